Background: an optimization exercise with open tools, aiming at small area, a short achievable clock period and few clock cycles per item. Do not read the settings as production practice. At most, simulation tests tie the RTL to the original design; equivalence was not proved. Order is by start time. A run may have started before the one above it ended, and the first run may already hold edits. Not every run is shown, and edits may drop behaviour that the tests do not exercise. For runs 8 to 13, 16, 17, 20, 21 and 26, only the layout was checked, not whether the RTL still works.

==> design/flow/design.v <==
`default_nettype none
package polar_pkg;
    typedef enum logic [2:0] {
        IDLE,
        READ_COUNT,
        READ_HEADER,
        READ_LLR,
        DECODE,
        WRITE,
        FINISH
    } seq_state_t;
    typedef enum logic {
        PE_F,    
        PE_G     
    } pe_op_t;
    typedef logic signed [12-1:0] llr_t;
    typedef logic signed [12+4-1:0] stage_llr_t;
    typedef logic [16*12-1:0] llr_vec_t;
    typedef logic [16-1:0] msg_t;
    localparam logic [16*4-1:0] RELIABILITY = {
        4'd15, 4'd14, 4'd13, 4'd11,
        4'd7,  4'd12, 4'd10, 4'd9,
        4'd6,  4'd5,  4'd3,  4'd8,
        4'd4,  4'd2,  4'd1,  4'd0
    };
endpackage
`default_nettype wire
`default_nettype none
module llr_stage_array
(
    input  wire                          clk,
    input  wire                          rst_n,
    input  wire                          load,
    input  wire  polar_pkg::llr_vec_t    channel_llr,
    input  wire  [1:0]                   stage_sel,
    input  wire  polar_pkg::pe_op_t      op,
    input  wire  [16/2-1:0]        partial_sums,
    output logic [1:0][12+4-1:0] leaf_llr
);
    localparam int unsigned NUM_PE = 16 / 2;
    localparam int unsigned SW = 12 + 4;
    polar_pkg::llr_vec_t                    chan_q;
    logic [NUM_PE-1:0][SW-1:0]   buf8_q;
    logic [NUM_PE/2-1:0][SW-1:0] buf4_q;
    logic [NUM_PE/4-1:0][SW-1:0] buf2_q;
    logic [NUM_PE-1:0][SW-1:0]   pe_a;
    logic [NUM_PE-1:0][SW-1:0]   pe_b;
    logic [NUM_PE-1:0][SW-1:0]   pe_out;
    function automatic logic signed [SW-1:0] pe_calc(input polar_pkg::pe_op_t f_op,
                                           input logic signed [SW-1:0] a,
                                           input logic signed [SW-1:0] b,
                                           input logic u);
        logic signed [SW-1:0] mag_a;
        logic signed [SW-1:0] mag_b;
        logic signed [SW-1:0] mag_min;
        mag_a   = (a < 0) ? -a : a;
        mag_b   = (b < 0) ? -b : b;
        mag_min = (mag_a < mag_b) ? mag_a : mag_b;
        if (f_op == polar_pkg::PE_G) begin
            pe_calc = u ? (b - a) : (b + a);
        end else begin
            pe_calc = ((a < 0) ^ (b < 0)) ? -mag_min : mag_min;
        end
    endfunction
    always_comb begin
        for (int i = 0; i < NUM_PE; i++) begin
            pe_a[i] = '0;
            pe_b[i] = '0;
        end
        case (stage_sel)
            2'd3: begin
                for (int i = 0; i < NUM_PE; i++) begin
                    pe_a[i] = {{4{chan_q[i*12 + 12-1]}},
                               chan_q[i*12 +: 12]};
                    pe_b[i] = {{4{chan_q[(i + NUM_PE)*12 + 12-1]}},
                               chan_q[(i + NUM_PE)*12 +: 12]};
                end
            end
            2'd2: begin
                for (int i = 0; i < NUM_PE/2; i++) begin
                    pe_a[i] = buf8_q[i];
                    pe_b[i] = buf8_q[i + NUM_PE/2];
                end
            end
            2'd1: begin
                for (int i = 0; i < NUM_PE/4; i++) begin
                    pe_a[i] = buf4_q[i];
                    pe_b[i] = buf4_q[i + NUM_PE/4];
                end
            end
            default: ;
        endcase
        for (int i = 0; i < NUM_PE; i++) begin
            pe_out[i] = pe_calc(op, pe_a[i], pe_b[i], partial_sums[i]);
        end
    end
    always_ff @(posedge clk) begin
        if (load) begin
            chan_q <= channel_llr;
        end
        case (stage_sel)
            2'd3: begin
                for (int i = 0; i < NUM_PE; i++) begin
                    buf8_q[i] <= pe_out[i];
                end
            end
            2'd2: begin
                for (int i = 0; i < NUM_PE/2; i++) begin
                    buf4_q[i] <= pe_out[i];
                end
            end
            2'd1: begin
                for (int i = 0; i < NUM_PE/4; i++) begin
                    buf2_q[i] <= pe_out[i];
                end
            end
            default: ;
        endcase
    end
    assign leaf_llr = buf2_q;
endmodule
`default_nettype wire
`default_nettype none
module sc_controller
(
    input  wire                         clk,
    input  wire                         rst_n,
    input  wire                         start,
    input  wire  [8-1:0]             k_value,
    input  wire  [1:0][12+4-1:0] leaf_llr,
    output logic                        load,
    output logic [1:0]                  stage_sel,
    output polar_pkg::pe_op_t           op,
    output logic [16/2-1:0]       partial_sums,
    output logic                        done,
    output polar_pkg::msg_t             message
);
    localparam int unsigned PAIRS = 16 / 2;
    logic                        busy;
    logic [1:0]                  stage_ptr;    
    logic [4-2:0]     pair_idx;     
    logic [4-2:0]     pair_inc;
    logic [1:0]                  next_ptr;
    logic [4:0]       msg_cnt;
    logic [4:0]       cnt_next;
    polar_pkg::msg_t                        msg_next;
    logic                        leaf_step;
    logic                        frozen0;
    logic                        frozen1;
    logic                        u0;
    logic                        u1;
    polar_pkg::stage_llr_t                  leaf0;
    polar_pkg::stage_llr_t                  leaf1;
    polar_pkg::stage_llr_t                  g_leaf;
    logic [1:0]                  enc1;
    logic [3:0]                  enc2;
    logic [7:0]                  enc3;
    logic [1:0]                  left1;
    logic [3:0]                  left2;
    logic [7:0]                  left3;
    function automatic logic is_frozen(input logic [4-1:0] idx,
                                       input logic [8-1:0] k);
        logic [4-1:0] rank;
        case (idx)
            4'd0:  rank = 4'd0;
            4'd1:  rank = 4'd1;
            4'd2:  rank = 4'd2;
            4'd4:  rank = 4'd3;
            4'd8:  rank = 4'd4;
            4'd3:  rank = 4'd5;
            4'd5:  rank = 4'd6;
            4'd6:  rank = 4'd7;
            4'd9:  rank = 4'd8;
            4'd10: rank = 4'd9;
            4'd12: rank = 4'd10;
            4'd7:  rank = 4'd11;
            4'd11: rank = 4'd12;
            4'd13: rank = 4'd13;
            4'd14: rank = 4'd14;
            default: rank = 4'd15;
        endcase
        is_frozen = ({{(8-4+1){1'b0}}, rank} + {1'b0, k}) < (8+1)'(16);
    endfunction
    assign leaf_step = busy && !load && (stage_ptr == 2'd0);
    assign frozen0   = is_frozen({pair_idx, 1'b0}, k_value);
    assign frozen1   = is_frozen({pair_idx, 1'b1}, k_value);
    assign leaf0  = leaf_llr[0];
    assign leaf1  = leaf_llr[1];
    assign u0 = !frozen0 && (leaf0 != 0) && (leaf1 != 0) &&
                ((leaf0 < 0) ^ (leaf1 < 0));
    assign g_leaf = u0 ? (leaf1 - leaf0) : (leaf1 + leaf0);
    assign u1 = !frozen1 && (g_leaf < 0);
    assign enc1 = {u1, u0 ^ u1};
    assign enc2 = {enc1, left1 ^ enc1};
    assign enc3 = {enc2, left2 ^ enc2};
    always_comb begin
        msg_next = message;
        cnt_next = msg_cnt;
        if (!frozen0) begin
            msg_next[cnt_next[4-1:0]] = u0;
            cnt_next = cnt_next + 1'b1;
        end
        if (!frozen1) begin
            msg_next[cnt_next[4-1:0]] = u1;
            cnt_next = cnt_next + 1'b1;
        end
    end
    assign pair_inc = pair_idx + 1'b1;
    assign next_ptr = pair_inc[0] ? 2'd1 : (pair_inc[1] ? 2'd2 : 2'd3);
    assign stage_sel = (busy && !load) ? stage_ptr : 2'd0;
    always_comb begin
        op           = polar_pkg::PE_F;
        partial_sums = '0;
        case (stage_sel)
            2'd1: begin
                op                = pair_idx[0] ? polar_pkg::PE_G : polar_pkg::PE_F;
                partial_sums[1:0] = left1;
            end
            2'd2: begin
                op                = pair_idx[1] ? polar_pkg::PE_G : polar_pkg::PE_F;
                partial_sums[3:0] = left2;
            end
            2'd3: begin
                op           = pair_idx[2] ? polar_pkg::PE_G : polar_pkg::PE_F;
                partial_sums = left3;
            end
            default: ;
        endcase
    end
    always_ff @(posedge clk or negedge rst_n) begin
        if (!rst_n) begin
            busy      <= 1'b0;
            stage_ptr <= '0;
            pair_idx  <= '0;
            msg_cnt   <= '0;
            load      <= 1'b0;
            done      <= 1'b0;
        end else begin
            load <= start;
            done <= 1'b0;
            if (start) begin
                busy      <= 1'b1;
                stage_ptr <= 2'd3;
                pair_idx  <= '0;
                msg_cnt   <= '0;
            end else if (busy && !load) begin
                if (stage_ptr != 2'd0) begin
                    stage_ptr <= stage_ptr - 1'b1;
                end else begin
                    msg_cnt <= cnt_next;
                    if (pair_idx == (4-1)'(PAIRS - 1)) begin
                        busy <= 1'b0;
                        done <= 1'b1;
                    end else begin
                        pair_idx  <= pair_inc;
                        stage_ptr <= next_ptr;
                    end
                end
            end
        end
    end
    always_ff @(posedge clk) begin
        if (start) begin
            message <= '0;
        end else if (leaf_step) begin
            message <= msg_next;
            if (!pair_idx[0]) begin
                left1 <= enc1;
            end else if (!pair_idx[1]) begin
                left2 <= enc2;
            end else if (!pair_idx[2]) begin
                left3 <= enc3;
            end
        end
    end
endmodule
`default_nettype wire
`default_nettype none
module frame_sequencer
(
    input  wire                  clk,
    input  wire                  rst_n,
    input  wire                  module_en,
    input  wire  [192-1:0]  rdata,
    output logic [11-1:0]  raddr,
    output logic                 start,
    output logic [8-1:0]      k_value,
    output polar_pkg::llr_vec_t  channel_llr,
    input  wire                  done,
    input  wire  polar_pkg::msg_t message,
    output logic [6-1:0]  waddr,
    output polar_pkg::msg_t      wdata,
    output logic                 wen,
    output logic                 proc_done
);
    polar_pkg::seq_state_t             state;
    polar_pkg::seq_state_t             next_state;
    logic [7-1:0]  pkt_left;
    always_comb begin
        next_state = state;
        case (state)
            polar_pkg::IDLE: begin
                if (module_en) begin
                    next_state = polar_pkg::READ_COUNT;
                end
            end
            polar_pkg::READ_COUNT: begin
                next_state = (rdata[7-1:0] == '0) ? polar_pkg::FINISH : polar_pkg::READ_HEADER;
            end
            polar_pkg::READ_HEADER: next_state = polar_pkg::READ_LLR;
            polar_pkg::READ_LLR:    next_state = polar_pkg::DECODE;
            polar_pkg::DECODE: begin
                if (done) begin
                    next_state = polar_pkg::WRITE;
                end
            end
            polar_pkg::WRITE:   next_state = (pkt_left == '0) ? polar_pkg::FINISH : polar_pkg::READ_HEADER;
            default: next_state = polar_pkg::IDLE;
        endcase
    end
    always_ff @(posedge clk or negedge rst_n) begin
        if (!rst_n) begin
            state     <= polar_pkg::IDLE;
            raddr     <= '0;
            waddr     <= '0;
            pkt_left  <= '0;
            start     <= 1'b0;
            wen       <= 1'b0;
            proc_done <= 1'b0;
        end else begin
            state     <= next_state;
            start     <= (state == polar_pkg::READ_LLR);
            wen       <= (state == polar_pkg::DECODE) && done;
            proc_done <= (next_state == polar_pkg::FINISH);
            case (state)
                polar_pkg::READ_COUNT: begin
                    pkt_left <= rdata[7-1:0];
                    raddr    <= raddr + 1'b1;
                end
                polar_pkg::READ_HEADER, polar_pkg::READ_LLR: raddr <= raddr + 1'b1;
                polar_pkg::DECODE: begin
                    if (done) begin
                        pkt_left <= pkt_left - 1'b1;
                    end
                end
                polar_pkg::WRITE: waddr <= waddr + 1'b1;
                polar_pkg::FINISH: begin
                    raddr <= '0;
                    waddr <= '0;
                end
                default: ;
            endcase
        end
    end
    always_ff @(posedge clk) begin
        if (state == polar_pkg::READ_HEADER) begin
            k_value <= rdata[10 +: 8];
        end
        if (state == polar_pkg::READ_LLR) begin
            channel_llr <= rdata;
        end
        if ((state == polar_pkg::DECODE) && done) begin
            wdata <= message;
        end
    end
endmodule
`default_nettype wire
`default_nettype none
module polar_decoder
(
    input  wire                  clk,
    input  wire                  rst_n,
    input  wire                  module_en,
    input  wire  [192-1:0]  rdata,
    output logic [11-1:0]  raddr,
    output logic [6-1:0]  waddr,
    output logic [16-1:0]  wdata,
    output logic                 wen,
    output logic                 proc_done
);
    logic                   start;
    logic                   done;
    logic [8-1:0]        k_value;
    polar_pkg::llr_vec_t               channel_llr;
    polar_pkg::msg_t                   message;
    logic                   load;
    logic [1:0]             stage_sel;
    polar_pkg::pe_op_t                 op;
    logic [16/2-1:0]  partial_sums;
    logic [1:0][12+4-1:0] leaf_llr;
    frame_sequencer u_seq (
        .clk         (clk),
        .rst_n       (rst_n),
        .module_en   (module_en),
        .rdata       (rdata),
        .raddr       (raddr),
        .start       (start),
        .k_value     (k_value),
        .channel_llr (channel_llr),
        .done        (done),
        .message     (message),
        .waddr       (waddr),
        .wdata       (wdata),
        .wen         (wen),
        .proc_done   (proc_done)
    );
    sc_controller u_ctrl (
        .clk          (clk),
        .rst_n        (rst_n),
        .start        (start),
        .k_value      (k_value),
        .leaf_llr     (leaf_llr),
        .load         (load),
        .stage_sel    (stage_sel),
        .op           (op),
        .partial_sums (partial_sums),
        .done         (done),
        .message      (message)
    );
    llr_stage_array u_array (
        .clk          (clk),
        .rst_n        (rst_n),
        .load         (load),
        .channel_llr  (channel_llr),
        .stage_sel    (stage_sel),
        .op           (op),
        .partial_sums (partial_sums),
        .leaf_llr     (leaf_llr)
    );
endmodule
`default_nettype wire
==> design/flow/run.sh <==
#!/bin/bash
# synth_recipe.tcl (not shown) runs the flow's synth.tcl, then flattens the netlist and writes it again
# the make line also repeats each setting of config.mk as NAME=value (left out here)
make -C /OpenROAD-flow-scripts/flow DESIGN_CONFIG=/design/flow/config.mk WORK_HOME=/design/flow/orfs CLKGATE_MAP_FILE= SYNTH_SCRIPT=/design/flow/synth_recipe.tcl finish
==> design/flow/config.mk <==
export PLATFORM = sky130hd
export DESIGN_NAME = polar_decoder
export DESIGN_NICKNAME = polar_decoder
export VERILOG_FILES = /design/flow/design.v
export SDC_FILE = /design/flow/constraint.sdc
export NUM_CORES = 4
export LEC_CHECK = 0
export CAP_MARGIN = 20
export CORE_MARGIN = 2
export CORE_UTILIZATION = 40
export SLEW_MARGIN = 20
==> design/flow/constraint.sdc <==
create_clock -name core_clock -period 10.0 [get_ports {clk}]
set_input_delay 2.0000 -clock core_clock [delete_from_list [all_inputs] [get_ports {clk}]]
set_output_delay 2.0000 -clock core_clock [all_outputs]
set_load 0.01 [all_outputs]
==> flow_summary.ini, run 1 <==
[grt]
grt.total_usage_pct = 22.4
overflow = 0
grt_first_pass_wirelength_um = 220000
grt_max_degree = 106
antenna_found_initial = 3
grt_pass1_vias = 37193

[routing]
antenna_left = 0
drt_first_pass_iters = 5
met3_length_um = 8460
drc = 0
wl_per_cell_um = 20.7
maxUsedRoutingLayer = met5
initialDrtViolationCount = 3633
via_count = 39110
vias_per_cell = 5.66
route.met2.wl_um = 67000
finalWirelength_um = 143000
wl_met1_um = 63900

[place]
placed_cells = 6762
io_buffer_count = 229
gp_congestion = 0.966
hpwlAfterDp_um = 109000
place_area_um2 = 53100

[sta]
period_minus_slack_ns = 7.86
hold_viol = 0
fin_crit_sh_pct = 78.6
skew_ns = 0.0397
fin_tns_setup_ns = 0
slew_headroom_pct = 27.0
worst_pin_slew_ns = 1.09
final_max_slew_viol_count = 0
rsz0062_at_grt = no
max_freq_mhz = 127
finalSetupViolations = 0

[synthesis]
syn-cell-area_um2 = 49200
synth_area_leaders = edfxtp_1 39%, ha_1 8.6%, xnor2_1 4.6%, a21oi_1 4.3%, nor2_1 3.9%
yosysTopAreaCell = edfxtp_1
ys_ff_latch = 704
synthArstFlopShare_pct = 5.97
ys.flop_type = edfxtp_1
synth_cell_types = 114
syn_inst = 5056
synth_seq_area_share_pct = 42.2
syn-mean-instance-area_um2 = 9.74
synth_top_area_share_pct = 39.4
synth_warnings = 3
synth_edf_count = 646

[setup_path]
r2r_slack_ns = 2.14
timing.rr.start = u_ctrl.load
cp_max_fo = 72
critPathKind = flip-flop to flip-flop
required_ns = 10.40
critical_path.top_delay_family = simple AND/OR/NAND/NOR gates
cpMostUsedCell = nand2_1
worstPathArrival_ns = 8.26
worstReg2RegEnd = u_array.buf8_q[12]
critPathBufInv = 3
cp_slowest_cell = a2111oi_1
r2r_cells = 24
critical_path.max_stage_delay_ns = 0.75
crit_path_end_kind = flip-flop
startpoint_type = flip-flop
cp_cell_sequence = buf_4, nand4b_4, inv_8, and2_1, a2111oi_4, nand2_1, or3_1, or4_1, ha_1, nand4_1, nor3_1, a2111oi_1, a21oi_1, nor2_1, buf_4, nand2_1, o21ai_0, ha_1, o21ai_0, nor3_1, a31oi_1, xnor2_1, nand2_1, o21ai_1

[floorplan]
rows = 128
start_util_pct = 40.4
die-area_um2 = 126000
die_width_um = 355
fp.dieH_um = 355
core_um2 = 122000
ios = 230

[finish]
final_common_cell = edfxtp_1
drive_gt1_share_pct = 5.75
final_area_um2 = 55900
antenna_cells = 0
fin_nets = 5761
fillers = 11453
layout_common_cells = 646 x edfxtp_1, 510 x nor2_1, 418 x a21oi_1
final-instance-count-excl-fill = 6911
syn_to_final_growth_pct = 13.5

[clock_tree]
h-tree-depth = 3
root_buffer = clkbuf_16
post_cts_buffers = 0
clk_latency_ns = 0.70
cts_max_path_buffers = 3
cts.sinks = 704
path_clk_slew_ns = 0.06
post_cts_resized = 0
numCtsBuffers = 80
tritoncts = built
ctsHoldBuffers = 0

[hold_path]
holdCritPathClass = flip-flop to flip-flop
worstHoldStart = u_seq.channel_llr[169]
hold_depth = 0
whs_endpoint = u_array.chan_q[169]

[run_status]
status = complete, no violations

[job]
maxCapViolCount = 0
cell usage after synthesis (13+ instances only):
library cell and n:
a211o_1 13, a211oi_1 42, a21o_1 86, a21oi_1 418
a22o_1 21, a22oi_1 34, a311o_1 15, a31oi_1 62
a41oi_1 15, and2_1 80, and3_1 35, buf_1 32
buf_2 34, clkbuf_1 130, dfrtp_1 42, dfxtp_1 16
edfxtp_1 646, ha_1 339, inv_1 178, mux2_2 47
mux2i_1 155, nand2_1 417, nand2b_1 63, nand3_1 81
nand3b_1 23, nand4_1 20, nor2_1 511, nor2b_1 56
nor3_1 113, nor4_1 29, o211ai_1 29, o21a_1 29
o21ai_0 306, o21ai_1 13, o22ai_1 20, o31a_1 13
o31ai_1 58, o41ai_1 25, or2_2 17, or3_1 61
or4_1 26, xnor2_1 261, xor2_1 211
how the worst max path moves through the flow:
stage	start	to	slack, ns	depth (start not counted)
floorplan	u_ctrl.load	u_array.buf8_q[127]	0.08	23
global placement	u_ctrl.load	u_array.buf2_q[12]	2.24	24
detailed placement	u_ctrl.load	u_array.buf2_q[12]	2.00	24
CTS	u_ctrl.load	u_array.buf4_q[12]	2.00	24
global route	u_ctrl.load	u_array.buf4_q[8]	1.32	23
finish	u_ctrl.load	u_array.buf8_q[12]	2.14	24
metal layers:
metal  vias up  global-route usage [%]
met5         -                       0
met4         2                    6.31
met3       188                    3.01
met2      1232                    37.1
met1     18713                    30.6
li1      18975                       -
worst register-to-register path, cell delays in order (launching register included):
cell and delay [ns]:
dfrtp_4 0.55, buf_4 0.69, nand4b_4 0.41, inv_8 0.20
and2_1 0.27, a2111oi_4 0.65, nand2_1 0.24, or3_1 0.42
or4_1 0.45, ha_1 0.38, nand4_1 0.16, nor3_1 0.07
a2111oi_1 0.75, a21oi_1 0.23, nor2_1 0.26, buf_4 0.28
nand2_1 0.07, o21ai_0 0.12, ha_1 0.22, o21ai_0 0.14
nor3_1 0.49, a31oi_1 0.18, xnor2_1 0.16, nand2_1 0.06
o21ai_1 0.11
per-stage QoR:
stage	util (%)	setup WS (ns)	hold WS, ns
after floorplan	-	0.0787	0.352
after global placement	43.6	2.24	0.402
after detailed placement	43.6	2.00	0.405
after CTS	45.9	2.00	0.408
after global routing	45.9	1.32	0.419
final	45.9	2.14	0.402
area by class of cell:
class / instances / area [um^2] / share of cell area (%)
Multi-Input combinational cell: 3971 / 26900 / 48.2
Tap cell: 1625 / 2030 / 3.64
Timing Repair Buffer: 278 / 2680 / 4.80
Sequential cell: 704 / 20800 / 37.2
Inverter: 184 / 701 / 1.25
Clock buffer: 98 / 2110 / 3.78
Clock inverter: 51 / 659 / 1.18
sequential cells by signal, indices dropped and copies added, names as in the netlist, 6 cells and up:
register	flops
u_seq.waddr	6
u_seq.raddr	11
u_array.chan_q	192
u_array.buf8_q	128
u_seq.wdata	16
u_seq.pkt_left	7
u_ctrl.left3	8
u_seq.k_value	8
u_array.buf2_q	32
u_array.buf4_q	64
u_seq.channel_llr	192
u_ctrl.message	16
logic make-up after synthesis:
logic type      after synthesis  share of synthesized area (%)
fa+ha+maj                   347                           8.94
other cells                   1                        0.00762
xor+xnor                    472                           8.40
simple gates               1599                           15.7
buf+inv                     396                           3.29
mux                         207                           4.35
flops                       704                           42.2
compound gates             1330                           17.1
Testbench counts, summed over its fixed seeds: cycles 21,560, packets 760.
Power of run 1 is left out: the tool's default activity adds up to more than one toggle a clock period on the data nets, which glitch-free logic cannot reach.
==> inputs of run 2 (changes only) <==
==> design/flow/design.v (replaced) <==
`default_nettype none
package polar_pkg;
    typedef logic [16*12-1:0] llr_vec_t;
    typedef logic [16-1:0] msg_t;
endpackage
`default_nettype wire
`default_nettype none
module leaf_pair #(parameter int W = 15)
(
    input  wire signed [W-1:0] l0,
    input  wire signed [W-1:0] l1,
    input  wire                fr0,
    input  wire                fr1,
    output logic               u0,
    output logic               u1
);
    logic [W:0] sum;
    assign sum = {l1[W-1], l1} + {l0[W-1], l0};
    assign u0 = !fr0 && (l0 != '0) && (l1 != '0) && (l0[W-1] ^ l1[W-1]);
    assign u1 = !fr1 && (u0 ? l1[W-1] : sum[W]);
endmodule
module pe_f #(parameter int W = 12)
(
    input  wire signed [W-1:0] a,
    input  wire signed [W-1:0] b,
    output logic signed [W:0]  y
);
    logic [W-1:0] ma;
    logic [W-1:0] mb;
    logic [W-1:0] mm;
    logic signed [W:0] me;
    assign ma = a[W-1] ? -a : a;
    assign mb = b[W-1] ? -b : b;
    assign mm = (ma < mb) ? ma : mb;
    assign me = {1'b0, mm};
    assign y  = (a[W-1] ^ b[W-1]) ? -me : me;
endmodule
module sc_quarter #(parameter int W = 14)
(
    input  wire [4*W-1:0] y,
    input  wire [3:0]     fr,
    output logic [3:0]    u,
    output logic [3:0]    ps
);
    logic signed [W-1:0] y0, y1, y2, y3;
    logic signed [W:0]   l0, l1;
    logic signed [W:0]   c0p, c0m, c1p, c1m;
    logic [3:0]          v0, v1;
    logic [1:0]          sel;
    assign y0 = y[0*W +: W];
    assign y1 = y[1*W +: W];
    assign y2 = y[2*W +: W];
    assign y3 = y[3*W +: W];
    pe_f #(.W(W)) u_f0 (.a(y0), .b(y2), .y(l0));
    pe_f #(.W(W)) u_f1 (.a(y1), .b(y3), .y(l1));
    leaf_pair #(.W(W+1)) u_la (.l0(l0), .l1(l1), .fr0(fr[0]), .fr1(fr[1]), .u0(u[0]), .u1(u[1]));
    assign c0p = {y2[W-1], y2} + {y0[W-1], y0};
    assign c0m = {y2[W-1], y2} - {y0[W-1], y0};
    assign c1p = {y3[W-1], y3} + {y1[W-1], y1};
    assign c1m = {y3[W-1], y3} - {y1[W-1], y1};
    for (genvar j = 0; j < 4; j++) begin : g_spec
        leaf_pair #(.W(W+1)) u_lb (.l0(j[0] ? c0m : c0p), .l1(j[1] ? c1m : c1p),
                                   .fr0(fr[2]), .fr1(fr[3]),
                                   .u0(v0[j]), .u1(v1[j]));
    end
    assign sel  = {u[1], u[0] ^ u[1]};
    assign u[2] = v0[sel];
    assign u[3] = v1[sel];
    assign ps   = {u[3], u[2] ^ u[3], u[1] ^ u[3], u[0] ^ u[1] ^ u[2] ^ u[3]};
endmodule
module llr_stage_array #(parameter int W = 13)
(
    input  wire  [8*W-1:0] x,
    input  wire  [7:0]     fr,
    output logic [7:0]     u,
    output logic [7:0]     ps
);
    logic [4*(W+1)-1:0] yl;
    logic [4*(W+1)-1:0] yr;
    logic [3:0]         psl;
    logic [3:0]         psr;
    for (genvar i = 0; i < 4; i++) begin : g_l
        pe_f #(.W(W)) u_f (.a(x[i*W +: W]), .b(x[(i+4)*W +: W]), .y(yl[i*(W+1) +: W+1]));
    end
    sc_quarter #(.W(W+1)) u_ql (.y(yl), .fr(fr[3:0]), .u(u[3:0]), .ps(psl));
    for (genvar i = 0; i < 4; i++) begin : g_r
        logic signed [W-1:0] a, b;
        assign a = x[i*W +: W];
        assign b = x[(i+4)*W +: W];
        assign yr[i*(W+1) +: W+1] = psl[i] ? ({b[W-1], b} - {a[W-1], a})
                                           : ({b[W-1], b} + {a[W-1], a});
    end
    sc_quarter #(.W(W+1)) u_qr (.y(yr), .fr(fr[7:4]), .u(u[7:4]), .ps(psr));
    assign ps = {psr, psl ^ psr};
endmodule
`default_nettype wire
`default_nettype none
module sc_controller
(
    input  wire                   clk,
    input  wire  polar_pkg::llr_vec_t llr,       
    input  wire  [4:0]            k_eff,         
    input  wire                   second,        
    input  wire                   first_en,      
    output polar_pkg::msg_t       message        
);
    logic [8*13-1:0] x;
    logic [7:0]      u_half;
    logic [7:0]      ps_half;
    logic [7:0]      u_lo;
    logic [7:0]      left3;
    logic [15:0]     frozen;
    logic [15:0]     u_all;
    localparam logic [63:0] RANK = {
        4'd15, 4'd14, 4'd13, 4'd10, 4'd12, 4'd9, 4'd8, 4'd4,
        4'd11, 4'd7,  4'd6,  4'd3,  4'd5,  4'd2, 4'd1, 4'd0
    };
    for (genvar i = 0; i < 16; i++) begin : g_frz
        assign frozen[i] = ({1'b0, RANK[4*i +: 4]} + {1'b0, k_eff}) < 6'd16;
    end
    for (genvar i = 0; i < 8; i++) begin : g_root
        logic signed [11:0] a, b;
        logic signed [12:0] fv, gv;
        assign a = llr[12*i +: 12];
        assign b = llr[12*(i+8) +: 12];
        pe_f #(.W(12)) u_f (.a(a), .b(b), .y(fv));
        assign gv = left3[i] ? ({b[11], b} - {a[11], a})
                             : ({b[11], b} + {a[11], a});
        assign x[13*i +: 13] = second ? gv : fv;
    end
    llr_stage_array #(.W(13)) u_half8 (
        .x  (x),
        .fr (second ? frozen[15:8] : frozen[7:0]),
        .u  (u_half),
        .ps (ps_half)
    );
    always_ff @(posedge clk) begin
        if (first_en) begin
            u_lo  <= u_half;
            left3 <= ps_half;
        end
    end
    assign u_all = {u_half, u_lo};
    always_comb begin
        logic [4:0] cnt;
        message = '0;
        cnt     = '0;
        for (int i = 0; i < 16; i++) begin
            if (!frozen[i]) begin
                message[cnt[3:0]] = u_all[i];
                cnt = cnt + 1'b1;
            end
        end
    end
endmodule
`default_nettype wire
`default_nettype none
module frame_sequencer
(
    input  wire                  clk,
    input  wire                  rst_n,
    input  wire                  module_en,
    input  wire  [192-1:0]  rdata,
    output logic [11-1:0]  raddr,
    output polar_pkg::llr_vec_t  llr_q,
    output logic [4:0]           k_q,
    output logic                 second,
    output logic                 first_en,
    input  wire  polar_pkg::msg_t message,
    output logic [6-1:0]  waddr,
    output polar_pkg::msg_t      wdata,
    output logic                 wen,
    output logic                 proc_done
);
    typedef enum logic [2:0] {
        IDLE,
        READ_COUNT,
        READ_HEADER,
        READ_LLR,
        DRAIN
    } state_t;
    state_t                 state;
    logic [7:0]             addr;
    logic [7-1:0]  n_q;
    logic [7-1:0]  w_cnt;
    logic [4:0]             k_hdr;
    logic                   v1;
    logic                   v2;
    logic [8-1:0]        k_raw;
    assign raddr    = {{(11-8){1'b0}}, addr};
    assign waddr    = w_cnt[6-1:0];
    assign first_en = v1;
    assign second   = v2;
    assign k_raw    = rdata[10 +: 8];
    always_ff @(posedge clk or negedge rst_n) begin
        if (!rst_n) begin
            state     <= IDLE;
            addr      <= '0;
            n_q       <= '0;
            w_cnt     <= '0;
            v1        <= 1'b0;
            v2        <= 1'b0;
            wen       <= 1'b0;
            proc_done <= 1'b0;
        end else begin
            v1        <= (state == READ_LLR);
            v2        <= v1;
            wen       <= v2;
            proc_done <= 1'b0;
            if (wen) begin
                w_cnt <= w_cnt + 1'b1;
            end
            case (state)
                IDLE: begin
                    if (module_en) begin
                        state <= READ_COUNT;
                        w_cnt <= '0;
                    end
                end
                READ_COUNT: begin
                    n_q <= rdata[7-1:0];
                    if (rdata[7-1:0] == '0) begin
                        state     <= IDLE;
                        proc_done <= 1'b1;
                    end else begin
                        state <= READ_HEADER;
                        addr  <= addr + 1'b1;
                    end
                end
                READ_HEADER: begin
                    state <= READ_LLR;
                    addr  <= addr + 1'b1;
                end
                READ_LLR: begin
                    if (addr[7:1] == n_q) begin
                        state <= DRAIN;
                    end else begin
                        state <= READ_HEADER;
                        addr  <= addr + 1'b1;
                    end
                end
                DRAIN: begin
                    if (v2 && (w_cnt == n_q - 1'b1)) begin
                        state     <= IDLE;
                        addr      <= '0;
                        proc_done <= 1'b1;
                    end
                end
                default: state <= IDLE;
            endcase
        end
    end
    always_ff @(posedge clk) begin
        if (state == READ_HEADER) begin
            k_hdr <= (k_raw >= 8'(16)) ? 5'd16 : k_raw[4:0];
        end
        if (state == READ_LLR) begin
            llr_q <= rdata;
            k_q   <= k_hdr;
        end
        if (v2) begin
            wdata <= message;
        end
    end
endmodule
`default_nettype wire
`default_nettype none
module polar_decoder
(
    input  wire                  clk,
    input  wire                  rst_n,
    input  wire                  module_en,
    input  wire  [192-1:0]  rdata,
    output logic [11-1:0]  raddr,
    output logic [6-1:0]  waddr,
    output logic [16-1:0]  wdata,
    output logic                 wen,
    output logic                 proc_done
);
    polar_pkg::llr_vec_t  llr_q;
    polar_pkg::msg_t      message;
    logic [4:0]           k_q;
    logic                 second;
    logic                 first_en;
    frame_sequencer u_seq (
        .clk       (clk),
        .rst_n     (rst_n),
        .module_en (module_en),
        .rdata     (rdata),
        .raddr     (raddr),
        .llr_q     (llr_q),
        .k_q       (k_q),
        .second    (second),
        .first_en  (first_en),
        .message   (message),
        .waddr     (waddr),
        .wdata     (wdata),
        .wen       (wen),
        .proc_done (proc_done)
    );
    sc_controller u_ctrl (
        .clk      (clk),
        .llr      (llr_q),
        .k_eff    (k_q),
        .second   (second),
        .first_en (first_en),
        .message  (message)
    );
endmodule
`default_nettype wire
==> run 2 against run 1 <==
  * Now fails the layout checks on setup timing
  * Utilization grew 15 points
  * Flip-flop and latch count shrank 442
  * First-iteration DRC count grew 65%
  * Area after synthesis grew 27%
  * Synthesized cell count grew 66%
  * Worst hold slack lost 0.010 ns
  * Routed wire length grew 78%
  * Final area grew 70%
  * Clock skew shrank 0.0080 ns
==> flow_summary.ini, run 2 <==
[routing]
initialDrtViolationCount = 6011
wl_per_cell_um = 18.8
antenna_left = 0
drc = 0
finalWirelength_um = 256000
drt_first_pass_iters = 6
vias_per_cell = 5.62
via_count = 76511

[grt]
grt_pass1_vias = 73485
grt.total_usage_pct = 30.3
grt_first_pass_wirelength_um = 394000
overflow = 0
grt_max_degree = 67
antenna_found_initial = 5

[clock_tree]
clk_latency_ns = 0.65
cts.sinks = 262
cts_max_path_buffers = 3
tritoncts = built
numCtsBuffers = 36
root_buffer = clkbuf_16
h-tree-depth = 2
path_clk_slew_ns = 0.07

[synthesis]
ys.flop_type = edfxtp_1
yosysTopAreaCell = ha_1
syn_inst = 8403
syn-mean-instance-area_um2 = 7.46
synth_area_leaders = ha_1 14%, edfxtp_1 11%, xnor2_1 8.3%, nor2_1 4.7%, xor2_1 4.1%
yosysMostFrequentCell = nor2_1
synthMuxAreaShare_pct = 4.67
synth_cell_types = 137
ys_top_cells_by_count = 782 x nor2_1, 688 x ha_1, 592 x xnor2_1
synth-xor-area-share_pct = 12.5
synth_edf_count = 233
synth_warnings = 2
ys_ff_latch = 262
synth_comb_area_leader = compound AO/OA/AOI/OAI gates
yosys.area_share.simple_pct = 24.5
syn-cell-area_um2 = 62700
synth_top_area_share_pct = 13.7
synth_adder_area_share_pct = 14.4
synth_seq_area_share_pct = 12.3
synth-compound-area-share_pct = 26.0
synthArstFlopShare_pct = 11.1

[finish]
reg.largest.list = u_seq.llr_q (192), u_seq.wdata (16)
final_util_pct = 61.0
layout_common_cells = 3179 x buf_4, 762 x nor2_1, 644 x ha_1
largest_reg_flops = 192
final_common_cell = buf_4
regMostFlops = u_seq.llr_q
fillers = 14111
syn_to_final_growth_pct = 51.9
drive_gt1_share_pct = 35.0
fin_nets = 12422
antenna_cells = 0

[sta]
holdWs_ns = 0.391
slew_headroom_pct = 40.2
skew_ns = 0.0317
rsz0062_at_grt = yes
max_freq_mhz = 41.1
finalSetupViolations = 31
worst_pin_slew_ns = 0.897
timing.final.ws_setup_ns = -14.34
hold_viol = 0
fin_crit_sh_pct = 243
final_max_slew_viol_count = 0
period_minus_slack_ns = 24.34

[setup_path]
startpoint_type = flip-flop
cp_max_fo = 12
cpMostUsedCell = o21a_1
required_ns = 10.38
critical_path.max_stage_delay_ns = 0.58
cp_slowest_cell = or4_4
critPathKind = flip-flop to flip-flop
crit_path_end_kind = flip-flop
worstPathArrival_ns = 24.72

[place]
gp_congestion = 1.02
io_buffer_count = 226
hpwlAfterDp_um = 212000

[run_status]
status = complete, but fails checks
so_faults = setup timing

[floorplan]
fp.dieH_um = 400
die-area_um2 = 160000
die_width_um = 400
rows = 145
core_um2 = 156000
start_util_pct = 40.2
ios = 230

[job]
maxCapViolCount = 0

[hold_path]
holdCritPathClass = flip-flop to flip-flop
-- run 2: changes by cell type after synthesis, sizes merged, moves of 86 or more --
cell    previous run  this run
edfxtp           646       233
ha               339       688
xnor2            261       594
inv              184       483
nor2             514       785
o21ai            320       490
nor3             115       278
nand2            418       578
nand3             81       233
clkbuf           130       276
a21oi            421       509
nand2b            63       149
xor2             211       297
-- run 2: final timing paths --
path                       depth (start not counted)            start             end  slack, ns
setup / recovery                                 134  u_seq.llr_q[60]  u_seq.wdata[2]     -14.34
max in group asynchronous                          2            rst_n        u_seq.v2       7.95
hold reg to reg                                    0   u_seq.k_hdr[0]    u_seq.k_q[0]       0.39
setup reg to reg                                 134  u_seq.llr_q[60]  u_seq.wdata[2]     -14.34
min in group asynchronous                          2            rst_n   u_seq.addr[4]       1.74
hold / removal                                     0   u_seq.k_hdr[0]    u_seq.k_q[0]       0.39
-- run 2: final cells by class --
class                   count  area [um^2]  area share, %
multi-input cells        7262        54700           57.5
repair buffers           3468        27100           28.5
flip-flops and latches    262         7730           8.11
well taps                2058         2570           2.70
inverters                 488         1840           1.94
clock buffers              38          908          0.954
clock inverters            28          358          0.376
-- run 2: critical path: cells and delay by family, from the launching register on --
family,cells,cell delay (ns)
compound gates,57,9.39
xor+xnor,8,1.17
fa+ha+maj,11,2.75
buf+inv,13,1.65
flops,1,0.41
mux,4,1.13
simple gates,41,7.52
-- run 2: cells by family after synthesis --
family,count (synthesis)
mux,280
buf+inv,881
flops,262
compound gates,2380
simple gates,2996
fa+ha+maj,710
other cells,1
xor+xnor,893
-- run 2: stage by stage --
step                std cells  worst slack (ns)  TNS (ns)  cell area, um^2
floorplan                8405            -14.50   -401.85            63700
global placement        13332            -14.82   -412.32            89600
detailed placement      13332            -15.32   -425.92            89600
CTS                     13514            -13.87   -383.53            93100
global route            13604            -15.57   -431.02            95200
finish                  13604            -14.34   -395.82            95200
-- run 2: per-layer routing --
metal  part of all wire, %  GRT usage, %
met1                    45          41.0
met2                    46          50.6
met3                   6.3          3.73
met4                   2.9          8.40
met5                 0.011             0
-- run 2: repair_timing --
action,in CTS,in global routing
pin swaps,105,175
gates resized for setup,252,326
gates cloned,4,1
hold buffers,0,0
endpoints found under the setup margin,31,31
setup buffers,118,92
Testbench counts for the RTL of run 2, summed over its fixed seeds: cycles 1,992, packets 760.
Power of run 2 is left out for the same reason.
==> inputs of run 3 (changes only) <==
==> design/flow/design.v (replaced) <==
`default_nettype none
package polar_pkg;
    typedef logic [16*12-1:0] llr_vec_t;
    typedef logic [16-1:0] msg_t;
endpackage
`default_nettype wire
`default_nettype none
module pfx_carry #(parameter int W = 8)
(
    input  wire [W-1:0] x,
    input  wire [W-1:0] y,
    input  wire         cin,
    output logic        cout
);
    always_comb begin
        logic [W-1:0] g;
        logic [W-1:0] p;
        g = x & y;
        p = x | y;
        g[0] = g[0] | (p[0] & cin);
        for (int d = 1; d < W; d = d * 2) begin
            for (int i = W - 1; i >= d; i--) begin
                g[i] = g[i] | (p[i] & g[i-d]);
                p[i] = p[i] & p[i-d];
            end
        end
        cout = g[W-1];
    end
endmodule
module pfx_add #(parameter int W = 8)
(
    input  wire [W-1:0] x,
    input  wire [W-1:0] y,
    input  wire         cin,
    output logic [W-1:0] s
);
    always_comb begin
        logic [W-1:0] g;
        logic [W-1:0] p;
        logic [W-1:0] h;
        g = x & y;
        p = x ^ y;
        h = p;
        g[0] = g[0] | (p[0] & cin);
        for (int d = 1; d < W; d = d * 2) begin
            for (int i = W - 1; i >= d; i--) begin
                g[i] = g[i] | (p[i] & g[i-d]);
                p[i] = p[i] & p[i-d];
            end
        end
        s[0] = h[0] ^ cin;
        for (int i = 1; i < W; i++) begin
            s[i] = h[i] ^ g[i-1];
        end
    end
endmodule
module mag_gt #(parameter int W = 8)
(
    input  wire [W-1:0] a,
    input  wire [W-1:0] b,
    output logic        gt
);
    logic ge_b;      
    pfx_carry #(.W(W)) u_c (.x(b), .y(~a), .cin(1'b1), .cout(ge_b));
    assign gt = ~ge_b;
endmodule
module pe_f #(parameter int W = 12)
(
    input  wire [W:0]   a,
    input  wire [W:0]   b,
    output logic [W:0]  y
);
    logic a_lt;
    mag_gt #(.W(W)) u_gt (.a(b[W-1:0]), .b(a[W-1:0]), .gt(a_lt));
    assign y = {a[W] ^ b[W], a_lt ? a[W-1:0] : b[W-1:0]};
endmodule
module pe_g_pre #(parameter int W = 12, parameter bit FAST = 1)
(
    input  wire [W:0]   a,
    input  wire [W:0]   b,
    output logic [W:0]  sum,
    output logic [W:0]  dif,         
    output logic        b_ge,        
    output logic        eq           
);
    logic [W:0] d1;
    logic [W:0] d2;
    if (FAST) begin : g_fast
        pfx_add #(.W(W+1)) u_s  (.x({1'b0, b[W-1:0]}), .y({1'b0, a[W-1:0]}), .cin(1'b0), .s(sum));
        pfx_add #(.W(W+1)) u_d1 (.x({1'b0, b[W-1:0]}), .y(~{1'b0, a[W-1:0]}), .cin(1'b1), .s(d1));
        pfx_add #(.W(W+1)) u_d2 (.x({1'b0, a[W-1:0]}), .y(~{1'b0, b[W-1:0]}), .cin(1'b1), .s(d2));
    end else begin : g_slow
        assign sum = {1'b0, b[W-1:0]} + {1'b0, a[W-1:0]};
        assign d1  = {1'b0, b[W-1:0]} - {1'b0, a[W-1:0]};
        assign d2  = {1'b0, a[W-1:0]} - {1'b0, b[W-1:0]};
    end
    assign b_ge = ~d1[W];
    assign dif  = b_ge ? d1 : d2;
    assign eq   = (a[W-1:0] == b[W-1:0]);
endmodule
module pe_g_sel #(parameter int W = 12)
(
    input  wire         sa,
    input  wire         sb,
    input  wire         nza,
    input  wire         nzb,
    input  wire [W:0]   sum,
    input  wire [W:0]   dif,
    input  wire         b_ge,
    input  wire         eq,
    input  wire         t,
    output logic [W+1:0] y,          
    output logic        nz
);
    logic sa_t;
    logic sub;
    assign sa_t = sa ^ t;
    assign sub  = sa_t ^ sb;
    assign y    = sub ? {(b_ge ? sb : sa_t), dif} : {sb, sum};
    assign nz   = sub ? !eq : (nza | nzb);
endmodule
module leaf_pair #(parameter int W = 14)
(
    input  wire [W:0]   l0,
    input  wire [W:0]   l1,
    input  wire         nz0,
    input  wire         nz1,
    input  wire         fr0,
    input  wire         fr1,
    output logic        u0,
    output logic        u1
);
    logic s0, s1;
    logic gt10, gt01;
    logic sum_neg;
    assign s0 = l0[W];
    assign s1 = l1[W];
    mag_gt #(.W(W)) u_a (.a(l1[W-1:0]), .b(l0[W-1:0]), .gt(gt10));
    mag_gt #(.W(W)) u_b (.a(l0[W-1:0]), .b(l1[W-1:0]), .gt(gt01));
    assign sum_neg = gt10 ? s1 : (gt01 ? s0 : (s0 & s1 & nz0));
    assign u0 = !fr0 && nz0 && nz1 && (s0 ^ s1);
    assign u1 = !fr1 && (u0 ? s1 : sum_neg);
endmodule
module sc_quarter #(parameter int W = 13)
(
    input  wire [4*(W+1)-1:0] y,
    input  wire [3:0]         nz,
    input  wire [3:0]         fr,
    output logic [3:0]        u,
    output logic [3:0]        ps
);
    logic [W:0]   y0, y1, y2, y3;
    logic [W:0]   l0, l1;
    logic [W:0]   sum0, dif0, sum1, dif1;
    logic         ge0, eq0, ge1, eq1;
    logic [3:0]   v0, v1;
    logic [1:0]   sel;
    assign y0 = y[0*(W+1) +: W+1];
    assign y1 = y[1*(W+1) +: W+1];
    assign y2 = y[2*(W+1) +: W+1];
    assign y3 = y[3*(W+1) +: W+1];
    pe_f #(.W(W)) u_f0 (.a(y0), .b(y2), .y(l0));
    pe_f #(.W(W)) u_f1 (.a(y1), .b(y3), .y(l1));
    leaf_pair #(.W(W)) u_la (.l0(l0), .l1(l1), .nz0(nz[0] & nz[2]), .nz1(nz[1] & nz[3]),
                             .fr0(fr[0]), .fr1(fr[1]), .u0(u[0]), .u1(u[1]));
    pe_g_pre #(.W(W)) u_g0 (.a(y0), .b(y2), .sum(sum0), .dif(dif0), .b_ge(ge0), .eq(eq0));
    pe_g_pre #(.W(W)) u_g1 (.a(y1), .b(y3), .sum(sum1), .dif(dif1), .b_ge(ge1), .eq(eq1));
    for (genvar j = 0; j < 4; j++) begin : g_spec
        logic [W+1:0] c0, c1;
        logic         nzc0, nzc1;
        pe_g_sel #(.W(W)) u_s0 (.sa(y0[W]), .sb(y2[W]), .nza(nz[0]), .nzb(nz[2]),
                                .sum(sum0), .dif(dif0), .b_ge(ge0), .eq(eq0), .t(j[0]),
                                .y(c0), .nz(nzc0));
        pe_g_sel #(.W(W)) u_s1 (.sa(y1[W]), .sb(y3[W]), .nza(nz[1]), .nzb(nz[3]),
                                .sum(sum1), .dif(dif1), .b_ge(ge1), .eq(eq1), .t(j[1]),
                                .y(c1), .nz(nzc1));
        leaf_pair #(.W(W+1)) u_lb (.l0(c0), .l1(c1), .nz0(nzc0), .nz1(nzc1),
                                   .fr0(fr[2]), .fr1(fr[3]), .u0(v0[j]), .u1(v1[j]));
    end
    assign sel  = {u[1], u[0] ^ u[1]};
    assign u[2] = v0[sel];
    assign u[3] = v1[sel];
    assign ps   = {u[3], u[2] ^ u[3], u[1] ^ u[3], u[0] ^ u[1] ^ u[2] ^ u[3]};
endmodule
module half_stage_a #(parameter int W = 13)
(
    input  wire  [8*(W+1)-1:0] x,
    input  wire  [3:0]         fr,
    output logic [3:0]         u,
    output logic [3:0]         ps,
    output logic [4*(2*W+8)-1:0] gpre       
);
    logic [4*(W+1)-1:0] yl;
    logic [3:0]         nzl;
    for (genvar i = 0; i < 4; i++) begin : g_l
        logic [W:0] a, b;
        logic [W:0] sum, dif;
        logic       ge, eq, nza, nzb;
        assign a   = x[i*(W+1) +: W+1];
        assign b   = x[(i+4)*(W+1) +: W+1];
        assign nza = |a[W-1:0];
        assign nzb = |b[W-1:0];
        pe_f #(.W(W)) u_f (.a(a), .b(b), .y(yl[i*(W+1) +: W+1]));
        assign nzl[i] = nza & nzb;
        pe_g_pre #(.W(W), .FAST(0)) u_p (.a(a), .b(b), .sum(sum), .dif(dif), .b_ge(ge), .eq(eq));
        assign gpre[i*(2*W+8) +: 2*W+8] = {a[W], b[W], nza, nzb, ge, eq, dif, sum};
    end
    sc_quarter #(.W(W)) u_ql (.y(yl), .nz(nzl), .fr(fr), .u(u), .ps(ps));
endmodule
module half_stage_b #(parameter int W = 13)
(
    input  wire  [4*(2*W+8)-1:0] gpre,
    input  wire  [3:0]         psl,
    input  wire  [3:0]         fr,
    output logic [3:0]         u,
    output logic [3:0]         ps
);
    logic [4*(W+2)-1:0] yr;
    logic [3:0]         nzr;
    for (genvar i = 0; i < 4; i++) begin : g_r
        logic [2*W+7:0] p;
        assign p = gpre[i*(2*W+8) +: 2*W+8];
        pe_g_sel #(.W(W)) u_s (.sa(p[2*W+7]), .sb(p[2*W+6]), .nza(p[2*W+5]), .nzb(p[2*W+4]),
                               .sum(p[W:0]), .dif(p[2*W+1:W+1]), .b_ge(p[2*W+3]), .eq(p[2*W+2]),
                               .t(psl[i]), .y(yr[i*(W+2) +: W+2]), .nz(nzr[i]));
    end
    sc_quarter #(.W(W+1)) u_qr (.y(yr), .nz(nzr), .fr(fr), .u(u), .ps(ps));
endmodule
`default_nettype wire
`default_nettype none
module sc_controller
(
    input  wire                   clk,
    input  wire  [192-1:0]   rdata,
    input  wire                   llr_cycle,     
    input  wire  [4:0]            a_k,           
    input  wire                   a_right,       
    output logic                  b_right,       
    output polar_pkg::msg_t       message        
);
    localparam int XW = 14;                      
    localparam int GW = 2*13+8;
    logic [16*13-1:0]    ch_sm;                  
    logic [16*13-1:0]    ch_a;
    logic [16*13-1:0]    ch_b;
    logic [8*XW-1:0]     x_a;
    logic [8*XW-1:0]     x_d;
    logic [15:0]         frozen_a;
    logic [15:0]         frozen_b;
    logic [7:0]          fr_a;
    logic [3:0]          u_a;
    logic [3:0]          ps_a;
    logic [4*GW-1:0]     gpre_a;
    logic [4*GW-1:0]     gpre_b;
    logic [3:0]          psl_b;
    logic [3:0]          ul_b;
    logic [3:0]          fr_b;
    logic [4:0]          k_b;
    logic [3:0]          u_b;
    logic [3:0]          ps_b;
    logic [7:0]          left;
    logic [7:0]          u_half;
    logic [7:0]          u_lo1;
    logic [7:0]          u_lo2;
    logic [15:0]         u_all;
    localparam logic [63:0] RANK = {
        4'd15, 4'd14, 4'd13, 4'd10, 4'd12, 4'd9, 4'd8, 4'd4,
        4'd11, 4'd7,  4'd6,  4'd3,  4'd5,  4'd2, 4'd1, 4'd0
    };
    for (genvar i = 0; i < 16; i++) begin : g_frz
        assign frozen_a[i] = ({1'b0, RANK[4*i +: 4]} + {1'b0, a_k}) < 6'd16;
        assign frozen_b[i] = ({1'b0, RANK[4*i +: 4]} + {1'b0, k_b}) < 6'd16;
    end
    assign fr_a = a_right ? frozen_a[15:8] : frozen_a[7:0];
    for (genvar i = 0; i < 16; i++) begin : g_sm
        logic [11:0] c;
        logic [11:0] below;      
        assign c = rdata[12*i +: 12];
        always_comb begin
            below[0] = 1'b0;
            for (int j = 1; j < 12; j++) begin
                below[j] = below[j-1] | c[j-1];
            end
        end
        assign ch_sm[13*i +: 13] = {c[11], c ^ ({12{c[11]}} & below)};
    end
    for (genvar i = 0; i < 8; i++) begin : g_root
        logic [12:0] fa, fb, fv;
        logic [12:0] ga, gb;
        logic [12:0] sum, dif;
        logic        ge, eq;
        logic [13:0] gv;
        logic        gnz;
        assign fa = ch_sm[13*i +: 13];
        assign fb = ch_sm[13*(i+8) +: 13];
        pe_f #(.W(12)) u_f (.a(fa), .b(fb), .y(fv));
        assign ga = ch_b[13*i +: 13];
        assign gb = ch_b[13*(i+8) +: 13];
        pe_g_pre #(.W(12), .FAST(0)) u_p (.a(ga), .b(gb), .sum(sum), .dif(dif), .b_ge(ge), .eq(eq));
        pe_g_sel #(.W(12)) u_s (.sa(ga[12]), .sb(gb[12]), .nza(|ga[11:0]), .nzb(|gb[11:0]),
                                .sum(sum), .dif(dif), .b_ge(ge), .eq(eq), .t(left[i]),
                                .y(gv), .nz(gnz));
        assign x_d[XW*i +: XW] = llr_cycle ? {fv[12], 1'b0, fv[11:0]} : gv;
    end
    half_stage_a #(.W(13)) u_sa (
        .x    (x_a),
        .fr   (fr_a[3:0]),
        .u    (u_a),
        .ps   (ps_a),
        .gpre (gpre_a)
    );
    half_stage_b #(.W(13)) u_sb (
        .gpre (gpre_b),
        .psl  (psl_b),
        .fr   (fr_b),
        .u    (u_b),
        .ps   (ps_b)
    );
    assign left   = {ps_b, psl_b ^ ps_b};
    assign u_half = {u_b, ul_b};
    always_ff @(posedge clk) begin
        ch_a    <= ch_sm;
        ch_b    <= ch_a;
        x_a     <= x_d;
        gpre_b  <= gpre_a;
        psl_b   <= ps_a;
        ul_b    <= u_a;
        fr_b    <= fr_a[7:4];
        k_b     <= a_k;
        b_right <= a_right;
        u_lo1   <= u_half;
        u_lo2   <= u_lo1;
    end
    assign u_all = {u_half, u_lo2};
    always_comb begin
        logic [4:0] pos;
        message = '0;
        pos     = '0;
        for (int i = 0; i < 16; i++) begin
            for (int j = 0; j < 16; j++) begin
                if (!frozen_b[i] && (pos == 5'(j))) begin
                    message[j] = message[j] | u_all[i];
                end
            end
            pos = pos + {4'd0, !frozen_b[i]};
        end
    end
endmodule
`default_nettype wire
`default_nettype none
module frame_sequencer
(
    input  wire                  clk,
    input  wire                  rst_n,
    input  wire                  module_en,
    input  wire  [192-1:0]  rdata,
    output logic [11-1:0]  raddr,
    output logic                 llr_cycle,
    output logic [4:0]           a_k,
    output logic                 a_right,
    input  wire                  b_right,
    input  wire  polar_pkg::msg_t message,
    output logic [6-1:0]  waddr,
    output polar_pkg::msg_t      wdata,
    output logic                 wen,
    output logic                 proc_done
);
    typedef enum logic [1:0] {
        IDLE,
        READ_COUNT,
        RUN
    } state_t;
    state_t                 state;
    logic [1:0]             slot;        
    logic [6:0]             frame;
    logic [8:0]             addr;
    logic [8:0]             addr_next;
    logic [1:0]             slot_next;
    logic [6:0]             frame_next;
    logic [7-1:0]  n_q;
    logic [7-1:0]  w_cnt;
    logic [4:0]             k_hdr0, k_hdr1;
    logic [4:0]             k_q0, k_q1;
    logic [4:0]             k_clip;
    logic                   a_odd;
    logic [7:0]             a_pkt;
    logic                   a_valid;
    logic                   a_last;
    logic                   b_valid;
    logic                   b_last;
    assign raddr     = {{(11-9){1'b0}}, addr};
    assign waddr     = w_cnt[6-1:0];
    assign llr_cycle = (state == RUN) && slot[1];
    assign k_clip    = (rdata[10 +: 8] >= 8'(16)) ? 5'd16 : rdata[10 +: 5];
    assign a_odd   = ~slot[0];
    assign a_right = (slot == 2'd1) || (slot == 2'd2);
    assign a_pkt   = (slot == 2'd3) ? {frame, 1'b0} : ({frame, 1'b0} - 8'd2 + {7'd0, a_odd});
    assign a_valid = (state == RUN) && ((slot == 2'd3) || (frame != '0)) && (a_pkt < {1'b0, n_q});
    assign a_last  = (a_pkt == {1'b0, n_q} - 8'd1);
    assign a_k     = a_odd ? k_q1 : k_q0;
    assign slot_next  = slot + 2'd1;
    assign frame_next = (slot == 2'd3) ? frame + 7'd1 : frame;
    always_comb begin
        case (slot_next)
            2'd0:    addr_next = {frame_next, 2'd1};
            2'd1:    addr_next = {frame_next, 2'd3};
            2'd2:    addr_next = {frame_next, 2'd2};
            default: addr_next = {frame_next, 2'd0} + 9'd4;
        endcase
    end
    always_ff @(posedge clk or negedge rst_n) begin
        if (!rst_n) begin
            state     <= IDLE;
            slot      <= '0;
            frame     <= '0;
            addr      <= '0;
            n_q       <= '0;
            w_cnt     <= '0;
            b_valid   <= 1'b0;
            b_last    <= 1'b0;
            wen       <= 1'b0;
            proc_done <= 1'b0;
        end else begin
            b_valid   <= a_valid && a_right;
            b_last    <= a_last;
            wen       <= 1'b0;
            proc_done <= 1'b0;
            if (wen) begin
                w_cnt <= w_cnt + 1'b1;
            end
            case (state)
                IDLE: begin
                    if (module_en) begin
                        state <= READ_COUNT;
                        w_cnt <= '0;
                    end
                end
                READ_COUNT: begin
                    n_q <= rdata[7-1:0];
                    if (rdata[7-1:0] == '0) begin
                        state     <= IDLE;
                        proc_done <= 1'b1;
                    end else begin
                        state <= RUN;
                        slot  <= 2'd0;
                        frame <= '0;
                        addr  <= 9'd1;
                    end
                end
                RUN: begin
                    slot  <= slot_next;
                    frame <= frame_next;
                    addr  <= addr_next;
                    if (b_valid) begin
                        wen <= 1'b1;
                        if (b_last) begin
                            state     <= IDLE;
                            addr      <= '0;
                            proc_done <= 1'b1;
                        end
                    end
                end
                default: state <= IDLE;
            endcase
        end
    end
    always_ff @(posedge clk) begin
        if (state == RUN) begin
            case (slot)
                2'd0:    k_hdr0 <= k_clip;
                2'd1:    k_hdr1 <= k_clip;
                2'd2:    k_q0   <= k_hdr0;
                default: k_q1   <= k_hdr1;
            endcase
        end
        wdata <= message;
    end
endmodule
`default_nettype wire
`default_nettype none
module polar_decoder
(
    input  wire                  clk,
    input  wire                  rst_n,
    input  wire                  module_en,
    input  wire  [192-1:0]  rdata,
    output logic [11-1:0]  raddr,
    output logic [6-1:0]  waddr,
    output logic [16-1:0]  wdata,
    output logic                 wen,
    output logic                 proc_done
);
    polar_pkg::msg_t  message;
    logic [4:0]       a_k;
    logic             llr_cycle;
    logic             a_right;
    logic             b_right;
    frame_sequencer u_seq (
        .clk       (clk),
        .rst_n     (rst_n),
        .module_en (module_en),
        .rdata     (rdata),
        .raddr     (raddr),
        .llr_cycle (llr_cycle),
        .a_k       (a_k),
        .a_right   (a_right),
        .b_right   (b_right),
        .message   (message),
        .waddr     (waddr),
        .wdata     (wdata),
        .wen       (wen),
        .proc_done (proc_done)
    );
    sc_controller u_ctrl (
        .clk       (clk),
        .rdata     (rdata),
        .llr_cycle (llr_cycle),
        .a_k       (a_k),
        .a_right   (a_right),
        .b_right   (b_right),
        .message   (message)
    );
endmodule
`default_nettype wire
==> run 3 against run 2 <==
  * The run now finishes clean
  * Critical path depth is 108 lower
  * Worst hold slack worse by 0.088 ns
  * Non-clock buffer count fell by 3160
  * Setup slack gained 15 ns
  * Utilization is 16 points lower
  * Maximum frequency is 150% higher
  * Synthesized cell count decreased by 7.3%
  * Die area increased by 2.0%
  * Via count down 25%
  * First-iteration DRC count shrank 22%
  * Register-to-register slack gained 15 ns
  * Sequential share of layout area grew 14 points
==> flow_summary.ini, run 3 <==
[setup_path]
cp_slowest_cell = ha_1
critPathKind = flip-flop to flip-flop
cpMostUsedCell = mux2i_1
worstPathArrival_ns = 10.32
startpoint = u_ctrl.psl_b[3]
critical_path.max_stage_delay_ns = 0.71
crit_path_end_kind = flip-flop
required_ns = 10.55
cp_max_fo = 16
startpoint_type = flip-flop
timing.rr.start = u_ctrl.psl_b[3]

[sta]
skew_ns = 0.0584
fin_tns_setup_ns = 0
slew_headroom_pct = 25.5
finalSetupViolations = 0
period_minus_slack_ns = 9.78
final_max_slew_viol_count = 0
max_freq_mhz = 102
holdWs_ns = 0.303
fin_crit_sh_pct = 97.8
timing.final.ws_setup_ns = 0.223
worst_pin_slew_ns = 1.09
hold_viol = 0
rsz0062_at_grt = no

[routing]
initialDrtViolationCount = 4682
antenna_left = 0
drc = 0
vias_per_cell = 5.67
wl_per_cell_um = 20.7
via_count = 57003
finalWirelength_um = 208000
drt_first_pass_iters = 7

[place]
hpwlAfterDp_um = 172000
io_buffer_count = 227
post-place-ws_ns = 0.182
gp_congestion = 1.01

[finish]
drive_gt1_share_pct = 5.77
syn_to_final_growth_pct = 11.8
reg.largest.list = u_ctrl.ch_a (208), u_ctrl.ch_b (208), u_ctrl.gpre_b (132)
final_common_cell = inv_1
layout_common_cells = 766 x inv_1, 708 x dfxtp_1, 663 x ha_1
fin_nets = 8818

[job]
maxCapViolCount = 0

[synthesis]
yosysMostFrequentCell = inv_1
ys.flop_type = dfxtp_1
synth_seq_area_share_pct = 24.5
ys_top_cells_by_count = 766 x inv_1, 708 x dfxtp_1, 663 x ha_1
syn-mean-instance-area_um2 = 8.21
synth_area_leaders = dfxtp_1 22%, ha_1 13%, mux2i_1 6.2%, inv_1 4.5%, xnor2_1 4.3%
synth_top_area_share_pct = 22.2
synthArstFlopShare_pct = 4.84
synth_edf_count = 20
syn-cell-area_um2 = 64000
syn_inst = 7786
synth_warnings = 8
synth_cell_types = 144
yosysTopAreaCell = dfxtp_1
ys_ff_latch = 765

[floorplan]
start_util_pct = 40.3
die-area_um2 = 163000
ios = 230
core_um2 = 159000
rows = 146
die_width_um = 404
fp.dieH_um = 404

[run_status]
status = complete, no violations

[clock_tree]
h-tree-depth = 3
clk_latency_ns = 0.73
root_buffer = clkbuf_16
tritoncts = built
ctsHoldBuffers = 0
cts_max_path_buffers = 3
numCtsBuffers = 85
path_clk_slew_ns = 0.06
cts.sinks = 765

[grt]
grt_max_degree = 64
grt_pass1_vias = 54318
antenna_found_initial = 2
grt.total_usage_pct = 24.7
overflow = 0
grt_first_pass_wirelength_um = 320000

[hold_path]
worstHoldStart = u_ctrl.ch_a[115]
holdCritPathClass = flip-flop to flip-flop
run 3: cell types whose count changed after synthesis, moves of 152 or more:
cell and delta:
dfxtp_1 +708, edfxtp_1 -213, inv_1 +306, mux2i_1 +197
nor2_1 -175, nor3_1 -152, xnor2_1 -280
run 3: per-stage QoR:
step	util, %	instance area (um^2)	cells
after floorplan	-	64000	7787
after global placement	43.1	68400	9893
after detailed placement	43.1	68400	9893
after CTS	45.0	71400	10048
after global routing	45.1	71500	10056
final	45.1	71500	10059
run 3: layout make-up:
type                    count  area [um^2]
diodes                      3         7.51
clock buffers             108         2380
clock inverters            47          659
fillers                 15765        87000
inverters                 777         2920
multi-input cells        5979        44400
flip-flops and latches    765        15700
well taps                2072         2590
repair buffers            308         2880
run 3: kinds of logic after synthesis:
logic type,after synthesis,share of synthesized area [%]
AO/OA/AOI/OAI,2107,22.6
XOR/XNOR,521,7.46
adder cells (fa/ha/maj),833,16.3
buffers and inverters,1043,6.38
flip-flops,765,24.5
multiplexers,441,7.01
other,1,0.00586
AND/OR/NAND/NOR,2075,15.7
run 3: path summary, 6_finish.rpt:
| kind | cells after the start | endpoint | slack, ns |
|---|---|---|---|
| max reg2reg | 26 | u_ctrl.x_a[65] | 0.22 |
| max in group asynchronous | 1 | u_seq.addr[1] | 8.08 |
| min | 0 | u_ctrl.ch_b[115] | 0.30 |
| min reg2reg | 0 | u_ctrl.ch_b[115] | 0.30 |
| min in group asynchronous | 1 | u_seq.w_cnt[5] | 1.37 |
| max | 26 | u_ctrl.x_a[65] | 0.22 |
run 3: critical path, delay by kind of cell, from the launching register on:
kind | cells | cell delay [ns]
fa+ha+maj | 2 | 1.13
flops | 1 | 0.63
simple gates | 4 | 0.82
mux | 3 | 1.54
buf+inv | 3 | 0.79
compound gates | 10 | 3.37
xor+xnor | 4 | 1.29
run 3: per-layer routing:
layer	vias up	wire length (um)	track usage, %	share of wire [%]
li1	27874	-	-	-
met5	-	12	0	0.0058
met3	260	11400	2.80	5.5
met4	2	5840	6.98	2.8
met1	27171	97400	34.4	47
met2	1696	93600	40.1	45
run 3: timing repair:
item / 4_1_cts / 5_1_grt
setup buffers: 0 / 8
setup endpoints to repair: 0 / 10
gates resized for setup: 0 / 4
Testbench counts for the RTL of run 3, summed over its fixed seeds: cycles 2,238, packets 760.
Power of run 3 is left out for the same reason.
==> inputs of run 4 (changes only) <==
--- a/design/flow/design.v
+++ b/design/flow/design.v
@@ -84,18 +84,22 @@
     output logic        eq           
 );
     logic [W:0] d1;
-    logic [W:0] d2;
+    logic [W:0] below;       
     if (FAST) begin : g_fast
         pfx_add #(.W(W+1)) u_s  (.x({1'b0, b[W-1:0]}), .y({1'b0, a[W-1:0]}), .cin(1'b0), .s(sum));
         pfx_add #(.W(W+1)) u_d1 (.x({1'b0, b[W-1:0]}), .y(~{1'b0, a[W-1:0]}), .cin(1'b1), .s(d1));
-        pfx_add #(.W(W+1)) u_d2 (.x({1'b0, a[W-1:0]}), .y(~{1'b0, b[W-1:0]}), .cin(1'b1), .s(d2));
     end else begin : g_slow
         assign sum = {1'b0, b[W-1:0]} + {1'b0, a[W-1:0]};
         assign d1  = {1'b0, b[W-1:0]} - {1'b0, a[W-1:0]};
-        assign d2  = {1'b0, a[W-1:0]} - {1'b0, b[W-1:0]};
+    end
+    always_comb begin
+        below[0] = 1'b0;
+        for (int j = 1; j <= W; j++) begin
+            below[j] = below[j-1] | d1[j-1];
+        end
     end
     assign b_ge = ~d1[W];
-    assign dif  = b_ge ? d1 : d2;
+    assign dif  = d1 ^ ({(W+1){d1[W]}} & below);
     assign eq   = (a[W-1:0] == b[W-1:0]);
 endmodule
 module pe_g_sel #(parameter int W = 12)
--- a/design/flow/config.mk
+++ b/design/flow/config.mk
@@ -5,7 +5,9 @@
 export SDC_FILE = /design/flow/constraint.sdc
 export NUM_CORES = 4
 export LEC_CHECK = 0
+export ABC_AREA = 1
 export CAP_MARGIN = 20
 export CORE_MARGIN = 2
-export CORE_UTILIZATION = 40
+export CORE_UTILIZATION = 55
+export SETUP_SLACK_MARGIN = 2.5
 export SLEW_MARGIN = 20
==> run 4 against run 3 <==
  * Global-route usage grew 6.3 points
  * Clock-buffer cell count is the same
  * Synthesized cell count grew 12%
==> flow_summary.ini, run 4 <==
[clock_tree]
numCtsBuffers = 80
cts.sinks = 765
h-tree-depth = 3
tritoncts = built
clk_latency_ns = 0.66
path_clk_slew_ns = 0.06
cts_max_path_buffers = 3
root_buffer = clkbuf_16

[setup_path]
critPathKind = flip-flop to flip-flop
critical_path.max_stage_delay_ns = 0.94
required_ns = 10.53
r2r_cells = 37
r2r_slack_ns = 2.84
cpMostUsedCell = nand2_1
startpoint_type = flip-flop
critical_path.top_delay_family = simple AND/OR/NAND/NOR gates
worstPathArrival_ns = 7.69
timing.rr.start = u_ctrl.psl_b[3]
cp_max_fo = 27
critPathBufInv = 4
cp_slowest_cell = o21ai_0
crit_path_end_kind = flip-flop
worstReg2RegEnd = u_ctrl.x_a[12]

[synthesis]
synth_adder_area_share_pct = 13.2
ys_ff_latch = 765
syn-mean-instance-area_um2 = 6.82
synth_area_leaders = dfxtp_1 24%, ha_1 12%, nand2_1 11%, inv_1 9.2%, xor2_1 6.7%
ys_top_cells_by_count = 1752 x nand2_1, 1452 x inv_1, 754 x nor2_1
yosys.area_share.simple_pct = 24.0
yosysMostFrequentCell = nand2_1
yosysTopAreaCell = dfxtp_1
synthArstFlopShare_pct = 4.84
synth_comb_area_leader = simple AND/OR/NAND/NOR gates
synth_seq_area_share_pct = 26.4
synth_edf_count = 20
synth_cell_types = 73
syn_inst = 8731
syn-cell-area_um2 = 59500
ys.flop_type = dfxtp_1
synth_top_area_share_pct = 23.8
synth-compound-area-share_pct = 15.6
synthMuxAreaShare_pct = 0.0378
synth-xor-area-share_pct = 10.2
synth_warnings = 12

[finish]
layout_common_cells = 1735 x nand2_1, 1451 x inv_1, 754 x nor2_1
multi_input_area_um2 = 37700
fin_nets = 9690
seqCellArea_um2 = 15700
fillers = 10062
final_area_um2 = 66000
reg.largest.list = u_ctrl.ch_a (208), u_ctrl.ch_b (208), u_ctrl.gpre_b (132)
drive_gt1_share_pct = 3.61
syn_to_final_growth_pct = 10.9
final_common_cell = nand2_1
final-instance-count-excl-fill = 10354

[floorplan]
start_util_pct = 55.5
die_width_um = 333
ios = 230
die-area_um2 = 111000
core_um2 = 107000
fp.dieH_um = 333
rows = 120

[sta]
rsz0062_at_grt = yes
holdWs_ns = 0.311
skew_ns = 0.0342
period_minus_slack_ns = 7.16
final_max_slew_viol_count = 0
finalSetupViolations = 0
hold_viol = 0
worst_pin_slew_ns = 1.12
slew_headroom_pct = 24.2
max_freq_mhz = 140
fin_tns_setup_ns = 0
fin_crit_sh_pct = 71.6

[routing]
wl_per_cell_um = 17.1
via_count = 55560
drt_first_pass_iters = 6
drc = 0
antenna_left = 0
met3_length_um = 10100
vias_per_cell = 5.37
maxUsedRoutingLayer = met5
route.met2.wl_um = 79400
finalWirelength_um = 177000
initialDrtViolationCount = 4221
wl_met1_um = 80300

[place]
placed_cells = 10206
io_buffer_count = 227
hpwlAfterDp_um = 147000
place_area_um2 = 63000
gp_congestion = 0.992

[hold_path]
whs_endpoint = u_ctrl.u_lo2[0]
holdCritPathClass = flip-flop to flip-flop
hold_depth = 0
worstHoldStart = u_ctrl.u_lo1[0]

[grt]
antenna_found_initial = 7
overflow = 0
grt_pass1_vias = 52072
grt_first_pass_wirelength_um = 277000
grt_max_degree = 79
grt.total_usage_pct = 31.0

[job]
maxCapViolCount = 0

[run_status]
status = complete, no violations
run 4: changes by cell type after synthesis, sizes merged, moves of 98 or more:
cell	before	now
mux2i	399	0
maj3	126	0
xnor2	316	218
o21ai	428	661
nor2	610	760
a21o	134	9
xor2	196	463
nand2b	105	0
nand2	568	1783
inv	774	1471
nand3	115	499
run 4: kinds of logic after synthesis:
group | count (synthesis)
xor gates and xnor gates | 681
AOI/OAI and AO/OA | 1638
and+or+nand+nor | 3380
muxes | 2
buffers and inverters | 1655
DFF | 765
adders and majority gates | 609
other | 1
run 4: timing repair:
action                     CTS  global route
pin swaps                    1             0
resized for setup           15            72
setup buffers                1             0
hold buffers                 0             0
setup endpoints to repair   79           117
run 4: area by class of cell:
cell class                      instances  area share [%]
Clock buffer                          108            3.47
Multi-Input combinational cell       6312            57.2
Sequential cell                       765            23.8
Inverter                             1473            8.39
Clock inverter                         37           0.764
Antenna cell                            2         0.00758
Timing Repair Buffer                  254            3.74
Tap cell                             1403            2.66
run 4: metal layers:
layer | global-route usage, % | up-vias
met4 | 11.7 | 6
li1 | - | 28303
met1 | 41.8 | 25419
met2 | 51.0 | 1552
met5 | 0 | -
met3 | 3.26 | 280
run 4: worst max path at each step:
| stage | startpoint | endpoint | slack, ns | depth (start not counted) |
|---|---|---|---|---|
| 3_3_place_gp | u_ctrl.x_a[57] | u_ctrl.psl_b[2] | 2.30 | 40 |
| 6_report | u_ctrl.psl_b[3] | u_ctrl.x_a[12] | 2.84 | 37 |
| 2_1_floorplan | u_ctrl.k_b[2] | u_seq.wdata[13] | 3.20 | 28 |
| 5_1_grt | u_ctrl.psl_b[1] | u_ctrl.x_a[2] | 2.47 | 38 |
| 4_1_cts | u_ctrl.x_a[99] | u_ctrl.psl_b[0] | 2.51 | 38 |
| 3_5_place_dp | u_ctrl.x_a[57] | u_ctrl.psl_b[0] | 2.15 | 40 |
run 4: through the flow:
| stage | util (%) | setup WS, ns |
|---|---|---|
| after global placement | 58.8 | 2.30 |
| after global routing | 61.6 | 2.47 |
| after detailed placement | 58.8 | 2.15 |
| after CTS | 61.4 | 2.51 |
| after floorplan | - | 3.20 |
| final | 61.6 | 2.84 |
run 4: worst register-to-register path, delay by kind of cell (launching register included):
kind,cells,cell delay (ns)
simple gates,23,3.05
compound gates,6,1.80
buf+inv,4,0.97
fa+ha+maj,1,0.20
xor+xnor,3,0.63
flops,1,0.41
Testbench counts for the RTL of run 4, summed over its fixed seeds: cycles 2,238, packets 760.
Power of run 4 is left out for the same reason.
==> inputs of run 5 (changes only) <==
--- a/design/flow/config.mk
+++ b/design/flow/config.mk
@@ -5,9 +5,8 @@
 export SDC_FILE = /design/flow/constraint.sdc
 export NUM_CORES = 4
 export LEC_CHECK = 0
-export ABC_AREA = 1
 export CAP_MARGIN = 20
 export CORE_MARGIN = 2
 export CORE_UTILIZATION = 55
-export SETUP_SLACK_MARGIN = 2.5
+export SETUP_SLACK_MARGIN = 1.5
 export SLEW_MARGIN = 20
==> run 5 against run 4 <==
  * Still clean
  * Via count down 5.4%
  * Flip-flop and latch count is the same
  * Critical path depth fell by 6
  * Worst hold slack gained 0.0041 ns
  * Die area rose by 0.48%
  * Area after synthesis rose by 0.48%
  * Synthesized cell count decreased by 16%
  * Clock-buffer cell count is 2 lower
  * Maximum frequency is 13% lower
  * First-iteration DRC count rose by 0.47%
  * Largest cell class unchanged
==> flow_summary.ini, run 5 <==
[run_status]
status = complete, no violations

[synthesis]
yosysMostFrequentCell = nor2_1
synth_warnings = 12
syn-mean-instance-area_um2 = 8.13
synth_edf_count = 20
synth_top_area_share_pct = 23.7
yosysTopAreaCell = dfxtp_1
syn_inst = 7354
ys.flop_type = dfxtp_1
syn-cell-area_um2 = 59800
ys_top_cells_by_count = 754 x nor2_1, 708 x dfxtp_1, 643 x inv_1
synth_area_leaders = dfxtp_1 24%, ha_1 12%, xnor2_1 6.8%, nor2_1 4.7%, mux2i_1 4.4%
synth_seq_area_share_pct = 26.2
synthArstFlopShare_pct = 4.84
synth_cell_types = 112
ys_ff_latch = 765

[routing]
initialDrtViolationCount = 4241
via_count = 52565
finalWirelength_um = 178000
drt_first_pass_iters = 6
vias_per_cell = 5.86
wl_per_cell_um = 19.9
antenna_left = 0
drc = 0

[setup_path]
critPathBufInv = 2
cp_slowest_cell = dfxtp_1
critical_path.top_delay_family = compound AO/OA/AOI/OAI gates
worstPathArrival_ns = 8.82
cp_max_fo = 15
crit_path_end_kind = flip-flop
required_ns = 10.55
critical_path.max_stage_delay_ns = 0.59
startpoint_type = flip-flop
critPathKind = flip-flop to flip-flop

[grt]
grt_pass1_vias = 49855
grt_max_degree = 72
grt_first_pass_wirelength_um = 275000
grt.total_usage_pct = 30.8
antenna_found_initial = 3
overflow = 0

[sta]
worst_pin_slew_ns = 1.00
rsz0062_at_grt = yes
hold_viol = 0
fin_tns_setup_ns = 0
max_freq_mhz = 121
skew_ns = 0.0304
finalSetupViolations = 0
period_minus_slack_ns = 8.28
slew_headroom_pct = 32.7
final_max_slew_viol_count = 0
fin_crit_sh_pct = 82.8

[place]
io_buffer_count = 227
gp_congestion = 0.987
placed_cells = 8795
hpwlAfterDp_um = 144000

[floorplan]
start_util_pct = 55.6
rows = 120
fp.dieH_um = 334
die-area_um2 = 111000
core_um2 = 108000
ios = 230
die_width_um = 334

[clock_tree]
h-tree-depth = 3
cts.sinks = 765
clk_latency_ns = 0.68
path_clk_slew_ns = 0.07
ctsHoldBuffers = 0
cts_max_path_buffers = 3
tritoncts = built
root_buffer = clkbuf_16
numCtsBuffers = 81

[finish]
fin_nets = 8299
final-instance-count-excl-fill = 8966
reg.largest.list = u_ctrl.ch_a (208), u_ctrl.ch_b (208), u_ctrl.gpre_b (132)
seqCellArea_um2 = 15700
fillers = 9499
syn_to_final_growth_pct = 12.5
drive_gt1_share_pct = 6.43
layout_common_cells = 751 x nor2_1, 705 x dfxtp_1, 643 x inv_1
multi_input_area_um2 = 41500
final_common_cell = nor2_1

[hold_path]
holdCritPathClass = flip-flop to flip-flop

[job]
maxCapViolCount = 0
[run 5: cell count changes after synthesis, moves of 78 or more]
cell / change
nand2b_1: +126
clkbuf_1: +87
inv_1: -809
nand2_1: -1243
mux2i_1: +261
a21o_1: +162
a211oi_1: +78
a21oi_1: -121
maj3_1: +101
o21ai_0: -272
xor2_1: -175
nand3_1: -376
xnor2_1: +252
[run 5: cell type report]
class	count	share of cell area (%)
clock inverters	44	0.805
repair buffers	321	4.46
inverters	652	3.64
flip-flops and latches	765	23.3
well taps	1403	2.61
clock buffers	106	3.47
diodes	1	0.00372
multi-input cells	5674	61.7
[run 5: worst paths after layout]
| path | start | end | slack [ns] | depth (start not counted) |
|---|---|---|---|---|
| worst max-delay path | u_ctrl.x_a[85] | u_ctrl.psl_b[0] | 1.72 | 31 |
| worst min-delay path | u_ctrl.ch_a[191] | u_ctrl.ch_b[191] | 0.31 | 0 |
| worst max register to register | u_ctrl.x_a[85] | u_ctrl.psl_b[0] | 1.72 | 31 |
| worst min register to register | u_ctrl.ch_a[191] | u_ctrl.ch_b[191] | 0.31 | 0 |
| max in group asynchronous | rst_n | u_seq.frame[2] | 8.06 | 1 |
| min in group asynchronous | rst_n | u_seq.wen | 1.42 | 1 |
[run 5: cells by family (layout without fill, tap and decap cells)]
group	count (synthesis)	count (layout)	share of synthesized area [%]
mux	284	284	4.83
compound gates	1835	1835	20.4
buf+inv	917	1123	5.84
flops	765	765	26.2
simple gates	2081	2081	16.4
xor+xnor	761	762	11.4
fa+ha+maj	710	710	14.8
other cells	1	3	0.00627
[run 5: repair_timing]
| item | 4_1_cts | 5_1_grt |
|---|---|---|
| gates cloned | 0 | 1 |
| pin swaps | 2 | 11 |
| setup buffers | 3 | 16 |
| setup endpoints to repair | 122 | 120 |
| resized for setup | 54 | 116 |
[run 5: metal layers]
metal | vias to the layer above | global-route usage (%) | wire [um]
li1 | 25959 | - | -
met3 | 343 | 3.37 | 9100
met1 | 24731 | 40.1 | 78600
met5 | - | 0 | 10
met2 | 1530 | 52.0 | 82500
met4 | 2 | 12.6 | 8170
[run 5: per-stage QoR]
step | util (%) | hold WS, ns | cell area [um^2] | setup slack [ns]
6_report | 62.6 | 0.315 | 67300 | 1.72
5_1_grt | 62.6 | 0.319 | 67300 | 1.42
4_1_cts | 62.0 | 0.311 | 66600 | 1.53
3_5_place_dp | 59.1 | 0.312 | 63500 | 0.525
3_3_place_gp | 59.1 | 0.310 | 63500 | 0.697
2_1_floorplan | - | 0.310 | 59800 | 2.20
Power of run 5 is left out for the same reason.
==> inputs of run 6 (changes only) <==
--- a/design/flow/config.mk
+++ b/design/flow/config.mk
@@ -5,8 +5,9 @@
 export SDC_FILE = /design/flow/constraint.sdc
 export NUM_CORES = 4
 export LEC_CHECK = 0
+export ABC_AREA = 1
 export CAP_MARGIN = 20
 export CORE_MARGIN = 2
-export CORE_UTILIZATION = 55
-export SETUP_SLACK_MARGIN = 1.5
+export CORE_UTILIZATION = 65
+export SETUP_SLACK_MARGIN = 4
 export SLEW_MARGIN = 20
==> run 6 against run 5 <==
  * Setup slack gained 2.0 ns
  * Critical path depth rose by 7
  * Highest routed layer unchanged
  * Critical endpoint is now u_seq.wdata[10]
  * Register-to-register slack improved by 2.0 ns
  * Synthesized cell count increased by 19%
  * Area after synthesis decreased by 0.48%
  * Cell count grew 16%
  * Non-clock buffer count up 147
  * Routed wire length is 15% higher
  * Still clean
  * Via count is 17% higher
  * Worst hold slack better by 0.0028 ns
==> flow_summary.ini, run 6 <==
[clock_tree]
root_buffer = clkbuf_16
cts_max_path_buffers = 3
numCtsBuffers = 79
cts.sinks = 765
path_clk_slew_ns = 0.07
clk_latency_ns = 0.67
ctsHoldBuffers = 0
h-tree-depth = 3
tritoncts = built

[job]
maxCapViolCount = 0

[place]
gp_congestion = 1.05
hpwlAfterDp_um = 148000
post-place-ws_ns = 2.13
place_area_um2 = 62800
io_buffer_count = 227

[synthesis]
synthArstFlopShare_pct = 4.84
syn-cell-area_um2 = 59500
synth_top_area_share_pct = 23.8
synth_area_leaders = dfxtp_1 24%, ha_1 12%, nand2_1 11%, inv_1 9.2%, xor2_1 6.7%
yosysMostFrequentCell = nand2_1
yosysTopAreaCell = dfxtp_1
synth_cell_types = 73
synth_edf_count = 20
syn-mean-instance-area_um2 = 6.82
synth_warnings = 12
synth_seq_area_share_pct = 26.4
ys.flop_type = dfxtp_1
ys_ff_latch = 765
ys_top_cells_by_count = 1752 x nand2_1, 1452 x inv_1, 754 x nor2_1
syn_inst = 8731

[setup_path]
cp_slowest_cell = dfxtp_4
cp_max_fo = 12
startpoint_type = flip-flop
r2r_slack_ns = 3.70
critPathKind = flip-flop to flip-flop
critical_path.max_stage_delay_ns = 0.36
timing.rr.start = u_ctrl.gpre_b[67]
cpMostUsedCell = nand2_1
worstPathArrival_ns = 6.84
required_ns = 10.54
r2r_cells = 38
crit_path_end_kind = flip-flop
worstReg2RegEnd = u_seq.wdata[10]

[finish]
fillers = 6210
final_common_cell = nand2_1
final_area_um2 = 71400
reg.largest.list = u_ctrl.ch_a (208), u_ctrl.ch_b (208), u_ctrl.gpre_b (132)
fin_nets = 9928
syn_to_final_growth_pct = 19.9
layout_common_cells = 1640 x nand2_1, 1404 x inv_1, 702 x nor2_1
drive_gt1_share_pct = 12.6

[floorplan]
start_util_pct = 65.8
ios = 230
die-area_um2 = 94000
die_width_um = 307
fp.dieH_um = 307
core_um2 = 90400
rows = 110

[grt]
grt_first_pass_wirelength_um = 293000
grt_max_degree = 75
antenna_found_initial = 11
grt_pass1_vias = 56472
grt.total_usage_pct = 38.8
overflow = 0

[sta]
max_freq_mhz = 159
period_minus_slack_ns = 6.30
finalSetupViolations = 0
slew_headroom_pct = 21.2
hold_viol = 0
rsz0062_at_grt = yes
timing.final.ws_setup_ns = 3.70
skew_ns = 0.0511
fin_tns_setup_ns = 0
worst_pin_slew_ns = 1.18
fin_crit_sh_pct = 63.0
holdWs_ns = 0.317
final_max_slew_viol_count = 0

[hold_path]
hold_depth = 0
worstHoldStart = u_ctrl.ch_a[18]
holdCritPathClass = flip-flop to flip-flop
whs_endpoint = u_ctrl.ch_b[18]

[routing]
antenna_left = 0
vias_per_cell = 5.93
drc = 0
initialDrtViolationCount = 6685
via_count = 61506
wl_per_cell_um = 19.8
drt_first_pass_iters = 19
finalWirelength_um = 205000

[run_status]
status = complete, no violations
-- run 6: area by class of cell --
cell class	instances	area [um^2]	share of cell area (%)
Antenna cell	3	7.51	0.0105
Clock buffer	104	2230	3.13
Clock inverter	38	453	0.635
Inverter	1473	5610	7.86
Multi-Input combinational cell	6335	41400	58.1
Sequential cell	765	15800	22.1
Tap cell	1176	1470	2.06
Timing Repair Buffer	468	4340	6.08
Timing Repair inverter	2	11.3	0.0158
-- run 6: worst max-delay path by stage --
stage / startpoint / to / cells after the start
after detailed placement: u_ctrl.psl_b[3] / u_ctrl.x_a[36] / 34
after floorplan: u_ctrl.k_b[2] / u_seq.wdata[13] / 37
final: u_ctrl.gpre_b[67] / u_seq.wdata[10] / 38
after global routing: u_ctrl.psl_b[3] / u_seq.wdata[10] / 40
after CTS: u_ctrl.k_b[1] / u_seq.wdata[10] / 37
after global placement: u_ctrl.x_a[57] / u_ctrl.psl_b[2] / 40
-- run 6: per-stage QoR --
| step | utilization [%] | cells |
|---|---|---|
| after detailed placement | 69.4 | 9969 |
| final | 78.9 | 10364 |
| after CTS | 74.3 | 10223 |
| after global routing | 78.9 | 10362 |
| after global placement | 69.4 | 9969 |
| after floorplan | - | 8732 |
-- run 6: kinds of logic after synthesis --
kind of cell,count (synthesis),share of synthesized area (%)
AND/OR/NAND/NOR,3380,24.0
buffers and inverters,1655,10.6
AO/OA/AOI/OAI,1638,15.6
flip-flops,765,26.4
XOR/XNOR,681,10.2
adder cells (fa/ha/maj),609,13.2
multiplexers,2,0.0378
other,1,0.00630
-- run 6: per-layer routing --
layer / vias to the layer above / global-route usage [%] / wire, um
met2: 3406 / 65.2 / 92900
li1: 28800 / - / -
met5: - / 0 / 82
met1: 28341 / 47.8 / 77500
met3: 953 / 6.07 / 19900
met4: 6 / 21.2 / 14900
-- run 6: critical path: cells and delay by family (launching register included) --
kind                       cells  cell delay (ns)
buffers and inverters          6             1.03
adders and majority gates      1             0.26
and+or+nand+nor               21             2.45
AOI/OAI and AO/OA              8             1.54
xor gates and xnor gates       2             0.49
DFF                            1             0.36
-- run 6: timing repair --
item,CTS,global route
cloned,9,21
resized for setup,350,805
pin swaps,72,250
setup buffers,103,117
endpoints found under the setup margin,128,125
Power of run 6 is left out for the same reason.
==> inputs of run 7 (changes only) <==
--- a/design/flow/config.mk
+++ b/design/flow/config.mk
@@ -8,6 +8,7 @@
 export ABC_AREA = 1
 export CAP_MARGIN = 20
 export CORE_MARGIN = 2
-export CORE_UTILIZATION = 65
-export SETUP_SLACK_MARGIN = 4
+export CORE_UTILIZATION = 55
+export SETUP_SLACK_MARGIN = 3.5
 export SLEW_MARGIN = 20
+export TNS_END_PERCENT = 100
==> run 7 against run 6 <==
  * Register-to-register slack about the same
  * Non-clock buffer count is 145 lower
  * Setup slack better by 0.0097 ns
  * Die area is 18% higher
  * Flip-flop and latch count stayed put
  * Highest routed layer unchanged
==> flow_summary.ini, run 7 <==
[finish]
layout_common_cells = 1708 x nand2_1, 1437 x inv_1, 735 x nor2_1
syn_to_final_growth_pct = 14.0
fin_nets = 9775
final-instance-count-excl-fill = 10444
drive_gt1_share_pct = 6.88
reg.largest.list = u_ctrl.ch_a (208), u_ctrl.ch_b (208), u_ctrl.gpre_b (132)
final_common_cell = nand2_1
final_util_pct = 63.3

[synthesis]
syn-mean-instance-area_um2 = 6.82
ys.flop_type = dfxtp_1
syn_inst = 8731
yosysTopAreaCell = dfxtp_1
yosysMostFrequentCell = nand2_1
synth_warnings = 12
synth_cell_types = 73
synthArstFlopShare_pct = 4.84
ys_ff_latch = 765
synth_edf_count = 20
synth_area_leaders = dfxtp_1 24%, ha_1 12%, nand2_1 11%, inv_1 9.2%, xor2_1 6.7%
ys_top_cells_by_count = 1752 x nand2_1, 1452 x inv_1, 754 x nor2_1
synth_seq_area_share_pct = 26.4
syn-cell-area_um2 = 59500
synth_top_area_share_pct = 23.8

[floorplan]
core_um2 = 107000
die_width_um = 333
die-area_um2 = 111000
start_util_pct = 55.5
fp.dieH_um = 333
rows = 120
ios = 230

[routing]
met3_length_um = 10600
drt_first_pass_iters = 6
finalWirelength_um = 180000
wl_per_cell_um = 17.2
wl_met1_um = 81100
antenna_left = 0
drc = 0
via_count = 56314
route.met2.wl_um = 80500
maxUsedRoutingLayer = met5
initialDrtViolationCount = 4352
vias_per_cell = 5.39

[sta]
period_minus_slack_ns = 6.29
skew_ns = 0.0241
slew_headroom_pct = 15.8
worst_pin_slew_ns = 1.25
hold_viol = 0
holdWs_ns = 0.308
rsz0062_at_grt = no
fin_tns_setup_ns = 0
final_max_slew_viol_count = 0
finalSetupViolations = 0
fin_crit_sh_pct = 62.9
max_freq_mhz = 159

[run_status]
status = complete, no violations

[setup_path]
critPathBufInv = 6
required_ns = 10.52
crit_path_end_kind = flip-flop
cp_max_fo = 8
cp.depth = 42
timing.rr.start = u_ctrl.x_a[99]
worstPathArrival_ns = 6.81
cp_slowest_cell = o21ai_0
worstReg2RegEnd = u_ctrl.psl_b[2]
critical_path.top_delay_family = simple AND/OR/NAND/NOR gates
critPathCapture = u_ctrl.psl_b[2]
critPathKind = flip-flop to flip-flop
cpMostUsedCell = nand2_1
startpoint = u_ctrl.x_a[99]
r2r_cells = 42
critical_path.max_stage_delay_ns = 0.43
startpoint_type = flip-flop
r2r_slack_ns = 3.71

[clock_tree]
ctsHoldBuffers = 0
clk_latency_ns = 0.65
path_clk_slew_ns = 0.06
cts_max_path_buffers = 3
h-tree-depth = 3
tritoncts = built
numCtsBuffers = 81
cts.sinks = 765
root_buffer = clkbuf_16

[job]
maxCapViolCount = 0

[place]
io_buffer_count = 227
hpwlAfterDp_um = 148000
gp_congestion = 0.974
placed_cells = 10209

[grt]
grt_pass1_vias = 51642
antenna_found_initial = 2
grt_first_pass_wirelength_um = 274000
overflow = 0
grt_max_degree = 96
grt.total_usage_pct = 30.8

[hold_path]
holdCritPathClass = flip-flop to flip-flop
-- run 7: cell counts after synthesis --
No cell type changed its count.
-- run 7: cell families (layout without fill, tap and decap cells) --
group	count (synthesis)	count (layout)	synth area share (%)
multiplexers	2	2	0.0378
XOR/XNOR	681	681	10.2
buffers and inverters	1655	1947	10.6
adder cells (fa/ha/maj)	609	609	13.2
flip-flops	765	765	26.4
AND/OR/NAND/NOR	3380	3394	24.0
other	1	4	0.00630
AO/OA/AOI/OAI	1638	1639	15.6
-- run 7: repair_timing --
action,CTS,global route
pin swaps,4,85
setup endpoints to repair,124,126
gates cloned,0,16
setup buffers,4,62
gates resized for setup,132,348
-- run 7: routing by layer --
metal / GRT usage (%) / vias up
li1: - / 28464
met1: 41.5 / 25699
met2: 50.5 / 1813
met3: 2.73 / 336
met4: 12.8 / 2
met5: 0 / -
-- run 7: worst min path at each step --
| stage | depth (start not counted) | to | startpoint | slack, ns |
|---|---|---|---|---|
| finish | 0 | u_ctrl.ch_b[64] | u_ctrl.ch_a[64] | 0.31 |
| global route | 0 | u_ctrl.ch_b[133] | u_ctrl.ch_a[133] | 0.32 |
| CTS | 0 | u_ctrl.ch_b[64] | u_ctrl.ch_a[64] | 0.31 |
| detailed placement | 0 | u_ctrl.ch_b[13] | u_ctrl.ch_a[13] | 0.31 |
| global placement | 0 | u_ctrl.ch_b[44] | u_ctrl.ch_a[44] | 0.31 |
| floorplan | 0 | u_ctrl.ch_b[0] | u_ctrl.ch_a[0] | 0.31 |
-- run 7: stage by stage --
stage | setup slack [ns] | cell area (um^2)
6_report | 3.71 | 67800
5_1_grt | 3.33 | 67800
3_5_place_dp | 2.08 | 63100
3_3_place_gp | 2.22 | 63100
2_1_floorplan | 3.59 | 59600
4_1_cts | 3.50 | 66200
-- run 7: cell type report --
class                           count  area, um^2
Clock inverter                     43         409
Clock buffer                      108        2350
Multi-Input combinational cell   6327       39000
Inverter                         1473        5560
Antenna cell                        2        5.00
Fill cell                        9843       39400
Sequential cell                   765       15700
Tap cell                         1403        1760
Timing Repair Buffer              323        3030
-- run 7: worst register-to-register path, delay by kind of cell, from the launching register on --
| kind | cells | cell delay [ns] |
|---|---|---|
| adders and majority gates | 2 | 0.51 |
| AOI/OAI and AO/OA | 11 | 2.05 |
| DFF | 1 | 0.40 |
| xor gates and xnor gates | 2 | 0.25 |
| buffers and inverters | 6 | 0.81 |
| and+or+nand+nor | 21 | 2.14 |
Power of run 7 is left out for the same reason.
==> inputs of run 8 (changes only) <==
--- a/design/flow/design.v
+++ b/design/flow/design.v
@@ -250,7 +250,6 @@
     logic [8*XW-1:0]     x_a;
     logic [8*XW-1:0]     x_d;
     logic [15:0]         frozen_a;
-    logic [15:0]         frozen_b;
     logic [7:0]          fr_a;
     logic [3:0]          u_a;
     logic [3:0]          ps_a;
@@ -273,7 +272,6 @@
     };
     for (genvar i = 0; i < 16; i++) begin : g_frz
         assign frozen_a[i] = ({1'b0, RANK[4*i +: 4]} + {1'b0, a_k}) < 6'd16;
-        assign frozen_b[i] = ({1'b0, RANK[4*i +: 4]} + {1'b0, k_b}) < 6'd16;
     end
     assign fr_a = a_right ? frozen_a[15:8] : frozen_a[7:0];
     for (genvar i = 0; i < 16; i++) begin : g_sm
@@ -337,17 +335,26 @@
     end
     assign u_all = {u_half, u_lo2};
     always_comb begin
-        logic [4:0] pos;
-        message = '0;
-        pos     = '0;
-        for (int i = 0; i < 16; i++) begin
-            for (int j = 0; j < 16; j++) begin
-                if (!frozen_b[i] && (pos == 5'(j))) begin
-                    message[j] = message[j] | u_all[i];
-                end
-            end
-            pos = pos + {4'd0, !frozen_b[i]};
-        end
+        case (k_b)
+            5'd0: message = {1'b0, 1'b0, 1'b0, 1'b0, 1'b0, 1'b0, 1'b0, 1'b0, 1'b0, 1'b0, 1'b0, 1'b0, 1'b0, 1'b0, 1'b0, 1'b0};
+            5'd1: message = {1'b0, 1'b0, 1'b0, 1'b0, 1'b0, 1'b0, 1'b0, 1'b0, 1'b0, 1'b0, 1'b0, 1'b0, 1'b0, 1'b0, 1'b0, u_all[15]};
+            5'd2: message = {1'b0, 1'b0, 1'b0, 1'b0, 1'b0, 1'b0, 1'b0, 1'b0, 1'b0, 1'b0, 1'b0, 1'b0, 1'b0, 1'b0, u_all[15], u_all[14]};
+            5'd3: message = {1'b0, 1'b0, 1'b0, 1'b0, 1'b0, 1'b0, 1'b0, 1'b0, 1'b0, 1'b0, 1'b0, 1'b0, 1'b0, u_all[15], u_all[14], u_all[13]};
+            5'd4: message = {1'b0, 1'b0, 1'b0, 1'b0, 1'b0, 1'b0, 1'b0, 1'b0, 1'b0, 1'b0, 1'b0, 1'b0, u_all[15], u_all[14], u_all[13], u_all[11]};
+            5'd5: message = {1'b0, 1'b0, 1'b0, 1'b0, 1'b0, 1'b0, 1'b0, 1'b0, 1'b0, 1'b0, 1'b0, u_all[15], u_all[14], u_all[13], u_all[11], u_all[7]};
+            5'd6: message = {1'b0, 1'b0, 1'b0, 1'b0, 1'b0, 1'b0, 1'b0, 1'b0, 1'b0, 1'b0, u_all[15], u_all[14], u_all[13], u_all[12], u_all[11], u_all[7]};
+            5'd7: message = {1'b0, 1'b0, 1'b0, 1'b0, 1'b0, 1'b0, 1'b0, 1'b0, 1'b0, u_all[15], u_all[14], u_all[13], u_all[12], u_all[11], u_all[10], u_all[7]};
+            5'd8: message = {1'b0, 1'b0, 1'b0, 1'b0, 1'b0, 1'b0, 1'b0, 1'b0, u_all[15], u_all[14], u_all[13], u_all[12], u_all[11], u_all[10], u_all[9], u_all[7]};
+            5'd9: message = {1'b0, 1'b0, 1'b0, 1'b0, 1'b0, 1'b0, 1'b0, u_all[15], u_all[14], u_all[13], u_all[12], u_all[11], u_all[10], u_all[9], u_all[7], u_all[6]};
+            5'd10: message = {1'b0, 1'b0, 1'b0, 1'b0, 1'b0, 1'b0, u_all[15], u_all[14], u_all[13], u_all[12], u_all[11], u_all[10], u_all[9], u_all[7], u_all[6], u_all[5]};
+            5'd11: message = {1'b0, 1'b0, 1'b0, 1'b0, 1'b0, u_all[15], u_all[14], u_all[13], u_all[12], u_all[11], u_all[10], u_all[9], u_all[7], u_all[6], u_all[5], u_all[3]};
+            5'd12: message = {1'b0, 1'b0, 1'b0, 1'b0, u_all[15], u_all[14], u_all[13], u_all[12], u_all[11], u_all[10], u_all[9], u_all[8], u_all[7], u_all[6], u_all[5], u_all[3]};
+            5'd13: message = {1'b0, 1'b0, 1'b0, u_all[15], u_all[14], u_all[13], u_all[12], u_all[11], u_all[10], u_all[9], u_all[8], u_all[7], u_all[6], u_all[5], u_all[4], u_all[3]};
+            5'd14: message = {1'b0, 1'b0, u_all[15], u_all[14], u_all[13], u_all[12], u_all[11], u_all[10], u_all[9], u_all[8], u_all[7], u_all[6], u_all[5], u_all[4], u_all[3], u_all[2]};
+            5'd15: message = {1'b0, u_all[15], u_all[14], u_all[13], u_all[12], u_all[11], u_all[10], u_all[9], u_all[8], u_all[7], u_all[6], u_all[5], u_all[4], u_all[3], u_all[2], u_all[1]};
+            5'd16: message = {u_all[15], u_all[14], u_all[13], u_all[12], u_all[11], u_all[10], u_all[9], u_all[8], u_all[7], u_all[6], u_all[5], u_all[4], u_all[3], u_all[2], u_all[1], u_all[0]};
+            default: message = '0;
+        endcase
     end
 endmodule
 `default_nettype wire
==> run 8 against run 7 <==
  * Still clean on timing, DRC and antenna
  * Final area fell by 2.5%
  * Critical path depth down 3
  * Cell count fell by 4.0%
  * Routed wire length fell by 4.7%
  * Clock-buffer cell count fell by 1
  * Sequential share of layout area grew 0.63 points
==> flow_summary.ini, run 8 <==
[finish]
multi_input_area_um2 = 37500
drive_gt1_share_pct = 7.49
reg.largest.list = u_ctrl.ch_a (208), u_ctrl.ch_b (208), u_ctrl.gpre_b (132)
fin_nets = 9349
layout_common_cells = 1668 x nand2_1, 1377 x inv_1, 675 x dfxtp_1
final_util_pct = 63.6
fillers = 9514
seqCellArea_um2 = 15800
final_common_cell = nand2_1
final-instance-count-excl-fill = 10023
syn_to_final_growth_pct = 14.4

[synthesis]
synth_top_area_share_pct = 24.5
yosysTopAreaCell = dfxtp_1
ys.flop_type = dfxtp_1
synth_warnings = 12
syn-cell-area_um2 = 57800
synthArstFlopShare_pct = 4.84
syn-mean-instance-area_um2 = 6.93
synth_cell_types = 76
yosysMostFrequentCell = nand2_1
syn_inst = 8345
synth_seq_area_share_pct = 27.2
synth_edf_count = 20
synth_area_leaders = dfxtp_1 25%, ha_1 12%, nand2_1 11%, inv_1 9.0%, xor2_1 7.0%
ys_ff_latch = 765
ys_top_cells_by_count = 1691 x nand2_1, 1387 x inv_1, 708 x dfxtp_1

[place]
io_buffer_count = 227
placed_cells = 9784
gp_congestion = 1.01
post-place-ws_ns = 1.80
hpwlAfterDp_um = 138000

[clock_tree]
ctsHoldBuffers = 0
cts_max_path_buffers = 3
clk_latency_ns = 0.67
h-tree-depth = 3
numCtsBuffers = 80
tritoncts = built
cts.sinks = 765
path_clk_slew_ns = 0.06
root_buffer = clkbuf_16

[sta]
slew_headroom_pct = 27.4
max_freq_mhz = 159
rsz0062_at_grt = no
final_max_slew_viol_count = 0
skew_ns = 0.0297
timing.final.ws_setup_ns = 3.72
fin_crit_sh_pct = 62.8
period_minus_slack_ns = 6.28
fin_tns_setup_ns = 0
worst_pin_slew_ns = 1.08
hold_viol = 0
finalSetupViolations = 0

[floorplan]
ios = 230
die-area_um2 = 108000
core_um2 = 104000
die_width_um = 328
start_util_pct = 55.6
rows = 118
fp.dieH_um = 328

[job]
maxCapViolCount = 0

[hold_path]
holdCritPathClass = flip-flop to flip-flop
hold_depth = 0

[routing]
drc = 0
via_count = 53864
vias_per_cell = 5.37
initialDrtViolationCount = 4134
antenna_left = 0
wl_per_cell_um = 17.1
finalWirelength_um = 171000
drt_first_pass_iters = 6

[setup_path]
crit_path_end_kind = flip-flop
cp_slowest_cell = dfxtp_1
required_ns = 10.47
startpoint_type = flip-flop
r2r_cells = 39
cpMostUsedCell = nand2_1
critPathKind = flip-flop to flip-flop
worstPathArrival_ns = 6.74
cp_max_fo = 18
critical_path.max_stage_delay_ns = 0.39

[grt]
grt_max_degree = 126
grt.total_usage_pct = 30.6
grt_first_pass_wirelength_um = 265000
antenna_found_initial = 5
overflow = 0
grt_pass1_vias = 49769

[run_status]
status = complete, no violations
-- run 8: cell types whose count changed after synthesis, moves of 28 or more --
cell	delta
nor2_1	-123
ha_1	-28
inv_1	-65
nand2_1	-61
o21ai_0	-88
a21oi_1	-43
nand3_1	+30
-- run 8: path summary, 6_finish.rpt --
kind,slack (ns),endpoint,from
min in group asynchronous,1.44,u_seq.w_cnt[4],rst_n
min,0.30,u_ctrl.ch_b[34],u_ctrl.ch_a[34]
max,3.72,u_ctrl.x_a[1],u_ctrl.psl_b[2]
min reg2reg,0.30,u_ctrl.ch_b[34],u_ctrl.ch_a[34]
max reg2reg,3.72,u_ctrl.x_a[1],u_ctrl.psl_b[2]
max in group asynchronous,8.02,u_seq.n_q[5],rst_n
-- run 8: cells by family after synthesis --
kind of cell | after synthesis | share of synthesized area (%)
multiplexers | 3 | 0.0563
XOR/XNOR | 665 | 10.2
buffers and inverters | 1588 | 10.6
flip-flops | 765 | 27.2
other | 1 | 0.00649
AND/OR/NAND/NOR | 3210 | 23.6
AO/OA/AOI/OAI | 1533 | 15.4
adder cells (fa/ha/maj) | 580 | 12.9
-- run 8: cell type report --
cell class	count	share of cell area, %
antenna	2	0.00757
clock buffer	107	3.51
clock inverter	41	0.777
inverter	1404	7.99
multi-input combinational	6010	56.7
sequential	765	23.8
tap	1380	2.61
timing repair buffer	313	4.53
timing repair inverter	1	0.00757
-- run 8: worst max-delay path: cells and delay by family (launching register included) --
| family | cells | cell delay (ns) |
|---|---|---|
| fa+ha+maj | 1 | 0.28 |
| buf+inv | 7 | 0.90 |
| compound gates | 3 | 0.60 |
| simple gates | 28 | 3.86 |
| flops | 1 | 0.39 |
-- run 8: per-stage QoR --
step | area, um^2 | hold WS (ns)
global route | 66200 | 0.308
CTS | 64500 | 0.298
floorplan | 57800 | 0.310
finish | 66200 | 0.301
global placement | 61100 | 0.310
detailed placement | 61100 | 0.312
-- run 8: what timing repair did --
| action | 4_1_cts | 5_1_grt |
|---|---|---|
| gates cloned | 5 | 16 |
| setup buffers | 12 | 56 |
| endpoints found under the setup margin | 127 | 108 |
| resized for setup | 172 | 296 |
| pin swaps | 8 | 39 |
-- run 8: metal layers --
layer / vias to the layer above / wire length (um) / track usage, %
met5: - / 16 / 0
met1: 24869 / 77900 / 41.1
met2: 1514 / 76700 / 49.9
met4: 2 / 7550 / 12.5
li1: 27200 / - / -
met3: 279 / 9210 / 3.53
Power of run 8 is left out for the same reason.
==> inputs of run 9 (changes only) <==
--- a/design/flow/config.mk
+++ b/design/flow/config.mk
@@ -9,6 +9,6 @@
 export CAP_MARGIN = 20
 export CORE_MARGIN = 2
 export CORE_UTILIZATION = 55
-export SETUP_SLACK_MARGIN = 3.5
+export SETUP_SLACK_MARGIN = 3.0
 export SLEW_MARGIN = 20
 export TNS_END_PERCENT = 100
==> run 9 against run 8 <==
  * Non-clock buffer count decreased by 52
  * Synthesized cell count is the same
  * Cell count down 0.63%
  * Worst hold slack improved by 0.0022 ns
  * Sequential share of layout area grew 0.44 points
  * Utilization fell by 1.3 points
  * Final area is 2.1% lower
  * Critical path type unchanged
  * Critical endpoint unchanged
  * Highest routed layer unchanged
==> flow_summary.ini, run 9 <==
[sta]
worst_pin_slew_ns = 1.08
skew_ns = 0.0303
finalSetupViolations = 0
rsz0062_at_grt = yes
period_minus_slack_ns = 6.65
final_max_slew_viol_count = 0
max_freq_mhz = 150
slew_headroom_pct = 27.2
fin_tns_setup_ns = 0
fin_crit_sh_pct = 66.5
timing.final.ws_setup_ns = 3.35
hold_viol = 0

[setup_path]
crit_path_end_kind = flip-flop
required_ns = 10.48
critical_path.max_stage_delay_ns = 0.44
critical_path.top_delay_family = simple AND/OR/NAND/NOR gates
worstPathArrival_ns = 7.13
startpoint_type = flip-flop
cp_slowest_cell = dfxtp_1
critPathBufInv = 4
cp_max_fo = 26
cpMostUsedCell = nand2_1
critPathKind = flip-flop to flip-flop

[synthesis]
synth_cell_types = 76
synth_warnings = 12
yosysTopAreaCell = dfxtp_1
yosysMostFrequentCell = nand2_1
synth_area_leaders = dfxtp_1 25%, ha_1 12%, nand2_1 11%, inv_1 9.0%, xor2_1 7.0%
syn-cell-area_um2 = 57800
syn_inst = 8345
ys.flop_type = dfxtp_1
synth_top_area_share_pct = 24.5
synthArstFlopShare_pct = 4.84
synth_seq_area_share_pct = 27.2
ys_ff_latch = 765
syn-mean-instance-area_um2 = 6.93
synth_edf_count = 20
ys_top_cells_by_count = 1691 x nand2_1, 1387 x inv_1, 708 x dfxtp_1

[clock_tree]
numCtsBuffers = 80
path_clk_slew_ns = 0.06
clk_latency_ns = 0.67
h-tree-depth = 3
cts_max_path_buffers = 3
ctsHoldBuffers = 0
cts.sinks = 765
tritoncts = built
root_buffer = clkbuf_16

[finish]
seqCellArea_um2 = 15700
fillers = 9700
final_common_cell = nand2_1
drive_gt1_share_pct = 5.12
layout_common_cells = 1678 x nand2_1, 1385 x inv_1, 693 x dfxtp_1
reg.largest.list = u_ctrl.ch_a (208), u_ctrl.ch_b (208), u_ctrl.gpre_b (132)
syn_to_final_growth_pct = 12.0
multi_input_area_um2 = 36600
final_util_pct = 62.3
fin_nets = 9286

[routing]
vias_per_cell = 5.33
drt_first_pass_iters = 7
initialDrtViolationCount = 4205
antenna_left = 0
via_count = 53087
wl_per_cell_um = 16.9
drc = 0
finalWirelength_um = 168000

[hold_path]
holdCritPathClass = flip-flop to flip-flop

[floorplan]
die-area_um2 = 108000
fp.dieH_um = 328
rows = 118
ios = 230
start_util_pct = 55.6
core_um2 = 104000
die_width_um = 328

[job]
maxCapViolCount = 0

[grt]
antenna_found_initial = 5
grt_max_degree = 126
grt_first_pass_wirelength_um = 265000
grt.total_usage_pct = 30.6
overflow = 0
grt_pass1_vias = 49635

[run_status]
status = complete, no violations

[place]
hpwlAfterDp_um = 138000
io_buffer_count = 227
gp_congestion = 1.01
post-place-ws_ns = 1.80
-- run 9: cell count changes in the layout (fill, tap and decap cells not counted), moves of 11 or more --
cell / previous run / this run
o21ai_2: 71 / 36
buf_4: 75 / 28
ha_1: 535 / 546
o21ai_0: 419 / 458
nand3_1: 506 / 517
o21ai_4: 15 / 2
dfxtp_1: 675 / 693
dfxtp_4: 11 / 0
-- run 9: worst reg2reg max path: cells and delay by family (launching register included) --
kind | cells | cell delay [ns]
AOI/OAI and AO/OA | 2 | 0.52
xor gates and xnor gates | 2 | 0.50
adders and majority gates | 1 | 0.31
buffers and inverters | 4 | 0.51
DFF | 1 | 0.44
and+or+nand+nor | 28 | 4.19
-- run 9: layer usage --
layer	part of all wire, %	global-route usage [%]	vias to the layer above
met4	4.4	12.3	2
met2	45	49.9	1473
met1	46	41.1	24277
met3	5.5	3.47	267
li1	-	-	27068
met5	0.0095	0	-
-- run 9: logic make-up (layout without fill, tap and decap cells) --
| logic type | Yosys count | in the layout | synth area share (%) |
|---|---|---|---|
| simple gates | 3210 | 3212 | 23.6 |
| buf+inv | 1588 | 1814 | 10.6 |
| compound gates | 1533 | 1534 | 15.4 |
| flops | 765 | 765 | 27.2 |
| xor+xnor | 665 | 668 | 10.2 |
| fa+ha+maj | 580 | 580 | 12.9 |
| mux | 3 | 3 | 0.0563 |
| other cells | 1 | 4 | 0.00649 |
-- run 9: worst paths after layout --
kind | start | to | slack (ns) | depth (start not counted)
max reg2reg | u_ctrl.psl_b[1] | u_ctrl.x_a[1] | 3.35 | 37
min | u_ctrl.ch_a[34] | u_ctrl.ch_b[34] | 0.30 | 0
max in group asynchronous | rst_n | u_seq.n_q[5] | 8.02 | 1
min reg2reg | u_ctrl.ch_a[34] | u_ctrl.ch_b[34] | 0.30 | 0
max | u_ctrl.psl_b[1] | u_ctrl.x_a[1] | 3.35 | 37
min in group asynchronous | rst_n | u_seq.w_cnt[4] | 1.44 | 1
-- run 9: metrics by stage --
step	hold slack, ns	area (um^2)	instances
global route	0.308	64800	9959
floorplan	0.310	57800	8346
detailed placement	0.312	61100	9784
global placement	0.310	61100	9784
CTS	0.298	64100	9939
finish	0.303	64800	9960
-- run 9: layout make-up --
cell class                      count  area share [%]
Multi-Input combinational cell   5999            56.5
Sequential cell                   765            24.3
Inverter                         1404            8.15
Timing Repair Buffer              261            3.98
Clock buffer                      107            3.58
Tap cell                         1380            2.67
Clock inverter                     41           0.794
Timing Repair inverter              1         0.00773
Antenna cell                        2         0.00773
-- run 9: repair_timing --
action                                  4_1_cts  5_1_grt
pin swaps                                     4        9
endpoints found under the setup margin      105      105
resized for setup                            72      148
setup buffers                                 2       17
cloned                                        5        2
Power of run 9 is left out for the same reason.
==> inputs of run 10 (changes only) <==
--- a/design/flow/design.v
+++ b/design/flow/design.v
@@ -84,22 +84,25 @@
     output logic        eq           
 );
     logic [W:0] d1;
-    logic [W:0] below;       
     if (FAST) begin : g_fast
+        logic [W:0] d2;
         pfx_add #(.W(W+1)) u_s  (.x({1'b0, b[W-1:0]}), .y({1'b0, a[W-1:0]}), .cin(1'b0), .s(sum));
         pfx_add #(.W(W+1)) u_d1 (.x({1'b0, b[W-1:0]}), .y(~{1'b0, a[W-1:0]}), .cin(1'b1), .s(d1));
+        pfx_add #(.W(W+1)) u_d2 (.x({1'b0, a[W-1:0]}), .y(~{1'b0, b[W-1:0]}), .cin(1'b1), .s(d2));
+        assign dif = d1[W] ? d2 : d1;
     end else begin : g_slow
+        logic [W:0] below;
         assign sum = {1'b0, b[W-1:0]} + {1'b0, a[W-1:0]};
         assign d1  = {1'b0, b[W-1:0]} - {1'b0, a[W-1:0]};
-    end
-    always_comb begin
-        below[0] = 1'b0;
-        for (int j = 1; j <= W; j++) begin
-            below[j] = below[j-1] | d1[j-1];
+        always_comb begin
+            below[0] = 1'b0;
+            for (int j = 1; j <= W; j++) begin
+                below[j] = below[j-1] | d1[j-1];
+            end
         end
+        assign dif = d1 ^ ({(W+1){d1[W]}} & below);
     end
     assign b_ge = ~d1[W];
-    assign dif  = d1 ^ ({(W+1){d1[W]}} & below);
     assign eq   = (a[W-1:0] == b[W-1:0]);
 endmodule
 module pe_g_sel #(parameter int W = 12)
--- a/design/flow/config.mk
+++ b/design/flow/config.mk
@@ -9,6 +9,6 @@
 export CAP_MARGIN = 20
 export CORE_MARGIN = 2
 export CORE_UTILIZATION = 55
-export SETUP_SLACK_MARGIN = 3.0
+export SETUP_SLACK_MARGIN = 3.5
 export SLEW_MARGIN = 20
 export TNS_END_PERCENT = 100
==> run 10 against run 9 <==
  * Critical path depth shrank 5
  * Worst hold slack worse by 0.0052 ns
  * Flip-flop and latch count did not move
  * Via count rose by 12%
  * Cell count up 8.5%
  * Routed wire length grew 17%
  * Final area is 5.1% higher
  * Maximum frequency increased by 6.9%
  * Utilization grew 0.12 points
  * Synthesized cell count up 9.5%
  * Critical endpoint is now u_ctrl.x_a[102]
==> flow_summary.ini, run 10 <==
[run_status]
status = complete, no violations

[place]
hpwlAfterDp_um = 161000
io_buffer_count = 227
gp_congestion = 1.07

[routing]
via_count = 59210
vias_per_cell = 5.48
drc = 0
antenna_left = 0
drt_first_pass_iters = 8
finalWirelength_um = 197000
wl_per_cell_um = 18.2
initialDrtViolationCount = 5191

[grt]
antenna_found_initial = 14
grt_max_degree = 63
grt.total_usage_pct = 33.8
grt_first_pass_wirelength_um = 301000
grt_pass1_vias = 55482
overflow = 0

[synthesis]
synth_edf_count = 20
synth_cell_types = 67
synth_top_area_share_pct = 23.4
ys.flop_type = dfxtp_1
syn_inst = 9138
synthArstFlopShare_pct = 4.84
syn-cell-area_um2 = 60500
syn-mean-instance-area_um2 = 6.62
synth_warnings = 10
yosysMostFrequentCell = nand2_1
ys_ff_latch = 765
synth_seq_area_share_pct = 26.0
ys_top_cells_by_count = 2266 x nand2_1, 1446 x inv_1, 764 x nor2_1
yosysTopAreaCell = dfxtp_1
synth_area_leaders = dfxtp_1 23%, nand2_1 14%, ha_1 11%, inv_1 9.0%, xor2_1 6.2%

[sta]
skew_ns = 0.0588
finalSetupViolations = 0
fin_crit_sh_pct = 62.2
final_max_slew_viol_count = 0
worst_pin_slew_ns = 1.09
hold_viol = 0
max_freq_mhz = 161
period_minus_slack_ns = 6.22
fin_tns_setup_ns = 0
rsz0062_at_grt = no
slew_headroom_pct = 27.3

[floorplan]
core_um2 = 109000
rows = 121
start_util_pct = 55.5
ios = 230
die-area_um2 = 113000
fp.dieH_um = 336
die_width_um = 336

[clock_tree]
path_clk_slew_ns = 0.06
ctsHoldBuffers = 0
clk_latency_ns = 0.69
numCtsBuffers = 83
cts.sinks = 765
cts_max_path_buffers = 3
root_buffer = clkbuf_16
h-tree-depth = 3
tritoncts = built

[setup_path]
cpMostUsedCell = nand2_1
timing.rr.start = u_ctrl.psl_b[2]
startpoint_type = flip-flop
cp_slowest_cell = ha_2
r2r_slack_ns = 3.78
worstReg2RegEnd = u_ctrl.x_a[102]
critPathKind = flip-flop to flip-flop
required_ns = 10.53
crit_path_end_kind = flip-flop
cp_max_fo = 16
r2r_cells = 32
critical_path.max_stage_delay_ns = 0.47
worstPathArrival_ns = 6.76

[job]
maxCapViolCount = 0

[hold_path]
hold_depth = 0
holdCritPathClass = flip-flop to flip-flop
whs_endpoint = u_ctrl.ch_b[140]
worstHoldStart = u_ctrl.ch_a[140]

[finish]
drive_gt1_share_pct = 4.90
fillers = 10091
reg.largest.list = u_ctrl.ch_a (208), u_ctrl.ch_b (208), u_ctrl.gpre_b (132)
fin_nets = 10093
syn_to_final_growth_pct = 12.5
final_common_cell = nand2_1
layout_common_cells = 2238 x nand2_1, 1441 x inv_1, 760 x nor2_1
run 10: cell types whose count changed after synthesis, moves of 40 or more:
| cell | previous run | this run |
|---|---|---|
| nand2_1 | 1691 | 2266 |
| nor2_1 | 631 | 764 |
| nand3_1 | 525 | 639 |
| inv_1 | 1387 | 1446 |
| nand4_1 | 50 | 101 |
| o21ai_0 | 550 | 510 |
run 10: worst max-delay path by stage:
stage                         start         endpoint  slack, ns  cells past startpoint
floorplan            u_ctrl.x_a[32]  u_ctrl.psl_b[2]       4.99                     42
global placement    u_ctrl.psl_b[0]   u_ctrl.x_a[30]       1.19                     34
detailed placement  u_ctrl.psl_b[0]   u_ctrl.x_a[30]       1.66                     34
CTS                  u_ctrl.x_a[85]  u_ctrl.psl_b[2]       3.50                     36
global route        u_ctrl.psl_b[2]   u_ctrl.x_a[40]       3.46                     37
finish              u_ctrl.psl_b[2]  u_ctrl.x_a[102]       3.78                     32
run 10: critical path: cells and delay by family (launching register included):
family	cells	cell delay, ns
adders and majority gates	1	0.47
buffers and inverters	4	0.50
AOI/OAI and AO/OA	6	1.73
and+or+nand+nor	18	2.22
DFF	1	0.40
xor gates and xnor gates	3	0.71
run 10: area by class of cell:
type | count | area (um^2) | area share, %
sequential | 765 | 15700 | 23.1
timing repair inverter | 1 | 5.00 | 0.00736
clock inverter | 44 | 552 | 0.811
multi-input combinational | 6716 | 39400 | 57.9
timing repair buffer | 279 | 2750 | 4.03
antenna | 8 | 20.0 | 0.0294
clock buffer | 108 | 2330 | 3.42
inverter | 1472 | 5540 | 8.14
tap | 1414 | 1770 | 2.60
run 10: logic make-up after synthesis:
family	count (synthesis)	share of synthesized area [%]
AOI/OAI and AO/OA	1454	13.8
buffers and inverters	1667	10.7
adders and majority gates	581	12.4
xor gates and xnor gates	635	9.32
other	1	0.00620
muxes	2	0.0372
and+or+nand+nor	4033	27.8
DFF	765	26.0
run 10: repair_timing:
action                     in CTS  in global routing
setup buffers                  18                 21
cloned                          5                  5
setup endpoints to repair     125                108
resized for setup             166                138
pin swaps                       8                 11
run 10: per-layer routing:
layer / share of wire (%) / track usage (%) / wire length (um)
met1: 43 / 43.5 / 84800
met2: 45 / 56.3 / 88800
met5: 0.014 / 0 / 27
met3: 6.8 / 4.79 / 13400
met4: 4.9 / 15.1 / 9540
run 10: stage by stage:
| stage | cell area (um^2) | cells | worst slack [ns] | utilization (%) | hold slack [ns] |
|---|---|---|---|---|---|
| after floorplan | 60500 | 9139 | 4.99 | - | 0.310 |
| after global placement | 63700 | 10598 | 1.19 | 58.4 | 0.310 |
| after detailed placement | 63700 | 10598 | 1.66 | 58.4 | 0.312 |
| after CTS | 67200 | 10773 | 3.50 | 61.7 | 0.293 |
| after global routing | 68000 | 10799 | 3.46 | 62.4 | 0.299 |
| final | 68000 | 10807 | 3.78 | 62.4 | 0.298 |
Power of run 10 is left out for the same reason.
==> inputs of run 11 (changes only) <==
--- a/design/flow/design.v
+++ b/design/flow/design.v
@@ -294,18 +294,24 @@
         logic [12:0] ga, gb;
         logic [12:0] sum, dif;
         logic        ge, eq;
-        logic [13:0] gv;
-        logic        gnz;
+        logic [13:0] gv0, gv1;
+        logic        gnz0, gnz1;
+        logic [13:0] xv0, xv1;
         assign fa = ch_sm[13*i +: 13];
         assign fb = ch_sm[13*(i+8) +: 13];
         pe_f #(.W(12)) u_f (.a(fa), .b(fb), .y(fv));
         assign ga = ch_b[13*i +: 13];
         assign gb = ch_b[13*(i+8) +: 13];
         pe_g_pre #(.W(12), .FAST(0)) u_p (.a(ga), .b(gb), .sum(sum), .dif(dif), .b_ge(ge), .eq(eq));
-        pe_g_sel #(.W(12)) u_s (.sa(ga[12]), .sb(gb[12]), .nza(|ga[11:0]), .nzb(|gb[11:0]),
-                                .sum(sum), .dif(dif), .b_ge(ge), .eq(eq), .t(left[i]),
-                                .y(gv), .nz(gnz));
-        assign x_d[XW*i +: XW] = llr_cycle ? {fv[12], 1'b0, fv[11:0]} : gv;
+        pe_g_sel #(.W(12)) u_s0 (.sa(ga[12]), .sb(gb[12]), .nza(|ga[11:0]), .nzb(|gb[11:0]),
+                                 .sum(sum), .dif(dif), .b_ge(ge), .eq(eq), .t(1'b0),
+                                 .y(gv0), .nz(gnz0));
+        pe_g_sel #(.W(12)) u_s1 (.sa(ga[12]), .sb(gb[12]), .nza(|ga[11:0]), .nzb(|gb[11:0]),
+                                 .sum(sum), .dif(dif), .b_ge(ge), .eq(eq), .t(1'b1),
+                                 .y(gv1), .nz(gnz1));
+        assign xv0 = llr_cycle ? {fv[12], 1'b0, fv[11:0]} : gv0;
+        assign xv1 = llr_cycle ? {fv[12], 1'b0, fv[11:0]} : gv1;
+        assign x_d[XW*i +: XW] = left[i] ? xv1 : xv0;
     end
     half_stage_a #(.W(13)) u_sa (
         .x    (x_a),
==> run 11 against run 10 <==
  * Setup slack worse by 0.012 ns
  * Global-route usage rose by 0.14 points
  * Synthesized cell count rose by 2.7%
  * Worst hold slack better by 0.020 ns
  * Flip-flop and latch count unchanged
  * Clock skew is 0.023 ns lower
  * Final area grew 1.9%
  * Area after synthesis is 2.3% higher
  * First-iteration DRC count is 17% higher
  * Non-clock buffer count grew 24
==> flow_summary.ini, run 11 <==
[grt]
grt_pass1_vias = 55748
grt_max_degree = 129
overflow = 0
antenna_found_initial = 33
grt.total_usage_pct = 34.0
grt_first_pass_wirelength_um = 310000

[setup_path]
startpoint = u_ctrl.psl_b[3]
critPathCapture = u_seq.wdata[15]
worstReg2RegEnd = u_seq.wdata[15]
cpMostUsedCell = nand2_1
startpoint_type = flip-flop
timing.rr.start = u_ctrl.psl_b[3]
crit_path_end_kind = flip-flop
worstPathArrival_ns = 6.72
critical_path.max_stage_delay_ns = 0.69
critPathKind = flip-flop to flip-flop
r2r_slack_ns = 3.76
required_ns = 10.48
r2r_cells = 31
cp_slowest_cell = nor2_1
cp_max_fo = 15

[synthesis]
ys_ff_latch = 765
synth_edf_count = 20
synth_area_leaders = dfxtp_1 23%, nand2_1 14%, ha_1 11%, inv_1 8.2%, xor2_1 6.9%
ys.flop_type = dfxtp_1
yosysMostFrequentCell = nand2_1
synth_cell_types = 67
synth_warnings = 10
syn-cell-area_um2 = 61900
syn_inst = 9383
synth_top_area_share_pct = 22.9
synth_seq_area_share_pct = 25.4
yosysTopAreaCell = dfxtp_1
syn-mean-instance-area_um2 = 6.59
synthArstFlopShare_pct = 4.84
ys_top_cells_by_count = 2305 x nand2_1, 1351 x inv_1, 776 x o21ai_0

[routing]
via_count = 61325
drt_first_pass_iters = 8
wl_per_cell_um = 18.5
drc = 0
initialDrtViolationCount = 6086
vias_per_cell = 5.53
antenna_left = 0
finalWirelength_um = 205000

[sta]
fin_tns_setup_ns = 0
skew_ns = 0.0354
slew_headroom_pct = 26.5
rsz0062_at_grt = yes
finalSetupViolations = 0
timing.final.ws_setup_ns = 3.76
hold_viol = 0
worst_pin_slew_ns = 1.09
fin_crit_sh_pct = 62.4
period_minus_slack_ns = 6.24
final_max_slew_viol_count = 0
max_freq_mhz = 160

[job]
maxCapViolCount = 0

[floorplan]
die_width_um = 339
rows = 123
ios = 230
core_um2 = 112000
fp.dieH_um = 339
die-area_um2 = 115000
start_util_pct = 55.2

[clock_tree]
path_clk_slew_ns = 0.08
cts_max_path_buffers = 3
ctsHoldBuffers = 0
numCtsBuffers = 84
cts.sinks = 765
tritoncts = built
clk_latency_ns = 0.68
root_buffer = clkbuf_16
h-tree-depth = 3

[finish]
fillers = 10568
multi_input_area_um2 = 40500
layout_common_cells = 2291 x nand2_1, 1347 x inv_1, 716 x o21ai_0
seqCellArea_um2 = 15700
syn_to_final_growth_pct = 12.1
final_common_cell = nand2_1
fin_nets = 10296
reg.largest.list = u_ctrl.ch_a (208), u_ctrl.ch_b (208), u_ctrl.gpre_b (132)
drive_gt1_share_pct = 4.66

[place]
post-place-ws_ns = 2.57
hpwlAfterDp_um = 168000
io_buffer_count = 227
gp_congestion = 1.10

[run_status]
status = complete, no violations

[hold_path]
holdCritPathClass = flip-flop to flip-flop
-- run 11: layout make-up --
type	instances	area share, %
multi-input cells	6970	58.4
repair inverters	1	0.0108
inverters	1395	7.60
repair buffers	303	4.22
flip-flops and latches	765	22.6
clock buffers	102	3.27
diodes	8	0.0289
well taps	1500	2.71
clock inverters	53	1.08
-- run 11: worst min-delay path by stage --
stage | startpoint | end | cells after the start
after global placement | u_ctrl.ch_a[106] | u_ctrl.ch_b[106] | 0
after CTS | u_ctrl.ch_a[92] | u_ctrl.ch_b[92] | 0
after global routing | u_ctrl.ch_a[53] | u_ctrl.ch_b[53] | 0
final | u_ctrl.ch_a[160] | u_ctrl.ch_b[160] | 0
after detailed placement | u_ctrl.ch_a[136] | u_ctrl.ch_b[136] | 0
after floorplan | u_ctrl.ch_a[0] | u_ctrl.ch_b[0] | 0
-- run 11: worst max-delay path, delay by kind of cell, from the launching register on --
| family | cells | cell delay (ns) |
|---|---|---|
| compound gates | 8 | 1.52 |
| xor+xnor | 3 | 0.69 |
| fa+ha+maj | 1 | 0.44 |
| buf+inv | 5 | 0.77 |
| flops | 1 | 0.34 |
| simple gates | 14 | 2.23 |
-- run 11: metal layers --
metal  vias up  part of all wire (%)  GRT usage (%)  wire length [um]
met2      2501                    43           53.4             88600
met3       375                   9.1           6.01             18700
li1      30433                     -              -                 -
met4        22                   4.2           13.0              8660
met5         -                 0.077              0               157
met1     27994                    43           46.4             89100
-- run 11: cells by family (layout without fill, tap and decap cells) --
kind of cell	count (synthesis)	after routing	share of synthesized area, %
and+or+nand+nor	3914	3915	26.2
AOI/OAI and AO/OA	1795	1795	16.2
buffers and inverters	1653	1854	10.3
DFF	765	765	25.4
xor gates and xnor gates	663	666	9.54
adders and majority gates	583	583	12.2
muxes	9	9	0.152
other	1	10	0.00606
-- run 11: what timing repair did --
item / CTS / global route
cloned: 2 / 3
pin swaps: 1 / 10
gates resized for setup: 70 / 141
setup endpoints to repair: 123 / 120
setup buffers: 3 / 35
-- run 11: stage by stage --
| stage | instance area (um^2) | instances | utilization [%] | hold WS [ns] |
|---|---|---|---|---|
| 2_1_floorplan | 61900 | 9384 | - | 0.310 |
| 3_3_place_gp | 65200 | 10891 | 58.2 | 0.310 |
| 3_5_place_dp | 65200 | 10891 | 58.2 | 0.312 |
| 4_1_cts | 68400 | 11051 | 61.1 | 0.315 |
| 5_1_grt | 69300 | 11090 | 61.9 | 0.316 |
| 6_report | 69400 | 11097 | 61.9 | 0.318 |
Power of run 11 is left out for the same reason.
==> inputs of run 12 (changes only) <==
==> design/flow/design.v: back to that of run 8 <==
--- a/design/flow/config.mk
+++ b/design/flow/config.mk
@@ -9,6 +9,6 @@
 export CAP_MARGIN = 20
 export CORE_MARGIN = 2
 export CORE_UTILIZATION = 55
-export SETUP_SLACK_MARGIN = 3.5
+export SETUP_SLACK_MARGIN = 4.0
 export SLEW_MARGIN = 20
 export TNS_END_PERCENT = 100
==> run 12 against run 11 <==
  * Setup slack better by 0.35 ns
  * Die area fell by 6.4%
  * Still clean on timing, DRC and antenna
  * Clock skew down 0.0050 ns
  * Via count down 10%
  * Global-route usage shrank 2.9 points
  * Critical path depth is 7 higher
  * Maximum frequency increased by 6.0%
  * Largest cell class unchanged
  * Synthesized cell count down 11%
  * Routed wire length is 14% lower
  * Highest routed layer is now met4
==> flow_summary.ini, run 12 <==
[clock_tree]
root_buffer = clkbuf_16
clk_latency_ns = 0.67
cts.sinks = 765
path_clk_slew_ns = 0.06
h-tree-depth = 3
numCtsBuffers = 80
cts_max_path_buffers = 3
tritoncts = built

[sta]
fin_tns_setup_ns = 0
finalSetupViolations = 0
final_max_slew_viol_count = 0
max_freq_mhz = 170
period_minus_slack_ns = 5.88
skew_ns = 0.0303
rsz0062_at_grt = yes
slew_headroom_pct = 23.5
hold_viol = 0
fin_crit_sh_pct = 58.8
worst_pin_slew_ns = 1.15

[synthesis]
syn-cell-area_um2 = 57800
ys_ff_latch = 765
ys.flop_type = dfxtp_1
yosysMostFrequentCell = nand2_1
synth_cell_types = 76
syn_inst = 8345
synth_seq_area_share_pct = 27.2
syn-mean-instance-area_um2 = 6.93
ys_top_cells_by_count = 1691 x nand2_1, 1387 x inv_1, 708 x dfxtp_1
synthArstFlopShare_pct = 4.84
synth_warnings = 12
synth_edf_count = 20
synth_top_area_share_pct = 24.5
synth_area_leaders = dfxtp_1 25%, ha_1 12%, nand2_1 11%, inv_1 9.0%, xor2_1 7.0%
yosysTopAreaCell = dfxtp_1

[setup_path]
critical_path.top_delay_family = simple AND/OR/NAND/NOR gates
worstPathArrival_ns = 6.29
critPathKind = flip-flop to flip-flop
critPathBufInv = 10
r2r_cells = 38
critical_path.max_stage_delay_ns = 0.44
worstReg2RegEnd = u_ctrl.x_a[97]
r2r_slack_ns = 4.12
cp_slowest_cell = a2111oi_4
timing.rr.start = u_ctrl.psl_b[0]
crit_path_end_kind = flip-flop
required_ns = 10.40
startpoint_type = flip-flop
cp_max_fo = 7

[floorplan]
ios = 230
start_util_pct = 55.6
core_um2 = 104000
fp.dieH_um = 328
die_width_um = 328
die-area_um2 = 108000
rows = 118

[finish]
final_common_cell = nand2_1
reg.largest.list = u_ctrl.ch_a (208), u_ctrl.ch_b (208), u_ctrl.gpre_b (132)
fin_nets = 9480
syn_to_final_growth_pct = 20.8
layout_common_cells = 1579 x nand2_1, 1334 x inv_1, 656 x dfxtp_1
drive_gt1_share_pct = 13.6

[place]
io_buffer_count = 227
hpwlAfterDp_um = 138000
gp_congestion = 1.01

[hold_path]
hold_depth = 0
whs_endpoint = u_ctrl.ch_b[34]
holdCritPathClass = flip-flop to flip-flop
worstHoldStart = u_ctrl.ch_a[34]

[routing]
drt_first_pass_iters = 6
initialDrtViolationCount = 4247
wl_met1_um = 78000
met3_length_um = 10800
wl_per_cell_um = 17.5
route.met2.wl_um = 80700
maxUsedRoutingLayer = met4
vias_per_cell = 5.41
via_count = 54896
drc = 0
antenna_left = 0
finalWirelength_um = 177000

[job]
maxCapViolCount = 0

[run_status]
status = complete, no violations

[grt]
grt_pass1_vias = 50502
grt.total_usage_pct = 31.0
grt_first_pass_wirelength_um = 269000
grt_max_degree = 126
overflow = 0
antenna_found_initial = 5
==> run 12: area by class of cell <==
type                    count  area [um^2]
multi-input cells        6019        40000
fillers                  9098        34100
flip-flops and latches    765        15800
inverters                1404         5310
repair buffers            435         4110
clock buffers             107         2320
well taps                1380         1730
clock inverters            41          514
diodes                      3         7.51
repair inverters            1         5.00
==> run 12: metrics by stage <==
stage,std cells,utilization [%],area [um^2],setup slack [ns],hold slack [ns]
after floorplan,8346,-,57800,4.42,0.310
after global placement,9784,58.8,61100,2.03,0.310
after detailed placement,9784,58.8,61100,1.80,0.312
after CTS,9998,63.3,65800,4.00,0.298
after global routing,10153,67.2,69800,3.82,0.307
final,10155,67.2,69800,4.12,0.301
==> run 12: worst register-to-register path: cells and delay by family, from the launching register on <==
kind            cells  cell delay, ns
compound gates      8            1.57
fa+ha+maj           1            0.18
buf+inv            10            1.31
flops               1            0.39
simple gates       19            2.19
==> run 12: cell families (layout without fill, tap and decap cells) <==
logic type                 count (synthesis)  in the layout  synth area share, %
AOI/OAI and AO/OA                       1533           1535                 15.4
adders and majority gates                580            580                 12.9
buffers and inverters                   1588           1988                 10.6
muxes                                      3              3               0.0563
and+or+nand+nor                         3210           3229                 23.6
xor gates and xnor gates                 665            670                 10.2
other                                      1              5              0.00649
DFF                                      765            765                 27.2
==> run 12: layer usage <==
layer | vias up | GRT usage (%)
met3 | 321 | 3.96
met1 | 25427 | 41.4
li1 | 27465 | -
met2 | 1683 | 51.0
met4 | 0 | 12.4
met5 | - | 0
==> run 12: what timing repair did <==
action                     4_1_cts  5_1_grt
pin swaps                       38      210
gates cloned                    17       18
resized for setup              410      713
hold buffers                     0        0
setup endpoints to repair      128      116
setup buffers                   49      136
==> run 12: how the worst max path moves through the flow <==
stage	slack (ns)	from	endpoint	cells past startpoint
floorplan	4.42	u_ctrl.x_a[99]	u_ctrl.psl_b[2]	38
global placement	2.03	u_ctrl.psl_b[3]	u_ctrl.x_a[7]	34
detailed placement	1.80	u_ctrl.psl_b[3]	u_ctrl.x_a[7]	34
CTS	4.00	u_ctrl.psl_b[1]	u_ctrl.x_a[1]	39
global route	3.82	u_ctrl.x_a[2]	u_ctrl.psl_b[2]	44
finish	4.12	u_ctrl.psl_b[0]	u_ctrl.x_a[97]	38
Power of run 12 is left out for the same reason.
==> inputs of run 13 (changes only) <==
--- a/design/flow/design.v
+++ b/design/flow/design.v
@@ -192,14 +192,18 @@
     input  wire  [3:0]         fr,
     output logic [3:0]         u,
     output logic [3:0]         ps,
-    output logic [4*(2*W+8)-1:0] gpre       
+    output logic [4*(W+2)-1:0] z,
+    output logic [3:0]         nz
 );
     logic [4*(W+1)-1:0] yl;
     logic [3:0]         nzl;
+    sc_quarter #(.W(W)) u_ql (.y(yl), .nz(nzl), .fr(fr), .u(u), .ps(ps));
     for (genvar i = 0; i < 4; i++) begin : g_l
-        logic [W:0] a, b;
-        logic [W:0] sum, dif;
-        logic       ge, eq, nza, nzb;
+        logic [W:0]   a, b;
+        logic [W:0]   sum, dif;
+        logic         ge, eq, nza, nzb;
+        logic [W+1:0] z0, z1;
+        logic         nz0, nz1;
         assign a   = x[i*(W+1) +: W+1];
         assign b   = x[(i+4)*(W+1) +: W+1];
         assign nza = |a[W-1:0];
@@ -207,28 +211,25 @@
         pe_f #(.W(W)) u_f (.a(a), .b(b), .y(yl[i*(W+1) +: W+1]));
         assign nzl[i] = nza & nzb;
         pe_g_pre #(.W(W), .FAST(0)) u_p (.a(a), .b(b), .sum(sum), .dif(dif), .b_ge(ge), .eq(eq));
-        assign gpre[i*(2*W+8) +: 2*W+8] = {a[W], b[W], nza, nzb, ge, eq, dif, sum};
+        pe_g_sel #(.W(W)) u_s0 (.sa(a[W]), .sb(b[W]), .nza(nza), .nzb(nzb),
+                                .sum(sum), .dif(dif), .b_ge(ge), .eq(eq),
+                                .t(1'b0), .y(z0), .nz(nz0));
+        pe_g_sel #(.W(W)) u_s1 (.sa(a[W]), .sb(b[W]), .nza(nza), .nzb(nzb),
+                                .sum(sum), .dif(dif), .b_ge(ge), .eq(eq),
+                                .t(1'b1), .y(z1), .nz(nz1));
+        assign z[i*(W+2) +: W+2] = ps[i] ? z1 : z0;
+        assign nz[i]             = ps[i] ? nz1 : nz0;
     end
-    sc_quarter #(.W(W)) u_ql (.y(yl), .nz(nzl), .fr(fr), .u(u), .ps(ps));
 endmodule
 module half_stage_b #(parameter int W = 13)
 (
-    input  wire  [4*(2*W+8)-1:0] gpre,
-    input  wire  [3:0]         psl,
+    input  wire  [4*(W+2)-1:0] z,
+    input  wire  [3:0]         nz,
     input  wire  [3:0]         fr,
     output logic [3:0]         u,
     output logic [3:0]         ps
 );
-    logic [4*(W+2)-1:0] yr;
-    logic [3:0]         nzr;
-    for (genvar i = 0; i < 4; i++) begin : g_r
-        logic [2*W+7:0] p;
-        assign p = gpre[i*(2*W+8) +: 2*W+8];
-        pe_g_sel #(.W(W)) u_s (.sa(p[2*W+7]), .sb(p[2*W+6]), .nza(p[2*W+5]), .nzb(p[2*W+4]),
-                               .sum(p[W:0]), .dif(p[2*W+1:W+1]), .b_ge(p[2*W+3]), .eq(p[2*W+2]),
-                               .t(psl[i]), .y(yr[i*(W+2) +: W+2]), .nz(nzr[i]));
-    end
-    sc_quarter #(.W(W+1)) u_qr (.y(yr), .nz(nzr), .fr(fr), .u(u), .ps(ps));
+    sc_quarter #(.W(W+1)) u_qr (.y(z), .nz(nz), .fr(fr), .u(u), .ps(ps));
 endmodule
 `default_nettype wire
 `default_nettype none
@@ -243,7 +244,6 @@
     output polar_pkg::msg_t       message        
 );
     localparam int XW = 14;                      
-    localparam int GW = 2*13+8;
     logic [16*13-1:0]    ch_sm;                  
     logic [16*13-1:0]    ch_a;
     logic [16*13-1:0]    ch_b;
@@ -253,8 +253,10 @@
     logic [7:0]          fr_a;
     logic [3:0]          u_a;
     logic [3:0]          ps_a;
-    logic [4*GW-1:0]     gpre_a;
-    logic [4*GW-1:0]     gpre_b;
+    logic [4*15-1:0]     z_a;
+    logic [4*15-1:0]     z_b;
+    logic [3:0]          nz_a;
+    logic [3:0]          nz_b;
     logic [3:0]          psl_b;
     logic [3:0]          ul_b;
     logic [3:0]          fr_b;
@@ -309,11 +311,12 @@
         .fr   (fr_a[3:0]),
         .u    (u_a),
         .ps   (ps_a),
-        .gpre (gpre_a)
+        .z    (z_a),
+        .nz   (nz_a)
     );
     half_stage_b #(.W(13)) u_sb (
-        .gpre (gpre_b),
-        .psl  (psl_b),
+        .z    (z_b),
+        .nz   (nz_b),
         .fr   (fr_b),
         .u    (u_b),
         .ps   (ps_b)
@@ -324,7 +327,8 @@
         ch_a    <= ch_sm;
         ch_b    <= ch_a;
         x_a     <= x_d;
-        gpre_b  <= gpre_a;
+        z_b     <= z_a;
+        nz_b    <= nz_a;
         psl_b   <= ps_a;
         ul_b    <= u_a;
         fr_b    <= fr_a[7:4];
==> run 13 against run 12 <==
  * Still clean on timing, DRC and antenna
  * Via count grew 6.0%
  * Sequential share of layout area fell by 1.5 points
  * Area after synthesis grew 2.1%
  * Setup slack better by 0.020 ns
  * Clock-buffer cell count fell by 5
  * Cell count increased by 5.2%
  * Global-route usage is 2.1 points higher
  * Largest cell class unchanged
  * Highest routed layer is now met5
==> flow_summary.ini, run 13 <==
[run_status]
status = complete, no violations

[setup_path]
cp_slowest_cell = dfxtp_4
cpMostUsedCell = nand2_1
r2r_slack_ns = 4.14
timing.rr.start = u_ctrl.x_a[57]
startpoint_type = flip-flop
required_ns = 10.48
cp_max_fo = 8
crit_path_end_kind = flip-flop
worstReg2RegEnd = u_ctrl.z_b[56]
r2r_cells = 41
worstPathArrival_ns = 6.34
critPathKind = flip-flop to flip-flop
critical_path.max_stage_delay_ns = 0.40

[sta]
rsz0062_at_grt = yes
final_max_slew_viol_count = 0
finalSetupViolations = 0
worst_pin_slew_ns = 1.18
fin_crit_sh_pct = 58.6
period_minus_slack_ns = 5.86
skew_ns = 0.0558
slew_headroom_pct = 20.8
fin_tns_setup_ns = 0
max_freq_mhz = 171
hold_viol = 0

[finish]
reg.largest.list = u_ctrl.ch_a (208), u_ctrl.ch_b (208), u_ctrl.x_a (112)
final_common_cell = nand2_1
seqCellArea_um2 = 14500
fin_nets = 9991
multi_input_area_um2 = 40700
final-instance-count-excl-fill = 10685
drive_gt1_share_pct = 10.2
syn_to_final_growth_pct = 16.0
final_util_pct = 64.1
layout_common_cells = 2159 x nand2_1, 1312 x inv_1, 692 x nor2_1
fillers = 9881

[floorplan]
core_um2 = 107000
rows = 120
start_util_pct = 55.3
ios = 230
die_width_um = 332
fp.dieH_um = 332
die-area_um2 = 110000

[grt]
use_met2_pct = 53.6
grt_max_degree = 131
top_usage_layer = met2
overflow = 0
grt_first_pass_wirelength_um = 290000
grt_pass1_vias = 52204
grtUsageMet3_pct = 4.05
grtUsageMet1_pct = 43.5
grt.total_usage_pct = 33.1
antenna_found_initial = 10

[routing]
vias_per_cell = 5.45
initialDrtViolationCount = 4549
drt_first_pass_iters = 8
via_count = 58208
finalWirelength_um = 193000
wl_per_cell_um = 18.1
antenna_left = 0
drc = 0

[synthesis]
ys.flop_type = dfxtp_1
synth_area_leaders = dfxtp_1 22%, nand2_1 14%, ha_1 12%, inv_1 8.6%, xor2_1 6.6%
ys_ff_latch = 697
syn-cell-area_um2 = 59000
synth_cell_types = 74
syn-mean-instance-area_um2 = 6.57
synth_top_area_share_pct = 21.7
yosysMostFrequentCell = nand2_1
ys_top_cells_by_count = 2232 x nand2_1, 1356 x inv_1, 719 x nor2_1
syn_inst = 8982
synth_warnings = 12
synth_seq_area_share_pct = 24.3
synth_edf_count = 20
yosysTopAreaCell = dfxtp_1
synthArstFlopShare_pct = 5.31

[place]
placed_cells = 10402
hpwlAfterDp_um = 155000
io_buffer_count = 227
gp_congestion = 1.06

[clock_tree]
clk_latency_ns = 0.68
h-tree-depth = 3
numCtsBuffers = 75
cts.sinks = 697
path_clk_slew_ns = 0.06
tritoncts = built
cts_max_path_buffers = 3
root_buffer = clkbuf_16

[hold_path]
holdCritPathClass = flip-flop to flip-flop
worstHoldStart = u_ctrl.ch_a[118]
whs_endpoint = u_ctrl.ch_b[118]
hold_depth = 0

[job]
maxCapViolCount = 0
## run 13: critical path, delay by kind of cell, from the launching register on
kind,cells,cell delay [ns]
adder cells (fa/ha/maj),3,0.77
flip-flops,1,0.40
AND/OR/NAND/NOR,27,2.90
AO/OA/AOI/OAI,5,0.86
XOR/XNOR,1,0.19
buffers and inverters,5,0.55
## run 13: kinds of logic (layout without fill, tap and decap cells)
logic type	count (synthesis)	in the layout	synth area share (%)
flops	697	697	24.3
other cells	1	6	0.00635
fa+ha+maj	578	578	12.7
xor+xnor	620	620	9.26
simple gates	3977	4001	28.6
compound gates	1455	1456	14.2
buf+inv	1654	1924	11.0
## run 13: stage by stage
stage	cell area, um^2	setup WS [ns]	hold slack [ns]
CTS	65600	4.00	0.306
global route	68400	3.82	0.320
floorplan	59000	4.89	0.310
finish	68500	4.14	0.314
detailed placement	62100	2.21	0.312
global placement	62100	2.25	0.310
## run 13: layer usage
metal	routed length, um	vias to the layer above
met5	26	-
met3	13200	465
met1	82900	26456
li1	-	29149
met4	11500	4
met2	85600	2134
## run 13: timing repair
action	in CTS	in global routing
gates resized for setup	179	499
setup buffers	19	95
hold buffers	0	0
setup endpoints to repair	161	164
cloned	11	18
pin swaps	17	116
## run 13: worst max-delay path by stage
stage	slack, ns	endpoint	startpoint	depth (start not counted)
after global routing	3.82	u_ctrl.z_b[8]	u_ctrl.x_a[65]	44
after detailed placement	2.21	u_ctrl.z_b[26]	u_ctrl.x_a[57]	40
after global placement	2.25	u_ctrl.z_b[26]	u_ctrl.x_a[57]	40
final	4.14	u_ctrl.z_b[56]	u_ctrl.x_a[57]	41
after CTS	4.00	u_ctrl.z_b[43]	u_ctrl.x_a[30]	39
after floorplan	4.89	u_ctrl.z_b[10]	u_ctrl.x_a[57]	41
## run 13: final cells by class
type | count | share of cell area, %
repair buffers | 359 | 5.00
well taps | 1403 | 2.56
diodes | 4 | 0.0146
repair inverters | 4 | 0.0603
inverters | 1425 | 7.89
clock inverters | 34 | 0.704
multi-input cells | 6657 | 59.5
flip-flops and latches | 697 | 21.2
clock buffers | 102 | 3.07
Power of run 13 is left out for the same reason.
==> inputs of run 14 (changes only) <==
--- a/design/flow/design.v
+++ b/design/flow/design.v
@@ -163,8 +163,8 @@
     assign y1 = y[1*(W+1) +: W+1];
     assign y2 = y[2*(W+1) +: W+1];
     assign y3 = y[3*(W+1) +: W+1];
-    pe_f #(.W(W)) u_f0 (.a(y0), .b(y2), .y(l0));
-    pe_f #(.W(W)) u_f1 (.a(y1), .b(y3), .y(l1));
+    assign l0 = {y0[W] ^ y2[W], ge0 ? y0[W-1:0] : y2[W-1:0]};
+    assign l1 = {y1[W] ^ y3[W], ge1 ? y1[W-1:0] : y3[W-1:0]};
     leaf_pair #(.W(W)) u_la (.l0(l0), .l1(l1), .nz0(nz[0] & nz[2]), .nz1(nz[1] & nz[3]),
                              .fr0(fr[0]), .fr1(fr[1]), .u0(u[0]), .u1(u[1]));
     pe_g_pre #(.W(W)) u_g0 (.a(y0), .b(y2), .sum(sum0), .dif(dif0), .b_ge(ge0), .eq(eq0));
==> run 14 against run 13 <==
  * Clock skew shrank 0.017 ns
  * Largest cell class unchanged
  * Final area decreased by 1.4%
  * Utilization is 1.1 points higher
  * Still clean
  * Clock-buffer cell count down 11
  * Via count down 1.6%
  * Critical path depth is the same
  * Area after synthesis decreased by 2.8%
  * Sequential share of layout area grew 0.35 points
  * Die area shrank 2.7%
  * Setup slack worse by 0.045 ns
  * First-iteration DRC count rose by 4.4%
==> flow_summary.ini, run 14 <==
[run_status]
status = complete, no violations

[setup_path]
cp_slowest_cell = dfxtp_2
startpoint_type = flip-flop
critPathKind = flip-flop to flip-flop
cp_max_fo = 15
worstPathArrival_ns = 6.46
crit_path_end_kind = flip-flop
r2r_cells = 41
timing.rr.start = u_ctrl.x_a[21]
required_ns = 10.56
cpMostUsedCell = nand2_1
critical_path.max_stage_delay_ns = 0.36
r2r_slack_ns = 4.09
worstReg2RegEnd = u_ctrl.z_b[39]

[routing]
finalWirelength_um = 192000
drc = 0
wl_per_cell_um = 18.4
drt_first_pass_iters = 6
vias_per_cell = 5.49
initialDrtViolationCount = 4751
via_count = 57265
antenna_left = 0

[grt]
antenna_found_initial = 11
grt_max_degree = 64
overflow = 0
grt_first_pass_wirelength_um = 287000
grt.total_usage_pct = 33.9
grt_pass1_vias = 52132

[floorplan]
core_um2 = 103000
ios = 230
rows = 118
fp.dieH_um = 327
die-area_um2 = 107000
start_util_pct = 55.4
die_width_um = 327

[synthesis]
syn-cell-area_um2 = 57400
synthArstFlopShare_pct = 5.31
ys_top_cells_by_count = 2177 x nand2_1, 1290 x inv_1, 668 x nor2_1
syn-mean-instance-area_um2 = 6.59
synth_top_area_share_pct = 22.3
synth_edf_count = 20
ys.flop_type = dfxtp_1
ys_ff_latch = 697
synth_seq_area_share_pct = 25.0
yosysTopAreaCell = dfxtp_1
synth_area_leaders = dfxtp_1 22%, nand2_1 14%, ha_1 11%, inv_1 8.4%, xor2_1 6.9%
syn_inst = 8711
synth_cell_types = 72
yosysMostFrequentCell = nand2_1
synth_warnings = 12

[clock_tree]
root_buffer = clkbuf_16
ctsHoldBuffers = 0
path_clk_slew_ns = 0.06
cts_max_path_buffers = 3
tritoncts = built
numCtsBuffers = 76
clk_latency_ns = 0.68
h-tree-depth = 3
cts.sinks = 697

[place]
gp_congestion = 1.01
io_buffer_count = 227
hpwlAfterDp_um = 152000

[sta]
slew_headroom_pct = 24.1
period_minus_slack_ns = 5.91
finalSetupViolations = 0
rsz0062_at_grt = yes
max_freq_mhz = 169
worst_pin_slew_ns = 1.14
final_max_slew_viol_count = 0
hold_viol = 0
fin_tns_setup_ns = 0
fin_crit_sh_pct = 59.1
skew_ns = 0.0385

[hold_path]
whs_endpoint = u_ctrl.ch_b[137]
holdCritPathClass = flip-flop to flip-flop
hold_depth = 0
worstHoldStart = u_ctrl.ch_a[137]

[finish]
reg.largest.list = u_ctrl.ch_a (208), u_ctrl.ch_b (208), u_ctrl.x_a (112)
drive_gt1_share_pct = 10.9
fin_nets = 9697
final_common_cell = nand2_1
layout_common_cells = 2075 x nand2_1, 1245 x inv_1, 630 x nor2_1
syn_to_final_growth_pct = 17.6

[job]
maxCapViolCount = 0
run 14: changes by cell type in the layout (fill, tap and decap cells not counted), moves of 19 or more:
| cell | previous run | this run |
|---|---|---|
| ha_1 | 491 | 442 |
| nor2_1 | 692 | 630 |
| o21ai_1 | 88 | 58 |
| nand4_1 | 101 | 67 |
| inv_1 | 1312 | 1245 |
| inv_2 | 94 | 55 |
| nand3_2 | 36 | 55 |
| dfxtp_1 | 568 | 549 |
| o21ai_0 | 446 | 482 |
| nand2_1 | 2159 | 2075 |
| buf_4 | 109 | 138 |
| nand2_4 | 26 | 46 |
run 14: cells by family after synthesis:
family	synth area share, %
simple gates	28.5
buf+inv	10.5
compound gates	14.5
flops	25.0
xor+xnor	9.66
fa+ha+maj	11.8
other cells	0.00653
mux	0.0174
run 14: area by class of cell:
cell class	instances	area [um^2]
Clock inverter	47	686
Antenna cell	3	7.51
Inverter	1320	5050
Timing Repair inverter	2	18.8
Sequential cell	697	14500
Tap cell	1380	1730
Clock buffer	91	2040
Fill cell	9396	36000
Timing Repair Buffer	391	3780
Multi-Input combinational cell	6491	39700
run 14: worst max-delay path, delay by kind of cell, from the launching register on:
family,cells,cell delay (ns)
buf+inv,10,1.46
flops,1,0.36
simple gates,24,2.80
compound gates,5,0.65
fa+ha+maj,2,0.47
run 14: per-layer routing:
| layer | share of wire [%] | global-route usage (%) | up-vias | routed length (um) |
|---|---|---|---|---|
| met5 | 0.060 | 0 | - | 115 |
| met4 | 5.1 | 15.2 | 16 | 9760 |
| met3 | 7.1 | 5.35 | 446 | 13600 |
| met2 | 45 | 55.9 | 2001 | 86500 |
| met1 | 43 | 43.7 | 26308 | 82100 |
| li1 | - | - | 28494 | - |
run 14: worst max-delay path by stage:
| stage | start | to | slack, ns | depth (start not counted) |
|---|---|---|---|---|
| floorplan | u_ctrl.x_a[57] | u_ctrl.z_b[34] | 4.50 | 41 |
| global placement | u_ctrl.z_b[17] | u_ctrl.x_a[96] | 2.01 | 34 |
| detailed placement | u_ctrl.x_a[99] | u_ctrl.z_b[7] | 2.04 | 34 |
| CTS | u_ctrl.z_b[17] | u_ctrl.x_a[82] | 4.01 | 37 |
| global route | u_ctrl.x_a[71] | u_ctrl.z_b[31] | 3.84 | 43 |
| finish | u_ctrl.x_a[21] | u_ctrl.z_b[39] | 4.09 | 41 |
run 14: repair_timing:
item                       in CTS  in global routing
gates cloned                   14                 13
pin swaps                      27                134
hold endpoints to repair        0                  0
setup buffers                  33                110
gates resized for setup       216                583
setup endpoints to repair     187                172
run 14: stage by stage:
step                      hold WS [ns]  setup WS (ns)  cell area (um^2)  instances  util, %
after floorplan                  0.310           4.50             57400       8712        -
after detailed placement         0.312           2.04             60500      10111     58.4
after CTS                        0.301           4.01             64300      10296     62.2
final                            0.309           4.09             67500      10422     65.2
after global placement           0.310           2.01             60500      10111     58.4
after global routing             0.313           3.84             67500      10420     65.2
Testbench counts for the RTL of run 14, summed over its fixed seeds: cycles 2,238, packets 760.
Power of run 14 is left out for the same reason.
==> inputs of run 15 (changes only) <==
--- a/design/flow/config.mk
+++ b/design/flow/config.mk
@@ -9,6 +9,6 @@
 export CAP_MARGIN = 20
 export CORE_MARGIN = 2
 export CORE_UTILIZATION = 55
-export SETUP_SLACK_MARGIN = 4.0
+export SETUP_SLACK_MARGIN = 4.5
 export SLEW_MARGIN = 20
 export TNS_END_PERCENT = 100
==> run 15 against run 14 <==
  * Critical path depth down 3
  * First-iteration DRC count increased by 5.9%
  * Critical path type unchanged
  * Final area rose by 4.8%
  * Global-route usage rose by 1.1 points
  * Setup slack better by 0.076 ns
  * Via count rose by 2.4%
  * Sequential share of layout area fell by 0.87 points
  * Flip-flop and latch count unchanged
==> flow_summary.ini, run 15 <==
[place]
hpwlAfterDp_um = 152000
io_buffer_count = 227
placed_cells = 10111
gp_congestion = 1.01

[sta]
final_max_slew_viol_count = 0
hold_viol = 0
fin_crit_sh_pct = 58.3
worst_pin_slew_ns = 1.20
rsz0062_at_grt = yes
period_minus_slack_ns = 5.83
slew_headroom_pct = 20.2
finalSetupViolations = 0
skew_ns = 0.0385
fin_tns_setup_ns = 0
max_freq_mhz = 172

[routing]
drc = 0
vias_per_cell = 5.55
antenna_left = 0
drt_first_pass_iters = 10
initialDrtViolationCount = 5029
via_count = 58659
finalWirelength_um = 199000
wl_per_cell_um = 18.8

[finish]
final_common_cell = nand2_1
syn_to_final_growth_pct = 23.3
reg.largest.list = u_ctrl.ch_a (208), u_ctrl.ch_b (208), u_ctrl.x_a (112)
layout_common_cells = 1955 x nand2_1, 1211 x inv_1, 612 x nor2_1
fin_nets = 9839
final-instance-count-excl-fill = 10565
drive_gt1_share_pct = 16.2

[grt]
grtUsageMet1_pct = 44.1
grtUsageMet3_pct = 6.15
use_met2_pct = 58.5
top_usage_layer = met2
overflow = 0
grt_max_degree = 64
grt.total_usage_pct = 35.0
grt_pass1_vias = 53807
antenna_found_initial = 10
grt_first_pass_wirelength_um = 296000

[setup_path]
critical_path.max_stage_delay_ns = 0.41
cp_max_fo = 8
startpoint_type = flip-flop
worstPathArrival_ns = 6.38
cp_slowest_cell = fa_2
critPathKind = flip-flop to flip-flop
critical_path.top_delay_family = simple AND/OR/NAND/NOR gates
crit_path_end_kind = flip-flop
cpMostUsedCell = nand2_2
critPathBufInv = 4
required_ns = 10.55

[synthesis]
synth_warnings = 12
yosysTopAreaCell = dfxtp_1
syn_inst = 8711
syn-mean-instance-area_um2 = 6.59
synth_area_leaders = dfxtp_1 22%, nand2_1 14%, ha_1 11%, inv_1 8.4%, xor2_1 6.9%
synth_seq_area_share_pct = 25.0
synth_cell_types = 72
ys.flop_type = dfxtp_1
ys_top_cells_by_count = 2177 x nand2_1, 1290 x inv_1, 668 x nor2_1
synth_top_area_share_pct = 22.3
syn-cell-area_um2 = 57400
yosysMostFrequentCell = nand2_1
synthArstFlopShare_pct = 5.31
synth_edf_count = 20
ys_ff_latch = 697

[clock_tree]
tritoncts = built
numCtsBuffers = 76
cts_max_path_buffers = 3
path_clk_slew_ns = 0.06
clk_latency_ns = 0.69
cts.sinks = 697
h-tree-depth = 3
root_buffer = clkbuf_16

[floorplan]
die-area_um2 = 107000
rows = 118
start_util_pct = 55.4
core_um2 = 103000
die_width_um = 327
fp.dieH_um = 327
ios = 230

[job]
maxCapViolCount = 0

[hold_path]
holdCritPathClass = flip-flop to flip-flop

[run_status]
status = complete, no violations
==> run 15: cell count changes in the layout (fill, tap and decap cells not counted), moves of 22 or more <==
cell / change
nand2_2: +92
o21ai_0: -49
nand3_2: +36
ha_1: -32
nand2_4: +27
nand3_1: -43
nand2_1: -120
inv_1: -34
dfxtp_1: -25
inv_2: +22
dfxtp_4: +24
ha_4: +22
buf_4: +109
==> run 15: timing repair <==
action | CTS | global route
hold buffers | 0 | 0
gates resized for setup | 697 | 691
setup endpoints to repair | 190 | 184
gates cloned | 26 | 16
pin swaps | 124 | 263
setup buffers | 148 | 122
==> run 15: layout make-up <==
class	count	area, um^2
multi-input cells	6503	41600
fillers	8992	32700
flip-flops and latches	697	14600
inverters	1320	5090
repair buffers	519	4900
clock buffers	91	2040
well taps	1380	1730
clock inverters	47	686
repair inverters	4	43.8
diodes	4	10.0
==> run 15: cells by family after synthesis <==
family | share of synthesized area, %
AND/OR/NAND/NOR | 28.5
buffers and inverters | 10.5
AO/OA/AOI/OAI | 14.5
flip-flops | 25.0
XOR/XNOR | 9.66
adder cells (fa/ha/maj) | 11.8
other | 0.00653
multiplexers | 0.0174
==> run 15: worst paths after layout <==
kind / from / end / slack (ns) / depth (start not counted)
max: u_ctrl.x_a[31] / u_ctrl.z_b[42] / 4.17 / 38
min reg2reg: u_ctrl.ch_a[137] / u_ctrl.ch_b[137] / 0.31 / 0
min: u_ctrl.ch_a[137] / u_ctrl.ch_b[137] / 0.31 / 0
max reg2reg: u_ctrl.x_a[31] / u_ctrl.z_b[42] / 4.17 / 38
min in group asynchronous: rst_n / u_seq.addr[4] / 1.44 / 1
max in group asynchronous: rst_n / u_seq.w_cnt[2] / 8.02 / 1
==> run 15: stage by stage <==
stage	cell area (um^2)	hold slack, ns	setup WS [ns]	utilization, %
final	70800	0.308	4.17	68.4
after floorplan	57400	0.310	4.50	-
after global placement	60500	0.310	2.01	58.4
after detailed placement	60500	0.312	2.04	58.4
after global routing	70700	0.313	3.98	68.4
after CTS	66900	0.301	4.41	64.7
==> run 15: per-layer routing <==
layer | part of all wire, % | up-vias
met5 | 0.056 | -
met4 | 5.2 | 16
met3 | 7.7 | 548
met2 | 46 | 2248
met1 | 41 | 27059
li1 | - | 28788
Power of run 15 is left out for the same reason.
==> inputs of run 16 (changes only) <==
--- a/design/flow/design.v
+++ b/design/flow/design.v
@@ -123,24 +123,32 @@
     assign y    = sub ? {(b_ge ? sb : sa_t), dif} : {sb, sum};
     assign nz   = sub ? !eq : (nza | nzb);
 endmodule
-module leaf_pair #(parameter int W = 14)
+module mag_cmp #(parameter int W = 8)
 (
-    input  wire [W:0]   l0,
-    input  wire [W:0]   l1,
-    input  wire         nz0,
-    input  wire         nz1,
-    input  wire         fr0,
-    input  wire         fr1,
-    output logic        u0,
-    output logic        u1
+    input  wire [W-1:0] a,
+    input  wire [W-1:0] b,
+    output logic        gt,
+    output logic        eq
 );
-    logic s0, s1;
-    logic gt10, gt01;
+    mag_gt #(.W(W)) u_gt (.a(a), .b(b), .gt(gt));
+    assign eq = (a == b);
+endmodule
+module leaf_dec
+(
+    input  wire  s0,
+    input  wire  s1,
+    input  wire  nz0,
+    input  wire  nz1,
+    input  wire  gt01,       
+    input  wire  eq01,       
+    input  wire  fr0,
+    input  wire  fr1,
+    output logic u0,
+    output logic u1
+);
+    logic gt10;
     logic sum_neg;
-    assign s0 = l0[W];
-    assign s1 = l1[W];
-    mag_gt #(.W(W)) u_a (.a(l1[W-1:0]), .b(l0[W-1:0]), .gt(gt10));
-    mag_gt #(.W(W)) u_b (.a(l0[W-1:0]), .b(l1[W-1:0]), .gt(gt01));
+    assign gt10    = ~gt01 & ~eq01;
     assign sum_neg = gt10 ? s1 : (gt01 ? s0 : (s0 & s1 & nz0));
     assign u0 = !fr0 && nz0 && nz1 && (s0 ^ s1);
     assign u1 = !fr1 && (u0 ? s1 : sum_neg);
@@ -154,32 +162,45 @@
     output logic [3:0]        ps
 );
     logic [W:0]   y0, y1, y2, y3;
-    logic [W:0]   l0, l1;
     logic [W:0]   sum0, dif0, sum1, dif1;
     logic         ge0, eq0, ge1, eq1;
+    logic [3:0]   xgt, xeq;          
+    logic [3:0]   mgt, meq;          
     logic [3:0]   v0, v1;
     logic [1:0]   sel;
+    logic [1:0]   ka;
     assign y0 = y[0*(W+1) +: W+1];
     assign y1 = y[1*(W+1) +: W+1];
     assign y2 = y[2*(W+1) +: W+1];
     assign y3 = y[3*(W+1) +: W+1];
-    assign l0 = {y0[W] ^ y2[W], ge0 ? y0[W-1:0] : y2[W-1:0]};
-    assign l1 = {y1[W] ^ y3[W], ge1 ? y1[W-1:0] : y3[W-1:0]};
-    leaf_pair #(.W(W)) u_la (.l0(l0), .l1(l1), .nz0(nz[0] & nz[2]), .nz1(nz[1] & nz[3]),
-                             .fr0(fr[0]), .fr1(fr[1]), .u0(u[0]), .u1(u[1]));
     pe_g_pre #(.W(W)) u_g0 (.a(y0), .b(y2), .sum(sum0), .dif(dif0), .b_ge(ge0), .eq(eq0));
     pe_g_pre #(.W(W)) u_g1 (.a(y1), .b(y3), .sum(sum1), .dif(dif1), .b_ge(ge1), .eq(eq1));
+    for (genvar k = 0; k < 4; k++) begin : g_x
+        mag_cmp #(.W(W)) u_c (.a(k[0] ? y2[W-1:0] : y0[W-1:0]), .b(k[1] ? y3[W-1:0] : y1[W-1:0]),
+                              .gt(xgt[k]), .eq(xeq[k]));
+    end
+    assign ka = {~ge1, ~ge0};
+    leaf_dec u_la (.s0(y0[W] ^ y2[W]), .s1(y1[W] ^ y3[W]),
+                   .nz0(nz[0] & nz[2]), .nz1(nz[1] & nz[3]),
+                   .gt01(xgt[ka]), .eq01(xeq[ka]),
+                   .fr0(fr[0]), .fr1(fr[1]), .u0(u[0]), .u1(u[1]));
+    for (genvar k = 0; k < 4; k++) begin : g_m
+        mag_cmp #(.W(W+1)) u_c (.a(k[0] ? dif0 : sum0), .b(k[1] ? dif1 : sum1),
+                                .gt(mgt[k]), .eq(meq[k]));
+    end
     for (genvar j = 0; j < 4; j++) begin : g_spec
-        logic [W+1:0] c0, c1;
-        logic         nzc0, nzc1;
-        pe_g_sel #(.W(W)) u_s0 (.sa(y0[W]), .sb(y2[W]), .nza(nz[0]), .nzb(nz[2]),
-                                .sum(sum0), .dif(dif0), .b_ge(ge0), .eq(eq0), .t(j[0]),
-                                .y(c0), .nz(nzc0));
-        pe_g_sel #(.W(W)) u_s1 (.sa(y1[W]), .sb(y3[W]), .nza(nz[1]), .nzb(nz[3]),
-                                .sum(sum1), .dif(dif1), .b_ge(ge1), .eq(eq1), .t(j[1]),
-                                .y(c1), .nz(nzc1));
-        leaf_pair #(.W(W+1)) u_lb (.l0(c0), .l1(c1), .nz0(nzc0), .nz1(nzc1),
-                                   .fr0(fr[2]), .fr1(fr[3]), .u0(v0[j]), .u1(v1[j]));
+        logic sub0, sub1;
+        logic sg0, sg1;
+        logic nzc0, nzc1;
+        assign sub0 = y0[W] ^ j[0] ^ y2[W];
+        assign sub1 = y1[W] ^ j[1] ^ y3[W];
+        assign sg0  = sub0 ? (ge0 ? y2[W] : y0[W] ^ j[0]) : y2[W];
+        assign sg1  = sub1 ? (ge1 ? y3[W] : y1[W] ^ j[1]) : y3[W];
+        assign nzc0 = sub0 ? !eq0 : (nz[0] | nz[2]);
+        assign nzc1 = sub1 ? !eq1 : (nz[1] | nz[3]);
+        leaf_dec u_lb (.s0(sg0), .s1(sg1), .nz0(nzc0), .nz1(nzc1),
+                       .gt01(mgt[{sub1, sub0}]), .eq01(meq[{sub1, sub0}]),
+                       .fr0(fr[2]), .fr1(fr[3]), .u0(v0[j]), .u1(v1[j]));
     end
     assign sel  = {u[1], u[0] ^ u[1]};
     assign u[2] = v0[sel];
--- a/design/flow/config.mk
+++ b/design/flow/config.mk
@@ -9,6 +9,7 @@
 export CAP_MARGIN = 20
 export CORE_MARGIN = 2
 export CORE_UTILIZATION = 55
-export SETUP_SLACK_MARGIN = 4.5
+export PLACE_DENSITY = 0.75
+export SETUP_SLACK_MARGIN = 4.0
 export SLEW_MARGIN = 20
 export TNS_END_PERCENT = 100
==> run 16 against run 15 <==
  * Utilization fell by 0.84 points
  * Non-clock buffer count fell by 43
  * Global-route usage fell by 3.8 points
==> flow_summary.ini, run 16 <==
[setup_path]
r2r_cells = 29
startpoint_type = flip-flop
worstPathArrival_ns = 7.57
timing.rr.start = u_ctrl.x_a[78]
critPathKind = flip-flop to flip-flop
cpMostUsedCell = nand2_1
r2r_slack_ns = 3.00
worstReg2RegEnd = u_ctrl.z_b[14]
required_ns = 10.57
crit_path_end_kind = flip-flop
cp_slowest_cell = o21ai_0
critical_path.max_stage_delay_ns = 1.07
cp_max_fo = 13

[place]
placed_cells = 9491
io_buffer_count = 227
gp_congestion = 1.00
hpwlAfterDp_um = 134000

[synthesis]
syn_inst = 8024
synth_seq_area_share_pct = 24.5
syn-cell-area_um2 = 58500
ys_top_cells_by_count = 1337 x inv_1, 1267 x nand2_1, 911 x ha_1
yosysMostFrequentCell = inv_1
synth_edf_count = 20
syn-mean-instance-area_um2 = 7.29
synthArstFlopShare_pct = 5.31
yosysTopAreaCell = dfxtp_1
synth_cell_types = 78
synth_top_area_share_pct = 21.9
ys_ff_latch = 697
synth_area_leaders = dfxtp_1 22%, ha_1 19%, inv_1 8.6%, nand2_1 8.1%, xor2_1 7.1%
synth_warnings = 12
ys.flop_type = dfxtp_1

[finish]
reg.largest.list = u_ctrl.ch_a (208), u_ctrl.ch_b (208), u_ctrl.x_a (112)
final_common_cell = inv_1
fin_nets = 9578
syn_to_final_growth_pct = 21.7
drive_gt1_share_pct = 14.4
final_util_pct = 67.5
final-instance-count-excl-fill = 9896
layout_common_cells = 1299 x inv_1, 1109 x nand2_1, 864 x ha_1

[floorplan]
core_um2 = 105000
ios = 230
die-area_um2 = 109000
die_width_um = 330
fp.dieH_um = 330
start_util_pct = 55.5
rows = 119

[sta]
skew_ns = 0.0296
final_max_slew_viol_count = 0
fin_tns_setup_ns = 0
period_minus_slack_ns = 7.00
slew_headroom_pct = 11.8
rsz0062_at_grt = yes
finalSetupViolations = 0
worst_pin_slew_ns = 1.31
fin_crit_sh_pct = 70.0
hold_viol = 0
max_freq_mhz = 143

[clock_tree]
path_clk_slew_ns = 0.07
ctsHoldBuffers = 0
root_buffer = clkbuf_16
tritoncts = built
h-tree-depth = 3
clk_latency_ns = 0.68
cts_max_path_buffers = 3
cts.sinks = 697
numCtsBuffers = 76

[job]
maxCapViolCount = 0

[grt]
grt_first_pass_wirelength_um = 274000
grt.total_usage_pct = 31.2
grt_pass1_vias = 52592
overflow = 0
antenna_found_initial = 3
grt_max_degree = 57

[hold_path]
holdCritPathClass = flip-flop to flip-flop
whs_endpoint = u_ctrl.ch_b[92]
hold_depth = 0
worstHoldStart = u_ctrl.ch_a[92]

[routing]
wl_per_cell_um = 18.1
drc = 0
finalWirelength_um = 179000
drt_first_pass_iters = 24
via_count = 54770
antenna_left = 0
initialDrtViolationCount = 4275
vias_per_cell = 5.53

[run_status]
status = complete, no violations
## run 16: how the worst max path moves through the flow
stage / from / to / slack [ns] / depth (start not counted)
after floorplan: u_ctrl.x_a[99] / u_ctrl.z_b[34] / 3.86 / 60
after global placement: u_ctrl.x_a[71] / u_ctrl.z_b[17] / 1.33 / 53
after detailed placement: u_ctrl.x_a[71] / u_ctrl.z_b[17] / 1.26 / 53
after CTS: u_ctrl.x_a[15] / u_ctrl.z_b[37] / 3.37 / 45
after global routing: u_ctrl.x_a[12] / u_ctrl.nz_b[0] / 2.80 / 52
final: u_ctrl.x_a[78] / u_ctrl.z_b[14] / 3.00 / 29
## run 16: per-stage QoR
step	hold slack (ns)	setup WS [ns]	cell area, um^2
floorplan	0.310	3.86	58700
global placement	0.310	1.33	62000
detailed placement	0.312	1.26	62100
CTS	0.316	3.37	69000
global route	0.322	2.80	71200
finish	0.315	3.00	71200
## run 16: repair_timing
item,in CTS,in global routing
endpoints found under the setup margin,187,186
gates cloned,41,6
gates resized for setup,658,402
setup buffers,157,59
pin swaps,186,227
## run 16: cell type report
cell class                 instances  area, um^2
antenna                            1        2.50
clock buffer                      90        2120
clock inverter                    51         622
fill                            8534       34200
inverter                        1364        5250
multi-input combinational       5818       42200
sequential                       697       14500
tap                             1391        1740
timing repair buffer             476        4700
timing repair inverter             8        73.8
## run 16: cell families after synthesis
group                      share of synthesized area (%)
adders and majority gates                           20.6
xor gates and xnor gates                            10.1
muxes                                              0.103
buffers and inverters                               10.2
other                                            0.00641
and+or+nand+nor                                     19.1
DFF                                                 24.5
AOI/OAI and AO/OA                                   15.4
## run 16: layer usage
| metal | global-route usage [%] | vias up | wire (um) | part of all wire (%) |
|---|---|---|---|---|
| met5 | 0 | - | 11 | 0.0061 |
| met4 | 14.2 | 2 | 8700 | 4.8 |
| met3 | 4.18 | 471 | 11800 | 6.6 |
| met2 | 52.0 | 1947 | 82800 | 46 |
| met1 | 40.1 | 25545 | 76200 | 42 |
| li1 | - | 26805 | - | - |
## run 16: worst max-delay path: cells and delay by family (launching register included)
kind	cells	cell delay, ns
AND/OR/NAND/NOR	14	2.57
buffers and inverters	6	1.17
adder cells (fa/ha/maj)	2	0.59
AO/OA/AOI/OAI	7	2.11
flip-flops	1	0.40
Power of run 16 is left out for the same reason.
==> inputs of run 17 (changes only) <==
--- a/design/flow/config.mk
+++ b/design/flow/config.mk
@@ -10,6 +10,6 @@
 export CORE_MARGIN = 2
 export CORE_UTILIZATION = 55
 export PLACE_DENSITY = 0.75
-export SETUP_SLACK_MARGIN = 4.0
+export SETUP_SLACK_MARGIN = 4.5
 export SLEW_MARGIN = 20
 export TNS_END_PERCENT = 100
==> run 17 against run 16 <==
  * Critical path type unchanged
  * Maximum frequency rose by 1.9%
  * Via count barely moved
  * Still clean
  * Highest routed layer unchanged
  * Clock skew about the same
  * Utilization up 0.53 points
==> flow_summary.ini, run 17 <==
[floorplan]
fp.dieH_um = 330
die-area_um2 = 109000
start_util_pct = 55.5
core_um2 = 105000
rows = 119
die_width_um = 330
ios = 230

[routing]
drt_first_pass_iters = 24
drc = 0
finalWirelength_um = 178000
wl_met1_um = 76400
met3_length_um = 11300
route.met2.wl_um = 81700
antenna_left = 0
initialDrtViolationCount = 4365
vias_per_cell = 5.53
maxUsedRoutingLayer = met5
via_count = 54744
wl_per_cell_um = 18.0

[synthesis]
synth_seq_area_share_pct = 24.5
synth_top_area_share_pct = 21.9
ys.flop_type = dfxtp_1
syn-mean-instance-area_um2 = 7.29
synth_cell_types = 78
ys_top_cells_by_count = 1337 x inv_1, 1267 x nand2_1, 911 x ha_1
synth_area_leaders = dfxtp_1 22%, ha_1 19%, inv_1 8.6%, nand2_1 8.1%, xor2_1 7.1%
ys_ff_latch = 697
syn_inst = 8024
synth_warnings = 12
yosysMostFrequentCell = inv_1
synthArstFlopShare_pct = 5.31
synth_edf_count = 20
yosysTopAreaCell = dfxtp_1
syn-cell-area_um2 = 58500

[setup_path]
critPathKind = flip-flop to flip-flop
r2r_slack_ns = 3.13
cp_slowest_cell = dfxtp_4
required_ns = 10.55
cp_max_fo = 8
startpoint_type = flip-flop
r2r_cells = 53
worstPathArrival_ns = 7.42
critical_path.top_delay_family = simple AND/OR/NAND/NOR gates
worstReg2RegEnd = u_ctrl.nz_b[0]
critPathBufInv = 13
critical_path.max_stage_delay_ns = 0.40
timing.rr.start = u_ctrl.x_a[71]
cpMostUsedCell = nand2_2
crit_path_end_kind = flip-flop

[sta]
max_freq_mhz = 145
rsz0062_at_grt = yes
hold_viol = 0
worst_pin_slew_ns = 1.18
fin_tns_setup_ns = 0
slew_headroom_pct = 20.4
final_max_slew_viol_count = 0
period_minus_slack_ns = 6.87
finalSetupViolations = 0
fin_crit_sh_pct = 68.7
skew_ns = 0.0299

[grt]
grt_max_degree = 70
grt_pass1_vias = 52896
antenna_found_initial = 4
grt_first_pass_wirelength_um = 274000
grt.total_usage_pct = 31.2
overflow = 0

[clock_tree]
clk_latency_ns = 0.67
root_buffer = clkbuf_16
tritoncts = built
numCtsBuffers = 76
path_clk_slew_ns = 0.07
cts_max_path_buffers = 3
h-tree-depth = 3
cts.sinks = 697

[place]
io_buffer_count = 227
hpwlAfterDp_um = 133000
gp_congestion = 1.00

[finish]
layout_common_cells = 1292 x inv_1, 1091 x nand2_1, 853 x ha_1
fin_nets = 9590
reg.largest.list = u_ctrl.ch_a (208), u_ctrl.ch_b (208), u_ctrl.x_a (112)
antenna_cells = 0
final_common_cell = inv_1
syn_to_final_growth_pct = 22.7
fillers = 8521
drive_gt1_share_pct = 15.3

[job]
maxCapViolCount = 0

[hold_path]
whs_endpoint = u_ctrl.ch_b[93]
worstHoldStart = u_ctrl.ch_a[93]
hold_depth = 0
holdCritPathClass = flip-flop to flip-flop

[run_status]
status = complete, no violations
-- run 17: worst max path at each step --
stage,depth (start not counted),startpoint,endpoint,slack [ns]
floorplan,60,u_ctrl.x_a[99],u_ctrl.z_b[34],3.86
global placement,48,u_ctrl.x_a[46],u_ctrl.z_b[44],1.64
detailed placement,52,u_ctrl.x_a[71],u_ctrl.nz_b[2],1.54
CTS,57,u_ctrl.x_a[15],u_ctrl.nz_b[0],3.35
global route,53,u_ctrl.x_a[71],u_ctrl.nz_b[0],2.77
finish,53,u_ctrl.x_a[71],u_ctrl.nz_b[0],3.13
-- run 17: timing repair --
item / CTS / global route
hold buffers: 0 / 0
setup endpoints to repair: 187 / 193
cloned: 40 / 1
pin swaps: 222 / 185
gates resized for setup: 857 / 341
setup buffers: 186 / 47
-- run 17: worst register-to-register path: cells and delay by family, from the launching register on --
kind	cells	cell delay, ns
flops	1	0.40
fa+ha+maj	3	0.59
buf+inv	13	1.37
compound gates	7	1.08
simple gates	28	3.01
xor+xnor	2	0.30
-- run 17: cell families after synthesis --
group / after synthesis / synth area share (%)
simple gates: 2587 / 19.1
compound gates: 1576 / 15.4
buf+inv: 1545 / 10.2
fa+ha+maj: 943 / 20.6
flops: 697 / 24.5
xor+xnor: 669 / 10.1
mux: 6 / 0.103
other cells: 1 / 0.00641
-- run 17: final cells by class --
class / instances / area [um^2] / area share (%)
inverters: 1364 / 5270 / 7.34
well taps: 1391 / 1740 / 2.43
flip-flops and latches: 697 / 14500 / 20.2
repair inverters: 5 / 51.3 / 0.0715
repair buffers: 494 / 4790 / 6.68
clock inverters: 35 / 400 / 0.558
multi-input cells: 5815 / 42800 / 59.7
clock buffers: 101 / 2170 / 3.02
-- run 17: per-stage QoR --
step	util [%]	hold slack (ns)	instances	cell area [um^2]	worst slack, ns
after global placement	58.9	0.310	9492	62100	1.64
after detailed placement	58.9	0.312	9492	62100	1.54
final	68.1	0.319	9902	71700	3.13
after CTS	66.2	0.317	9854	69800	3.35
after global routing	68.1	0.319	9902	71700	2.77
after floorplan	-	0.310	8025	58700	3.86
-- run 17: layer usage --
layer	track usage [%]	up-vias
met3	4.06	484
met1	40.2	25482
met5	0	-
li1	-	26865
met4	14.3	4
met2	52.0	1909
Power of run 17 is left out for the same reason.
==> inputs of run 18 (changes only) <==
==> design/flow/design.v: back to that of run 14 <==
--- a/design/flow/config.mk
+++ b/design/flow/config.mk
@@ -10,6 +10,6 @@
 export CORE_MARGIN = 2
 export CORE_UTILIZATION = 55
 export PLACE_DENSITY = 0.75
-export SETUP_SLACK_MARGIN = 4.5
+export SETUP_SLACK_MARGIN = 4.0
 export SLEW_MARGIN = 20
 export TNS_END_PERCENT = 100
==> run 18 against run 17 <==
  * Worst hold slack worse by 0.0010 ns
  * Final area down 7.5%
  * Flip-flop and latch count unchanged
  * First-iteration DRC count up 8.9%
  * Global-route usage up 1.1 points
  * Critical path type unchanged
  * Synthesized cell count up 8.6%
  * Maximum frequency up 17%
  * Still clean
==> flow_summary.ini, run 18 <==
[synthesis]
ys_ff_latch = 697
ys.flop_type = dfxtp_1
synth_top_area_share_pct = 22.3
synth_warnings = 12
synth_cell_types = 72
synth-compound-area-share_pct = 14.5
synth_area_leaders = dfxtp_1 22%, nand2_1 14%, ha_1 11%, inv_1 8.4%, xor2_1 6.9%
syn-mean-instance-area_um2 = 6.59
yosys.area_share.simple_pct = 28.5
synth_adder_area_share_pct = 11.8
synth_seq_area_share_pct = 25.0
ys_top_cells_by_count = 2177 x nand2_1, 1290 x inv_1, 668 x nor2_1
synthArstFlopShare_pct = 5.31
syn-cell-area_um2 = 57400
synth_comb_area_leader = simple AND/OR/NAND/NOR gates
yosysTopAreaCell = dfxtp_1
synthMuxAreaShare_pct = 0.0174
syn_inst = 8711
yosysMostFrequentCell = nand2_1
synth-xor-area-share_pct = 9.66
synth_edf_count = 20

[grt]
antenna_found_initial = 11
grt_pass1_vias = 52649
grt.total_usage_pct = 32.3
grt_first_pass_wirelength_um = 278000
overflow = 0
grt_max_degree = 54

[clock_tree]
h-tree-depth = 3
numCtsBuffers = 77
root_buffer = clkbuf_16
ctsHoldBuffers = 0
cts.sinks = 697
tritoncts = built
cts_max_path_buffers = 3
path_clk_slew_ns = 0.07
clk_latency_ns = 0.68

[finish]
drive_gt1_share_pct = 9.26
fin_nets = 9664
final_util_pct = 64.2
seqCellArea_um2 = 14500
final_area_um2 = 66400
layout_common_cells = 2090 x nand2_1, 1261 x inv_1, 636 x nor2_1
syn_to_final_growth_pct = 15.7
reg.largest.list = u_ctrl.ch_a (208), u_ctrl.ch_b (208), u_ctrl.x_a (112)
final_common_cell = nand2_1
fillers = 9388
multi_input_area_um2 = 39000

[setup_path]
required_ns = 10.59
startpoint_type = flip-flop
timing.rr.start = u_ctrl.x_a[51]
critPathCapture = u_ctrl.nz_b[0]
worstReg2RegEnd = u_ctrl.nz_b[0]
cpMostUsedCell = nand2_1
cp_max_fo = 8
worstPathArrival_ns = 6.45
critPathKind = flip-flop to flip-flop
r2r_cells = 42
cp.depth = 42
startpoint = u_ctrl.x_a[51]
critPathBufInv = 7
critical_path.top_delay_family = simple AND/OR/NAND/NOR gates
r2r_slack_ns = 4.14
crit_path_end_kind = flip-flop
critical_path.max_stage_delay_ns = 0.40
cp_slowest_cell = fa_2

[place]
gp_congestion = 1.03
place_area_um2 = 60500
hpwlAfterDp_um = 144000
io_buffer_count = 227

[routing]
drt_first_pass_iters = 7
initialDrtViolationCount = 4753
vias_per_cell = 5.48
via_count = 56898
finalWirelength_um = 182000
drc = 0
antenna_left = 0
wl_per_cell_um = 17.5

[floorplan]
rows = 118
ios = 230
start_util_pct = 55.4
fp.dieH_um = 327
die-area_um2 = 107000
die_width_um = 327
core_um2 = 103000

[sta]
rsz0062_at_grt = yes
slew_headroom_pct = 32.3
skew_ns = 0.0308
finalSetupViolations = 0
holdWs_ns = 0.318
worst_pin_slew_ns = 1.01
max_freq_mhz = 171
hold_viol = 0
final_max_slew_viol_count = 0
period_minus_slack_ns = 5.86
fin_tns_setup_ns = 0
fin_crit_sh_pct = 58.6

[job]
maxCapViolCount = 0

[hold_path]
holdCritPathClass = flip-flop to flip-flop

[run_status]
status = complete, no violations
[run 18: changes by cell type after synthesis, sizes merged, moves of 33 or more]
cell	change
nor4	-33
inv	-46
nor2	+35
nand3	+379
o21bai	-36
a21oi	-88
nand2	+914
ha	-418
[run 18: cells by family after synthesis]
| logic type | Yosys count |
|---|---|
| and+or+nand+nor | 3862 |
| buffers and inverters | 1548 |
| AOI/OAI and AO/OA | 1446 |
| DFF | 697 |
| xor gates and xnor gates | 632 |
| adders and majority gates | 524 |
| other | 1 |
| muxes | 1 |
[run 18: metrics by stage]
step                      setup slack [ns]  instances
after floorplan                       4.50       8712
final                                 4.14      10391
after global placement                2.25      10113
after detailed placement              2.20      10113
after CTS                             4.00      10289
after global routing                  3.90      10391
[run 18: cell type report]
| cell class | instances | share of cell area [%] |
|---|---|---|
| multi-input cells | 6490 | 58.7 |
| flip-flops and latches | 697 | 21.8 |
| inverters | 1320 | 7.54 |
| repair buffers | 358 | 5.23 |
| clock buffers | 98 | 3.20 |
| well taps | 1380 | 2.60 |
| clock inverters | 42 | 0.867 |
| repair inverters | 2 | 0.0188 |
| diodes | 4 | 0.0151 |
[run 18: repair_timing]
item / in CTS / in global routing
setup buffers: 26 / 82
pin swaps: 20 / 95
cloned: 10 / 15
gates resized for setup: 153 / 471
endpoints found under the setup margin: 186 / 174
[run 18: routing by layer]
layer	GRT usage (%)	vias up	share of wire [%]
met4	15.6	10	5.3
li1	-	28418	-
met1	41.0	26112	42
met3	4.78	402	6.8
met5	0	-	0.029
met2	53.8	1956	45
[run 18: worst min-delay path by stage]
stage	from	endpoint	slack, ns	cells past startpoint
floorplan	u_ctrl.ch_a[0]	u_ctrl.ch_b[0]	0.31	0
global placement	u_ctrl.u_lo1[2]	u_ctrl.u_lo2[2]	0.31	0
detailed placement	u_ctrl.ch_a[127]	u_ctrl.ch_b[127]	0.31	0
CTS	u_ctrl.ch_a[42]	u_ctrl.ch_b[42]	0.32	0
global route	u_ctrl.ch_a[203]	u_ctrl.ch_b[203]	0.32	0
finish	u_ctrl.ch_a[42]	u_ctrl.ch_b[42]	0.32	0
[run 18: worst reg2reg max path, delay by kind of cell, from the launching register on]
family | cells | cell delay [ns]
flops | 1 | 0.35
buf+inv | 7 | 0.80
simple gates | 22 | 2.09
fa+ha+maj | 3 | 0.83
compound gates | 9 | 1.45
xor+xnor | 1 | 0.28
Testbench counts for the RTL of run 18, summed over its fixed seeds: cycles 2,238, packets 760.
Power of run 18 is left out for the same reason.
==> inputs of run 19 (changes only) <==
--- a/design/flow/config.mk
+++ b/design/flow/config.mk
@@ -5,7 +5,6 @@
 export SDC_FILE = /design/flow/constraint.sdc
 export NUM_CORES = 4
 export LEC_CHECK = 0
-export ABC_AREA = 1
 export CAP_MARGIN = 20
 export CORE_MARGIN = 2
 export CORE_UTILIZATION = 55
==> run 19 against run 18 <==
  * Worst hold slack worse by 0.0069 ns
  * Cell count fell by 14%
  * Largest cell class unchanged
  * Utilization rose by 6.4 points
  * Register-to-register slack worse by 1.8 ns
  * Clock-buffer cell count fell by 10
  * Flip-flop and latch count unchanged
  * Non-clock buffer count increased by 307
  * Maximum frequency shrank 24%
  * Clock skew down 0.0013 ns
  * Routed wire length increased by 2.7%
  * First-iteration DRC count fell by 2.4%
  * Via count down 5.3%
==> flow_summary.ini, run 19 <==
[sta]
timing.final.ws_setup_ns = 2.34
rsz0062_at_grt = yes
max_freq_mhz = 131
fin_tns_setup_ns = 0
worst_pin_slew_ns = 1.24
hold_viol = 0
final_max_slew_viol_count = 0
holdWs_ns = 0.311
skew_ns = 0.0295
finalSetupViolations = 0
period_minus_slack_ns = 7.66
slew_headroom_pct = 16.9
fin_crit_sh_pct = 76.6

[finish]
seqCellArea_um2 = 14500
multi_input_area_um2 = 44600
layout_common_cells = 771 x nor2_1, 563 x dfxtp_1, 518 x nand2_1
drive_gt1_share_pct = 20.8
syn_to_final_growth_pct = 27.3
final-instance-count-excl-fill = 8931
fin_nets = 8219
final_common_cell = nor2_1
reg.largest.list = u_ctrl.ch_a (208), u_ctrl.ch_b (208), u_ctrl.x_a (112)
fillers = 7868

[place]
gp_congestion = 0.983
io_buffer_count = 227
placed_cells = 8385
hpwlAfterDp_um = 138000
post-place-ws_ns = 0.942

[synthesis]
syn-cell-area_um2 = 56500
synth_warnings = 12
synth_seq_area_share_pct = 25.4
synthMuxAreaShare_pct = 4.19
ys_ff_latch = 697
synth_cell_types = 130
yosys.area_share.simple_pct = 18.4
yosysTopAreaCell = dfxtp_1
synth_comb_area_leader = compound AO/OA/AOI/OAI gates
synthArstFlopShare_pct = 5.31
synth_edf_count = 20
ys_top_cells_by_count = 807 x nor2_1, 640 x dfxtp_1, 555 x nand2_1
synth-xor-area-share_pct = 11.2
ys.flop_type = dfxtp_1
synth_top_area_share_pct = 22.7
synth_area_leaders = dfxtp_1 23%, ha_1 11%, xnor2_1 7.0%, nor2_1 5.4%, nand2_1 3.7%
syn_inst = 7040
synth_adder_area_share_pct = 14.2
syn-mean-instance-area_um2 = 8.02
yosysMostFrequentCell = nor2_1
synth-compound-area-share_pct = 20.9

[routing]
drt_first_pass_iters = 8
via_count = 53883
wl_per_cell_um = 21.0
finalWirelength_um = 187000
vias_per_cell = 6.03
initialDrtViolationCount = 4640
antenna_left = 0
drc = 0

[run_status]
status = complete, no violations

[setup_path]
worstPathArrival_ns = 8.23
critical_path.max_stage_delay_ns = 0.54
critPathKind = flip-flop to flip-flop
startpoint_type = flip-flop
required_ns = 10.58
cpMostUsedCell = buf_6
cp_slowest_cell = xnor3_4
crit_path_end_kind = flip-flop
startpoint = u_ctrl.x_a[71]
cp_max_fo = 7
timing.rr.start = u_ctrl.x_a[71]

[clock_tree]
cts_max_path_buffers = 3
root_buffer = clkbuf_16
tritoncts = built
h-tree-depth = 3
cts.sinks = 697
clk_latency_ns = 0.68
numCtsBuffers = 74
path_clk_slew_ns = 0.06

[grt]
grt_first_pass_wirelength_um = 281000
grt_max_degree = 73
overflow = 0
grt_pass1_vias = 50928
antenna_found_initial = 8
grt.total_usage_pct = 33.2

[floorplan]
die-area_um2 = 105000
ios = 230
die_width_um = 324
fp.dieH_um = 324
rows = 117
core_um2 = 102000
start_util_pct = 55.4

[hold_path]
worstHoldStart = u_ctrl.ch_a[60]
holdCritPathClass = flip-flop to flip-flop

[job]
maxCapViolCount = 0
## run 19: cell types whose count changed in the layout (fill, tap and decap cells not counted), sizes merged, moves of 172 or more
cell   previous run  this run
nand2          2238       558
inv            1315       544
nand3           675        92
buf             131       436
xnor2           182       463
o21ai           607       391
xor2            450       236
a21o             14       186
## run 19: final cells by class
class | count | share of cell area (%)
multi-input combinational | 5528 | 62.0
inverter | 535 | 2.86
clock buffer | 88 | 2.76
tap | 1368 | 2.38
antenna | 3 | 0.0104
clock inverter | 47 | 0.874
timing repair buffer | 665 | 8.97
sequential | 697 | 20.2
## run 19: per-layer routing
metal	share of wire [%]	GRT usage (%)	routed length, um
met1	41	42.3	77600
met2	46	54.0	85400
met3	7.5	5.81	14100
met4	5.3	16.6	9930
met5	0.021	0	39
## run 19: final timing paths
kind	to	slack, ns	cells after the start
max in group asynchronous	u_seq.n_q[1]	8.03	1
hold / removal	u_ctrl.ch_b[60]	0.31	0
setup reg to reg	u_ctrl.z_b[4]	2.34	37
setup / recovery	u_ctrl.z_b[4]	2.34	37
hold reg to reg	u_ctrl.ch_b[60]	0.31	0
min in group asynchronous	u_seq.w_cnt[5]	1.44	1
## run 19: kinds of logic after synthesis
group / count (synthesis)
flops: 697
simple gates: 2202
buf+inv: 829
xor+xnor: 702
mux: 212
fa+ha+maj: 645
compound gates: 1752
other cells: 1
## run 19: worst max-delay path: cells and delay by family, from the launching register on
family                   cells  cell delay (ns)
buffers and inverters        9             1.13
AO/OA/AOI/OAI               15             3.42
adder cells (fa/ha/maj)      2             0.41
XOR/XNOR                     2             0.76
multiplexers                 4             0.81
flip-flops                   1             0.37
AND/OR/NAND/NOR              5             0.66
## run 19: stage by stage
step | util [%] | area, um^2
2_1_floorplan | - | 57500
3_3_place_gp | 59.3 | 60500
3_5_place_dp | 59.4 | 60500
4_1_cts | 68.4 | 69700
5_1_grt | 70.6 | 71900
6_report | 70.6 | 71900
## run 19: what timing repair did
item,CTS,global route
hold buffers,0,0
cloned,15,4
pin swaps,276,185
gates resized for setup,962,332
endpoints found under the setup margin,190,192
setup buffers,308,81
Power of run 19 is left out for the same reason.
==> inputs of run 20 (changes only) <==
--- a/design/flow/design.v
+++ b/design/flow/design.v
@@ -139,8 +139,38 @@
     logic sum_neg;
     assign s0 = l0[W];
     assign s1 = l1[W];
-    mag_gt #(.W(W)) u_a (.a(l1[W-1:0]), .b(l0[W-1:0]), .gt(gt10));
     mag_gt #(.W(W)) u_b (.a(l0[W-1:0]), .b(l1[W-1:0]), .gt(gt01));
+    assign gt10 = ~gt01 & (l0[W-1:0] != l1[W-1:0]);
+    assign sum_neg = gt10 ? s1 : (gt01 ? s0 : (s0 & s1 & nz0));
+    assign u0 = !fr0 && nz0 && nz1 && (s0 ^ s1);
+    assign u1 = !fr1 && (u0 ? s1 : sum_neg);
+endmodule
+module mag_cmp #(parameter int W = 8)
+(
+    input  wire [W-1:0] a,
+    input  wire [W-1:0] b,
+    output logic        gt,
+    output logic        eq
+);
+    mag_gt #(.W(W)) u_gt (.a(a), .b(b), .gt(gt));
+    assign eq = (a == b);
+endmodule
+module leaf_dec
+(
+    input  wire  s0,
+    input  wire  s1,
+    input  wire  nz0,
+    input  wire  nz1,
+    input  wire  gt01,       
+    input  wire  eq01,       
+    input  wire  fr0,
+    input  wire  fr1,
+    output logic u0,
+    output logic u1
+);
+    logic gt10;
+    logic sum_neg;
+    assign gt10    = ~gt01 & ~eq01;
     assign sum_neg = gt10 ? s1 : (gt01 ? s0 : (s0 & s1 & nz0));
     assign u0 = !fr0 && nz0 && nz1 && (s0 ^ s1);
     assign u1 = !fr1 && (u0 ? s1 : sum_neg);
@@ -157,6 +187,7 @@
     logic [W:0]   l0, l1;
     logic [W:0]   sum0, dif0, sum1, dif1;
     logic         ge0, eq0, ge1, eq1;
+    logic [3:0]   mgt, meq;          
     logic [3:0]   v0, v1;
     logic [1:0]   sel;
     assign y0 = y[0*(W+1) +: W+1];
@@ -169,17 +200,23 @@
                              .fr0(fr[0]), .fr1(fr[1]), .u0(u[0]), .u1(u[1]));
     pe_g_pre #(.W(W)) u_g0 (.a(y0), .b(y2), .sum(sum0), .dif(dif0), .b_ge(ge0), .eq(eq0));
     pe_g_pre #(.W(W)) u_g1 (.a(y1), .b(y3), .sum(sum1), .dif(dif1), .b_ge(ge1), .eq(eq1));
+    for (genvar k = 0; k < 4; k++) begin : g_m
+        mag_cmp #(.W(W+1)) u_c (.a(k[0] ? dif0 : sum0), .b(k[1] ? dif1 : sum1),
+                                .gt(mgt[k]), .eq(meq[k]));
+    end
     for (genvar j = 0; j < 4; j++) begin : g_spec
-        logic [W+1:0] c0, c1;
-        logic         nzc0, nzc1;
-        pe_g_sel #(.W(W)) u_s0 (.sa(y0[W]), .sb(y2[W]), .nza(nz[0]), .nzb(nz[2]),
-                                .sum(sum0), .dif(dif0), .b_ge(ge0), .eq(eq0), .t(j[0]),
-                                .y(c0), .nz(nzc0));
-        pe_g_sel #(.W(W)) u_s1 (.sa(y1[W]), .sb(y3[W]), .nza(nz[1]), .nzb(nz[3]),
-                                .sum(sum1), .dif(dif1), .b_ge(ge1), .eq(eq1), .t(j[1]),
-                                .y(c1), .nz(nzc1));
-        leaf_pair #(.W(W+1)) u_lb (.l0(c0), .l1(c1), .nz0(nzc0), .nz1(nzc1),
-                                   .fr0(fr[2]), .fr1(fr[3]), .u0(v0[j]), .u1(v1[j]));
+        logic sub0, sub1;
+        logic sg0, sg1;
+        logic nzc0, nzc1;
+        assign sub0 = y0[W] ^ j[0] ^ y2[W];
+        assign sub1 = y1[W] ^ j[1] ^ y3[W];
+        assign sg0  = sub0 ? (ge0 ? y2[W] : y0[W] ^ j[0]) : y2[W];
+        assign sg1  = sub1 ? (ge1 ? y3[W] : y1[W] ^ j[1]) : y3[W];
+        assign nzc0 = sub0 ? !eq0 : (nz[0] | nz[2]);
+        assign nzc1 = sub1 ? !eq1 : (nz[1] | nz[3]);
+        leaf_dec u_lb (.s0(sg0), .s1(sg1), .nz0(nzc0), .nz1(nzc1),
+                       .gt01(mgt[{sub1, sub0}]), .eq01(meq[{sub1, sub0}]),
+                       .fr0(fr[2]), .fr1(fr[3]), .u0(v0[j]), .u1(v1[j]));
     end
     assign sel  = {u[1], u[0] ^ u[1]};
     assign u[2] = v0[sel];
--- a/design/flow/config.mk
+++ b/design/flow/config.mk
@@ -5,6 +5,7 @@
 export SDC_FILE = /design/flow/constraint.sdc
 export NUM_CORES = 4
 export LEC_CHECK = 0
+export ABC_AREA = 1
 export CAP_MARGIN = 20
 export CORE_MARGIN = 2
 export CORE_UTILIZATION = 55
==> run 20 against run 19 <==
  * Via count down 0.42%
  * Maximum frequency up 12%
  * Clock skew up 0.013 ns
  * Register-to-register slack better by 0.84 ns
  * Area after synthesis down 0.58%
  * Sequential share of layout area up 0.56 points
  * Worst hold slack better by 0.0058 ns
  * Cell count up 9.6%
==> flow_summary.ini, run 20 <==
[finish]
layout_common_cells = 1285 x inv_1, 1173 x nand2_1, 682 x ha_1
antenna_cells = 0
final_area_um2 = 70300
final_util_pct = 69.2
syn_to_final_growth_pct = 25.1
reg.largest.list = u_ctrl.ch_a (208), u_ctrl.ch_b (208), u_ctrl.x_a (112)
fin_nets = 9347
drive_gt1_share_pct = 17.0
final_common_cell = inv_1

[hold_path]
holdCritPathClass = flip-flop to flip-flop
worstHoldStart = u_ctrl.ch_a[115]
hold_depth = 0
whs_endpoint = u_ctrl.ch_b[115]

[clock_tree]
cts.sinks = 697
clk_latency_ns = 0.67
root_buffer = clkbuf_16
path_clk_slew_ns = 0.07
cts_max_path_buffers = 3
numCtsBuffers = 75
tritoncts = built
h-tree-depth = 3

[routing]
via_count = 53657
vias_per_cell = 5.48
wl_per_cell_um = 17.5
antenna_left = 0
drc = 0
drt_first_pass_iters = 9
finalWirelength_um = 172000
initialDrtViolationCount = 4614

[sta]
rsz0062_at_grt = yes
final_max_slew_viol_count = 0
skew_ns = 0.0424
finalSetupViolations = 0
period_minus_slack_ns = 6.82
slew_headroom_pct = 9.59
fin_tns_setup_ns = 0
hold_viol = 0
worst_pin_slew_ns = 1.35
max_freq_mhz = 147
fin_crit_sh_pct = 68.2

[setup_path]
critical_path.max_stage_delay_ns = 0.56
required_ns = 10.46
timing.rr.start = u_ctrl.z_b[17]
startpoint_type = flip-flop
crit_path_end_kind = flip-flop
r2r_cells = 37
startpoint = u_ctrl.z_b[17]
worstPathArrival_ns = 7.28
worstReg2RegEnd = u_ctrl.x_a[26]
cp_slowest_cell = or4_4
cp_max_fo = 6
critPathKind = flip-flop to flip-flop
r2r_slack_ns = 3.18

[synthesis]
yosysTopAreaCell = dfxtp_1
synth_edf_count = 20
syn_inst = 7875
synthArstFlopShare_pct = 5.31
ys_top_cells_by_count = 1364 x inv_1, 1364 x nand2_1, 758 x ha_1
ys.flop_type = dfxtp_1
syn-mean-instance-area_um2 = 7.13
synth_cell_types = 75
syn-cell-area_um2 = 56200
synth_warnings = 12
synth_area_leaders = dfxtp_1 23%, ha_1 17%, inv_1 9.1%, nand2_1 9.1%, xor2_1 7.3%
synth_seq_area_share_pct = 25.5
synth_top_area_share_pct = 22.8
ys_ff_latch = 697

[grt]
grt_max_degree = 71
grt_pass1_vias = 50834
overflow = 0
grt.total_usage_pct = 31.1
grtUsageMet1_pct = 39.8
antenna_found_initial = 5
grtUsageMet3_pct = 4.85
top_usage_layer = met2
use_met2_pct = 52.8
grt_first_pass_wirelength_um = 262000

[floorplan]
die_width_um = 324
fp.dieH_um = 324
rows = 117
die-area_um2 = 105000
core_um2 = 102000
start_util_pct = 55.3
ios = 230

[run_status]
status = complete, no violations

[place]
gp_congestion = 0.981
hpwlAfterDp_um = 125000
place_area_um2 = 60000
io_buffer_count = 227

[job]
maxCapViolCount = 0
run 20: stage by stage:
step,hold slack [ns],instances,setup WS (ns)
floorplan,0.310,7876,3.94
global placement,0.310,9313,1.62
detailed placement,0.312,9313,1.59
CTS,0.324,9720,3.40
global route,0.320,9790,2.88
finish,0.316,9790,3.18
run 20: repair_timing:
action	CTS	global route
pin swaps	262	228
cloned	47	7
resized for setup	953	370
setup buffers	224	63
setup endpoints to repair	187	187
hold buffers	0	0
run 20: worst max path at each step:
stage                endpoint  slack, ns  cells past startpoint
2_1_floorplan  u_ctrl.z_b[10]       3.94                     55
3_3_place_gp    u_ctrl.x_a[1]       1.62                     36
3_5_place_dp    u_ctrl.x_a[1]       1.59                     38
4_1_cts        u_ctrl.x_a[88]       3.40                     34
5_1_grt        u_ctrl.x_a[30]       2.88                     46
6_report       u_ctrl.x_a[26]       3.18                     37
run 20: layout make-up:
| cell class | instances | area, um^2 |
|---|---|---|
| Timing Repair inverter | 18 | 164 |
| Tap cell | 1368 | 1710 |
| Sequential cell | 697 | 14600 |
| Timing Repair Buffer | 536 | 5230 |
| Inverter | 1383 | 5340 |
| Clock buffer | 97 | 2110 |
| Fill cell | 8145 | 31300 |
| Multi-Input combinational cell | 5652 | 40700 |
| Clock inverter | 39 | 455 |
run 20: cell families after synthesis:
| logic type | share of synthesized area [%] |
|---|---|
| muxes | 0.0891 |
| buffers and inverters | 10.6 |
| DFF | 25.5 |
| and+or+nand+nor | 19.5 |
| AOI/OAI and AO/OA | 15.9 |
| xor gates and xnor gates | 10.3 |
| other | 0.00668 |
| adders and majority gates | 18.0 |
run 20: worst max-delay path, delay by kind of cell, from the launching register on:
family	cells	cell delay, ns
muxes	1	0.21
DFF	1	0.34
buffers and inverters	9	1.12
AOI/OAI and AO/OA	17	2.69
adders and majority gates	2	0.56
xor gates and xnor gates	3	0.64
and+or+nand+nor	5	1.06
run 20: routing by layer:
| metal | vias up | part of all wire, % |
|---|---|---|
| met5 | - | 0.0064 |
| met4 | 2 | 4.1 |
| met3 | 420 | 7.2 |
| met2 | 1924 | 47 |
| met1 | 24995 | 42 |
| li1 | 26316 | - |
Power of run 20 is left out for the same reason.
==> inputs of run 21 (changes only) <==
--- a/design/flow/design.v
+++ b/design/flow/design.v
@@ -145,36 +145,6 @@
     assign u0 = !fr0 && nz0 && nz1 && (s0 ^ s1);
     assign u1 = !fr1 && (u0 ? s1 : sum_neg);
 endmodule
-module mag_cmp #(parameter int W = 8)
-(
-    input  wire [W-1:0] a,
-    input  wire [W-1:0] b,
-    output logic        gt,
-    output logic        eq
-);
-    mag_gt #(.W(W)) u_gt (.a(a), .b(b), .gt(gt));
-    assign eq = (a == b);
-endmodule
-module leaf_dec
-(
-    input  wire  s0,
-    input  wire  s1,
-    input  wire  nz0,
-    input  wire  nz1,
-    input  wire  gt01,       
-    input  wire  eq01,       
-    input  wire  fr0,
-    input  wire  fr1,
-    output logic u0,
-    output logic u1
-);
-    logic gt10;
-    logic sum_neg;
-    assign gt10    = ~gt01 & ~eq01;
-    assign sum_neg = gt10 ? s1 : (gt01 ? s0 : (s0 & s1 & nz0));
-    assign u0 = !fr0 && nz0 && nz1 && (s0 ^ s1);
-    assign u1 = !fr1 && (u0 ? s1 : sum_neg);
-endmodule
 module sc_quarter #(parameter int W = 13)
 (
     input  wire [4*(W+1)-1:0] y,
@@ -187,7 +157,6 @@
     logic [W:0]   l0, l1;
     logic [W:0]   sum0, dif0, sum1, dif1;
     logic         ge0, eq0, ge1, eq1;
-    logic [3:0]   mgt, meq;          
     logic [3:0]   v0, v1;
     logic [1:0]   sel;
     assign y0 = y[0*(W+1) +: W+1];
@@ -200,23 +169,17 @@
                              .fr0(fr[0]), .fr1(fr[1]), .u0(u[0]), .u1(u[1]));
     pe_g_pre #(.W(W)) u_g0 (.a(y0), .b(y2), .sum(sum0), .dif(dif0), .b_ge(ge0), .eq(eq0));
     pe_g_pre #(.W(W)) u_g1 (.a(y1), .b(y3), .sum(sum1), .dif(dif1), .b_ge(ge1), .eq(eq1));
-    for (genvar k = 0; k < 4; k++) begin : g_m
-        mag_cmp #(.W(W+1)) u_c (.a(k[0] ? dif0 : sum0), .b(k[1] ? dif1 : sum1),
-                                .gt(mgt[k]), .eq(meq[k]));
-    end
     for (genvar j = 0; j < 4; j++) begin : g_spec
-        logic sub0, sub1;
-        logic sg0, sg1;
-        logic nzc0, nzc1;
-        assign sub0 = y0[W] ^ j[0] ^ y2[W];
-        assign sub1 = y1[W] ^ j[1] ^ y3[W];
-        assign sg0  = sub0 ? (ge0 ? y2[W] : y0[W] ^ j[0]) : y2[W];
-        assign sg1  = sub1 ? (ge1 ? y3[W] : y1[W] ^ j[1]) : y3[W];
-        assign nzc0 = sub0 ? !eq0 : (nz[0] | nz[2]);
-        assign nzc1 = sub1 ? !eq1 : (nz[1] | nz[3]);
-        leaf_dec u_lb (.s0(sg0), .s1(sg1), .nz0(nzc0), .nz1(nzc1),
-                       .gt01(mgt[{sub1, sub0}]), .eq01(meq[{sub1, sub0}]),
-                       .fr0(fr[2]), .fr1(fr[3]), .u0(v0[j]), .u1(v1[j]));
+        logic [W+1:0] c0, c1;
+        logic         nzc0, nzc1;
+        pe_g_sel #(.W(W)) u_s0 (.sa(y0[W]), .sb(y2[W]), .nza(nz[0]), .nzb(nz[2]),
+                                .sum(sum0), .dif(dif0), .b_ge(ge0), .eq(eq0), .t(j[0]),
+                                .y(c0), .nz(nzc0));
+        pe_g_sel #(.W(W)) u_s1 (.sa(y1[W]), .sb(y3[W]), .nza(nz[1]), .nzb(nz[3]),
+                                .sum(sum1), .dif(dif1), .b_ge(ge1), .eq(eq1), .t(j[1]),
+                                .y(c1), .nz(nzc1));
+        leaf_pair #(.W(W+1)) u_lb (.l0(c0), .l1(c1), .nz0(nzc0), .nz1(nzc1),
+                                   .fr0(fr[2]), .fr1(fr[3]), .u0(v0[j]), .u1(v1[j]));
     end
     assign sel  = {u[1], u[0] ^ u[1]};
     assign u[2] = v0[sel];
==> run 21 against run 20 <==
  * Still clean on timing, DRC and antenna
  * Die area rose by 1.3%
  * Maximum frequency rose by 4.4%
  * Register-to-register slack improved by 0.29 ns
  * Utilization fell by 1.2 points
  * Routed wire length rose by 4.8%
  * Critical path depth rose by 2
  * Clock-buffer cell count rose by 4
  * Setup slack improved by 0.29 ns
  * Final area fell by 1.1%
  * Via count rose by 1.7%
  * Flip-flop and latch count did not move
  * Global-route usage rose by 0.98 points
  * Critical path type unchanged
  * Critical endpoint is now u_ctrl.z_b[3]
  * Largest cell class unchanged
==> flow_summary.ini, run 21 <==
[setup_path]
cp_max_fo = 9
r2r_cells = 39
startpoint_type = flip-flop
critPathBufInv = 11
cpMostUsedCell = nor2_1
timing.rr.start = u_ctrl.x_a[50]
cp_slowest_cell = o21ai_0
worstReg2RegEnd = u_ctrl.z_b[3]
r2r_slack_ns = 3.47
critical_path.top_delay_family = compound AO/OA/AOI/OAI gates
crit_path_end_kind = flip-flop
critPathKind = flip-flop to flip-flop
required_ns = 10.54
worstPathArrival_ns = 7.07
critical_path.max_stage_delay_ns = 0.48

[synthesis]
ys_ff_latch = 697
ys.flop_type = dfxtp_1
synth_edf_count = 20
synth_area_leaders = dfxtp_1 23%, ha_1 16%, nand2_1 9.4%, inv_1 9.2%, xor2_1 6.8%
yosysTopAreaCell = dfxtp_1
synth_seq_area_share_pct = 25.2
synth_warnings = 12
syn-mean-instance-area_um2 = 7.04
yosysMostFrequentCell = nand2_1
synth_cell_types = 73
synth_top_area_share_pct = 22.5
ys_top_cells_by_count = 1423 x nand2_1, 1394 x inv_1, 746 x ha_1
syn-cell-area_um2 = 56900
synthArstFlopShare_pct = 5.31
syn_inst = 8079

[finish]
fin_nets = 9458
final_common_cell = nand2_1
syn_to_final_growth_pct = 22.1
drive_gt1_share_pct = 15.0
layout_common_cells = 1315 x nand2_1, 1292 x inv_1, 661 x ha_1
reg.largest.list = u_ctrl.ch_a (208), u_ctrl.ch_b (208), u_ctrl.x_a (112)

[sta]
finalSetupViolations = 0
fin_crit_sh_pct = 65.3
skew_ns = 0.0309
rsz0062_at_grt = yes
period_minus_slack_ns = 6.53
final_max_slew_viol_count = 0
hold_viol = 0
worst_pin_slew_ns = 1.01
fin_tns_setup_ns = 0
slew_headroom_pct = 32.0
max_freq_mhz = 153

[routing]
via_count = 54585
finalWirelength_um = 180000
wl_per_cell_um = 18.1
drt_first_pass_iters = 8
antenna_left = 0
drc = 0
initialDrtViolationCount = 4997
vias_per_cell = 5.50

[place]
hpwlAfterDp_um = 136000
io_buffer_count = 227
gp_congestion = 0.976

[job]
maxCapViolCount = 0

[clock_tree]
tritoncts = built
numCtsBuffers = 77
cts_max_path_buffers = 3
clk_latency_ns = 0.67
h-tree-depth = 3
path_clk_slew_ns = 0.06
ctsHoldBuffers = 0
root_buffer = clkbuf_16
cts.sinks = 697

[floorplan]
core_um2 = 102000
die_width_um = 326
die-area_um2 = 106000
fp.dieH_um = 326
ios = 230
start_util_pct = 55.7
rows = 117

[hold_path]
worstHoldStart = u_ctrl.ch_a[174]
holdCritPathClass = flip-flop to flip-flop
hold_depth = 0
whs_endpoint = u_ctrl.ch_b[174]

[grt]
grt_max_degree = 57
grt_first_pass_wirelength_um = 276000
grt.total_usage_pct = 32.1
antenna_found_initial = 7
overflow = 0
grt_pass1_vias = 51395

[run_status]
status = complete, no violations
run 21: changes by cell type after synthesis, moves of 29 or more:
cell and change:
clkbuf_1 +29, inv_1 +30, nand3_1 -61, nor2_1 +36
o21ai_0 +90, o211ai_1 +32, nand2_1 +59
run 21: worst register-to-register path, delay by kind of cell, from the launching register on:
| family | cells | cell delay, ns |
|---|---|---|
| and+or+nand+nor | 14 | 1.72 |
| AOI/OAI and AO/OA | 9 | 1.80 |
| xor gates and xnor gates | 1 | 0.13 |
| DFF | 1 | 0.39 |
| buffers and inverters | 11 | 1.32 |
| muxes | 1 | 0.32 |
| adders and majority gates | 3 | 0.72 |
run 21: cells by family (layout without fill, tap and decap cells):
| family | count (synthesis) | in the layout | synth area share [%] |
|---|---|---|---|
| and+or+nand+nor | 2664 | 2693 | 19.6 |
| muxes | 1 | 1 | 0.0242 |
| other | 1 | 4 | 0.00659 |
| DFF | 697 | 697 | 25.2 |
| AOI/OAI and AO/OA | 1674 | 1674 | 16.9 |
| buffers and inverters | 1616 | 2056 | 10.8 |
| adders and majority gates | 777 | 777 | 17.5 |
| xor gates and xnor gates | 649 | 649 | 10.0 |
run 21: layout make-up:
| cell class | count | area, um^2 |
|---|---|---|
| multi-input cells | 5796 | 40400 |
| fillers | 8655 | 32700 |
| flip-flops and latches | 697 | 14600 |
| inverters | 1413 | 5390 |
| repair buffers | 486 | 4600 |
| clock buffers | 101 | 2170 |
| well taps | 1368 | 1710 |
| clock inverters | 41 | 475 |
| repair inverters | 15 | 123 |
| diodes | 2 | 5.00 |
run 21: stage by stage:
step | hold slack [ns] | std cells | area (um^2) | worst slack [ns] | utilization, %
floorplan | 0.310 | 8080 | 57300 | 3.88 | -
global placement | 0.310 | 9488 | 60500 | 0.940 | 59.2
detailed placement | 0.312 | 9488 | 60500 | 0.932 | 59.2
CTS | 0.313 | 9815 | 67000 | 3.65 | 65.6
global route | 0.316 | 9919 | 69500 | 3.14 | 68.0
finish | 0.309 | 9919 | 69500 | 3.47 | 68.0
run 21: per-layer routing:
| layer | global-route usage (%) | vias to the layer above | part of all wire [%] |
|---|---|---|---|
| met4 | 10.7 | 0 | 3.5 |
| met1 | 43.1 | 25476 | 44 |
| li1 | - | 26813 | - |
| met5 | 0 | - | 0 |
| met3 | 4.10 | 351 | 7.2 |
| met2 | 53.3 | 1945 | 46 |
run 21: worst max path at each step:
stage	start	end	cells after the start
finish	u_ctrl.x_a[50]	u_ctrl.z_b[3]	39
detailed placement	u_ctrl.z_b[0]	u_ctrl.x_a[2]	35
global placement	u_ctrl.z_b[0]	u_ctrl.x_a[2]	33
CTS	u_ctrl.z_b[15]	u_ctrl.x_a[2]	48
global route	u_ctrl.x_a[50]	u_ctrl.z_b[37]	47
floorplan	u_ctrl.x_a[50]	u_ctrl.z_b[35]	54
run 21: timing repair:
item / in CTS / in global routing
pin swaps: 163 / 173
cloned: 38 / 12
gates resized for setup: 718 / 429
setup endpoints to repair: 188 / 182
setup buffers: 147 / 89
Power of run 21 is left out for the same reason.
==> inputs of run 22 (changes only) <==
--- a/design/flow/design.v
+++ b/design/flow/design.v
@@ -139,8 +139,8 @@
     logic sum_neg;
     assign s0 = l0[W];
     assign s1 = l1[W];
+    mag_gt #(.W(W)) u_a (.a(l1[W-1:0]), .b(l0[W-1:0]), .gt(gt10));
     mag_gt #(.W(W)) u_b (.a(l0[W-1:0]), .b(l1[W-1:0]), .gt(gt01));
-    assign gt10 = ~gt01 & (l0[W-1:0] != l1[W-1:0]);
     assign sum_neg = gt10 ? s1 : (gt01 ? s0 : (s0 & s1 & nz0));
     assign u0 = !fr0 && nz0 && nz1 && (s0 ^ s1);
     assign u1 = !fr1 && (u0 ? s1 : sum_neg);
--- a/design/flow/config.mk
+++ b/design/flow/config.mk
@@ -8,8 +8,8 @@
 export ABC_AREA = 1
 export CAP_MARGIN = 20
 export CORE_MARGIN = 2
-export CORE_UTILIZATION = 55
-export PLACE_DENSITY = 0.75
+export CORE_UTILIZATION = 62
+export PLACE_DENSITY = 0.8
 export SETUP_SLACK_MARGIN = 4.0
 export SLEW_MARGIN = 20
 export TNS_END_PERCENT = 100
==> run 22 against run 21 <==
  * Global-route usage up 5.4 points
  * Still clean on timing, DRC and antenna
  * Area after synthesis up 0.85%
  * Final area down 3.3%
  * Clock skew down 0.0041 ns
  * Die area down 10%
  * Cell count up 3.3%
  * Utilization up 5.3 points
  * Via count up 7.4%
  * Largest cell class unchanged
  * Clock-buffer cell count down 2
  * Routed wire length up 5.3%
  * Setup slack better by 0.57 ns
  * Worst hold slack better by 0.0021 ns
==> flow_summary.ini, run 22 <==
[run_status]
status = complete, no violations

[floorplan]
fp.dieH_um = 308
rows = 111
ios = 230
start_util_pct = 62.6
die-area_um2 = 95000
die_width_um = 308
core_um2 = 91700

[synthesis]
syn-cell-area_um2 = 57400
synth_top_area_share_pct = 22.3
syn_inst = 8711
syn-mean-instance-area_um2 = 6.59
synth_cell_types = 72
synth_edf_count = 20
yosysTopAreaCell = dfxtp_1
yosysMostFrequentCell = nand2_1
synth_area_leaders = dfxtp_1 22%, nand2_1 14%, ha_1 11%, inv_1 8.4%, xor2_1 6.9%
synthArstFlopShare_pct = 5.31
ys_top_cells_by_count = 2177 x nand2_1, 1290 x inv_1, 668 x nor2_1
synth_warnings = 12
synth_seq_area_share_pct = 25.0
ys.flop_type = dfxtp_1
ys_ff_latch = 697

[finish]
drive_gt1_share_pct = 10.8
final_area_um2 = 67200
fillers = 7414
reg.largest.list = u_ctrl.ch_a (208), u_ctrl.ch_b (208), u_ctrl.x_a (112)
seqCellArea_um2 = 14600
final_util_pct = 73.3
final_common_cell = nand2_1
syn_to_final_growth_pct = 17.0
fin_nets = 9708
multi_input_area_um2 = 39500
layout_common_cells = 2067 x nand2_1, 1236 x inv_1, 629 x nor2_1

[routing]
via_count = 58637
drt_first_pass_iters = 10
antenna_left = 0
initialDrtViolationCount = 6088
wl_per_cell_um = 18.5
drc = 0
finalWirelength_um = 189000
vias_per_cell = 5.72

[setup_path]
critical_path.top_delay_family = simple AND/OR/NAND/NOR gates
crit_path_end_kind = flip-flop
cp_max_fo = 8
critPathBufInv = 7
critPathKind = flip-flop to flip-flop
cpMostUsedCell = nand2_1
critical_path.max_stage_delay_ns = 0.38
worstPathArrival_ns = 6.51
startpoint_type = flip-flop
cp_slowest_cell = dfxtp_2
required_ns = 10.55

[place]
gp_congestion = 1.04
hpwlAfterDp_um = 145000
place_area_um2 = 60200
io_buffer_count = 227

[sta]
skew_ns = 0.0268
hold_viol = 0
period_minus_slack_ns = 5.96
fin_crit_sh_pct = 59.6
max_freq_mhz = 168
finalSetupViolations = 0
worst_pin_slew_ns = 1.18
fin_tns_setup_ns = 0
final_max_slew_viol_count = 0
rsz0062_at_grt = yes
slew_headroom_pct = 20.7
holdWs_ns = 0.311

[hold_path]
holdCritPathClass = flip-flop to flip-flop

[clock_tree]
cts.sinks = 697
tritoncts = built
cts_max_path_buffers = 3
ctsHoldBuffers = 0
root_buffer = clkbuf_16
h-tree-depth = 3
numCtsBuffers = 76
clk_latency_ns = 0.68
path_clk_slew_ns = 0.06

[grt]
grt_max_degree = 103
grt.total_usage_pct = 37.5
grt_pass1_vias = 53556
grt_first_pass_wirelength_um = 284000
overflow = 0
antenna_found_initial = 16

[job]
maxCapViolCount = 0
## run 22: per-layer routing
| metal | GRT usage, % | wire [um] | vias up | part of all wire, % |
|---|---|---|---|---|
| li1 | - | - | 28491 | - |
| met1 | 47.2 | 76300 | 26883 | 40 |
| met2 | 61.1 | 85000 | 2647 | 45 |
| met3 | 5.93 | 16100 | 610 | 8.5 |
| met4 | 21.6 | 12000 | 6 | 6.4 |
| met5 | 0 | 36 | - | 0.019 |
## run 22: logic make-up after synthesis
kind of cell,after synthesis,synth area share [%]
muxes,1,0.0174
adders and majority gates,524,11.8
buffers and inverters,1548,10.5
DFF,697,25.0
xor gates and xnor gates,632,9.66
other,1,0.00653
and+or+nand+nor,3862,28.5
AOI/OAI and AO/OA,1446,14.5
## run 22: final cells by class
| class | instances | share of cell area (%) |
|---|---|---|
| clock buffer | 99 | 3.22 |
| antenna | 11 | 0.0410 |
| timing repair inverter | 3 | 0.0335 |
| inverter | 1320 | 7.49 |
| timing repair buffer | 402 | 5.82 |
| clock inverter | 36 | 0.663 |
| tap | 1186 | 2.21 |
| sequential | 697 | 21.7 |
| multi-input combinational | 6490 | 58.8 |
## run 22: timing repair
item | 4_1_cts | 5_1_grt
setup buffers | 45 | 105
cloned | 13 | 16
endpoints found under the setup margin | 185 | 164
pin swaps | 32 | 131
gates resized for setup | 193 | 619
## run 22: final timing paths
check / from / to / slack, ns / depth (start not counted)
min: u_ctrl.u_lo1[1] / u_ctrl.u_lo2[1] / 0.31 / 0
max: u_ctrl.x_a[9] / u_ctrl.z_b[10] / 4.04 / 40
min in group asynchronous: rst_n / u_seq.frame[0] / 1.44 / 1
max in group asynchronous: rst_n / u_seq.w_cnt[5] / 8.02 / 1
max reg2reg: u_ctrl.x_a[9] / u_ctrl.z_b[10] / 4.04 / 40
min reg2reg: u_ctrl.u_lo1[1] / u_ctrl.u_lo2[1] / 0.31 / 0
## run 22: through the flow
stage,setup slack (ns),cells
6_report,4.04,10244
3_5_place_dp,2.31,9916
3_3_place_gp,2.37,9915
4_1_cts,4.00,10109
2_1_floorplan,4.50,8712
5_1_grt,3.76,10237
Testbench counts for the RTL of run 22, summed over its fixed seeds: cycles 2,238, packets 760.
Power of run 22 is left out for the same reason.
==> inputs of run 23 (changes only) <==
--- a/design/flow/config.mk
+++ b/design/flow/config.mk
@@ -8,8 +8,8 @@
 export ABC_AREA = 1
 export CAP_MARGIN = 20
 export CORE_MARGIN = 2
-export CORE_UTILIZATION = 62
-export PLACE_DENSITY = 0.8
-export SETUP_SLACK_MARGIN = 4.0
+export CORE_UTILIZATION = 55
+export PLACE_DENSITY = 0.75
+export SETUP_SLACK_MARGIN = 4.25
 export SLEW_MARGIN = 20
 export TNS_END_PERCENT = 100
==> run 23 against run 22 <==
  * Synthesized cell count unchanged
  * Critical endpoint is now u_ctrl.nz_b[2]
  * Still clean
  * First-iteration DRC count down 18%
  * Critical path type unchanged
  * Die area up 13%
  * Critical path depth down 1
  * Flip-flop and latch count unchanged
  * Via count down 2.0%
==> flow_summary.ini, run 23 <==
[grt]
grt_max_degree = 54
antenna_found_initial = 12
grt_pass1_vias = 53087
grt.total_usage_pct = 32.6
overflow = 0
grt_first_pass_wirelength_um = 280000

[finish]
seqCellArea_um2 = 14600
drive_gt1_share_pct = 13.0
final_common_cell = nand2_1
multi_input_area_um2 = 40500
reg.largest.list = u_ctrl.ch_a (208), u_ctrl.ch_b (208), u_ctrl.x_a (112)
syn_to_final_growth_pct = 19.5
layout_common_cells = 2023 x nand2_1, 1226 x inv_1, 612 x nor2_1
final-instance-count-excl-fill = 10461
fillers = 9074
fin_nets = 9737

[routing]
drt_first_pass_iters = 7
wl_per_cell_um = 17.8
initialDrtViolationCount = 4969
finalWirelength_um = 186000
drc = 0
via_count = 57493
antenna_left = 0
vias_per_cell = 5.50

[synthesis]
yosysMostFrequentCell = nand2_1
synth_top_area_share_pct = 22.3
synth_cell_types = 72
ys_top_cells_by_count = 2177 x nand2_1, 1290 x inv_1, 668 x nor2_1
synth_seq_area_share_pct = 25.0
ys_ff_latch = 697
syn_inst = 8711
yosysTopAreaCell = dfxtp_1
synth_area_leaders = dfxtp_1 22%, nand2_1 14%, ha_1 11%, inv_1 8.4%, xor2_1 6.9%
synthArstFlopShare_pct = 5.31
syn-mean-instance-area_um2 = 6.59
synth_warnings = 12
syn-cell-area_um2 = 57400
synth_edf_count = 20
ys.flop_type = dfxtp_1

[sta]
fin_crit_sh_pct = 58.3
fin_tns_setup_ns = 0
period_minus_slack_ns = 5.83
worst_pin_slew_ns = 1.02
hold_viol = 0
max_freq_mhz = 171
slew_headroom_pct = 32.2
holdWs_ns = 0.319
skew_ns = 0.0349
final_max_slew_viol_count = 0
finalSetupViolations = 0
rsz0062_at_grt = yes

[place]
hpwlAfterDp_um = 144000
gp_congestion = 1.03
io_buffer_count = 227
placed_cells = 10113

[hold_path]
hold_depth = 0
holdCritPathClass = flip-flop to flip-flop
whs_endpoint = u_ctrl.ch_b[42]
worstHoldStart = u_ctrl.ch_a[42]

[setup_path]
r2r_cells = 39
critPathKind = flip-flop to flip-flop
crit_path_end_kind = flip-flop
required_ns = 10.55
timing.rr.start = u_ctrl.x_a[96]
cp_max_fo = 8
critical_path.max_stage_delay_ns = 0.44
worstPathArrival_ns = 6.38
startpoint_type = flip-flop
cpMostUsedCell = nand2_2
cp_slowest_cell = dfxtp_1
r2r_slack_ns = 4.17
worstReg2RegEnd = u_ctrl.nz_b[2]

[floorplan]
start_util_pct = 55.4
die-area_um2 = 107000
core_um2 = 103000
ios = 230
rows = 118
fp.dieH_um = 327
die_width_um = 327

[clock_tree]
path_clk_slew_ns = 0.07
numCtsBuffers = 77
root_buffer = clkbuf_16
clk_latency_ns = 0.68
h-tree-depth = 3
cts.sinks = 697
tritoncts = built
cts_max_path_buffers = 3

[run_status]
status = complete, no violations

[job]
maxCapViolCount = 0
==> run 23: per-layer routing <==
layer	wire [um]	track usage (%)	up-vias
li1	-	-	28584
met1	77500	41.1	26478
met2	85000	54.4	1983
met3	13100	5.03	430
met4	10100	15.7	18
met5	106	0	-
==> run 23: worst max-delay path by stage <==
stage,from,end,cells after the start
finish,u_ctrl.x_a[96],u_ctrl.nz_b[2],39
global route,u_ctrl.x_a[96],u_ctrl.z_b[44],39
CTS,u_ctrl.z_b[29],u_ctrl.x_a[23],29
detailed placement,u_ctrl.x_a[99],u_ctrl.z_b[5],36
global placement,u_ctrl.z_b[17],u_ctrl.x_a[26],32
floorplan,u_ctrl.x_a[57],u_ctrl.z_b[34],41
==> run 23: worst max-delay path: cells and delay by family (launching register included) <==
| kind | cells | cell delay, ns |
|---|---|---|
| compound gates | 11 | 1.75 |
| xor+xnor | 1 | 0.20 |
| fa+ha+maj | 3 | 0.81 |
| buf+inv | 6 | 0.63 |
| flops | 1 | 0.44 |
| simple gates | 18 | 1.90 |
==> run 23: repair_timing <==
item,CTS,global route
setup buffers,62,108
pin swaps,45,215
gates cloned,17,20
hold buffers,0,0
setup endpoints to repair,187,180
resized for setup,293,746
==> run 23: kinds of logic (layout without fill, tap and decap cells) <==
group / after synthesis / in the layout / synth area share [%]
other: 1 / 3 / 0.00653
AO/OA/AOI/OAI: 1446 / 1446 / 14.5
adder cells (fa/ha/maj): 524 / 524 / 11.8
AND/OR/NAND/NOR: 3862 / 3892 / 28.5
multiplexers: 1 / 1 / 0.0174
buffers and inverters: 1548 / 1886 / 10.5
flip-flops: 697 / 697 / 25.0
XOR/XNOR: 632 / 632 / 9.66
==> run 23: area by class of cell <==
| type | instances | share of cell area [%] |
|---|---|---|
| Antenna cell | 1 | 0.00365 |
| Clock buffer | 98 | 3.10 |
| Clock inverter | 42 | 0.839 |
| Inverter | 1320 | 7.38 |
| Multi-Input combinational cell | 6497 | 59.0 |
| Sequential cell | 697 | 21.2 |
| Tap cell | 1380 | 2.52 |
| Timing Repair Buffer | 421 | 5.87 |
| Timing Repair inverter | 5 | 0.0547 |
==> run 23: through the flow <==
stage / utilization, % / area (um^2) / setup slack (ns)
3_5_place_dp: 58.5 / 60500 / 2.20
3_3_place_gp: 58.5 / 60500 / 2.25
4_1_cts: 62.5 / 64700 / 4.20
2_1_floorplan: - / 57400 / 4.50
5_1_grt: 66.3 / 68600 / 3.93
6_report: 66.3 / 68600 / 4.17
Power of run 23 is left out for the same reason.
==> inputs of run 24 (changes only) <==
--- a/design/flow/config.mk
+++ b/design/flow/config.mk
@@ -8,8 +8,8 @@
 export ABC_AREA = 1
 export CAP_MARGIN = 20
 export CORE_MARGIN = 2
-export CORE_UTILIZATION = 55
-export PLACE_DENSITY = 0.75
-export SETUP_SLACK_MARGIN = 4.25
+export CORE_UTILIZATION = 50
+export PLACE_DENSITY = 0.7
+export SETUP_SLACK_MARGIN = 4.0
 export SLEW_MARGIN = 20
 export TNS_END_PERCENT = 100
==> run 24 against run 23 <==
  * Still clean
  * Flip-flop and latch count is the same
  * Setup slack lost 0.036 ns
  * Clock skew grew 0.012 ns
  * Cell count grew 0.76%
  * First-iteration DRC count shrank 12%
  * Utilization shrank 7.5 points
  * Global-route usage shrank 2.3 points
  * Critical path depth is the same
  * Worst hold slack lost 0.0032 ns
  * Final area shrank 2.2%
  * Critical path type unchanged
==> flow_summary.ini, run 24 <==
[sta]
fin_crit_sh_pct = 58.7
holdWs_ns = 0.315
timing.final.ws_setup_ns = 4.13
fin_tns_setup_ns = 0
max_freq_mhz = 170
hold_viol = 0
skew_ns = 0.0465
rsz0062_at_grt = no
period_minus_slack_ns = 5.87
finalSetupViolations = 0
slew_headroom_pct = 12.6
worst_pin_slew_ns = 1.30
final_max_slew_viol_count = 0

[place]
post-place-ws_ns = 2.11
gp_congestion = 0.996
hpwlAfterDp_um = 150000
io_buffer_count = 227

[finish]
drive_gt1_share_pct = 9.65
fillers = 10785
final_common_cell = nand2_1
reg.largest.list = u_ctrl.ch_a (208), u_ctrl.ch_b (208), u_ctrl.x_a (112)
multi_input_area_um2 = 39200
syn_to_final_growth_pct = 16.9
layout_common_cells = 2081 x nand2_1, 1254 x inv_1, 632 x nor2_1
seqCellArea_um2 = 14500
fin_nets = 9675

[clock_tree]
ctsHoldBuffers = 0
numCtsBuffers = 77
cts.sinks = 697
tritoncts = built
path_clk_slew_ns = 0.06
cts_max_path_buffers = 3
clk_latency_ns = 0.67
h-tree-depth = 3
root_buffer = clkbuf_16

[hold_path]
holdCritPathClass = flip-flop to flip-flop

[routing]
via_count = 56382
vias_per_cell = 5.35
antenna_left = 0
initialDrtViolationCount = 4385
maxUsedRoutingLayer = met5
finalWirelength_um = 186000
drc = 0
drt_first_pass_iters = 6
wl_per_cell_um = 17.7
wl_met1_um = 81100
route.met2.wl_um = 85200
met3_length_um = 11400

[synthesis]
yosysTopAreaCell = dfxtp_1
synth_area_leaders = dfxtp_1 22%, nand2_1 14%, ha_1 11%, inv_1 8.4%, xor2_1 6.9%
syn-cell-area_um2 = 57400
yosysMostFrequentCell = nand2_1
syn_inst = 8711
ys_top_cells_by_count = 2177 x nand2_1, 1290 x inv_1, 668 x nor2_1
synth_top_area_share_pct = 22.3
synth_seq_area_share_pct = 25.0
synth_warnings = 12
ys.flop_type = dfxtp_1
synthArstFlopShare_pct = 5.31
synth_cell_types = 72
ys_ff_latch = 697
syn-mean-instance-area_um2 = 6.59
synth_edf_count = 20

[setup_path]
worstPathArrival_ns = 6.43
required_ns = 10.56
critPathKind = flip-flop to flip-flop
cpMostUsedCell = nand2_1
crit_path_end_kind = flip-flop
cp_slowest_cell = fa_2
critical_path.max_stage_delay_ns = 0.42
critPathBufInv = 5
startpoint_type = flip-flop
cp_max_fo = 14
critical_path.top_delay_family = simple AND/OR/NAND/NOR gates

[grt]
antenna_found_initial = 13
overflow = 0
grt_pass1_vias = 51952
grt_first_pass_wirelength_um = 283000
grt.total_usage_pct = 30.3
grt_max_degree = 60

[floorplan]
ios = 230
core_um2 = 114000
start_util_pct = 50.3
rows = 124
die-area_um2 = 118000
die_width_um = 343
fp.dieH_um = 343

[job]
maxCapViolCount = 0

[run_status]
status = complete, no violations
[run 24: cell counts after synthesis]
Identical to the previous run, type by type.
[run 24: cells by family (layout without fill, tap and decap cells)]
kind of cell / after synthesis / in the layout / share of synthesized area, %
simple gates: 3862 / 3883 / 28.5
buf+inv: 1548 / 1835 / 10.5
compound gates: 1446 / 1446 / 14.5
flops: 697 / 697 / 25.0
xor+xnor: 632 / 632 / 9.66
fa+ha+maj: 524 / 524 / 11.8
other cells: 1 / 11 / 0.00653
mux: 1 / 1 / 0.0174
[run 24: path summary, 6_finish.rpt]
kind	startpoint	end	slack [ns]	cells after the start
max in group asynchronous	rst_n	u_seq.frame[3]	8.03	1
hold / removal	u_ctrl.ch_a[148]	u_ctrl.ch_b[148]	0.32	0
min in group asynchronous	rst_n	u_seq.n_q[5]	1.43	1
setup reg to reg	u_ctrl.x_a[2]	u_ctrl.z_b[46]	4.13	39
hold reg to reg	u_ctrl.ch_a[148]	u_ctrl.ch_b[148]	0.32	0
setup / recovery	u_ctrl.x_a[2]	u_ctrl.z_b[46]	4.13	39
[run 24: layout make-up]
cell class / instances / share of cell area, %
Sequential cell: 697 / 21.7
Multi-Input combinational cell: 6488 / 58.4
Timing Repair Buffer: 371 / 5.37
Clock buffer: 105 / 3.32
Inverter: 1320 / 7.47
Clock inverter: 37 / 0.875
Antenna cell: 9 / 0.0336
Timing Repair inverter: 2 / 0.0187
Tap cell: 1512 / 2.82
[run 24: metal layers]
layer	track usage, %	vias to the layer above
li1	-	28456
met1	39.2	25836
met2	50.8	1742
met3	4.06	338
met4	12.2	10
met5	0	-
[run 24: stage by stage]
| stage | instances | util [%] | cell area, um^2 |
|---|---|---|---|
| detailed placement | 10248 | 53.2 | 60700 |
| global route | 10537 | 58.8 | 67100 |
| finish | 10541 | 58.8 | 67100 |
| CTS | 10433 | 56.4 | 64400 |
| floorplan | 8712 | - | 57400 |
| global placement | 10248 | 53.2 | 60700 |
[run 24: repair_timing]
action                                  4_1_cts  5_1_grt
pin swaps                                    23      121
gates resized for setup                     172      507
gates cloned                                  8       15
endpoints found under the setup margin      184      168
setup buffers                                35       83
hold endpoints to repair                      0        0
Power of run 24 is left out for the same reason.
==> inputs of run 25 (changes only) <==
--- a/design/flow/config.mk
+++ b/design/flow/config.mk
@@ -8,8 +8,8 @@
 export ABC_AREA = 1
 export CAP_MARGIN = 20
 export CORE_MARGIN = 2
-export CORE_UTILIZATION = 50
-export PLACE_DENSITY = 0.7
-export SETUP_SLACK_MARGIN = 4.0
+export CORE_UTILIZATION = 55
+export PLACE_DENSITY = 0.75
+export SETUP_SLACK_MARGIN = 3.75
 export SLEW_MARGIN = 20
 export TNS_END_PERCENT = 100
==> run 25 against run 24 <==
  * Largest cell class unchanged
  * Highest routed layer unchanged
  * Still clean on timing, DRC and antenna
  * Setup slack got worse by 0.18 ns
  * Synthesized cell count unchanged
  * Flip-flop and latch count unchanged
==> flow_summary.ini, run 25 <==
[run_status]
status = complete, no violations

[setup_path]
required_ns = 10.54
timing.rr.start = u_ctrl.x_a[51]
critPathKind = flip-flop to flip-flop
cp_max_fo = 8
r2r_cells = 40
worstPathArrival_ns = 6.59
cp_slowest_cell = fa_2
startpoint_type = flip-flop
crit_path_end_kind = flip-flop
critical_path.max_stage_delay_ns = 0.40
worstReg2RegEnd = u_ctrl.z_b[2]
cpMostUsedCell = nand2_1
r2r_slack_ns = 3.95

[finish]
syn_to_final_growth_pct = 13.8
drive_gt1_share_pct = 7.28
reg.largest.list = u_ctrl.ch_a (208), u_ctrl.ch_b (208), u_ctrl.x_a (112)
final_common_cell = nand2_1
fin_nets = 9623
final_util_pct = 63.1
layout_common_cells = 2122 x nand2_1, 1278 x inv_1, 644 x nor2_1
final_area_um2 = 65300
fillers = 9552

[grt]
grt_first_pass_wirelength_um = 277000
grt.total_usage_pct = 32.2
overflow = 0
grt_pass1_vias = 52403
grt_max_degree = 54
antenna_found_initial = 9

[sta]
worst_pin_slew_ns = 1.04
hold_viol = 0
finalSetupViolations = 0
fin_tns_setup_ns = 0
max_freq_mhz = 165
rsz0062_at_grt = yes
period_minus_slack_ns = 6.05
skew_ns = 0.0276
fin_crit_sh_pct = 60.5
final_max_slew_viol_count = 0
slew_headroom_pct = 29.8

[synthesis]
synth_seq_area_share_pct = 25.0
synth_area_leaders = dfxtp_1 22%, nand2_1 14%, ha_1 11%, inv_1 8.4%, xor2_1 6.9%
ys.flop_type = dfxtp_1
synth_edf_count = 20
syn-mean-instance-area_um2 = 6.59
synth-xor-area-share_pct = 9.66
yosysMostFrequentCell = nand2_1
synth-compound-area-share_pct = 14.5
ys_top_cells_by_count = 2177 x nand2_1, 1290 x inv_1, 668 x nor2_1
syn-cell-area_um2 = 57400
syn_inst = 8711
synthMuxAreaShare_pct = 0.0174
synth_cell_types = 72
synth_comb_area_leader = simple AND/OR/NAND/NOR gates
yosysTopAreaCell = dfxtp_1
synth_warnings = 12
synth_adder_area_share_pct = 11.8
synthArstFlopShare_pct = 5.31
yosys.area_share.simple_pct = 28.5
ys_ff_latch = 697
synth_top_area_share_pct = 22.3

[clock_tree]
h-tree-depth = 3
root_buffer = clkbuf_16
clk_latency_ns = 0.68
cts_max_path_buffers = 3
numCtsBuffers = 77
path_clk_slew_ns = 0.07
tritoncts = built
cts.sinks = 697

[job]
maxCapViolCount = 0

[routing]
antenna_left = 0
drt_first_pass_iters = 6
drc = 0
initialDrtViolationCount = 4800
wl_per_cell_um = 17.4
via_count = 56388
finalWirelength_um = 180000
vias_per_cell = 5.45

[place]
place_area_um2 = 60500
hpwlAfterDp_um = 144000
gp_congestion = 1.03
io_buffer_count = 227

[floorplan]
rows = 118
die_width_um = 327
core_um2 = 103000
fp.dieH_um = 327
start_util_pct = 55.4
ios = 230
die-area_um2 = 107000

[hold_path]
whs_endpoint = u_ctrl.u_lo2[5]
worstHoldStart = u_ctrl.u_lo1[5]
holdCritPathClass = flip-flop to flip-flop
hold_depth = 0
## run 25: cell counts after synthesis
No cell type changed its count.
## run 25: per-layer routing
| metal | global-route usage [%] | wire (um) | part of all wire, % | vias to the layer above |
|---|---|---|---|---|
| met5 | 0 | 63 | 0.035 | - |
| met4 | 14.5 | 9310 | 5.2 | 12 |
| li1 | - | - | - | 28307 |
| met1 | 41.0 | 77300 | 43 | 25810 |
| met3 | 4.56 | 11800 | 6.6 | 393 |
| met2 | 54.0 | 81500 | 45 | 1866 |
## run 25: kinds of logic after synthesis
family / Yosys count
mux: 1
buf+inv: 1548
flops: 697
simple gates: 3862
other cells: 1
compound gates: 1446
xor+xnor: 632
fa+ha+maj: 524
## run 25: worst max-delay path: cells and delay by family, from the launching register on
kind	cells	cell delay (ns)
buffers and inverters	5	0.51
DFF	1	0.35
AOI/OAI and AO/OA	9	1.53
xor gates and xnor gates	1	0.28
adders and majority gates	3	0.83
and+or+nand+nor	22	2.39
## run 25: how the worst max path moves through the flow
stage,to,slack (ns),from
after global routing,u_ctrl.z_b[2],3.64,u_ctrl.x_a[52]
final,u_ctrl.z_b[2],3.95,u_ctrl.x_a[51]
after CTS,u_ctrl.z_b[12],3.75,u_ctrl.x_a[40]
after floorplan,u_ctrl.z_b[34],4.50,u_ctrl.x_a[57]
after detailed placement,u_ctrl.z_b[5],2.20,u_ctrl.x_a[99]
after global placement,u_ctrl.x_a[26],2.25,u_ctrl.z_b[17]
## run 25: final cells by class
| cell class | count | area (um^2) | share of cell area [%] |
|---|---|---|---|
| Clock buffer | 98 | 2130 | 3.26 |
| Antenna cell | 2 | 5.00 | 0.00766 |
| Sequential cell | 697 | 14400 | 22.1 |
| Clock inverter | 42 | 576 | 0.881 |
| Multi-Input combinational cell | 6481 | 38300 | 58.7 |
| Timing Repair Buffer | 325 | 3100 | 4.75 |
| Timing Repair inverter | 3 | 18.8 | 0.0287 |
| Tap cell | 1380 | 1730 | 2.64 |
| Inverter | 1320 | 5000 | 7.65 |
## run 25: through the flow
step	hold slack, ns	instances	setup slack [ns]
2_1_floorplan	0.310	8712	4.50
3_3_place_gp	0.310	10113	2.25
3_5_place_dp	0.312	10113	2.20
4_1_cts	0.319	10274	3.75
5_1_grt	0.320	10347	3.64
6_report	0.318	10348	3.95
## run 25: what timing repair did
| action | 4_1_cts | 5_1_grt |
|---|---|---|
| gates resized for setup | 105 | 307 |
| pin swaps | 9 | 54 |
| cloned | 6 | 11 |
| setup endpoints to repair | 182 | 173 |
| setup buffers | 15 | 60 |
| hold buffers | 0 | 0 |
| hold endpoints to repair | 0 | 0 |
Power of run 25 is left out for the same reason.
==> inputs of run 26 (changes only) <==
--- a/design/flow/design.v
+++ b/design/flow/design.v
@@ -93,9 +93,11 @@
         assign d1  = {1'b0, b[W-1:0]} - {1'b0, a[W-1:0]};
     end
     always_comb begin
-        below[0] = 1'b0;
-        for (int j = 1; j <= W; j++) begin
-            below[j] = below[j-1] | d1[j-1];
+        below = {d1[W-1:0], 1'b0};
+        for (int d = 1; d <= W; d = d * 2) begin
+            for (int j = W; j >= d; j--) begin
+                below[j] = below[j] | below[j-d];
+            end
         end
     end
     assign b_ge = ~d1[W];
@@ -281,9 +283,11 @@
         logic [11:0] below;      
         assign c = rdata[12*i +: 12];
         always_comb begin
-            below[0] = 1'b0;
-            for (int j = 1; j < 12; j++) begin
-                below[j] = below[j-1] | c[j-1];
+            below = {c[10:0], 1'b0};
+            for (int d = 1; d < 12; d = d * 2) begin
+                for (int j = 11; j >= d; j--) begin
+                    below[j] = below[j] | below[j-d];
+                end
             end
         end
         assign ch_sm[13*i +: 13] = {c[11], c ^ ({12{c[11]}} & below)};
--- a/design/flow/config.mk
+++ b/design/flow/config.mk
@@ -10,6 +10,6 @@
 export CORE_MARGIN = 2
 export CORE_UTILIZATION = 55
 export PLACE_DENSITY = 0.75
-export SETUP_SLACK_MARGIN = 3.75
+export SETUP_SLACK_MARGIN = 4.0
 export SLEW_MARGIN = 20
 export TNS_END_PERCENT = 100
==> run 26 against run 25 <==
  * Cell count grew 2.7%
  * Flip-flop and latch count is the same
  * Critical path depth shrank 2
  * First-iteration DRC count grew 1.1%
  * Sequential share of layout area shrank 0.70 points
  * Area after synthesis grew 1.9%
  * Final area grew 3.6%
  * Via count grew 3.8%
  * Utilization grew 1.1 points
  * Maximum frequency grew 3.3%
  * Critical path type unchanged
  * Largest cell class unchanged
==> flow_summary.ini, run 26 <==
[setup_path]
worstPathArrival_ns = 6.41
crit_path_end_kind = flip-flop
startpoint_type = flip-flop
critical_path.max_stage_delay_ns = 0.47
timing.rr.start = u_ctrl.x_a[59]
r2r_slack_ns = 4.14
worstReg2RegEnd = u_ctrl.z_b[58]
required_ns = 10.55
cp_slowest_cell = dfxtp_2
critPathKind = flip-flop to flip-flop
r2r_cells = 38
cpMostUsedCell = nand2_1
cp_max_fo = 7

[sta]
fin_tns_setup_ns = 0
fin_crit_sh_pct = 58.6
finalSetupViolations = 0
skew_ns = 0.0284
period_minus_slack_ns = 5.86
final_max_slew_viol_count = 0
worst_pin_slew_ns = 1.01
max_freq_mhz = 171
rsz0062_at_grt = yes
hold_viol = 0
slew_headroom_pct = 32.1

[synthesis]
yosysMostFrequentCell = nand2_1
syn-mean-instance-area_um2 = 6.53
ys_ff_latch = 697
syn_inst = 8958
synth_area_leaders = dfxtp_1 22%, nand2_1 14%, ha_1 11%, inv_1 8.6%, xor2_1 7.1%
synth_cell_types = 73
synth_top_area_share_pct = 21.9
synth_edf_count = 20
synth_warnings = 12
yosysTopAreaCell = dfxtp_1
synthArstFlopShare_pct = 5.31
ys_top_cells_by_count = 2223 x nand2_1, 1336 x inv_1, 688 x nor2_1
syn-cell-area_um2 = 58500
synth_seq_area_share_pct = 24.5
ys.flop_type = dfxtp_1

[hold_path]
worstHoldStart = u_ctrl.ch_a[76]
whs_endpoint = u_ctrl.ch_b[76]
hold_depth = 0
holdCritPathClass = flip-flop to flip-flop

[floorplan]
die-area_um2 = 109000
core_um2 = 105000
rows = 119
start_util_pct = 55.5
die_width_um = 330
ios = 230
fp.dieH_um = 330

[clock_tree]
cts_max_path_buffers = 3
numCtsBuffers = 76
root_buffer = clkbuf_16
h-tree-depth = 3
tritoncts = built
clk_latency_ns = 0.68
path_clk_slew_ns = 0.07
cts.sinks = 697

[grt]
antenna_found_initial = 7
grt_first_pass_wirelength_um = 286000
grt_max_degree = 141
grt_pass1_vias = 53125
overflow = 0
grt.total_usage_pct = 32.9

[routing]
finalWirelength_um = 187000
vias_per_cell = 5.50
via_count = 58505
drt_first_pass_iters = 19
drc = 0
initialDrtViolationCount = 4855
wl_per_cell_um = 17.6
antenna_left = 0

[place]
gp_congestion = 1.00
io_buffer_count = 227
hpwlAfterDp_um = 150000

[finish]
reg.largest.list = u_ctrl.ch_a (208), u_ctrl.ch_b (208), u_ctrl.x_a (112)
final_common_cell = nand2_1
drive_gt1_share_pct = 8.56
fin_nets = 9894
syn_to_final_growth_pct = 15.7
layout_common_cells = 2161 x nand2_1, 1303 x inv_1, 655 x nor2_1, 655 x nand3_1, 578 x dfxtp_1
final_util_pct = 64.2
fillers = 9676

[job]
maxCapViolCount = 0

[run_status]
status = complete, no violations
[run 26: cell count changes after synthesis, moves of 11 or more]
cell,before,now
inv_1,1290,1336
nand2_1,2177,2223
nand3_1,654,684
nand4_1,67,96
xnor2_1,182,156
a21oi_1,429,452
nor4_1,31,54
xor2_1,449,472
nand3b_1,31,53
nor2_1,668,688
o21ai_1,42,61
nand2_2,39,28
or2_2,36,25
[run 26: logic make-up (layout without fill, tap and decap cells)]
group	after synthesis	in the layout	synth area share [%]
and+or+nand+nor	4006	4027	29.1
buffers and inverters	1612	1868	10.7
AOI/OAI and AO/OA	1481	1481	14.5
DFF	697	697	24.5
xor gates and xnor gates	630	630	9.46
adders and majority gates	527	527	11.7
muxes	4	4	0.0685
other	1	5	0.00641
[run 26: repair_timing]
item / in CTS / in global routing
setup buffers: 34 / 66
hold buffers: 0 / 0
gates resized for setup: 282 / 371
endpoints found under the setup margin: 165 / 162
gates cloned: 18 / 9
pin swaps: 17 / 80
hold endpoints to repair: 0 / 0
[run 26: cell type report]
type | instances | area, um^2 | area share (%)
Timing Repair Buffer | 341 | 3290 | 4.86
Tap cell | 1391 | 1740 | 2.57
Timing Repair inverter | 6 | 45.0 | 0.0666
Multi-Input combinational cell | 6671 | 40200 | 59.3
Clock buffer | 92 | 2070 | 3.06
Inverter | 1379 | 5270 | 7.78
Antenna cell | 3 | 7.51 | 0.0111
Clock inverter | 50 | 612 | 0.904
Sequential cell | 697 | 14500 | 21.4
[run 26: metal layers]
metal | part of all wire, % | vias to the layer above | wire, um | global-route usage [%]
li1 | - | 29238 | - | -
met1 | 45 | 26892 | 83600 | 45.1
met2 | 44 | 2065 | 82600 | 53.1
met3 | 7.0 | 300 | 13100 | 3.93
met4 | 3.9 | 10 | 7330 | 12.1
met5 | 0.040 | - | 75 | 0
[run 26: per-stage QoR]
step / hold WS [ns] / cells / worst slack [ns] / area, um^2
4_1_cts: 0.297 / 10551 / 3.99 / 65600
2_1_floorplan: 0.310 / 8959 / 4.81 / 58500
3_3_place_gp: 0.310 / 10357 / 2.08 / 61500
3_5_place_dp: 0.312 / 10357 / 2.11 / 61500
5_1_grt: 0.297 / 10627 / 3.81 / 67700
6_report: 0.301 / 10630 / 4.14 / 67700
[run 26: worst max path at each step]
stage / start / end / slack [ns] / depth (start not counted)
floorplan: u_ctrl.x_a[29] / u_ctrl.z_b[13] / 4.81 / 41
detailed placement: u_ctrl.x_a[57] / u_ctrl.z_b[31] / 2.11 / 39
finish: u_ctrl.x_a[59] / u_ctrl.z_b[58] / 4.14 / 38
global route: u_ctrl.x_a[31] / u_ctrl.z_b[1] / 3.81 / 39
CTS: u_ctrl.x_a[85] / u_ctrl.z_b[31] / 3.99 / 40
global placement: u_ctrl.x_a[57] / u_ctrl.z_b[31] / 2.08 / 39
[run 26: critical path: cells and delay by family, from the launching register on]
family | cells | cell delay (ns)
buffers and inverters | 6 | 0.78
adders and majority gates | 2 | 0.57
DFF | 1 | 0.47
xor gates and xnor gates | 1 | 0.25
AOI/OAI and AO/OA | 9 | 1.61
and+or+nand+nor | 20 | 2.04
Power of run 26 is left out for the same reason.
==> inputs of run 27 (changes only) <==
--- a/design/flow/design.v
+++ b/design/flow/design.v
@@ -93,11 +93,9 @@
         assign d1  = {1'b0, b[W-1:0]} - {1'b0, a[W-1:0]};
     end
     always_comb begin
-        below = {d1[W-1:0], 1'b0};
-        for (int d = 1; d <= W; d = d * 2) begin
-            for (int j = W; j >= d; j--) begin
-                below[j] = below[j] | below[j-d];
-            end
+        below[0] = 1'b0;
+        for (int j = 1; j <= W; j++) begin
+            below[j] = below[j-1] | d1[j-1];
         end
     end
     assign b_ge = ~d1[W];
@@ -283,11 +281,9 @@
         logic [11:0] below;      
         assign c = rdata[12*i +: 12];
         always_comb begin
-            below = {c[10:0], 1'b0};
-            for (int d = 1; d < 12; d = d * 2) begin
-                for (int j = 11; j >= d; j--) begin
-                    below[j] = below[j] | below[j-d];
-                end
+            below[0] = 1'b0;
+            for (int j = 1; j < 12; j++) begin
+                below[j] = below[j-1] | c[j-1];
             end
         end
         assign ch_sm[13*i +: 13] = {c[11], c ^ ({12{c[11]}} & below)};
--- a/design/flow/config.mk
+++ b/design/flow/config.mk
@@ -9,6 +9,7 @@
 export CAP_MARGIN = 20
 export CORE_MARGIN = 2
 export CORE_UTILIZATION = 55
+export GPL_ROUTABILITY_DRIVEN = 0
 export PLACE_DENSITY = 0.75
 export SETUP_SLACK_MARGIN = 4.0
 export SLEW_MARGIN = 20
==> run 27 against run 26 <==
  * Register-to-register slack got worse by 0.20 ns
  * Die area decreased by 1.9%
  * Via count decreased by 2.1%
  * Clock skew increased by 0.011 ns
  * Clock-buffer cell count increased by 8
  * Non-clock buffer count decreased by 11
  * Sequential share of layout area increased by 0.62 points
  * Worst hold slack improved by 0.014 ns
  * First-iteration DRC count increased by 8.3%
  * Final area decreased by 2.8%
  * Cell count decreased by 2.5%
  * Critical endpoint is now u_ctrl.z_b[11]
  * Global-route usage decreased by 1.8 points
==> flow_summary.ini, run 27 <==
[finish]
reg.largest.list = u_ctrl.ch_a (208), u_ctrl.ch_b (208), u_ctrl.x_a (112)
final_common_cell = nand2_1
final_area_um2 = 65800
fin_nets = 9634
fillers = 9141
syn_to_final_growth_pct = 14.6
layout_common_cells = 2109 x nand2_1, 1264 x inv_1, 639 x nor2_1
drive_gt1_share_pct = 8.14

[synthesis]
synth_area_leaders = dfxtp_1 22%, nand2_1 14%, ha_1 11%, inv_1 8.4%, xor2_1 6.9%
synthArstFlopShare_pct = 5.31
syn-mean-instance-area_um2 = 6.59
synth_cell_types = 72
synth_top_area_share_pct = 22.3
ys.flop_type = dfxtp_1
synth_seq_area_share_pct = 25.0
ys_top_cells_by_count = 2177 x nand2_1, 1290 x inv_1, 668 x nor2_1
synth_warnings = 12
yosysTopAreaCell = dfxtp_1
yosysMostFrequentCell = nand2_1
synth_edf_count = 20
syn-cell-area_um2 = 57400
syn_inst = 8711
ys_ff_latch = 697

[floorplan]
die_width_um = 327
rows = 118
fp.dieH_um = 327
die-area_um2 = 107000
core_um2 = 103000
start_util_pct = 55.4
ios = 230

[grt]
grt_first_pass_wirelength_um = 270000
grt_pass1_vias = 52461
grt_max_degree = 69
grt.total_usage_pct = 31.1
antenna_found_initial = 10
overflow = 0

[sta]
fin_tns_setup_ns = 0
period_minus_slack_ns = 6.06
worst_pin_slew_ns = 1.05
fin_crit_sh_pct = 60.6
rsz0062_at_grt = yes
final_max_slew_viol_count = 0
hold_viol = 0
finalSetupViolations = 0
slew_headroom_pct = 29.3
max_freq_mhz = 165
skew_ns = 0.0392
holdWs_ns = 0.315

[job]
maxCapViolCount = 0

[clock_tree]
root_buffer = clkbuf_16
cts_max_path_buffers = 3
path_clk_slew_ns = 0.07
cts.sinks = 697
h-tree-depth = 3
clk_latency_ns = 0.68
tritoncts = built
numCtsBuffers = 78
ctsHoldBuffers = 0

[routing]
vias_per_cell = 5.53
drc = 0
via_count = 57277
wl_per_cell_um = 17.0
drt_first_pass_iters = 8
initialDrtViolationCount = 5259
finalWirelength_um = 176000
antenna_left = 0

[setup_path]
critPathKind = flip-flop to flip-flop
crit_path_end_kind = flip-flop
r2r_slack_ns = 3.94
cp_max_fo = 16
cpMostUsedCell = nand2_1
timing.rr.start = u_ctrl.x_a[67]
startpoint = u_ctrl.x_a[67]
startpoint_type = flip-flop
cp_slowest_cell = a2111oi_4
required_ns = 10.56
worstPathArrival_ns = 6.62
critical_path.max_stage_delay_ns = 0.50

[place]
hpwlAfterDp_um = 138000
place_area_um2 = 60400
io_buffer_count = 227

[run_status]
status = complete, no violations

[hold_path]
holdCritPathClass = flip-flop to flip-flop
worstHoldStart = u_ctrl.ch_a[77]
-- run 27: cell types whose count changed after synthesis, moves of 20 or more --
cell      previous run  this run
nor2_1             688       668
a21oi_1            452       429
xor2_1             472       449
nand4_1             96        67
xnor2_1            156       182
nand2_1           2223      2177
nand3_1            684       654
nand3b_1            53        31
nor4_1              54        31
inv_1             1336      1290
-- run 27: metal layers --
| metal | vias up | wire [um] | global-route usage, % |
|---|---|---|---|
| met4 | 10 | 9750 | 15.5 |
| met3 | 477 | 14700 | 5.63 |
| met5 | - | 79 | 0 |
| li1 | 28344 | - | - |
| met2 | 2335 | 79600 | 51.9 |
| met1 | 26111 | 71700 | 38.6 |
-- run 27: final timing paths --
check | depth (start not counted) | end
max in group asynchronous | 1 | u_seq.slot[1]
worst max register to register | 37 | u_ctrl.z_b[11]
worst max-delay path | 37 | u_ctrl.z_b[11]
worst min-delay path | 0 | u_ctrl.ch_b[77]
min in group asynchronous | 1 | u_seq.state[0]
worst min register to register | 0 | u_ctrl.ch_b[77]
-- run 27: worst max-delay path: cells and delay by family, from the launching register on --
family | cells | cell delay, ns
buffers and inverters | 5 | 0.77
flip-flops | 1 | 0.41
AO/OA/AOI/OAI | 9 | 1.98
AND/OR/NAND/NOR | 21 | 2.25
adder cells (fa/ha/maj) | 2 | 0.53
-- run 27: cells by family (layout without fill, tap and decap cells) --
| family | Yosys count | in the layout | share of synthesized area (%) |
|---|---|---|---|
| xor gates and xnor gates | 632 | 632 | 9.66 |
| and+or+nand+nor | 3862 | 3882 | 28.5 |
| muxes | 1 | 1 | 0.0174 |
| other | 1 | 7 | 0.00653 |
| buffers and inverters | 1548 | 1794 | 10.5 |
| adders and majority gates | 524 | 524 | 11.8 |
| AOI/OAI and AO/OA | 1446 | 1446 | 14.5 |
| DFF | 697 | 697 | 25.0 |
-- run 27: layout make-up --
| cell class | instances | area [um^2] | area share (%) |
|---|---|---|---|
| sequential | 697 | 14500 | 22.0 |
| clock inverter | 42 | 576 | 0.875 |
| antenna | 5 | 12.5 | 0.0190 |
| clock buffer | 100 | 2160 | 3.28 |
| multi-input combinational | 6487 | 38600 | 58.7 |
| tap | 1380 | 1730 | 2.63 |
| timing repair buffer | 330 | 3200 | 4.87 |
| timing repair inverter | 2 | 10.0 | 0.0152 |
| inverter | 1320 | 5010 | 7.61 |
-- run 27: stage by stage --
step	setup slack (ns)	utilization, %	std cells
floorplan	4.50	-	8712
global placement	2.48	58.4	10105
detailed placement	2.40	58.4	10105
CTS	3.96	61.7	10281
global route	3.72	63.5	10362
finish	3.94	63.5	10363
-- run 27: timing repair --
action,CTS,global route
endpoints found under the setup margin,185,165
setup buffers,24,63
gates cloned,10,12
resized for setup,130,391
pin swaps,25,74
Testbench counts for the RTL of run 27, summed over its fixed seeds: cycles 2,238, packets 760.
Power of run 27 is left out for the same reason.
==> inputs of run 28 (changes only) <==
==> design/flow/config.mk (replaced) <==
export PLATFORM = sky130hd
export DESIGN_NAME = polar_decoder
export DESIGN_NICKNAME = polar_decoder
export VERILOG_FILES = /design/flow/design.v
export SDC_FILE = /design/flow/constraint.sdc
export NUM_CORES = 4
export LEC_CHECK = 0
export ABC_AREA = 1
export CAP_MARGIN = 10
export CORE_MARGIN = 2
export CORE_UTILIZATION = 55
export PLACE_DENSITY = 0.75
export SETUP_SLACK_MARGIN = 4.25
export SLEW_MARGIN = 10
export TNS_END_PERCENT = 100
==> run 28 against run 27 <==
  * Flip-flop and latch count unchanged
  * Non-clock buffer count is 101 higher
  * Clock-buffer cell count fell by 2
  * Sequential share of layout area down 0.79 points
  * Still clean
  * Critical endpoint is now u_ctrl.nz_b[2]
==> flow_summary.ini, run 28 <==
[sta]
slew_headroom_pct = 20.0
fin_crit_sh_pct = 58.2
max_freq_mhz = 172
worst_pin_slew_ns = 1.19
skew_ns = 0.0290
period_minus_slack_ns = 5.82
rsz0062_at_grt = yes
hold_viol = 0
finalSetupViolations = 0
final_max_slew_viol_count = 0
fin_tns_setup_ns = 0

[clock_tree]
root_buffer = clkbuf_16
cts.sinks = 697
h-tree-depth = 3
cts_max_path_buffers = 3
clk_latency_ns = 0.68
path_clk_slew_ns = 0.07
tritoncts = built
numCtsBuffers = 77

[grt]
grt.total_usage_pct = 32.6
overflow = 0
grt_pass1_vias = 53087
grt_first_pass_wirelength_um = 280000
grt_max_degree = 54
antenna_found_initial = 12

[place]
io_buffer_count = 227
gp_congestion = 1.03
hpwlAfterDp_um = 144000

[finish]
drive_gt1_share_pct = 12.9
final_common_cell = nand2_1
fin_nets = 9748
layout_common_cells = 2032 x nand2_1, 1227 x inv_1, 613 x nor2_1
syn_to_final_growth_pct = 19.5
reg.largest.list = u_ctrl.ch_a (208), u_ctrl.ch_b (208), u_ctrl.x_a (112)

[setup_path]
critical_path.max_stage_delay_ns = 0.41
critPathKind = flip-flop to flip-flop
critPathBufInv = 9
startpoint = u_ctrl.x_a[40]
cp_slowest_cell = fa_2
cp_max_fo = 8
critical_path.top_delay_family = simple AND/OR/NAND/NOR gates
timing.rr.start = u_ctrl.x_a[40]
worstPathArrival_ns = 6.38
required_ns = 10.56
cpMostUsedCell = nand2_2
crit_path_end_kind = flip-flop
startpoint_type = flip-flop

[synthesis]
synth_edf_count = 20
syn-cell-area_um2 = 57400
synth_cell_types = 72
synth_top_area_share_pct = 22.3
ys_top_cells_by_count = 2177 x nand2_1, 1290 x inv_1, 668 x nor2_1
synth_warnings = 12
ys.flop_type = dfxtp_1
ys_ff_latch = 697
synthArstFlopShare_pct = 5.31
syn_inst = 8711
syn-mean-instance-area_um2 = 6.59
yosysMostFrequentCell = nand2_1
synth_seq_area_share_pct = 25.0
yosysTopAreaCell = dfxtp_1
synth_area_leaders = dfxtp_1 22%, nand2_1 14%, ha_1 11%, inv_1 8.4%, xor2_1 6.9%

[hold_path]
worstHoldStart = u_ctrl.ch_a[42]
holdCritPathClass = flip-flop to flip-flop

[floorplan]
ios = 230
die_width_um = 327
start_util_pct = 55.4
rows = 118
fp.dieH_um = 327
die-area_um2 = 107000
core_um2 = 103000

[routing]
drt_first_pass_iters = 6
drc = 0
via_count = 57622
wl_per_cell_um = 17.8
finalWirelength_um = 186000
initialDrtViolationCount = 5035
vias_per_cell = 5.50
antenna_left = 0

[job]
maxCapViolCount = 0

[run_status]
status = complete, no violations
## run 28: layout make-up
type | instances | area [um^2]
Timing Repair inverter | 6 | 46.3
Antenna cell | 2 | 5.00
Inverter | 1320 | 5050
Timing Repair Buffer | 431 | 4090
Fill cell | 9051 | 34900
Clock inverter | 42 | 576
Tap cell | 1380 | 1730
Clock buffer | 98 | 2130
Multi-Input combinational cell | 6497 | 40400
Sequential cell | 697 | 14600
## run 28: kinds of logic (layout without fill, tap and decap cells)
logic type / after synthesis / after routing / share of synthesized area (%)
flip-flops: 697 / 697 / 25.0
AND/OR/NAND/NOR: 3862 / 3892 / 28.5
buffers and inverters: 1548 / 1897 / 10.5
other: 1 / 4 / 0.00653
multiplexers: 1 / 1 / 0.0174
adder cells (fa/ha/maj): 524 / 524 / 11.8
XOR/XNOR: 632 / 632 / 9.66
AO/OA/AOI/OAI: 1446 / 1446 / 14.5
## run 28: worst paths after layout
path	slack, ns	to	cells past startpoint
max	4.18	u_ctrl.nz_b[2]	42
min	0.32	u_ctrl.ch_b[42]	0
max reg2reg	4.18	u_ctrl.nz_b[2]	42
min reg2reg	0.32	u_ctrl.ch_b[42]	0
max in group asynchronous	8.06	u_seq.proc_done	1
min in group asynchronous	1.42	u_seq.n_q[4]	1
## run 28: layer usage
layer	wire length (um)	GRT usage, %	vias to the layer above
met2	84600	54.4	2057
met5	103	0	-
met1	77500	41.1	26493
met4	10400	15.7	18
met3	13500	5.03	459
li1	-	-	28595
## run 28: through the flow
| stage | setup slack, ns | cells | hold slack [ns] | area [um^2] | utilization, % |
|---|---|---|---|---|---|
| finish | 4.18 | 10473 | 0.318 | 68600 | 66.3 |
| global route | 3.92 | 10472 | 0.320 | 68600 | 66.3 |
| CTS | 4.20 | 10332 | 0.319 | 64700 | 62.5 |
| detailed placement | 2.20 | 10113 | 0.312 | 60500 | 58.5 |
| global placement | 2.25 | 10113 | 0.310 | 60500 | 58.5 |
| floorplan | 4.50 | 8712 | 0.310 | 57400 | - |
## run 28: worst register-to-register path: cells and delay by family, from the launching register on
family | cells | cell delay, ns
simple gates | 19 | 1.91
compound gates | 10 | 1.63
buf+inv | 9 | 0.81
fa+ha+maj | 3 | 0.78
flops | 1 | 0.37
xor+xnor | 1 | 0.20
## run 28: repair_timing
| action | CTS | global route |
|---|---|---|
| resized for setup | 293 | 730 |
| setup buffers | 62 | 119 |
| hold buffers | 0 | 0 |
| setup endpoints to repair | 187 | 180 |
| pin swaps | 45 | 179 |
| gates cloned | 17 | 20 |
Power of run 28 is left out for the same reason.
==> inputs of run 29 (changes only) <==
--- a/design/flow/config.mk
+++ b/design/flow/config.mk
@@ -9,7 +9,7 @@
 export CAP_MARGIN = 10
 export CORE_MARGIN = 2
 export CORE_UTILIZATION = 55
-export PLACE_DENSITY = 0.75
-export SETUP_SLACK_MARGIN = 4.25
+export PLACE_DENSITY = 0.8
+export SETUP_SLACK_MARGIN = 4.0
 export SLEW_MARGIN = 10
 export TNS_END_PERCENT = 100
==> run 29 against run 28 <==
  * Synthesized cell count did not move
  * Register-to-register slack got worse by 0.08 ns
  * Flip-flop and latch count did not move
  * Area after synthesis did not move
  * Setup slack got worse by 0.079 ns
  * Clock-buffer cell count rose by 5
  * Largest cell class unchanged
  * First-iteration DRC count fell by 2.3%
  * Still clean on timing, DRC and antenna
  * Sequential share of layout area rose by 0.55 points
  * Maximum frequency fell by 1.3%
  * Critical path type unchanged
  * Non-clock buffer count fell by 43
==> flow_summary.ini, run 29 <==
[hold_path]
worstHoldStart = u_ctrl.ch_a[78]
holdCritPathClass = flip-flop to flip-flop
whs_endpoint = u_ctrl.ch_b[78]
hold_depth = 0

[setup_path]
worstReg2RegEnd = u_ctrl.z_b[18]
crit_path_end_kind = flip-flop
cpMostUsedCell = nand2_1
cp_max_fo = 7
timing.rr.start = u_ctrl.x_a[85]
required_ns = 10.55
cp_slowest_cell = dfxtp_2
r2r_cells = 44
startpoint_type = flip-flop
critPathBufInv = 9
worstPathArrival_ns = 6.45
critical_path.top_delay_family = simple AND/OR/NAND/NOR gates
critPathKind = flip-flop to flip-flop
r2r_slack_ns = 4.10
critical_path.max_stage_delay_ns = 0.42

[synthesis]
synth_edf_count = 20
synthArstFlopShare_pct = 5.31
synth_seq_area_share_pct = 25.0
synth_top_area_share_pct = 22.3
ys_top_cells_by_count = 2177 x nand2_1, 1290 x inv_1, 668 x nor2_1
syn-mean-instance-area_um2 = 6.59
synth_cell_types = 72
synth_warnings = 12
ys.flop_type = dfxtp_1
yosysTopAreaCell = dfxtp_1
syn_inst = 8711
yosysMostFrequentCell = nand2_1
ys_ff_latch = 697
synth_area_leaders = dfxtp_1 22%, nand2_1 14%, ha_1 11%, inv_1 8.4%, xor2_1 6.9%
syn-cell-area_um2 = 57400

[routing]
drt_first_pass_iters = 7
via_count = 57021
wl_per_cell_um = 17.2
initialDrtViolationCount = 4921
antenna_left = 0
finalWirelength_um = 180000
drc = 0
vias_per_cell = 5.47

[place]
hpwlAfterDp_um = 140000
io_buffer_count = 227
gp_congestion = 1.03

[grt]
grt_max_degree = 60
grt.total_usage_pct = 31.7
grt_pass1_vias = 51900
grt_first_pass_wirelength_um = 274000
overflow = 0
antenna_found_initial = 11

[sta]
max_freq_mhz = 170
rsz0062_at_grt = no
fin_tns_setup_ns = 0
period_minus_slack_ns = 5.90
hold_viol = 0
fin_crit_sh_pct = 59.0
skew_ns = 0.0308
finalSetupViolations = 0
final_max_slew_viol_count = 0
worst_pin_slew_ns = 1.20
slew_headroom_pct = 19.3

[finish]
layout_common_cells = 2095 x nand2_1, 1254 x inv_1, 630 x nor2_1
syn_to_final_growth_pct = 16.3
final_common_cell = nand2_1
drive_gt1_share_pct = 9.67
reg.largest.list = u_ctrl.ch_a (208), u_ctrl.ch_b (208), u_ctrl.x_a (112)
fillers = 9059
fin_nets = 9692

[floorplan]
rows = 118
fp.dieH_um = 327
core_um2 = 103000
die_width_um = 327
ios = 230
start_util_pct = 55.4
die-area_um2 = 107000

[clock_tree]
numCtsBuffers = 74
path_clk_slew_ns = 0.06
cts.sinks = 697
clk_latency_ns = 0.67
root_buffer = clkbuf_16
cts_max_path_buffers = 3
tritoncts = built
h-tree-depth = 3

[run_status]
status = complete, no violations

[job]
maxCapViolCount = 0
run 29: cell counts after synthesis:
Identical to the previous run, type by type.
run 29: final cells by class:
class | instances | area (um^2) | share of cell area, %
antenna | 5 | 12.5 | 0.0187
clock buffer | 103 | 2170 | 3.25
clock inverter | 33 | 404 | 0.606
inverter | 1320 | 5030 | 7.53
multi-input combinational | 6491 | 39100 | 58.7
sequential | 697 | 14500 | 21.8
tap | 1380 | 1730 | 2.59
timing repair buffer | 388 | 3700 | 5.54
timing repair inverter | 2 | 18.8 | 0.0281
run 29: repair_timing:
action	4_1_cts	5_1_grt
pin swaps	38	123
gates cloned	13	15
setup buffers	41	95
hold buffers	0	0
endpoints found under the setup margin	182	168
gates resized for setup	213	466
run 29: metal layers:
layer  share of wire, %  track usage, %  vias to the layer above  wire length, um
met1                 41            40.3                    26002            74400
met3                8.0            5.61                      438            14400
li1                   -               -                    28456                -
met2                 45            51.9                     2113            81000
met5              0.042               0                        -               76
met4                5.5            15.6                       12             9790
run 29: through the flow:
stage | area, um^2 | hold slack (ns) | utilization [%] | std cells | setup slack, ns
6_report | 66700 | 0.302 | 64.5 | 10419 | 4.10
2_1_floorplan | 57400 | 0.310 | - | 8712 | 4.50
5_1_grt | 66700 | 0.320 | 64.5 | 10415 | 3.81
3_3_place_gp | 60500 | 0.310 | 58.5 | 10113 | 2.43
4_1_cts | 64100 | 0.307 | 62.0 | 10303 | 3.94
3_5_place_dp | 60500 | 0.312 | 58.5 | 10113 | 2.27
run 29: cell families after synthesis:
| kind of cell | share of synthesized area [%] |
|---|---|
| simple gates | 28.5 |
| buf+inv | 10.5 |
| compound gates | 14.5 |
| flops | 25.0 |
| xor+xnor | 9.66 |
| fa+ha+maj | 11.8 |
| other cells | 0.00653 |
| mux | 0.0174 |
run 29: worst max-delay path by stage:
stage	startpoint	end	slack (ns)	cells past startpoint
2_1_floorplan	u_ctrl.x_a[57]	u_ctrl.z_b[34]	4.50	41
4_1_cts	u_ctrl.z_b[17]	u_ctrl.x_a[59]	3.94	38
5_1_grt	u_ctrl.x_a[45]	u_ctrl.z_b[18]	3.81	41
3_3_place_gp	u_ctrl.x_a[99]	u_ctrl.z_b[11]	2.43	36
6_report	u_ctrl.x_a[85]	u_ctrl.z_b[18]	4.10	44
3_5_place_dp	u_ctrl.x_a[99]	u_ctrl.z_b[9]	2.27	36
Power of run 29 is left out for the same reason.
==> inputs of run 30 (changes only) <==
--- a/design/flow/config.mk
+++ b/design/flow/config.mk
@@ -9,7 +9,7 @@
 export CAP_MARGIN = 10
 export CORE_MARGIN = 2
 export CORE_UTILIZATION = 55
-export PLACE_DENSITY = 0.8
+export PLACE_DENSITY = 0.75
 export SETUP_SLACK_MARGIN = 4.0
 export SLEW_MARGIN = 10
 export TNS_END_PERCENT = 100
==> run 30 against run 29 <==
  * Cell count down 0.17%
  * Setup slack better by 0.062 ns
  * Synthesized cell count stayed put
  * Largest cell class unchanged
  * Still clean
  * Utilization is 0.17 points lower
==> flow_summary.ini, run 30 <==
[run_status]
status = complete, no violations

[grt]
grt_max_degree = 54
antenna_found_initial = 10
grtUsageMet3_pct = 4.78
grt_pass1_vias = 52649
grt.total_usage_pct = 32.3
top_usage_layer = met2
grtUsageMet1_pct = 41.0
use_met2_pct = 53.8
overflow = 0
grt_first_pass_wirelength_um = 278000

[sta]
rsz0062_at_grt = no
fin_crit_sh_pct = 58.4
slew_headroom_pct = 9.46
max_freq_mhz = 171
finalSetupViolations = 0
period_minus_slack_ns = 5.84
fin_tns_setup_ns = 0
final_max_slew_viol_count = 0
skew_ns = 0.0284
worst_pin_slew_ns = 1.34
hold_viol = 0

[synthesis]
synth_area_leaders = dfxtp_1 22%, nand2_1 14%, ha_1 11%, inv_1 8.4%, xor2_1 6.9%
ys_top_cells_by_count = 2177 x nand2_1, 1290 x inv_1, 668 x nor2_1
synth_warnings = 12
syn-mean-instance-area_um2 = 6.59
syn-cell-area_um2 = 57400
synth_top_area_share_pct = 22.3
syn_inst = 8711
synth_seq_area_share_pct = 25.0
ys.flop_type = dfxtp_1
yosysMostFrequentCell = nand2_1
synth_cell_types = 72
yosysTopAreaCell = dfxtp_1
ys_ff_latch = 697
synthArstFlopShare_pct = 5.31
synth_edf_count = 20

[setup_path]
startpoint_type = flip-flop
critPathKind = flip-flop to flip-flop
required_ns = 10.55
cp_slowest_cell = dfxtp_2
critical_path.max_stage_delay_ns = 0.40
cp_max_fo = 8
worstPathArrival_ns = 6.38
r2r_cells = 41
crit_path_end_kind = flip-flop
cpMostUsedCell = nand2_1

[finish]
seqCellArea_um2 = 14500
fin_nets = 9674
syn_to_final_growth_pct = 16.0
multi_input_area_um2 = 39100
layout_common_cells = 2088 x nand2_1, 1259 x inv_1, 630 x nor2_1
reg.largest.list = u_ctrl.ch_a (208), u_ctrl.ch_b (208), u_ctrl.x_a (112)
drive_gt1_share_pct = 9.63
final-instance-count-excl-fill = 10401
final_common_cell = nand2_1
fillers = 9384

[job]
maxCapViolCount = 0

[clock_tree]
clk_latency_ns = 0.67
root_buffer = clkbuf_16
tritoncts = built
cts.sinks = 697
cts_max_path_buffers = 3
path_clk_slew_ns = 0.07
ctsHoldBuffers = 0
numCtsBuffers = 77
h-tree-depth = 3

[routing]
drt_first_pass_iters = 11
drc = 0
antenna_left = 0
initialDrtViolationCount = 4702
vias_per_cell = 5.46
finalWirelength_um = 182000
wl_per_cell_um = 17.5
via_count = 56763

[floorplan]
die_width_um = 327
fp.dieH_um = 327
die-area_um2 = 107000
core_um2 = 103000
start_util_pct = 55.4
ios = 230
rows = 118

[place]
placed_cells = 10113
hpwlAfterDp_um = 144000
gp_congestion = 1.03
io_buffer_count = 227

[hold_path]
hold_depth = 0
holdCritPathClass = flip-flop to flip-flop
-- run 30: cell counts after synthesis --
No cell type changed its count.
-- run 30: worst max-delay path, delay by kind of cell, from the launching register on --
| kind | cells | cell delay, ns |
|---|---|---|
| compound gates | 9 | 1.45 |
| fa+ha+maj | 2 | 0.55 |
| simple gates | 21 | 2.15 |
| buf+inv | 8 | 0.96 |
| xor+xnor | 1 | 0.21 |
| flops | 1 | 0.40 |
-- run 30: layout make-up --
cell class | instances | share of cell area, %
antenna | 4 | 0.0150
tap | 1380 | 2.59
timing repair inverter | 2 | 0.0188
clock inverter | 42 | 0.865
timing repair buffer | 367 | 5.27
inverter | 1320 | 7.52
sequential | 697 | 21.8
multi-input combinational | 6491 | 58.7
clock buffer | 98 | 3.20
-- run 30: metal layers --
metal,part of all wire (%),wire length (um)
met1,42,76900
met2,45,82800
met3,7.0,12800
met4,5.2,9450
met5,0.035,63
-- run 30: cell families after synthesis --
logic type | after synthesis | share of synthesized area, %
AOI/OAI and AO/OA | 1446 | 14.5
xor gates and xnor gates | 632 | 9.66
adders and majority gates | 524 | 11.8
buffers and inverters | 1548 | 10.5
DFF | 697 | 25.0
muxes | 1 | 0.0174
other | 1 | 0.00653
and+or+nand+nor | 3862 | 28.5
-- run 30: final timing paths --
path	from	endpoint	slack, ns
max	u_ctrl.x_a[9]	u_ctrl.nz_b[2]	4.16
min	u_ctrl.ch_a[148]	u_ctrl.ch_b[148]	0.32
max reg2reg	u_ctrl.x_a[9]	u_ctrl.nz_b[2]	4.16
min reg2reg	u_ctrl.ch_a[148]	u_ctrl.ch_b[148]	0.32
max in group asynchronous	rst_n	u_seq.proc_done	8.07
min in group asynchronous	rst_n	u_seq.n_q[4]	1.41
-- run 30: through the flow --
stage | worst slack [ns] | utilization, % | cell area [um^2] | hold slack (ns)
after floorplan | 4.50 | - | 57400 | 0.310
after global placement | 2.25 | 58.5 | 60500 | 0.310
after detailed placement | 2.20 | 58.5 | 60500 | 0.312
after CTS | 4.00 | 61.8 | 63900 | 0.319
after global routing | 3.87 | 64.3 | 66600 | 0.320
final | 4.16 | 64.3 | 66600 | 0.319
-- run 30: repair_timing --
action | in CTS | in global routing
setup buffers | 26 | 92
pin swaps | 20 | 114
setup endpoints to repair | 186 | 174
gates resized for setup | 153 | 510
gates cloned | 10 | 16
Power of run 30 is left out for the same reason.

what the ideal ports hide:
In the flow no input, the clock included, has a driving cell. The finished layouts below were timed again as built, in two steps. Step 1 (the two cells are an assumption about what drives the block):
set clk [get_ports {clk}]
set_driving_cell -lib_cell sky130_fd_sc_hd__clkbuf_16 $clk
set_driving_cell -lib_cell sky130_fd_sc_hd__buf_2 [delete_from_list [all_inputs] $clk]
Step 2 times the ports against the registers' clock, not the clock port: input delays grow and output delays shrink by t, the midpoint of the rising clock arrivals with the driver on. Slacks: ideal ports / drivers / drivers and shift; pairs: ideal ports / drivers.
run | t, ns | setup slack, ns | worst hold slack (ns)
run 1 | 0.763 | 2.142 / 2.142 / 2.142 | 0.402 / 0.402 / 0.402
run 2 | 0.719 | -14.338 / -14.338 / -14.338 | 0.391 / 0.391 / 0.391
run 3 | 0.780 | 0.223 / 0.223 / 0.223 | 0.303 / 0.303 / 0.303
run 4 | 0.716 | 2.840 / 2.840 / 2.840 | 0.311 / 0.311 / 0.311
run 5 | 0.742 | 1.725 / 1.725 / 1.725 | 0.315 / 0.315 / 0.315
run 6 | 0.718 | 3.704 / 3.704 / 3.704 | 0.317 / 0.317 / 0.317
run 7 | 0.708 | 3.714 / 3.714 / 3.714 | 0.308 / 0.308 / 0.308
run 8 | 0.728 | 3.724 / 3.724 / 3.126 | 0.301 / 0.301 / 0.301
run 9 | 0.728 | 3.349 / 3.349 / 3.059 | 0.303 / 0.303 / 0.303
run 10 | 0.740 | 3.776 / 3.776 / 3.492 | 0.298 / 0.298 / 0.298
run 11 | 0.744 | 3.764 / 3.764 / 3.665 | 0.318 / 0.318 / 0.318
run 12 | 0.732 | 4.119 / 4.119 / 3.535 | 0.301 / 0.301 / 0.301
run 13 | 0.722 | 4.139 / 4.139 / 3.727 | 0.314 / 0.314 / 0.314
run 14 | 0.740 | 4.094 / 4.094 / 3.754 | 0.309 / 0.309 / 0.309
run 15 | 0.742 | 4.169 / 4.169 / 4.125 | 0.308 / 0.308 / 0.308
run 16 | 0.736 | 2.999 / 2.999 / 2.999 | 0.315 / 0.315 / 0.315
run 17 | 0.730 | 3.126 / 3.126 / 3.126 | 0.319 / 0.319 / 0.319
run 18 | 0.739 | 4.143 / 4.143 / 3.764 | 0.318 / 0.318 / 0.318
run 19 | 0.740 | 2.343 / 2.343 / 2.343 | 0.311 / 0.311 / 0.311
run 20 | 0.723 | 3.180 / 3.180 / 3.180 | 0.316 / 0.316 / 0.316
run 21 | 0.724 | 3.470 / 3.470 / 3.470 | 0.309 / 0.309 / 0.309
run 22 | 0.734 | 4.036 / 4.036 / 3.695 | 0.311 / 0.311 / 0.311
run 23 | 0.739 | 4.168 / 4.168 / 3.929 | 0.319 / 0.319 / 0.319
run 24 | 0.730 | 4.131 / 4.131 / 3.747 | 0.315 / 0.315 / 0.315
run 25 | 0.742 | 3.951 / 3.951 / 3.722 | 0.318 / 0.318 / 0.318
run 26 | 0.736 | 4.141 / 4.141 / 3.887 | 0.301 / 0.301 / 0.301
run 27 | 0.738 | 3.942 / 3.942 / 3.683 | 0.315 / 0.315 / 0.315
run 28 | 0.744 | 4.179 / 4.179 / 3.938 | 0.318 / 0.318 / 0.318
run 29 | 0.729 | 4.101 / 4.101 / 3.671 | 0.302 / 0.302 / 0.302
run 30 | 0.739 | 4.162 / 4.162 / 3.762 | 0.319 / 0.319 / 0.319
The setup slack of run 8, which loses most, moves by 0.000 ns with the drivers and by -0.598 ns with both steps.
